What follows belongs to an exercise in optimizing a design on an open flow for a short achievable clock period and few clock cycles per item; a production flow would make more cautious choices.
Only simulation tests tie the RTL to the original design; equivalence was not proved.
The runs stand in the order in which they began. Some may have run side by side, so a run need not build on the results above it, and the first need not be the original design.
The series may have gaps, and a smaller design here may also do less where the tests do not look.
Power is estimated from default activity; no workload was simulated.

===== flow/config.mk =====
export PLATFORM = sky130hd
export DESIGN_NAME = rs_core
export DESIGN_NICKNAME = rs_core
export VERILOG_FILES = /design/flow/design.v
export SDC_FILE = /design/flow/constraint.sdc
export NUM_CORES = 4
export LEC_CHECK = 0
export CAP_MARGIN = 20
export CORE_MARGIN = 2
export CORE_UTILIZATION = 40
export SLEW_MARGIN = 20

===== flow/constraint.sdc =====
create_clock -name core_clock -period 10.0 [get_ports {clk}]
set_input_delay 2.0000 -clock core_clock [delete_from_list [all_inputs] [get_ports {clk}]]
set_output_delay 2.0000 -clock core_clock [all_outputs]
set_load 0.01 [all_outputs]

===== flow/run.sh =====
#!/bin/bash
# synth_recipe.tcl (not shown) runs the flow's synth.tcl, then flattens the netlist and writes it again
# the make line also repeats each setting of config.mk as NAME=value (left out here)
make -C /OpenROAD-flow-scripts/flow DESIGN_CONFIG=/design/flow/config.mk WORK_HOME=/design/flow/orfs CLKGATE_MAP_FILE= SYNTH_SCRIPT=/design/flow/synth_recipe.tcl finish

===== flow/design.v =====
package tomasulo_pkg;
  localparam int WORD_W   = 32;
  localparam int NUM_REGS = 8;
  localparam int REG_AW   = 3;
  localparam int TAG_W    = 4;
  localparam int NUM_ROWS = 4;  
  typedef logic [WORD_W-1:0] word_t;
  typedef logic [REG_AW-1:0] reg_addr_t;
  typedef logic [TAG_W-1:0]  tag_t;
  typedef enum logic [1:0] {
    OP_ADD  = 2'd0,
    OP_MUL  = 2'd1,
    OP_MV   = 2'd2,
    OP_HALT = 2'd3
  } op_t;
  function automatic logic [2*WORD_W-1:0] csa(input word_t x, input word_t y, input word_t z);
    word_t s, c;
    s = x ^ y ^ z;
    c = ((x & y) | (x & z) | (y & z)) << 1;
    csa = {c, s};
  endfunction
endpackage
module reg_status (
  input  logic                    clk,
  input  logic                    reset,
  input  tomasulo_pkg::reg_addr_t src1,
  input  tomasulo_pkg::reg_addr_t src2,
  output tomasulo_pkg::word_t     op1_data,
  output tomasulo_pkg::word_t     op2_data,
  input  logic                    iss_en,
  input  logic                    iss_mv,
  input  tomasulo_pkg::reg_addr_t iss_reg,
  input  tomasulo_pkg::word_t     iss_data,
  input  logic                    wb_valid,
  input  tomasulo_pkg::reg_addr_t wb_reg,
  input  tomasulo_pkg::word_t     wb_data,
  input  tomasulo_pkg::reg_addr_t rd_addr,
  output tomasulo_pkg::tag_t      rd_tag,
  output tomasulo_pkg::word_t     rd_data
);
  tomasulo_pkg::word_t             rf [0:tomasulo_pkg::NUM_REGS-1];
  logic [tomasulo_pkg::NUM_REGS-1:0] pend;
  assign op1_data = (wb_valid && wb_reg == src1) ? wb_data : rf[src1];
  assign op2_data = (wb_valid && wb_reg == src2) ? wb_data : rf[src2];
  assign rd_tag  = {{(tomasulo_pkg::TAG_W-1){1'b0}}, pend[rd_addr]};
  assign rd_data = rf[rd_addr];
  always_ff @(posedge clk) begin
    if (reset) begin
      for (int r = 0; r < tomasulo_pkg::NUM_REGS; r++) begin
        rf[r]   <= '0;
        pend[r] <= 1'b0;
      end
    end else begin
      for (int r = 0; r < tomasulo_pkg::NUM_REGS; r++) begin
        if (wb_valid && wb_reg == tomasulo_pkg::reg_addr_t'(r)) begin
          rf[r]   <= wb_data;
          pend[r] <= 1'b0;
        end
        if (iss_en && iss_reg == tomasulo_pkg::reg_addr_t'(r)) begin
          if (iss_mv) rf[r] <= iss_data;
          pend[r] <= !iss_mv;
        end
      end
    end
  end
endmodule
module res_station (
  input  logic                    clk,
  input  logic                    reset,
  input  logic                    alloc,
  input  logic                    is_mul,
  input  tomasulo_pkg::reg_addr_t dst,
  input  tomasulo_pkg::word_t     a_data,
  input  tomasulo_pkg::word_t     b_data,
  output logic                    disp_valid,
  output logic                    disp_mul,
  output tomasulo_pkg::reg_addr_t disp_dst,
  output tomasulo_pkg::word_t     disp_a,
  output tomasulo_pkg::word_t     disp_b
);
  always_ff @(posedge clk) begin
    if (reset) disp_valid <= 1'b0;
    else       disp_valid <= alloc;
  end
  always_ff @(posedge clk) begin
    disp_mul <= is_mul;
    disp_dst <= dst;
    disp_a   <= a_data;
    disp_b   <= b_data;
  end
endmodule
module exec_units (
  input  logic                    clk,
  input  logic                    reset,
  input  logic                    in_valid,
  input  logic                    in_mul,
  input  tomasulo_pkg::reg_addr_t in_dst,
  input  tomasulo_pkg::word_t     in_a,
  input  tomasulo_pkg::word_t     in_b,
  output logic                    wb_valid,
  output tomasulo_pkg::reg_addr_t wb_reg,
  output tomasulo_pkg::word_t     wb_data
);
  localparam int W = tomasulo_pkg::WORD_W;
  localparam int N = W / 2;  
  tomasulo_pkg::word_t pp [0:N];
  logic [W:0]          bx;
  assign bx = {in_b, 1'b0};
  always_comb begin
    pp[N] = '0;
    for (int i = 0; i < N; i++) begin
      logic neg, one, two;
      tomasulo_pkg::word_t mag;
      neg = bx[2*i+2];
      one = bx[2*i+1] ^ bx[2*i];
      two = (bx[2*i+2] & ~bx[2*i+1] & ~bx[2*i]) | (~bx[2*i+2] & bx[2*i+1] & bx[2*i]);
      mag = ({W{one}} & in_a) | ({W{two}} & (in_a << 1));
      pp[i] = ({W{neg}} ^ mag) << (2*i);
      pp[N][2*i] = neg;
    end
  end
  tomasulo_pkg::word_t l1 [0:11];
  tomasulo_pkg::word_t l2 [0:7];
  tomasulo_pkg::word_t l3 [0:5];
  tomasulo_pkg::word_t l4 [0:3];
  always_comb begin
    for (int k = 0; k < 5; k++)
      {l1[2*k+1], l1[2*k]} = tomasulo_pkg::csa(pp[3*k], pp[3*k+1], pp[3*k+2]);
    l1[10] = pp[15];
    l1[11] = pp[16];
    for (int k = 0; k < 4; k++)
      {l2[2*k+1], l2[2*k]} = tomasulo_pkg::csa(l1[3*k], l1[3*k+1], l1[3*k+2]);
    {l3[1], l3[0]} = tomasulo_pkg::csa(l2[0], l2[1], l2[2]);
    {l3[3], l3[2]} = tomasulo_pkg::csa(l2[3], l2[4], l2[5]);
    l3[4] = l2[6];
    l3[5] = l2[7];
    {l4[1], l4[0]} = tomasulo_pkg::csa(l3[0], l3[1], l3[2]);
    {l4[3], l4[2]} = tomasulo_pkg::csa(l3[3], l3[4], l3[5]);
  end
  logic                    s2_valid;
  tomasulo_pkg::reg_addr_t s2_dst;
  tomasulo_pkg::word_t     s2_row [0:tomasulo_pkg::NUM_ROWS-1];
  always_ff @(posedge clk) begin
    if (reset) s2_valid <= 1'b0;
    else       s2_valid <= in_valid;
  end
  always_ff @(posedge clk) begin
    s2_dst <= in_dst;
    if (in_mul) begin
      for (int k = 0; k < tomasulo_pkg::NUM_ROWS; k++) s2_row[k] <= l4[k];
    end else begin
      s2_row[0] <= in_a;
      s2_row[1] <= in_b;
      for (int k = 2; k < tomasulo_pkg::NUM_ROWS; k++) s2_row[k] <= '0;
    end
  end
  tomasulo_pkg::word_t m0, m1, m2, m3;
  always_comb begin
    {m1, m0} = tomasulo_pkg::csa(s2_row[0], s2_row[1], s2_row[2]);
    {m3, m2} = tomasulo_pkg::csa(m0, m1, s2_row[3]);
  end
  assign wb_valid = s2_valid;
  assign wb_reg   = s2_dst;
  assign wb_data  = m2 + m3;
endmodule
module issue_ctrl (
  input  logic clk,
  input  logic reset,
  input  logic req,
  output logic ack,
  output logic fire
);
  logic ack_q;
  always_ff @(posedge clk) begin
    if (reset) ack_q <= 1'b0;
    else       ack_q <= req;
  end
  assign ack  = ack_q;
  assign fire = req && !ack_q && !reset;
endmodule
module rs_core (
  input  logic                    clk,
  input  logic                    reset,
  input  logic                    req,
  input  tomasulo_pkg::op_t       op,
  input  tomasulo_pkg::reg_addr_t dst,
  input  tomasulo_pkg::reg_addr_t src1,
  input  tomasulo_pkg::reg_addr_t src2,
  input  logic                    has_imm,
  input  tomasulo_pkg::word_t     imm,
  output logic                    ack,
  input  tomasulo_pkg::reg_addr_t rd_addr,
  output tomasulo_pkg::tag_t      rd_tag,
  output tomasulo_pkg::word_t     rd_data
);
  logic fire, is_mv, is_exec;
  tomasulo_pkg::word_t op1_data, op2_data, b_data, mv_data;
  logic                    disp_valid, disp_mul;
  tomasulo_pkg::reg_addr_t disp_dst;
  tomasulo_pkg::word_t     disp_a, disp_b;
  logic                    wb_valid;
  tomasulo_pkg::reg_addr_t wb_reg;
  tomasulo_pkg::word_t     wb_data;
  issue_ctrl issue (.clk, .reset, .req, .ack, .fire);
  assign is_mv   = (op == tomasulo_pkg::OP_MV);
  assign is_exec = (op == tomasulo_pkg::OP_ADD) || (op == tomasulo_pkg::OP_MUL);
  assign b_data  = has_imm ? imm : op2_data;
  assign mv_data = has_imm ? imm : op1_data;
  reg_status status (
    .clk, .reset, .src1, .src2,
    .op1_data, .op2_data,
    .iss_en(fire && (is_mv || is_exec)), .iss_mv(is_mv), .iss_reg(dst), .iss_data(mv_data),
    .wb_valid, .wb_reg, .wb_data,
    .rd_addr, .rd_tag, .rd_data
  );
  res_station rs (
    .clk, .reset, .alloc(fire && is_exec), .is_mul(op == tomasulo_pkg::OP_MUL),
    .dst, .a_data(op1_data), .b_data,
    .disp_valid, .disp_mul, .disp_dst, .disp_a, .disp_b
  );
  exec_units units (
    .clk, .reset,
    .in_valid(disp_valid), .in_mul(disp_mul), .in_dst(disp_dst),
    .in_a(disp_a), .in_b(disp_b),
    .wb_valid, .wb_reg, .wb_data
  );
endmodule

==> results.cfg, run 1 <==
[clock_tree]
cts_made_buffers = 53
post_cts_buffers = 0
cts_hold_buf = 0
cts_max_path_buffers = 3
h-tree-depth = 2
cts_resized = 0
cts_num_sinks = 433
clk_latency_ns = 0.63
clock-root-buffer = clkbuf_16
cts_tree = done
clk_pin_slew_ns = 0.06

[drt]
dr.pass1.iters = 7
avgRoutedWirePerCell_um = 27.37
route.met2.wl_um = 72260
drt_iter0_markers = 5806
m1WireLength_um = 66380
routed_wl_um = 168300
viasPerCell = 6.568
drcViolationCount = 0
highest_layer = met5
ant_nets = 0
vias = 40380
wl_met3_um = 20450

[sta]
worstMarginPinSlew_ns = 1.182
hold_viol_final = 0
finClkSkew_ns = 0.03326
rsz0062_at_grt = no
max_freq_ghz = 0.1388
setup_viol = 0
period_share_pct = 72.07
period_minus_slack_ns = 7.207
drv_slew = 0
slew_headroom_pct = 21.22
final.setup.tns_ns = 0
worst_slack_ns = 2.793

[setup_path]
crit_fanout = 22
cp_data_arrival_time_ns = 5.21
worst_setup_path_start_kind = input pin
required_ns = 8.00
r2r_cells = 17
r2r-end = units.s2_row[0][31]$_DFF_P_
end_kind = output port
critical_path_class = input pin to output port
reg2reg_slack_ns = 4.52
rr_startpoint = rs.disp_b[9]$_DFF_P_

[pwr]
p_leak_nw = 16.09
power.density_nw_per_um2 = 210.6
ir_drop_mv = 0.1605

[yosys]
netlist.area_leader.share_pct = 21.65
async_flop_share_pct = 0
ys_types = 91
synth_edf_count = 0
synthTopCellsByArea = dfxtp_1, fa_1, a21oi_1
syn_area_per_cell_um2 = 7.893
synthFlopType = dfxtp_1
synth.yosys.seq_area_share_pct = 21.65
synth_cells = 5073
yosysTopAreaCell = dfxtp_1
synth_warnings = 11
syn_area_um2 = 40040
ys_ff_latch = 433

[die]
die_w_um = 320.4
die_h_um = 320.4
die_area_um2 = 102600
ioPinCount = 87
rows = 116
start_util_pct = 40.16
core_um2 = 99710

[cells_and_area]
nNetsFinal = 5163
final_common_cell = nand2_1
final_util_pct = 43.46
area_delta_synth_final_pct = 8.231
fin_area_um2 = 43340
drive_gt1_share_pct = 10.06
final_cell_mix = nand2_1, nor2_1, a21oi_1
fin_cells = 6148

[placed_design]
gp_congestion = 1.004
dp_hpwl_um = 112400
pre_cts_ws_ns = 2.972
postPlaceCellArea_um2 = 41480
portBuffers = 83
dp_cells = 6047

[run]
cap_violations = 0

[worst_hold_path]
min-delay-path-class = flip-flop to flip-flop
hold_path.startpoint = rs.disp_dst[2]$_DFF_P_
whs_path_depth = 0
worstHoldEndpoint = units.s2_dst[2]$_DFF_P_

[grt]
grt_pass1_vias = 36600
grt_first_pass_wirelength_um = 247900
antenna_found_initial = 6
grt_usage_pct = 31.79
grt_max_degree = 84
overflow = 0

[outcome]
status = timing/DRC/antenna clean
[flip-flops by register name (all words and copies together), names as in the netlist]
signal / cells
units.s2_dst: 3
rs.disp_dst: 3
rs.disp_mul: 1
status.pend: 8
rs.disp_a: 32
status.rf: 256
issue.ack_q: 1
rs.disp_valid: 1
units.s2_valid: 1
units.s2_row: 95
rs.disp_b: 32
[critical path, stage by stage]
cell	delay [ns]
buf_4	0.31
clkinv_1	0.11
buf_4	0.22
nor2_1	0.77
a22oi_1	0.20
nor2_1	0.15
o22ai_1	0.09
o21ai_0	0.66
clkdlybuf4s50_1	0.68
[per-layer routing]
layer,global-route usage [%],up-vias
met1,43.06,19340
met4,14.43,2
met2,48.26,2863
li1,-,17660
met5,0,-
met3,7.028,513
[synthesized netlist by cell type, drive strengths merged (18+ instances only)]
library cell,count
nand2,503
nor2,496
a21oi,452
dfxtp,433
clkbuf,424
inv,276
o21ai,258
o22ai,209
fa,203
a211oi,185
a221oi,133
mux2i,131
buf,121
a22oi,108
ha,105
mux2,98
nor2b,78
mux4,75
and2,69
o31ai,67
maj3,66
xnor2,65
xor2,65
nor3,58
o221ai,40
nand3,36
nand2b,32
o211ai,26
a2111oi,21
and3,21
a31oi,18
o21a,18
[worst max path at each step]
stage	startpoint	end	slack (ns)
4_1_cts	rd_addr[1]	rd_data[19]	2.97
3_3_place_gp	rd_addr[1]	rd_data[19]	3.01
6_report	rd_addr[1]	rd_data[19]	2.79
2_1_floorplan	rd_addr[1]	rd_data[25]	4.37
3_5_place_dp	rd_addr[1]	rd_data[19]	2.97
5_1_grt	rd_addr[1]	rd_data[19]	2.84
[report_power, final]
| group | switching (W) | total [W] | internal [W] |
|---|---|---|---|
| logic | 0.00330 | 0.00511 | 0.00181 |
| registers | 0.000112 | 0.00198 | 0.00187 |
| clock network | 0.000831 | 0.00204 | 0.00120 |
[metrics by stage]
stage          total power (W)  hold slack (ns)
6_report              0.009128           0.3255
5_1_grt               0.009649           0.3334
4_1_cts               0.009018           0.3253
3_5_place_dp          0.006952           0.3121
3_3_place_gp          0.006963           0.3110
2_1_floorplan         0.005249           0.3096
[area by class of cell]
cell class,count,area (µm²)
Antenna cell,1,2.502
Clock buffer,77,1589
Clock inverter,22,230.2
Fill cell,9931,56380
Inverter,283,1062
Multi-Input combinational cell,3814,28310
Sequential cell,433,8697
Tap cell,1298,1624
Timing Repair Buffer,220,1819
[kinds of logic (layout without fill, tap and decap cells)]
logic type	Yosys count	after routing	share of synthesized area (%)
AO/OA/AOI/OAI	1675	1675	27.75
XOR/XNOR	131	131	3.003
adder cells (fa/ha/maj)	374	374	15.08
buffers and inverters	828	602	7.922
flip-flops	433	433	21.65
multiplexers	304	304	10.32
other	1	4	0.009366
AND/OR/NAND/NOR	1327	1327	14.26
Testbench counts, summed over its fixed seeds: cycles 6,480, instrs 3,280.
==> inputs of run 2 (changes only) <==
--- a/flow/config.mk
+++ b/flow/config.mk
@@ -6,6 +6,9 @@
 export NUM_CORES = 4
 export LEC_CHECK = 0
+export ABC_CLOCK_PERIOD_IN_PS = 4000
 export CAP_MARGIN = 20
 export CORE_MARGIN = 2
-export CORE_UTILIZATION = 40
+export CORE_UTILIZATION = 60
+export SETUP_SLACK_MARGIN = 5
 export SLEW_MARGIN = 20
+export TNS_END_PERCENT = 100
==> run 2 against run 1 <==
Effect of this change:
- still clean
- wire length grew 0.44%
- fmax grew 31%
- non-clock buffer count grew 114
- highest routed layer unchanged
==> results.cfg, run 2 <==
[outcome]
status = timing/DRC/antenna clean

[grt]
grt_first_pass_wirelength_um = 246300
grt_pass1_vias = 38120
antenna_found_initial = 9
overflow = 0
grt_usage_pct = 46.46
grt_max_degree = 79

[yosys]
async_flop_share_pct = 0
syn_area_um2 = 40040
syn_area_per_cell_um2 = 7.893
ys_ff_latch = 433
ys_types = 91
synthAdderAreaFrac_pct = 15.08
synth_cells = 5073
synth_warnings = 11
synth_compound_area_share_pct = 27.75
synth_simple_gate_area_share_pct = 14.26
synthFlopType = dfxtp_1
synth_most_common_cell = nand2_1
netlist.area_leader.share_pct = 21.65
yosysTopAreaCell = dfxtp_1
synthTopCellsByArea = dfxtp_1, fa_1, a21oi_1
synth_comb_area_leader = compound AO/OA/AOI/OAI gates
synth.yosys.seq_area_share_pct = 21.65
synth_edf_count = 0
synthXorXnorAreaFrac_pct = 3.003
synthMuxAreaShare_pct = 10.32
synthTopCellsByCount = nand2_1, nor2_1, a21oi_1, dfxtp_1, clkbuf_1

[cells_and_area]
final_common_cell = nand2_1
reg_top3 = status.rf (256), units.s2_row (95)
fin_cells = 5823
area_delta_synth_final_pct = 12.53
nNetsFinal = 5276
drive_gt1_share_pct = 14.56
final_cell_mix = nand2_1, nor2_1, a21oi_1
nFillCells = 5535
largest_reg_flops = 256
fin_area_um2 = 45060
regMostFlops = status.rf
antenna_cells = 0

[worst_hold_path]
worstHoldEndpoint = units.s2_dst[0]$_DFF_P_
min-delay-path-class = flip-flop to flip-flop
hold_path.startpoint = rs.disp_dst[0]$_DFF_P_
whs_path_depth = 0

[setup_path]
r2r_cells = 13
rr_startpoint = rs.disp_a[5]$_DFF_P_
cpMaxStageDelayCell = o221ai_2
worst_setup_path_start_kind = input pin
cp_data_arrival_time_ns = 3.52
crit_fanout = 4
required_ns = 8.00
path_cells = buf_8 > buf_12 > clkinvlp_4 > buf_8 > nor2_4 > a22oi_2 > o221ai_2 > o21ai_1 > a21oi_2 > buf_2
reg2reg_slack_ns = 5.15
critPathLaunch = rd_addr[2]
end_kind = output port
critPathMostFrequentCell = buf_8
critical_path_class = input pin to output port
r2r-end = units.s2_row[0][22]$_DFF_P_
max_stage_delay_ns = 0.28

[die]
rows = 94
die_area_um2 = 68810
ioPinCount = 87
die_h_um = 262.3
die_w_um = 262.3
start_util_pct = 60.79
core_um2 = 65860

[sta]
worst_slack_ns = 4.478
finClkSkew_ns = 0.07610
rsz0062_at_grt = yes
hold_viol_final = 0
max_freq_ghz = 0.1811
setup_viol = 0
drv_slew = 0
period_minus_slack_ns = 5.522
final.setup.tns_ns = 0
worstMarginPinSlew_ns = 1.274
slew_headroom_pct = 15.08
period_share_pct = 55.22

[drt]
avgRoutedWirePerCell_um = 29.02
dr.pass1.iters = 10
drcViolationCount = 0
ant_nets = 0
drt_iter0_markers = 7210
viasPerCell = 7.173
vias = 41770
routed_wl_um = 169000

[pwr]
ir_drop_mv = 0.1743
power.density_nw_per_um2 = 205.1
power_w = 0.009240
p_leak_nw = 17.11

[clock_tree]
cts_made_buffers = 51
clk_latency_ns = 0.66
h-tree-depth = 2
cts_max_path_buffers = 3
clock-root-buffer = clkbuf_16
cts_num_sinks = 433
cts_tree = done
clk_pin_slew_ns = 0.05

[placed_design]
portBuffers = 83
gp_congestion = 1.033
pre_cts_ws_ns = 2.891
dp_cells = 5611
postPlaceCellArea_um2 = 40990
dp_hpwl_um = 107800

[run]
cap_violations = 0
## run 2: changes by cell type in the layout (fill, tap and decap cells not counted), moves of 17 or more
cell / previous run / this run
nor2_1: 488 / 469
o21ai_1: 14 / 35
buf_2: 5 / 26
buf_4: 143 / 178
buf_6: 0 / 39
clkdlybuf4s50_1: 72 / 39
a21oi_1: 448 / 431
buf_12: 0 / 18
o21ai_0: 242 / 216
## run 2: kinds of logic after synthesis
logic type,after synthesis
XOR/XNOR,131
flip-flops,433
AND/OR/NAND/NOR,1327
buffers and inverters,828
multiplexers,304
AO/OA/AOI/OAI,1675
other,1
adder cells (fa/ha/maj),374
## run 2: area by class of cell
cell class	count	area (µm²)	share of cell area, %
inverter	283	1100	2.441
clock inverter	20	300.3	0.6664
tap	864	1081	2.399
timing repair buffer	334	3425	7.600
timing repair inverter	1	7.507	0.01666
multi-input combinational	3814	28940	64.23
sequential	433	8700	19.31
clock buffer	74	1504	3.338
## run 2: what timing repair did
action                                  in CTS  in global routing
cloned                                      12                  4
hold buffers                                 0                  0
pin swaps                                   54                 59
endpoints found under the setup margin      51                 69
resized for setup                          281                117
setup buffers                               63                 39
## run 2: worst max path at each step
| stage | endpoint | slack, ns | depth (start not counted) |
|---|---|---|---|
| CTS | rd_data[9] | 4.56 | 10 |
| global placement | rd_data[9] | 2.92 | 10 |
| floorplan | rd_tag[0] | 4.95 | 4 |
| finish | rd_data[1] | 4.48 | 10 |
| global route | rd_data[1] | 4.46 | 10 |
| detailed placement | rd_data[9] | 2.89 | 10 |
## run 2: report_power, final
group | internal [W] | switching, W
registers | 0.00187 | 0.000110
clock network | 0.00118 | 0.000843
logic | 0.00193 | 0.00331
total | 0.00498 | 0.00426
## run 2: metrics by stage
step                      hold slack [ns]  utilization (%)
after floorplan                    0.3096                -
after global placement             0.3105            62.23
after detailed placement           0.3146            62.24
after CTS                          0.3276            66.95
after global routing               0.3446            68.41
final                              0.3248            68.41
## run 2: worst max-delay path, delay by kind of cell
kind            cells  cell delay [ns]
buf+inv             5             0.59
compound gates      4             0.73
simple gates        1             0.20
## run 2: routing by layer
layer / share of wire (%) / wire length, µm / vias to the layer above / global-route usage (%)
met5: 0.14 / 233 / - / 1.594
met4: 8.9 / 14960 / 16 / 33.48
met3: 14 / 22930 / 981 / 11.90
met2: 42 / 71270 / 3469 / 68.77
met1: 35 / 59590 / 19420 / 58.73
li1: - / - / 17890 / -
==> inputs of run 3 (changes only) <==
--- a/flow/config.mk
+++ b/flow/config.mk
@@ -9,6 +9,5 @@
 export CAP_MARGIN = 20
 export CORE_MARGIN = 2
-export CORE_UTILIZATION = 60
+export CORE_UTILIZATION = 40
 export SETUP_SLACK_MARGIN = 5
 export SLEW_MARGIN = 20
-export TNS_END_PERCENT = 100
==> run 3 against run 2 <==
Effect of this change:
- fmax grew 1.0%
- total power grew 1.7%
- final area grew 1.6%
==> results.cfg, run 3 <==
[clock_tree]
clk_latency_ns = 0.67
cts_hold_buf = 0
clock-root-buffer = clkbuf_16
cts_num_sinks = 433
cts_max_path_buffers = 3
cts_made_buffers = 52
h-tree-depth = 2
cts_tree = done
clk_pin_slew_ns = 0.06

[grt]
grt_first_pass_wirelength_um = 255500
grt_max_degree = 108
overflow = 0
antenna_found_initial = 7
grt_usage_pct = 32.85
grt_pass1_vias = 37950

[pwr]
p_leak_nw = 17.25
ir_drop_mv = 0.1576
power.density_nw_per_um2 = 205.2

[die]
die_h_um = 320.4
start_util_pct = 40.16
die_area_um2 = 102600
core_um2 = 99710
rows = 116
die_w_um = 320.4
ioPinCount = 87

[cells_and_area]
nFillCells = 9595
largest_reg_flops = 256
seq_area_um2 = 8702
final_common_cell = nand2_1
area_delta_synth_final_pct = 14.30
drive_gt1_share_pct = 14.92
regMostFlops = status.rf
reg_top3 = status.rf (256), units.s2_row (95)
final_cell_mix = nand2_1, nor2_1, a21oi_1
nNetsFinal = 5282
multi_input_area_um2 = 28880

[yosys]
ys_ff_latch = 433
async_flop_share_pct = 0
syn_area_um2 = 40040
synth_warnings = 11
synthTopCellsByCount = nand2_1, nor2_1, a21oi_1, dfxtp_1, clkbuf_1
synthFlopType = dfxtp_1
synth_edf_count = 0
netlist.area_leader.share_pct = 21.65
syn_area_per_cell_um2 = 7.893
synth_cells = 5073
synth_most_common_cell = nand2_1
yosysTopAreaCell = dfxtp_1
synthTopCellsByArea = dfxtp_1, fa_1, a21oi_1
synth.yosys.seq_area_share_pct = 21.65
ys_types = 91

[setup_path]
cp_data_arrival_time_ns = 3.47
required_ns = 8.00
critical_path_class = input pin to output port
r2r_cells = 12
end_kind = output port
crit_fanout = 6
worst_setup_path_start_kind = input pin

[worst_hold_path]
whs_path_depth = 0
min-delay-path-class = flip-flop to flip-flop

[sta]
drv_slew = 0
slew_headroom_pct = 16.33
period_share_pct = 54.65
max_freq_ghz = 0.1830
finClkSkew_ns = 0.08412
whs_ns = 0.3267
worstMarginPinSlew_ns = 1.246
hold_viol_final = 0
final.setup.tns_ns = 0
rsz0062_at_grt = yes
period_minus_slack_ns = 5.465
setup_viol = 0

[drt]
drcViolationCount = 0
ant_nets = 0
avgRoutedWirePerCell_um = 28.03
dr.pass1.iters = 8
vias = 41680
drt_iter0_markers = 5904
viasPerCell = 6.653
routed_wl_um = 175600

[placed_design]
dp_hpwl_um = 115100
gp_congestion = 1.029
portBuffers = 83

[outcome]
status = timing/DRC/antenna clean

[run]
cap_violations = 0
-- run 3: changes by cell type in the layout (fill, tap and decap cells not counted), sizes merged, moves of 3 or more --
cell and delta:
clkbuf -6, buf +5, bufbuf +5, clkinv +5, clkinvlp -3
-- run 3: worst paths after layout --
path / start / end / slack (ns)
min: rs.disp_dst[0]$_DFF_P_ / units.s2_dst[0]$_DFF_P_ / 0.33
max: rd_addr[2] / rd_data[1] / 4.53
max reg2reg: units.s2_row[2][2]$_SDFF_PN0_ / status.rf[5][21]$_SDFF_PP0_ / 5.16
min reg2reg: rs.disp_dst[0]$_DFF_P_ / units.s2_dst[0]$_DFF_P_ / 0.33
-- run 3: logic make-up (layout without fill, tap and decap cells) --
kind of cell / Yosys count / after routing / synth area share (%)
flip-flops: 433 / 433 / 21.65
buffers and inverters: 828 / 719 / 7.922
adder cells (fa/ha/maj): 374 / 374 / 15.08
AO/OA/AOI/OAI: 1675 / 1675 / 27.75
XOR/XNOR: 131 / 131 / 3.003
AND/OR/NAND/NOR: 1327 / 1327 / 14.26
multiplexers: 304 / 304 / 10.32
other: 1 / 4 / 0.009366
-- run 3: power by group --
| group | total [W] | internal, W | switching (W) |
|---|---|---|---|
| Clock | 0.00210 | 0.00124 | 0.000862 |
| Sequential | 0.00198 | 0.00187 | 0.000112 |
| Combinational | 0.00531 | 0.00192 | 0.00339 |
| Total | 0.00939 | 0.00503 | 0.00436 |
-- run 3: area by class of cell --
class	count	area share, %
inverter	283	2.403
clock buffer	72	3.385
antenna	1	0.005468
multi-input combinational	3814	63.10
tap	1298	3.549
clock inverter	24	0.7245
sequential	433	19.02
timing repair buffer	340	7.817
-- run 3: per-layer routing --
| layer | up-vias | GRT usage, % | part of all wire (%) |
|---|---|---|---|
| li1 | 17890 | - | - |
| met1 | 19930 | 43.98 | 38 |
| met2 | 3179 | 49.32 | 42 |
| met3 | 680 | 6.668 | 13 |
| met4 | 0 | 18.52 | 6.8 |
| met5 | - | 0 | 0 |
-- run 3: timing repair --
item / CTS / global route
endpoints found under the setup margin: 70 / 101
hold endpoints to repair: 0 / 0
gates cloned: 13 / 0
setup buffers: 71 / 34
resized for setup: 312 / 95
pin swaps: 45 / 36
-- run 3: per-stage QoR --
step | instance area, µm² | setup slack, ns | cells | power (W) | util [%]
2_1_floorplan | 40260 | 4.948 | 5075 | 0.005258 | -
3_3_place_gp | 41580 | 2.979 | 6049 | 0.007012 | 41.70
3_5_place_dp | 41590 | 2.961 | 6050 | 0.007029 | 41.71
4_1_cts | 45030 | 4.556 | 6230 | 0.009232 | 45.16
5_1_grt | 45760 | 4.529 | 6264 | 0.009869 | 45.89
6_report | 45760 | 4.535 | 6265 | 0.009393 | 45.90
-- run 3: critical path: stages --
cell and delay (ns):
buf_16 0.10, clkinvlp_4 0.10, buf_8 0.15, nor2_4 0.15
a22oi_2 0.08, o221ai_2 0.24, o21ai_1 0.12, a21oi_2 0.31
buf_2 0.20
==> inputs of run 4 (changes only) <==
==> flow/flow/run.sh (new file) <==
#!/bin/bash
# Standard layout, with the read-port pins (rd_addr in, rd_data/rd_tag out)
# grouped on one edge so the combinational read mux sits next to them.
export PRE_IO_PLACEMENT_TCL=$PWD/flow/pins.tcl
bash standard.sh > standard.log 2>&1
==> flow/flow/pins.tcl (new file) <==
set rd_pins {}
foreach bt [[ord::get_db_block] getBTerms] {
  set n [$bt getName]
  if {[string match "rd_*" $n]} { lappend rd_pins $n }
}
puts "read-port pins: [llength $rd_pins]"
set_io_pin_constraint -pin_names $rd_pins -region top:*
==> flow/standard.sh (new file) <==
#!/bin/bash
# synth_recipe.tcl (not shown) runs the flow's synth.tcl, then flattens the netlist and writes it again
# the make line also repeats each setting of config.mk as NAME=value (left out here)
make -C /OpenROAD-flow-scripts/flow DESIGN_CONFIG=/design/flow/config.mk WORK_HOME=/design/flow/orfs CLKGATE_MAP_FILE= SYNTH_SCRIPT=/design/flow/synth_recipe.tcl "${@:-finish}"
removed: flow/run.sh
==> run 4 against run 3 <==
Effect of this change:
- hold slack lost 0.0019 ns
- die area is the same
- first-iteration DRC count shrank 0.85%
- critical endpoint is now rd_data[20]
- largest power group unchanged
- flip-flop and latch count is the same
- register-to-register slack lost 0.12 ns
- via count shrank 0.77%
- sequential share of layout area grew 0.46 points
- synthesized area is the same
- setup slack lost 0.029 ns
- non-clock buffer count shrank 55
==> results.cfg, run 4 <==
[setup_path]
worst_setup_path_start_kind = input pin
cpMaxStageDelayCell = a221oi_2
critPathLaunch = rd_addr[2]
end_kind = output port
path_delay_family = buffers and inverters
max_stage_delay_ns = 0.21
path_cells = buf_16 > clkinvlp_4 > buf_6 > buf_12 > buf_16 > o21a_1 > a21oi_2 > o22ai_2 > a221oi_2 > a21oi_2 > buf_2
r2r-end = status.rf[0][21]$_SDFF_PP0_
rr_startpoint = units.s2_row[2][6]$_SDFF_PN0_
reg2reg_slack_ns = 5.04
crit_fanout = 4
path_buf_inv = 6
crit_cells = 11
critical_path_class = input pin to output port
endpoint = rd_data[20]
cp_data_arrival_time_ns = 3.49
required_ns = 8.00
r2r_cells = 12

[yosys]
yosysTopAreaCell = dfxtp_1
synthFlopType = dfxtp_1
synth_cells = 5073
synthTopCellsByCount = nand2_1, nor2_1, a21oi_1, dfxtp_1, clkbuf_1
synth.yosys.seq_area_share_pct = 21.65
synth_warnings = 11
synth_most_common_cell = nand2_1
ys_ff_latch = 433
ys_types = 91
synth_edf_count = 0
async_flop_share_pct = 0
netlist.area_leader.share_pct = 21.65
syn_area_um2 = 40040
synthTopCellsByArea = dfxtp_1, fa_1, a21oi_1
syn_area_per_cell_um2 = 7.893

[grt]
overflow = 0
grt_usage_pct = 33.65
grt_first_pass_wirelength_um = 260100
grt_pass1_vias = 38360
grt_max_degree = 82
antenna_found_initial = 4

[drt]
ant_nets = 0
drt_iter0_markers = 5854
avgRoutedWirePerCell_um = 28.72
viasPerCell = 6.663
routed_wl_um = 178300
dr.pass1.iters = 7
drcViolationCount = 0
vias = 41360

[sta]
worstMarginPinSlew_ns = 1.203
max_freq_ghz = 0.1820
finClkSkew_ns = 0.02826
rsz0062_at_grt = yes
period_share_pct = 54.95
drv_slew = 0
setup_viol = 0
period_minus_slack_ns = 5.495
slew_headroom_pct = 19.48
hold_viol_final = 0
final.setup.tns_ns = 0
worst_slack_ns = 4.505

[outcome]
status = timing/DRC/antenna clean

[cells_and_area]
reg_top3 = status.rf (256), units.s2_row (95)
area_delta_synth_final_pct = 11.61
largest_reg_flops = 256
nNetsFinal = 5227
antenna_cells = 0
final_common_cell = nand2_1
final_util_pct = 44.82
regMostFlops = status.rf
drive_gt1_share_pct = 13.63
fin_area_um2 = 44690
final_cell_mix = nand2_1, nor2_1, a21oi_1

[clock_tree]
clk_latency_ns = 0.64
cts_tree = done
cts_max_path_buffers = 3
clock-root-buffer = clkbuf_16
cts_num_sinks = 433
clk_pin_slew_ns = 0.05
cts_made_buffers = 51
h-tree-depth = 2

[die]
ioPinCount = 87
die_area_um2 = 102600
die_w_um = 320.4
start_util_pct = 40.16
core_um2 = 99710
die_h_um = 320.4
rows = 116

[run]
cap_violations = 0

[pwr]
internal_power_w = 0.004830
p_sw_w = 0.004277
power.density_nw_per_um2 = 203.8
switching_share_pct = 46.96
combPwrFrac_pct = 57.0
p_leak_nw = 16.73
p_seq_share_pct = 21.9
pwr-share-clk_pct = 21.1
ir_drop_mv = 0.1733

[placed_design]
gp_congestion = 1.022
pre_cts_ws_ns = 3.029
portBuffers = 83
postPlaceCellArea_um2 = 41500
dp_hpwl_um = 119600

[worst_hold_path]
min-delay-path-class = flip-flop to flip-flop
==> run 4: cell counts after synthesis <==
No cell type changed its count.
==> run 4: worst min-delay path by stage <==
stage                         endpoint  slack, ns              startpoint  cells after the start
3_3_place_gp   units.s2_dst[2]$_DFF_P_       0.31  rs.disp_dst[2]$_DFF_P_                      0
6_report       units.s2_dst[1]$_DFF_P_       0.32  rs.disp_dst[1]$_DFF_P_                      0
4_1_cts        units.s2_dst[2]$_DFF_P_       0.32  rs.disp_dst[2]$_DFF_P_                      0
3_5_place_dp   units.s2_dst[2]$_DFF_P_       0.31  rs.disp_dst[2]$_DFF_P_                      0
5_1_grt        units.s2_dst[2]$_DFF_P_       0.33  rs.disp_dst[2]$_DFF_P_                      0
2_1_floorplan  units.s2_dst[0]$_DFF_P_       0.31  rs.disp_dst[0]$_DFF_P_                      0
==> run 4: per-stage QoR <==
| step | cells | hold slack (ns) | total power [W] |
|---|---|---|---|
| floorplan | 5075 | 0.3096 | 0.005258 |
| global placement | 6037 | 0.3120 | 0.006977 |
| detailed placement | 6037 | 0.3121 | 0.006998 |
| CTS | 6188 | 0.3247 | 0.008973 |
| global route | 6208 | 0.3264 | 0.009648 |
| finish | 6208 | 0.3248 | 0.009106 |
==> run 4: timing repair <==
item,CTS,global route
pin swaps,51,39
gates cloned,11,0
setup buffers,46,19
endpoints found under the setup margin,40,123
hold buffers,0,0
resized for setup,259,92
==> run 4: per-layer routing <==
metal / share of wire (%) / track usage [%] / vias up
met4: 7.1 / 19.81 / 4
met5: 0.015 / 0 / -
met3: 12 / 8.385 / 684
met1: 38 / 44.52 / 19840
met2: 42 / 49.55 / 3046
li1: - / - / 17790
==> run 4: power groups by stage <==
stage	Sequential, W	Clock, W	Combinational, W
final	0.00199	0.00192	0.00519
after global routing	0.00200	0.00199	0.00565
after CTS	0.00199	0.00192	0.00506
after detailed placement	0.00203	0	0.00497
after global placement	0.00203	0	0.00495
after floorplan	0.00195	0	0.00330
==> run 4: area by class of cell <==
type	count	area (µm²)
Clock buffer	73	1430
Clock inverter	21	231.5
Fill cell	9617	55020
Inverter	283	1099
Multi-Input combinational cell	3814	28770
Sequential cell	433	8703
Tap cell	1298	1624
Timing Repair Buffer	285	2821
Timing Repair inverter	1	7.507
==> run 4: logic make-up after synthesis <==
family,synth area share [%]
AOI/OAI and AO/OA,27.75
and+or+nand+nor,14.26
buffers and inverters,7.922
DFF,21.65
adders and majority gates,15.08
muxes,10.32
xor gates and xnor gates,3.003
other,0.009366
==> inputs of run 5 (changes only) <==
==> flow/design.v (replaced) <==
package tomasulo_pkg;
  localparam int WORD_W   = 32;
  localparam int NUM_REGS = 8;
  localparam int REG_AW   = 3;
  localparam int TAG_W    = 4;
  localparam int NUM_ROWS = 8;  
  typedef logic [WORD_W-1:0] word_t;
  typedef logic [REG_AW-1:0] reg_addr_t;
  typedef logic [TAG_W-1:0]  tag_t;
  typedef enum logic [1:0] {
    OP_ADD  = 2'd0,
    OP_MUL  = 2'd1,
    OP_MV   = 2'd2,
    OP_HALT = 2'd3
  } op_t;
  function automatic logic [2*WORD_W-1:0] csa(input word_t x, input word_t y, input word_t z);
    word_t s, c;
    s = x ^ y ^ z;
    c = ((x & y) | (x & z) | (y & z)) << 1;
    csa = {c, s};
  endfunction
endpackage
module reg_status (
  input  logic                    clk,
  input  logic                    reset,
  input  tomasulo_pkg::reg_addr_t src1,
  input  tomasulo_pkg::reg_addr_t src2,
  output tomasulo_pkg::word_t     op1_data,
  output tomasulo_pkg::word_t     op2_data,
  input  logic                    iss_en,
  input  logic                    iss_imm_mv,
  input  tomasulo_pkg::reg_addr_t iss_reg,
  input  tomasulo_pkg::word_t     iss_data,
  input  logic                    wb_valid,
  input  tomasulo_pkg::reg_addr_t wb_reg,
  input  tomasulo_pkg::word_t     wb_data,
  input  tomasulo_pkg::reg_addr_t rd_addr,
  output tomasulo_pkg::tag_t      rd_tag,
  output tomasulo_pkg::word_t     rd_data
);
  tomasulo_pkg::word_t               rf [0:tomasulo_pkg::NUM_REGS-1];
  logic [tomasulo_pkg::NUM_REGS-1:0] pend;
  assign op1_data = rf[src1];
  assign op2_data = rf[src2];
  assign rd_tag  = {{(tomasulo_pkg::TAG_W-1){1'b0}}, pend[rd_addr]};
  assign rd_data = rf[rd_addr];
  always_ff @(posedge clk) begin
    if (reset) begin
      for (int r = 0; r < tomasulo_pkg::NUM_REGS; r++) begin
        rf[r]   <= '0;
        pend[r] <= 1'b0;
      end
    end else begin
      for (int r = 0; r < tomasulo_pkg::NUM_REGS; r++) begin
        if (wb_valid && wb_reg == tomasulo_pkg::reg_addr_t'(r)) begin
          rf[r]   <= wb_data;
          pend[r] <= 1'b0;
        end
        if (iss_en && iss_reg == tomasulo_pkg::reg_addr_t'(r)) begin
          if (iss_imm_mv) rf[r] <= iss_data;
          pend[r] <= !iss_imm_mv;
        end
      end
    end
  end
endmodule
module res_station (
  input  logic                    clk,
  input  logic                    reset,
  input  logic                    alloc,
  input  tomasulo_pkg::op_t       op,
  input  tomasulo_pkg::reg_addr_t dst,
  input  tomasulo_pkg::reg_addr_t src1,
  input  tomasulo_pkg::reg_addr_t src2,
  input  logic                    has_imm,
  input  tomasulo_pkg::word_t     imm,
  output logic                    disp_valid,
  output tomasulo_pkg::op_t       disp_op,
  output tomasulo_pkg::reg_addr_t disp_dst,
  output tomasulo_pkg::reg_addr_t disp_src1,
  output tomasulo_pkg::reg_addr_t disp_src2,
  output logic                    disp_has_imm,
  output tomasulo_pkg::word_t     disp_imm
);
  always_ff @(posedge clk) begin
    if (reset) disp_valid <= 1'b0;
    else       disp_valid <= alloc;
  end
  always_ff @(posedge clk) begin
    disp_op      <= op;
    disp_dst     <= dst;
    disp_src1    <= src1;
    disp_src2    <= src2;
    disp_has_imm <= has_imm;
    disp_imm     <= imm;
  end
endmodule
module exec_units (
  input  logic                    clk,
  input  logic                    reset,
  input  logic                    in_valid,
  input  tomasulo_pkg::op_t       in_op,
  input  tomasulo_pkg::reg_addr_t in_dst,
  input  tomasulo_pkg::word_t     in_a,
  input  tomasulo_pkg::word_t     in_b,
  input  logic                    in_has_imm,
  input  tomasulo_pkg::word_t     in_imm,
  output logic                    wb_valid,
  output tomasulo_pkg::reg_addr_t wb_reg,
  output tomasulo_pkg::word_t     wb_data
);
  localparam int W = tomasulo_pkg::WORD_W;
  localparam int N = W / 2;  
  localparam int R = tomasulo_pkg::NUM_ROWS;
  tomasulo_pkg::word_t a, b;
  logic                is_mul;
  assign a      = in_a;
  assign b      = (in_op == tomasulo_pkg::OP_MV) ? '0 : in_has_imm ? in_imm : in_b;
  assign is_mul = (in_op == tomasulo_pkg::OP_MUL);
  tomasulo_pkg::word_t pp [0:N];
  logic [W:0]          bx;
  assign bx = {b, 1'b0};
  always_comb begin
    pp[N] = '0;
    for (int i = 0; i < N; i++) begin
      logic neg, one, two;
      tomasulo_pkg::word_t mag;
      neg = bx[2*i+2];
      one = bx[2*i+1] ^ bx[2*i];
      two = (bx[2*i+2] & ~bx[2*i+1] & ~bx[2*i]) | (~bx[2*i+2] & bx[2*i+1] & bx[2*i]);
      mag = ({W{one}} & a) | ({W{two}} & (a << 1));
      pp[i] = ({W{neg}} ^ mag) << (2*i);
      pp[N][2*i] = neg;
    end
  end
  tomasulo_pkg::word_t l1 [0:11];
  tomasulo_pkg::word_t l2 [0:7];
  always_comb begin
    for (int k = 0; k < 5; k++)
      {l1[2*k+1], l1[2*k]} = tomasulo_pkg::csa(pp[3*k], pp[3*k+1], pp[3*k+2]);
    l1[10] = pp[15];
    l1[11] = pp[16];
    for (int k = 0; k < 4; k++)
      {l2[2*k+1], l2[2*k]} = tomasulo_pkg::csa(l1[3*k], l1[3*k+1], l1[3*k+2]);
  end
  logic                    s2_valid;
  tomasulo_pkg::reg_addr_t s2_dst;
  tomasulo_pkg::word_t     s2_row [0:R-1];
  always_ff @(posedge clk) begin
    if (reset) s2_valid <= 1'b0;
    else       s2_valid <= in_valid;
  end
  always_ff @(posedge clk) begin
    s2_dst <= in_dst;
    if (is_mul) begin
      for (int k = 0; k < R; k++) s2_row[k] <= l2[k];
    end else begin
      s2_row[0] <= a;
      s2_row[1] <= b;
      for (int k = 2; k < R; k++) s2_row[k] <= '0;
    end
  end
  tomasulo_pkg::word_t l3 [0:5];
  tomasulo_pkg::word_t l4 [0:3];
  tomasulo_pkg::word_t l5 [0:2];
  tomasulo_pkg::word_t l6 [0:1];
  always_comb begin
    {l3[1], l3[0]} = tomasulo_pkg::csa(s2_row[0], s2_row[1], s2_row[2]);
    {l3[3], l3[2]} = tomasulo_pkg::csa(s2_row[3], s2_row[4], s2_row[5]);
    l3[4] = s2_row[6];
    l3[5] = s2_row[7];
    {l4[1], l4[0]} = tomasulo_pkg::csa(l3[0], l3[1], l3[2]);
    {l4[3], l4[2]} = tomasulo_pkg::csa(l3[3], l3[4], l3[5]);
    {l5[1], l5[0]} = tomasulo_pkg::csa(l4[0], l4[1], l4[2]);
    l5[2] = l4[3];
    {l6[1], l6[0]} = tomasulo_pkg::csa(l5[0], l5[1], l5[2]);
  end
  assign wb_valid = s2_valid;
  assign wb_reg   = s2_dst;
  assign wb_data  = l6[0] + l6[1];
endmodule
module issue_ctrl (
  input  logic clk,
  input  logic reset,
  input  logic req,
  output logic ack,
  output logic fire
);
  logic ack_q;
  always_ff @(posedge clk) begin
    if (reset) ack_q <= 1'b0;
    else       ack_q <= req;
  end
  assign ack  = ack_q;
  assign fire = req && !ack_q && !reset;
endmodule
module rs_core (
  input  logic                    clk,
  input  logic                    reset,
  input  logic                    req,
  input  tomasulo_pkg::op_t       op,
  input  tomasulo_pkg::reg_addr_t dst,
  input  tomasulo_pkg::reg_addr_t src1,
  input  tomasulo_pkg::reg_addr_t src2,
  input  logic                    has_imm,
  input  tomasulo_pkg::word_t     imm,
  output logic                    ack,
  input  tomasulo_pkg::reg_addr_t rd_addr,
  output tomasulo_pkg::tag_t      rd_tag,
  output tomasulo_pkg::word_t     rd_data
);
  logic fire, imm_mv, is_exec;
  logic                    disp_valid, disp_has_imm;
  tomasulo_pkg::op_t       disp_op;
  tomasulo_pkg::reg_addr_t disp_dst, disp_src1, disp_src2;
  tomasulo_pkg::word_t     disp_imm, op1_data, op2_data;
  logic                    wb_valid;
  tomasulo_pkg::reg_addr_t wb_reg;
  tomasulo_pkg::word_t     wb_data;
  issue_ctrl issue (.clk, .reset, .req, .ack, .fire);
  assign imm_mv  = (op == tomasulo_pkg::OP_MV) && has_imm;
  assign is_exec = (op != tomasulo_pkg::OP_HALT) && !imm_mv;
  reg_status status (
    .clk, .reset, .src1(disp_src1), .src2(disp_src2),
    .op1_data, .op2_data,
    .iss_en(fire && (op != tomasulo_pkg::OP_HALT)), .iss_imm_mv(imm_mv), .iss_reg(dst), .iss_data(imm),
    .wb_valid, .wb_reg, .wb_data,
    .rd_addr, .rd_tag, .rd_data
  );
  res_station rs (
    .clk, .reset, .alloc(fire && is_exec),
    .op, .dst, .src1, .src2, .has_imm, .imm,
    .disp_valid, .disp_op, .disp_dst, .disp_src1, .disp_src2, .disp_has_imm, .disp_imm
  );
  exec_units units (
    .clk, .reset,
    .in_valid(disp_valid), .in_op(disp_op), .in_dst(disp_dst),
    .in_a(op1_data), .in_b(op2_data), .in_has_imm(disp_has_imm), .in_imm(disp_imm),
    .wb_valid, .wb_reg, .wb_data
  );
endmodule
==> flow/run.sh (new file) <==
#!/bin/bash
# synth_recipe.tcl (not shown) runs the flow's synth.tcl, then flattens the netlist and writes it again
# the make line also repeats each setting of config.mk as NAME=value (left out here)
make -C /OpenROAD-flow-scripts/flow DESIGN_CONFIG=/design/flow/config.mk WORK_HOME=/design/flow/orfs CLKGATE_MAP_FILE= SYNTH_SCRIPT=/design/flow/synth_recipe.tcl finish
removed: flow/flow/run.sh
removed: flow/flow/pins.tcl
removed: flow/standard.sh
==> run 5 against run 4 <==
Effect of this change:
- register-to-register slack got worse by 0.02 ns
- hold slack worse by 0.0072 ns
- combinational power down 21%
- non-clock buffer count grew 50
- final area is 2.1% higher
- via count rose by 1.6%
- clock power up 16%
- flip-flop and latch count is 32 higher
- synthesized cell count is 0.55% lower
==> results.cfg, run 5 <==
[outcome]
status = timing/DRC/antenna clean

[drt]
viasPerCell = 6.727
dr.pass1.iters = 9
drt_iter0_markers = 6769
routed_wl_um = 185100
ant_nets = 0
vias = 42010
avgRoutedWirePerCell_um = 29.65
drcViolationCount = 0

[cells_and_area]
reg_top3 = status.rf (256), units.s2_row (151), rs.disp_imm (32)
area_delta_synth_final_pct = 15.88
fin_area_um2 = 45620
final_util_pct = 46.56
nNetsFinal = 5269
largest_reg_flops = 256
fin_cells = 6245
drive_gt1_share_pct = 15.10
final_cell_mix = nor2_1, dfxtp_1, nand2_1
final_common_cell = nor2_1
nFillCells = 9467
regMostFlops = status.rf

[grt]
grt_max_degree = 125
grt_usage_pct = 35.07
antenna_found_initial = 8
grt_pass1_vias = 38480
grt_first_pass_wirelength_um = 266200
overflow = 0

[clock_tree]
cts_made_buffers = 55
h-tree-depth = 2
cts_num_sinks = 465
cts_max_path_buffers = 3
clk_latency_ns = 0.70
clock-root-buffer = clkbuf_16
cts_tree = done
clk_pin_slew_ns = 0.06

[setup_path]
worst_setup_path_start_kind = input pin
crit_fanout = 7
critical_path_class = input pin to output port
end_kind = output port
cp_data_arrival_time_ns = 3.47
required_ns = 8.00

[yosys]
netlist.area_leader.share_pct = 23.64
syn_area_um2 = 39370
synthFlopType = dfxtp_1
synth_warnings = 13
synth_most_common_cell = nor2_1
synthTopCellsByCount = nor2_1, nand2_1, dfxtp_1, a21oi_1, o21ai_0
ys_ff_latch = 465
synth.yosys.seq_area_share_pct = 23.64
async_flop_share_pct = 0
syn_area_per_cell_um2 = 7.804
ys_types = 102
yosysTopAreaCell = dfxtp_1
synth_cells = 5045
synth_edf_count = 0
synthTopCellsByArea = dfxtp_1, fa_1, a21oi_1

[sta]
finClkSkew_ns = 0.04627
drv_slew = 0
slew_headroom_pct = 19.57
period_share_pct = 54.65
final.setup.tns_ns = 0
worstMarginPinSlew_ns = 1.206
rsz0062_at_grt = yes
hold_viol_final = 0
setup_viol = 0
max_freq_ghz = 0.1830
period_minus_slack_ns = 5.465

[placed_design]
portBuffers = 83
dp_hpwl_um = 116700
gp_congestion = 0.9949
postPlaceCellArea_um2 = 40910
dp_cells = 6018

[die]
die_area_um2 = 101000
core_um2 = 97990
die_h_um = 317.7
die_w_um = 317.7
start_util_pct = 40.18
rows = 115
ioPinCount = 87

[pwr]
ir_drop_mv = 0.2592
power.density_nw_per_um2 = 183.8
p_leak_nw = 17.14

[worst_hold_path]
min-delay-path-class = flip-flop to flip-flop

[run]
cap_violations = 0
run 5: changes by cell type in the layout (fill, tap and decap cells not counted), sizes merged, moves of 41 or more:
cell	delta
o21ai	+194
a211oi	-78
xor2	-48
a221oi	-52
o22ai	-41
nor2	+114
mux2	-69
a22oi	-72
maj3	-51
o221ai	+76
inv	-62
a311oi	+52
o31ai	-55
run 5: metal layers:
layer	vias to the layer above	global-route usage, %	share of wire [%]
li1	17820	-	-
met1	20030	44.45	37
met2	3345	50.68	41
met3	810	10.93	14
met4	6	24.33	8.2
met5	-	0	0.027
run 5: worst max-delay path, cell delays in order:
cell and delay [ns]:
buf_12 0.09, buf_16 0.16, clkinv_16 0.10, nor2_4 0.27
buf_6 0.18, a22o_1 0.12, a221oi_1 0.07, nor2_1 0.25
buf_2 0.19
run 5: cell type report:
cell class                 instances  area [µm²]  share of cell area [%]
tap                             1287        1610                   3.529
inverter                         218       859.6                   1.884
multi-input combinational       3830       28290                   62.00
timing repair buffer             335        3523                   7.723
clock buffer                      78        1623                   3.557
sequential                       465        9331                   20.45
antenna                            5       12.51                 0.02742
timing repair inverter             1       16.27                 0.03565
clock inverter                    26       359.1                  0.7871
run 5: final timing paths:
path	startpoint	slack, ns	cells past startpoint	end
max	rd_addr[1]	4.53	9	rd_data[29]
min	rs.disp_dst[2]$_DFF_P_	0.32	0	units.s2_dst[2]$_DFF_P_
max reg2reg	rs.disp_src2[1]$_DFF_P_	5.02	15	units.s2_row[0][23]$_DFF_P_
min reg2reg	rs.disp_dst[2]$_DFF_P_	0.32	0	units.s2_dst[2]$_DFF_P_
run 5: power by group:
part           switching (W)  total (W)  internal, W
sequential         0.0000745    0.00203      0.00196
clock               0.000941    0.00223      0.00129
combinational        0.00265    0.00412      0.00147
total                0.00366    0.00838      0.00472
run 5: kinds of logic after synthesis:
family / count (synthesis) / share of synthesized area (%)
AOI/OAI and AO/OA: 1758 / 29.13
buffers and inverters: 754 / 7.945
and+or+nand+nor: 1444 / 15.76
muxes: 189 / 6.813
xor gates and xnor gates: 106 / 2.536
DFF: 465 / 23.64
other: 1 / 0.009524
adders and majority gates: 328 / 14.16
run 5: metrics by stage:
step                hold WS, ns  power [W]  setup WS, ns
finish                   0.3177   0.008384         4.535
global route             0.3212   0.008710         4.541
CTS                      0.3190   0.007974         4.573
detailed placement       0.3132   0.005473         3.059
global placement         0.3113   0.005447         3.089
floorplan                0.3096   0.004132         4.954
run 5: timing repair:
action                     in CTS  in global routing
hold buffers                    0                  0
setup buffers                  51                 52
setup endpoints to repair     226                209
gates cloned                   14                  1
resized for setup             292                160
pin swaps                      28                 53
Testbench counts for the RTL of run 5, summed over its fixed seeds: cycles 6,480, instrs 3,280.
==> inputs of run 6 (changes only) <==
==> flow/flow/run.sh (new file) <==
#!/bin/bash
# The standard layout with two changes:
#  - after the standard synthesis, the read port (rd_addr -> rd_data, rd_tag)
#    is rebuilt as a decoded AND-OR mux (flow/rdmux.tcl, same function);
#  - the read-port pins are grouped on one edge (flow/pins.tcl).
# Each tool's output goes to a log file of its own in this folder.
set -e
export FLOWDIR=$PWD/flow
export RESULTS_DIR=$PWD/orfs/results/$FLOW_PLATFORM/rs_core/base
export LIB_FILE=$FLOW_HOME/platforms/$FLOW_PLATFORM/lib/sky130_fd_sc_hd__tt_025C_1v80.lib
bash standard.sh synth > synth.log 2>&1
openroad -no_init -exit $FLOWDIR/eco.tcl > eco.log 2>&1
export PRE_IO_PLACEMENT_TCL=$FLOWDIR/pins.tcl
bash standard.sh > standard.log 2>&1
==> flow/flow/eco.tcl (new file) <==
# Replace the read-port logic of the standard synthesis result in place.
set R $::env(RESULTS_DIR)
read_db $R/1_synth.odb
read_liberty $::env(LIB_FILE)
source $::env(FLOWDIR)/rdmux.tcl
write_db $R/1_synth.odb
==> flow/flow/pins.tcl (new file) <==
set rd_pins {}
foreach bt [[ord::get_db_block] getBTerms] {
  set n [$bt getName]
  if {[string match "rd_*" $n]} { lappend rd_pins $n }
}
puts "read-port pins: [llength $rd_pins]"
set_io_pin_constraint -pin_names $rd_pins -region top:*
==> flow/flow/rdmux.tcl (new file) <==
# Rebuild the read port (rd_data, rd_tag[0]) of the synthesized netlist as a
# one-hot AND-OR mux: rd_addr is decoded by one and3 per register (twice, each for half the bits), then
# per bit four a22oi and a nand4. The logic function is unchanged; only the
# gates between rd_addr / the register outputs and the ports are replaced.
set db    [ord::get_db]
set block [ord::get_db_block]

proc master {name} {
  set m [$::db findMaster "sky130_fd_sc_hd__$name"]
  if {$m eq "NULL" || $m eq ""} { error "rdmux: no cell $name" }
  return $m
}
proc net_of_port {name} {
  set bt [$::block findBTerm $name]
  if {$bt eq "NULL" || $bt eq ""} { error "rdmux: no port $name" }
  return [$bt getNet]
}
proc find_net {name} {
  set n [$::block findNet $name]
  if {$n eq "NULL" || $n eq ""} { error "rdmux: no net $name" }
  return $n
}
proc drv_iterm {net} {
  foreach it [$net getITerms] {
    if {[[$it getMTerm] getIoType] eq "OUTPUT"} { return $it }
  }
  return ""
}

set targets {}
for {set b 0} {$b < 32} {incr b} { lappend targets "rd_data\[$b\]" }
lappend targets "rd_tag\[0\]"
set target_nets {}
foreach t $targets { lappend target_nets [net_of_port $t] }

# cone of combinational cells behind the targets
set cone [dict create]
set work $target_nets
set seen [dict create]
while {[llength $work]} {
  set net [lindex $work 0]; set work [lrange $work 1 end]
  set nn [$net getName]
  if {[dict exists $seen $nn]} continue
  dict set seen $nn 1
  set d [drv_iterm $net]
  if {$d eq ""} continue
  set inst [$d getInst]
  if {[[$inst getMaster] isSequential]} continue
  dict set cone [$inst getName] $inst
  foreach it [$inst getITerms] {
    if {[[$it getMTerm] getIoType] eq "INPUT" && [$it getNet] ne "NULL" && [$it getNet] ne ""} {
      lappend work [$it getNet]
    }
  }
}
# keep only cells whose outputs feed nothing but the cone and the targets
set tnames {}
foreach n $target_nets { lappend tnames [$n getName] }
set changed 1
while {$changed} {
  set changed 0
  foreach name [dict keys $cone] {
    set inst [dict get $cone $name]
    set ok 1
    foreach it [$inst getITerms] {
      if {[[$it getMTerm] getIoType] ne "OUTPUT"} continue
      set net [$it getNet]
      if {$net eq "NULL" || $net eq ""} continue
      foreach l [$net getITerms] {
        if {$l eq $it} continue
        if {![dict exists $cone [[$l getInst] getName]]} { set ok 0 }
      }
      foreach bt [$net getBTerms] {
        if {[lsearch -exact $tnames [$net getName]] < 0} { set ok 0 }
      }
    }
    if {!$ok} { dict unset cone $name; set changed 1 }
  }
}
puts "rdmux: removing [dict size $cone] cells"
set dead_nets {}
foreach name [dict keys $cone] {
  set inst [dict get $cone $name]
  foreach it [$inst getITerms] {
    set net [$it getNet]
    if {$net ne "NULL" && $net ne "" && [[$it getMTerm] getIoType] eq "OUTPUT" && [lsearch -exact $tnames [$net getName]] < 0} { lappend dead_nets $net }
  }
  odb::dbInst_destroy $inst
}
foreach net [lsort -unique $dead_nets] {
  if {[llength [$net getITerms]] == 0 && [llength [$net getBTerms]] == 0} { odb::dbNet_destroy $net }
}

set k 0
proc cell {mname conns} {
  global k block
  set inst [odb::dbInst_create $block [master $mname] "rdmux_$k"]
  incr k
  foreach {pin net} $conns {
    set it [$inst findITerm $pin]
    if {$it eq "NULL" || $it eq ""} { error "rdmux: $mname has no pin $pin" }
    $it connect $net
  }
  return $inst
}
proc new_net {} {
  global k block
  set n [odb::dbNet_create $block "rdmux_n$k"]
  incr k
  return $n
}

set a0 [net_of_port "rd_addr\[0\]"]
set a1 [net_of_port "rd_addr\[1\]"]
set a2 [net_of_port "rd_addr\[2\]"]
# both polarities of the address, then one and3 per register and half of the bits
set an0 [new_net]; set an1 [new_net]; set an2 [new_net]
cell inv_2 [list A $a0 Y $an0]
cell inv_2 [list A $a1 Y $an1]
cell inv_2 [list A $a2 Y $an2]
set pol(0,0) $an0; set pol(0,1) $a0
set pol(1,0) $an1; set pol(1,1) $a1
set pol(2,0) $an2; set pol(2,1) $a2
for {set h 0} {$h < 2} {incr h} {
  for {set r 0} {$r < 8} {incr r} {
    set sel($h,$r) [new_net]
    cell and3_4 [list A $pol(0,[expr {$r & 1}]) B $pol(1,[expr {($r >> 1) & 1}]) C $pol(2,[expr {($r >> 2) & 1}]) X $sel($h,$r)]
  }
}

for {set b 0} {$b <= 32} {incr b} {
  for {set r 0} {$r < 8} {incr r} {
    if {$b < 32} { set dq($r) [find_net "status.rf\\\[$r\\\]\\\[$b\\\]"] } else { set dq($r) [find_net "status.pend\\\[$r\\\]"] }
  }
  set out [lindex $target_nets $b]
  set y {}
  for {set q 0} {$q < 4} {incr q} {
    set n [new_net]
    set r0 [expr {2*$q}]; set r1 [expr {2*$q+1}]
    set h [expr {$b < 16 ? 0 : 1}]
    cell a22oi_1 [list A1 $sel($h,$r0) A2 $dq($r0) B1 $sel($h,$r1) B2 $dq($r1) Y $n]
    lappend y $n
  }
  cell nand4_1 [list A [lindex $y 0] B [lindex $y 1] C [lindex $y 2] D [lindex $y 3] Y $out]
}
puts "rdmux: added [expr {$k}] objects"
==> flow/standard.sh (new file) <==
#!/bin/bash
# synth_recipe.tcl (not shown) runs the flow's synth.tcl, then flattens the netlist and writes it again
# the make line also repeats each setting of config.mk as NAME=value (left out here)
make -C /OpenROAD-flow-scripts/flow DESIGN_CONFIG=/design/flow/config.mk WORK_HOME=/design/flow/orfs CLKGATE_MAP_FILE= SYNTH_SCRIPT=/design/flow/synth_recipe.tcl "${@:-finish}"
removed: flow/run.sh
==> run 6 against run 5 <==
Effect of this change:
- still clean
- wire length grew 7.2%
- clock power shrank 5%
- setup slack lost 0.13 ns
- total power grew 0.70%
- via count grew 1.5%
- largest power group unchanged
==> results.cfg, run 6 <==
[outcome]
status = timing/DRC/antenna clean

[setup_path]
crit_cells = 9
worst_setup_path_start_kind = input pin
required_ns = 8.00
endpoint = rd_data[20]
critPathLaunch = rd_addr[0]
cp_data_arrival_time_ns = 3.59
reg2reg_slack_ns = 4.94
crit_fanout = 5
cpMaxStageDelayCell = nand4_1
path_cells = buf_16 > buf_4 > buf_6 > and3_4 > buf_6 > buf_6 > a22oi_2 > nand4_1 > buf_2
path_delay_family = buffers and inverters
critPathMostFrequentCell = buf_6
r2r_cells = 18
r2r-end = status.rf[6][29]$_SDFF_PP0_
critical_path_class = input pin to output port
path_buf_inv = 6
end_kind = output port
rr_startpoint = units.s2_row[2][21]$_SDFF_PP0_
max_stage_delay_ns = 0.39

[pwr]
p_sw_w = 0.003832
internal_power_w = 0.004611
switching_share_pct = 45.39
ir_drop_mv = 0.2222
p_seq_share_pct = 24.2
pwr-share-clk_pct = 25.0
p_leak_nw = 16.77
combPwrFrac_pct = 50.8
power.density_nw_per_um2 = 187.6

[grt]
grt_max_degree = 96
grt_pass1_vias = 38830
antenna_found_initial = 13
overflow = 0
grt_first_pass_wirelength_um = 280000
grt_usage_pct = 38.42

[clock_tree]
cts_num_sinks = 465
clk_pin_slew_ns = 0.06
cts_tree = done
cts_made_buffers = 55
cts_max_path_buffers = 3
clk_latency_ns = 0.68
h-tree-depth = 2
clock-root-buffer = clkbuf_16

[sta]
finClkSkew_ns = 0.03786
drv_slew = 0
worst_slack_ns = 4.406
setup_viol = 0
final.setup.tns_ns = 0
period_share_pct = 55.94
rsz0062_at_grt = yes
hold_viol_final = 0
max_freq_ghz = 0.1788
slew_headroom_pct = 18.34
period_minus_slack_ns = 5.594
worstMarginPinSlew_ns = 1.218

[placed_design]
dp_hpwl_um = 126800
postPlaceCellArea_um2 = 40380
dp_cells = 5940
portBuffers = 83
pre_cts_ws_ns = 3.716
gp_congestion = 1.011

[cells_and_area]
final_cell_mix = nor2_1, dfxtp_1, nand2_1
final_util_pct = 46.74
fin_cells = 6217
regMostFlops = status.rf
drive_gt1_share_pct = 15.99
final_common_cell = nor2_1
multi_input_area_um2 = 28020
area_delta_synth_final_pct = 16.24
reg_top3 = status.rf (256), units.s2_row (151), rs.disp_imm (32)
nFillCells = 9411
largest_reg_flops = 256
nNetsFinal = 5254
seq_area_um2 = 9333
fin_area_um2 = 45010

[die]
die_h_um = 315.1
core_um2 = 96280
die_area_um2 = 99300
die_w_um = 315.1
ioPinCount = 87
rows = 114
start_util_pct = 40.21

[drt]
ant_nets = 0
vias = 42660
routed_wl_um = 198400
dr.pass1.iters = 10
drcViolationCount = 0
viasPerCell = 6.861
drt_iter0_markers = 7566
avgRoutedWirePerCell_um = 31.92

[run]
cap_violations = 0

[yosys]
syn_area_um2 = 38720
synth_warnings = 13
syn_area_per_cell_um2 = 7.822
synth_cells = 4950

[worst_hold_path]
min-delay-path-class = flip-flop to flip-flop
==> run 6: cell count changes in the layout (fill, tap and decap cells not counted), sizes merged, moves of 27 or more <==
cell and delta:
a22oi +128, nor2 -58, buf +47, nand4 +33, and3 +30, mux4 -27
==> run 6: metal layers <==
layer / GRT usage, % / wire length [µm]
met1: 46.71 / 70700
met2: 56.06 / 81420
met3: 14.25 / 27820
met4: 26.71 / 18330
met5: 0 / 151
==> run 6: layout make-up <==
class                      count  share of cell area [%]
antenna                        6                 0.03336
timing repair buffer         366                   7.453
sequential                   465                   20.74
clock inverter                28                  0.6950
inverter                     218                   1.932
multi-input combinational   3785                   62.26
clock buffer                  73                   3.342
tap                         1276                   3.547
==> run 6: worst min path at each step <==
stage | start | end | slack, ns | depth (start not counted)
after floorplan | rs.disp_dst[0]$_DFF_P_ | units.s2_dst[0]$_DFF_P_ | 0.31 | 0
after global placement | rs.disp_dst[2]$_DFF_P_ | units.s2_dst[2]$_DFF_P_ | 0.31 | 0
after detailed placement | rs.disp_dst[2]$_DFF_P_ | units.s2_dst[2]$_DFF_P_ | 0.31 | 0
after CTS | rs.disp_dst[2]$_DFF_P_ | units.s2_dst[2]$_DFF_P_ | 0.33 | 0
after global routing | rs.disp_dst[1]$_DFF_P_ | units.s2_dst[1]$_DFF_P_ | 0.33 | 0
final | rs.disp_dst[1]$_DFF_P_ | units.s2_dst[1]$_DFF_P_ | 0.33 | 0
==> run 6: power groups by stage <==
stage / Clock [W] / Combinational (W) / Sequential [W]
4_1_cts: 0.00211 / 0.00383 / 0.00204
3_3_place_gp: 0 / 0.00354 / 0.00208
5_1_grt: 0.00219 / 0.00451 / 0.00205
6_report: 0.00211 / 0.00429 / 0.00205
3_5_place_dp: 0 / 0.00353 / 0.00209
2_1_floorplan: 0 / 0.00206 / 0.00204
==> run 6: what timing repair did <==
action / 4_1_cts / 5_1_grt
pin swaps: 64 / 58
endpoints found under the hold margin: 0 / 0
gates resized for setup: 367 / 108
setup buffers: 95 / 51
cloned: 20 / 4
hold buffers: 0 / 0
endpoints found under the setup margin: 217 / 230
==> run 6: worst reg2reg max path, stage by stage (launching register included) <==
cell and delay (ns):
dfxtp_2 0.32, fa_1 0.53, inv_1 0.05, fa_1 0.49, inv_2 0.05, fa_1 0.51
inv_2 0.05, fa_1 0.51, inv_2 0.06, ha_4 0.23, a21oi_4 0.18, o21ai_4 0.14
a21o_1 0.23, a2111oi_4 0.41, a21oi_2 0.18, or4b_1 0.53, and3_4 0.25, a21o_1 0.20
a21oi_1 0.11
==> run 6: through the flow <==
stage | hold slack, ns | power [W]
6_report | 0.3272 | 0.008443
3_5_place_dp | 0.3132 | 0.005614
2_1_floorplan | 0.3096 | 0.004095
5_1_grt | 0.3314 | 0.008748
4_1_cts | 0.3279 | 0.007984
3_3_place_gp | 0.3115 | 0.005621
==> inputs of run 7 (changes only) <==
==> flow/flow/pins.tcl (replaced) <==
# Read-port pins packed into the middle of the top edge, the address pins at
# the centre, so that the read mux, its inputs and its outputs sit together.
set block [ord::get_db_block]
set die [$block getDieArea]
set w [expr {[$die xMax] / 1000.0}]
set names {}
for {set b 0} {$b < 16} {incr b} { lappend names "rd_data\[$b\]" }
lappend names "rd_tag\[0\]" "rd_tag\[1\]" "rd_addr\[0\]" "rd_addr\[1\]" "rd_addr\[2\]" "rd_tag\[2\]" "rd_tag\[3\]"
for {set b 16} {$b < 32} {incr b} { lappend names "rd_data\[$b\]" }
set x0 [expr {int($w * 0.3)}]
set x1 [expr {int($w * 0.7)}]
puts "read-port pins: [llength $names] on top:$x0-$x1"
set_io_pin_constraint -pin_names $names -region top:$x0-$x1 -group -order
--- a/flow/flow/rdmux.tcl
+++ b/flow/flow/rdmux.tcl
@@ -1,4 +1,4 @@
 # Rebuild the read port (rd_data, rd_tag[0]) of the synthesized netlist as a
-# one-hot AND-OR mux: rd_addr is decoded by one and3 per register (twice, each for half the bits), then
+# one-hot AND-OR mux: rd_addr is decoded by one and3 per register (four times, each for a quarter of the bits), then
 # per bit four a22oi and a nand4. The logic function is unchanged; only the
 # gates between rd_addr / the register outputs and the ports are replaced.
@@ -114,13 +114,13 @@
 set a1 [net_of_port "rd_addr\[1\]"]
 set a2 [net_of_port "rd_addr\[2\]"]
-# both polarities of the address, then one and3 per register and half of the bits
+# both polarities of the address, then one and3 per register and quarter of the bits
 set an0 [new_net]; set an1 [new_net]; set an2 [new_net]
-cell inv_2 [list A $a0 Y $an0]
-cell inv_2 [list A $a1 Y $an1]
-cell inv_2 [list A $a2 Y $an2]
+cell inv_4 [list A $a0 Y $an0]
+cell inv_4 [list A $a1 Y $an1]
+cell inv_4 [list A $a2 Y $an2]
 set pol(0,0) $an0; set pol(0,1) $a0
 set pol(1,0) $an1; set pol(1,1) $a1
 set pol(2,0) $an2; set pol(2,1) $a2
-for {set h 0} {$h < 2} {incr h} {
+for {set h 0} {$h < 4} {incr h} {
   for {set r 0} {$r < 8} {incr r} {
     set sel($h,$r) [new_net]
@@ -138,9 +138,9 @@
     set n [new_net]
     set r0 [expr {2*$q}]; set r1 [expr {2*$q+1}]
-    set h [expr {$b < 16 ? 0 : 1}]
+    set h [expr {$b < 32 ? $b / 8 : 3}]
     cell a22oi_1 [list A1 $sel($h,$r0) A2 $dq($r0) B1 $sel($h,$r1) B2 $dq($r1) Y $n]
     lappend y $n
   }
-  cell nand4_1 [list A [lindex $y 0] B [lindex $y 1] C [lindex $y 2] D [lindex $y 3] Y $out]
+  cell nand4_2 [list A [lindex $y 0] B [lindex $y 1] C [lindex $y 2] D [lindex $y 3] Y $out]
 }
 puts "rdmux: added [expr {$k}] objects"
--- a/flow/config.mk
+++ b/flow/config.mk
@@ -9,5 +9,5 @@
 export CAP_MARGIN = 20
 export CORE_MARGIN = 2
-export CORE_UTILIZATION = 40
+export CORE_UTILIZATION = 55
 export SETUP_SLACK_MARGIN = 5
 export SLEW_MARGIN = 20
==> run 7 against run 6 <==
Effect of this change:
- wire length is 5.1% lower
- clock-buffer cell count grew 1
- sequential share of layout area increased by 0.47 points
- die area fell by 26%
- critical path depth up 6
- combinational power down 9.1%
==> results.cfg, run 7 <==
[sta]
setup_viol = 0
period_share_pct = 51.09
slew_headroom_pct = 17.84
drv_slew = 0
worstMarginPinSlew_ns = 1.232
worst_slack_ns = 4.891
hold_viol_final = 0
finClkSkew_ns = 0.05108
rsz0062_at_grt = yes
period_minus_slack_ns = 5.109
max_freq_ghz = 0.1957
final.setup.tns_ns = 0

[worst_hold_path]
min-delay-path-class = flip-flop to flip-flop
whs_path_depth = 0

[clock_tree]
cts_max_path_buffers = 3
cts_hold_buf = 0
h-tree-depth = 2
cts_tree = done
cts_made_buffers = 55
clk_pin_slew_ns = 0.06
clock-root-buffer = clkbuf_16
cts_num_sinks = 465
clk_latency_ns = 0.68

[setup_path]
required_ns = 10.40
critical_path_class = flip-flop to flip-flop
r2r-end = units.s2_row[0][21]$_DFF_P_
critPathMostFrequentCell = nand2_1
cpMaxStageDelayCell = dfxtp_4
crit_cells = 15
path_cells = buf_12 > mux4_2 > mux2i_1 > o21ai_1 > and2_1 > buf_4 > nand2_1 > o22ai_1 > nand2_1 > o21ai_0 > a21oi_1 > fa_1 > fa_1 > nand2_1 > o21ai_0
cp_data_arrival_time_ns = 5.51
rr_startpoint = rs.disp_src2[0]$_DFF_P_
path_delay_family = compound AO/OA/AOI/OAI gates
critPathLaunch = rs.disp_src2[0]$_DFF_P_
reg2reg_slack_ns = 4.89
end_kind = flip-flop
worst_setup_path_start_kind = flip-flop
r2r_cells = 15
crit_fanout = 40
path_buf_inv = 2
max_stage_delay_ns = 0.59
endpoint = units.s2_row[0][21]$_DFF_P_

[cells_and_area]
reg_top3 = status.rf (256), units.s2_row (151), rs.disp_imm (32)
final_cell_mix = nor2_1, dfxtp_1, nand2_1
final_util_pct = 62.65
nNetsFinal = 5133
regMostFlops = status.rf
largest_reg_flops = 256
final_common_cell = nor2_1
fin_cells = 5762
area_delta_synth_final_pct = 12.56
drive_gt1_share_pct = 15.33

[pwr]
power.density_nw_per_um2 = 186.1
ir_drop_mv = 0.5737
p_leak_nw = 16.15

[yosys]
synth_cells = 4966
syn_area_per_cell_um2 = 7.876
syn_area_um2 = 39110
synth_warnings = 13

[drt]
drt_iter0_markers = 7259
vias = 41780
m1WireLength_um = 68950
viasPerCell = 7.252
dr.pass1.iters = 11
route.met2.wl_um = 74310
routed_wl_um = 188300
wl_met3_um = 30210
highest_layer = met5
ant_nets = 0
drcViolationCount = 0
avgRoutedWirePerCell_um = 32.68

[grt]
grt_usage_pct = 49.78
overflow = 0
grt_pass1_vias = 37990
antenna_found_initial = 11
grt_max_degree = 114
grt_first_pass_wirelength_um = 270600

[placed_design]
gp_congestion = 1.064
portBuffers = 83
dp_cells = 5608
dp_hpwl_um = 127100
pre_cts_ws_ns = 3.573

[die]
ioPinCount = 87
die_h_um = 270.7
die_w_um = 270.7
rows = 97
start_util_pct = 55.66
core_um2 = 70270
die_area_um2 = 73260

[run]
cap_violations = 0

[outcome]
status = timing/DRC/antenna clean
## run 7: metal layers
| layer | vias to the layer above | track usage (%) |
|---|---|---|
| met5 | - | 0.4605 |
| met4 | 12 | 30.36 |
| met3 | 913 | 21.40 |
| met2 | 3540 | 68.37 |
| met1 | 19710 | 63.99 |
| li1 | 17610 | - |
## run 7: worst min path at each step
stage,slack [ns],start,to
after global placement,0.31,rs.disp_dst[0]$_DFF_P_,units.s2_dst[0]$_DFF_P_
after detailed placement,0.32,rs.disp_dst[0]$_DFF_P_,units.s2_dst[0]$_DFF_P_
after CTS,0.33,rs.disp_dst[0]$_DFF_P_,units.s2_dst[0]$_DFF_P_
after floorplan,0.31,rs.disp_dst[0]$_DFF_P_,units.s2_dst[0]$_DFF_P_
final,0.33,rs.disp_dst[0]$_DFF_P_,units.s2_dst[0]$_DFF_P_
after global routing,0.33,rs.disp_dst[0]$_DFF_P_,units.s2_dst[0]$_DFF_P_
## run 7: power by group
part | internal, W | switching, W | total, W
clock network | 0.00130 | 0.000933 | 0.00223
registers | 0.00196 | 0.000102 | 0.00206
logic | 0.00138 | 0.00252 | 0.00390
total | 0.00464 | 0.00356 | 0.00819
## run 7: per-stage QoR
step / cell area (µm²) / power, W / hold slack (ns)
global placement: 40170 / 0.005315 / 0.3148
CTS: 43150 / 0.007797 / 0.3335
detailed placement: 40180 / 0.005334 / 0.3186
finish: 44030 / 0.008194 / 0.3289
global route: 44030 / 0.008506 / 0.3296
floorplan: 39120 / 0.004101 / 0.3096
## run 7: final cells by class
class | instances | area (µm²)
antenna | 7 | 17.52
clock buffer | 74 | 1589
clock inverter | 28 | 375.4
fill | 6159 | 26250
inverter | 218 | 858.3
multi-input combinational | 3782 | 28440
sequential | 465 | 9336
tap | 940 | 1176
timing repair buffer | 248 | 2228
## run 7: what timing repair did
item	4_1_cts	5_1_grt
hold endpoints to repair	0	0
gates cloned	1	3
endpoints found under the setup margin	238	212
resized for setup	340	129
pin swaps	31	67
setup buffers	15	26
==> inputs of run 8 (changes only) <==
--- a/flow/config.mk
+++ b/flow/config.mk
@@ -9,5 +9,5 @@
 export CAP_MARGIN = 20
 export CORE_MARGIN = 2
-export CORE_UTILIZATION = 55
+export CORE_UTILIZATION = 40
 export SETUP_SLACK_MARGIN = 5
 export SLEW_MARGIN = 20
==> run 8 against run 7 <==
Effect of this change:
- synthesized cell count did not move
- first-iteration DRC count fell by 3.0%
- setup slack improved by 0.017 ns
- final cell count rose by 6.4%
- global-route usage fell by 11 points
==> results.cfg, run 8 <==
[die]
core_um2 = 96850
start_util_pct = 40.38
ioPinCount = 87
die_h_um = 316.7
rows = 114
die_w_um = 316.7
die_area_um2 = 100300

[setup_path]
r2r-end = units.s2_row[0][9]$_DFF_P_
r2r_cells = 11
critical_path_class = input pin to output port
crit_fanout = 16
rr_startpoint = rs.disp_src1[2]$_DFF_P_
worst_setup_path_start_kind = input pin
reg2reg_slack_ns = 4.97
cp_data_arrival_time_ns = 3.09
end_kind = output port
critPathLaunch = rd_addr[1]
required_ns = 8.00

[grt]
antenna_found_initial = 14
overflow = 0
grt_first_pass_wirelength_um = 280100
grt_usage_pct = 38.36
grt_pass1_vias = 38200
grt_max_degree = 104

[clock_tree]
clk_pin_slew_ns = 0.05
clock-root-buffer = clkbuf_16
cts_num_sinks = 465
clk_latency_ns = 0.71
cts_max_path_buffers = 3
cts_made_buffers = 58
h-tree-depth = 2
cts_tree = done

[drt]
routed_wl_um = 200700
drcViolationCount = 0
ant_nets = 0
avgRoutedWirePerCell_um = 32.72
drt_iter0_markers = 7043
dr.pass1.iters = 9
viasPerCell = 6.819
vias = 41820

[cells_and_area]
final_cell_mix = nor2_1, dfxtp_1, nand2_1
final_common_cell = nor2_1
nNetsFinal = 5163
drive_gt1_share_pct = 15.51
fin_area_um2 = 44830
largest_reg_flops = 256
area_delta_synth_final_pct = 14.61
reg_top3 = status.rf (256), units.s2_row (151), rs.disp_imm (32)
regMostFlops = status.rf
fin_cells = 6133

[run]
cap_violations = 0

[yosys]
synth_warnings = 13
synth_cells = 4966
syn_area_um2 = 39110
syn_area_per_cell_um2 = 7.876

[pwr]
pwr-share-clk_pct = 28.0
combPwrFrac_pct = 47.4
power.density_nw_per_um2 = 186.5
p_seq_share_pct = 24.6
switching_share_pct = 42.90
ir_drop_mv = 0.2650
p_leak_nw = 16.40
internal_power_w = 0.004774
p_sw_w = 0.003586
power_w = 0.008360

[placed_design]
dp_cells = 5951
dp_hpwl_um = 134000
postPlaceCellArea_um2 = 40680
portBuffers = 83
gp_congestion = 1.026

[sta]
period_minus_slack_ns = 5.092
hold_viol_final = 0
slew_headroom_pct = 11.55
worstMarginPinSlew_ns = 1.327
finClkSkew_ns = 0.05429
max_freq_ghz = 0.1964
final.setup.tns_ns = 0
period_share_pct = 50.92
setup_viol = 0
drv_slew = 0
rsz0062_at_grt = yes

[worst_hold_path]
whs_path_depth = 0
min-delay-path-class = flip-flop to flip-flop
hold_path.startpoint = rs.disp_dst[1]$_DFF_P_
worstHoldEndpoint = units.s2_dst[1]$_DFF_P_

[outcome]
status = timing/DRC/antenna clean
run 8: power by group through the flow:
stage / Clock, W / Combinational [W] / Sequential, W
after floorplan: 0 / 0.00206 / 0.00204
final: 0.00234 / 0.00396 / 0.00206
after CTS: 0.00235 / 0.00352 / 0.00205
after global routing: 0.00242 / 0.00422 / 0.00206
after detailed placement: 0 / 0.00324 / 0.00209
after global placement: 0 / 0.00321 / 0.00209
run 8: per-layer routing:
metal | GRT usage [%] | share of wire [%]
met1 | 49.26 | 37
met2 | 56.15 | 42
met3 | 11.69 | 13
met4 | 23.81 | 8.1
met5 | 0.1894 | 0.030
run 8: worst max-delay path by stage:
| stage | end | slack, ns | depth (start not counted) |
|---|---|---|---|
| after global placement | rd_data[21] | 3.61 | 6 |
| after detailed placement | rd_data[20] | 3.55 | 6 |
| final | rd_data[16] | 4.91 | 7 |
| after global routing | rd_data[16] | 4.89 | 7 |
| after CTS | rd_data[20] | 4.88 | 6 |
| after floorplan | status.rf[3][29]$_SDFF_PP0_ | 5.08 | 19 |
run 8: what timing repair did:
| item | 4_1_cts | 5_1_grt |
|---|---|---|
| resized for setup | 310 | 137 |
| cloned | 7 | 6 |
| endpoints found under the setup margin | 242 | 235 |
| hold buffers | 0 | 0 |
| setup buffers | 18 | 33 |
| pin swaps | 31 | 47 |
run 8: critical path, stage by stage:
cell     delay (ns)
buf_16         0.11
inv_12         0.05
and3_4         0.23
buf_4          0.15
a22oi_2        0.16
nand4_2        0.19
buf_2          0.19
run 8: per-stage QoR:
stage	hold slack, ns	setup WS, ns	util, %
global route	0.3382	4.891	46.28
global placement	0.3134	3.612	41.99
CTS	0.3271	4.884	45.13
finish	0.3245	4.908	46.28
floorplan	0.3096	5.077	-
detailed placement	0.3143	3.546	42.01
run 8: layout make-up:
class	count	area, µm²
timing repair buffer	270	2512
antenna	10	25.02
clock buffer	74	1582
sequential	465	9336
clock inverter	33	485.5
fill	9535	52020
tap	1276	1597
multi-input combinational	3787	28420
inverter	218	863.3
==> inputs of run 9 (changes only) <==
==> flow/design.v (replaced) <==
package tomasulo_pkg;
  localparam int WORD_W   = 32;
  localparam int NUM_REGS = 8;
  localparam int REG_AW   = 3;
  localparam int TAG_W    = 4;
  localparam int DIGITS   = WORD_W / 2;   
  localparam int NUM_ROWS = 6;            
  typedef logic [WORD_W-1:0]   word_t;
  typedef logic [REG_AW-1:0]   reg_addr_t;
  typedef logic [TAG_W-1:0]    tag_t;
  typedef logic [3*DIGITS-1:0] booth_t;   
  typedef enum logic [1:0] {
    OP_ADD  = 2'd0,
    OP_MUL  = 2'd1,
    OP_MV   = 2'd2,
    OP_HALT = 2'd3
  } op_t;
  function automatic logic [2*WORD_W-1:0] csa(input word_t x, input word_t y, input word_t z);
    word_t s, c;
    s = x ^ y ^ z;
    c = ((x & y) | (x & z) | (y & z)) << 1;
    csa = {c, s};
  endfunction
  function automatic booth_t booth(input word_t b);
    logic [WORD_W:0] bx;
    booth_t e;
    bx = {b, 1'b0};
    for (int i = 0; i < DIGITS; i++) begin
      e[3*i]   = bx[2*i+2];
      e[3*i+1] = bx[2*i+1] ^ bx[2*i];
      e[3*i+2] = (bx[2*i+2] & ~bx[2*i+1] & ~bx[2*i]) | (~bx[2*i+2] & bx[2*i+1] & bx[2*i]);
    end
    booth = e;
  endfunction
endpackage
module reg_status (
  input  logic                    clk,
  input  logic                    reset,
  output tomasulo_pkg::word_t  [tomasulo_pkg::NUM_REGS-1:0] rf_val,
  output tomasulo_pkg::booth_t [tomasulo_pkg::NUM_REGS-1:0] rf_enc,
  input  logic                    iss_en,
  input  logic                    iss_imm_mv,
  input  tomasulo_pkg::reg_addr_t iss_reg,
  input  tomasulo_pkg::word_t     iss_data,
  input  logic                    wb_valid,
  input  tomasulo_pkg::reg_addr_t wb_reg,
  input  tomasulo_pkg::word_t     wb_data,
  input  tomasulo_pkg::reg_addr_t rd_addr,
  output tomasulo_pkg::tag_t      rd_tag,
  output tomasulo_pkg::word_t     rd_data
);
  tomasulo_pkg::word_t               rf [0:tomasulo_pkg::NUM_REGS-1];
  logic [tomasulo_pkg::NUM_REGS-1:0] pend;
  always_comb begin
    for (int r = 0; r < tomasulo_pkg::NUM_REGS; r++) begin
      rf_val[r] = rf[r];
      rf_enc[r] = tomasulo_pkg::booth(rf[r]);
    end
  end
  assign rd_tag  = {{(tomasulo_pkg::TAG_W-1){1'b0}}, pend[rd_addr]};
  assign rd_data = rf[rd_addr];
  always_ff @(posedge clk) begin
    if (reset) begin
      for (int r = 0; r < tomasulo_pkg::NUM_REGS; r++) begin
        rf[r]   <= '0;
        pend[r] <= 1'b0;
      end
    end else begin
      for (int r = 0; r < tomasulo_pkg::NUM_REGS; r++) begin
        if (wb_valid && wb_reg == tomasulo_pkg::reg_addr_t'(r)) begin
          rf[r]   <= wb_data;
          pend[r] <= 1'b0;
        end
        if (iss_en && iss_reg == tomasulo_pkg::reg_addr_t'(r)) begin
          if (iss_imm_mv) rf[r] <= iss_data;
          pend[r] <= !iss_imm_mv;
        end
      end
    end
  end
endmodule
module res_station (
  input  logic                          clk,
  input  logic                          reset,
  input  logic                          alloc,
  input  tomasulo_pkg::op_t             op,
  input  tomasulo_pkg::reg_addr_t       dst,
  input  tomasulo_pkg::reg_addr_t       src1,
  input  tomasulo_pkg::reg_addr_t       src2,
  input  logic                          has_imm,
  input  tomasulo_pkg::word_t           imm,
  output logic                          disp_valid,
  output tomasulo_pkg::reg_addr_t       disp_dst,
  output logic [tomasulo_pkg::NUM_REGS-1:0] disp_a_sel,   
  output logic [tomasulo_pkg::NUM_REGS-1:0] disp_b_sel,   
  output logic                          disp_b_imm,       
  output logic [tomasulo_pkg::NUM_REGS-1:0] disp_m_sel,   
  output logic                          disp_m_imm,       
  output logic                          disp_m_one,       
  output tomasulo_pkg::word_t           disp_imm,
  output tomasulo_pkg::booth_t          disp_imm_enc
);
  logic is_mul, is_add;
  assign is_mul = (op == tomasulo_pkg::OP_MUL);
  assign is_add = (op == tomasulo_pkg::OP_ADD);
  always_ff @(posedge clk) begin
    if (reset) disp_valid <= 1'b0;
    else       disp_valid <= alloc;
  end
  always_ff @(posedge clk) begin
    disp_dst <= dst;
    for (int r = 0; r < tomasulo_pkg::NUM_REGS; r++) begin
      disp_a_sel[r] <= (src1 == tomasulo_pkg::reg_addr_t'(r));
      disp_b_sel[r] <= is_add && !has_imm && (src2 == tomasulo_pkg::reg_addr_t'(r));
      disp_m_sel[r] <= is_mul && !has_imm && (src2 == tomasulo_pkg::reg_addr_t'(r));
    end
    disp_b_imm   <= is_add && has_imm;
    disp_m_imm   <= is_mul && has_imm;
    disp_m_one   <= !is_mul;
    disp_imm     <= imm;
    disp_imm_enc <= tomasulo_pkg::booth(imm);
  end
endmodule
module exec_units (
  input  logic                    clk,
  input  logic                    reset,
  input  logic                    in_valid,
  input  tomasulo_pkg::reg_addr_t in_dst,
  input  tomasulo_pkg::word_t  [tomasulo_pkg::NUM_REGS-1:0] rf_val,
  input  tomasulo_pkg::booth_t [tomasulo_pkg::NUM_REGS-1:0] rf_enc,
  input  logic [tomasulo_pkg::NUM_REGS-1:0] a_sel,
  input  logic [tomasulo_pkg::NUM_REGS-1:0] b_sel,
  input  logic                    b_imm,
  input  logic [tomasulo_pkg::NUM_REGS-1:0] m_sel,
  input  logic                    m_imm,
  input  logic                    m_one,
  input  tomasulo_pkg::word_t     imm,
  input  tomasulo_pkg::booth_t    imm_enc,
  output logic                    wb_valid,
  output tomasulo_pkg::reg_addr_t wb_reg,
  output tomasulo_pkg::word_t     wb_data
);
  localparam int W = tomasulo_pkg::WORD_W;
  localparam int N = tomasulo_pkg::DIGITS;
  localparam int R = tomasulo_pkg::NUM_ROWS;
  tomasulo_pkg::word_t  a, brow;
  tomasulo_pkg::booth_t enc;
  always_comb begin
    a    = '0;
    brow = b_imm ? imm : '0;
    enc  = (m_imm ? imm_enc : '0) | (m_one ? tomasulo_pkg::booth_t'(3'b010) : '0);
    for (int r = 0; r < tomasulo_pkg::NUM_REGS; r++) begin
      a    = a    | (a_sel[r] ? rf_val[r] : '0);
      brow = brow | (b_sel[r] ? rf_val[r] : '0);
      enc  = enc  | (m_sel[r] ? rf_enc[r] : '0);
    end
  end
  tomasulo_pkg::word_t pp [0:N+1];
  always_comb begin
    pp[N]   = '0;
    pp[N+1] = brow;
    for (int i = 0; i < N; i++) begin
      logic neg, one, two;
      tomasulo_pkg::word_t mag;
      neg = enc[3*i];
      one = enc[3*i+1];
      two = enc[3*i+2];
      mag = ({W{one}} & a) | ({W{two}} & (a << 1));
      pp[i] = ({W{neg}} ^ mag) << (2*i);
      pp[N][2*i] = neg;
    end
  end
  tomasulo_pkg::word_t l1 [0:11];
  tomasulo_pkg::word_t l2 [0:7];
  tomasulo_pkg::word_t l3 [0:5];
  always_comb begin
    for (int k = 0; k < 6; k++)
      {l1[2*k+1], l1[2*k]} = tomasulo_pkg::csa(pp[3*k], pp[3*k+1], pp[3*k+2]);
    for (int k = 0; k < 4; k++)
      {l2[2*k+1], l2[2*k]} = tomasulo_pkg::csa(l1[3*k], l1[3*k+1], l1[3*k+2]);
    {l3[1], l3[0]} = tomasulo_pkg::csa(l2[0], l2[1], l2[2]);
    {l3[3], l3[2]} = tomasulo_pkg::csa(l2[3], l2[4], l2[5]);
    l3[4] = l2[6];
    l3[5] = l2[7];
  end
  logic                    s2_valid;
  tomasulo_pkg::reg_addr_t s2_dst;
  tomasulo_pkg::word_t     s2_row [0:R-1];
  always_ff @(posedge clk) begin
    if (reset) s2_valid <= 1'b0;
    else       s2_valid <= in_valid;
  end
  always_ff @(posedge clk) begin
    s2_dst <= in_dst;
    for (int k = 0; k < R; k++) s2_row[k] <= l3[k];
  end
  tomasulo_pkg::word_t l4 [0:3];
  tomasulo_pkg::word_t l5 [0:2];
  tomasulo_pkg::word_t l6 [0:1];
  always_comb begin
    {l4[1], l4[0]} = tomasulo_pkg::csa(s2_row[0], s2_row[1], s2_row[2]);
    {l4[3], l4[2]} = tomasulo_pkg::csa(s2_row[3], s2_row[4], s2_row[5]);
    {l5[1], l5[0]} = tomasulo_pkg::csa(l4[0], l4[1], l4[2]);
    l5[2] = l4[3];
    {l6[1], l6[0]} = tomasulo_pkg::csa(l5[0], l5[1], l5[2]);
  end
  assign wb_valid = s2_valid;
  assign wb_reg   = s2_dst;
  assign wb_data  = l6[0] + l6[1];
endmodule
module issue_ctrl (
  input  logic clk,
  input  logic reset,
  input  logic req,
  output logic ack,
  output logic fire
);
  logic ack_q;
  always_ff @(posedge clk) begin
    if (reset) ack_q <= 1'b0;
    else       ack_q <= req;
  end
  assign ack  = ack_q;
  assign fire = req && !ack_q && !reset;
endmodule
module rs_core (
  input  logic                    clk,
  input  logic                    reset,
  input  logic                    req,
  input  tomasulo_pkg::op_t       op,
  input  tomasulo_pkg::reg_addr_t dst,
  input  tomasulo_pkg::reg_addr_t src1,
  input  tomasulo_pkg::reg_addr_t src2,
  input  logic                    has_imm,
  input  tomasulo_pkg::word_t     imm,
  output logic                    ack,
  input  tomasulo_pkg::reg_addr_t rd_addr,
  output tomasulo_pkg::tag_t      rd_tag,
  output tomasulo_pkg::word_t     rd_data
);
  localparam int NR = tomasulo_pkg::NUM_REGS;
  logic fire, imm_mv, is_exec;
  tomasulo_pkg::word_t  [NR-1:0] rf_val;
  tomasulo_pkg::booth_t [NR-1:0] rf_enc;
  logic                    disp_valid, disp_b_imm, disp_m_imm, disp_m_one;
  tomasulo_pkg::reg_addr_t disp_dst;
  logic [NR-1:0]           disp_a_sel, disp_b_sel, disp_m_sel;
  tomasulo_pkg::word_t     disp_imm;
  tomasulo_pkg::booth_t    disp_imm_enc;
  logic                    wb_valid;
  tomasulo_pkg::reg_addr_t wb_reg;
  tomasulo_pkg::word_t     wb_data;
  issue_ctrl issue (.clk, .reset, .req, .ack, .fire);
  assign imm_mv  = (op == tomasulo_pkg::OP_MV) && has_imm;
  assign is_exec = (op != tomasulo_pkg::OP_HALT) && !imm_mv;
  reg_status status (
    .clk, .reset, .rf_val, .rf_enc,
    .iss_en(fire && (op != tomasulo_pkg::OP_HALT)), .iss_imm_mv(imm_mv), .iss_reg(dst), .iss_data(imm),
    .wb_valid, .wb_reg, .wb_data,
    .rd_addr, .rd_tag, .rd_data
  );
  res_station rs (
    .clk, .reset, .alloc(fire && is_exec),
    .op, .dst, .src1, .src2, .has_imm, .imm,
    .disp_valid, .disp_dst, .disp_a_sel, .disp_b_sel, .disp_b_imm,
    .disp_m_sel, .disp_m_imm, .disp_m_one, .disp_imm, .disp_imm_enc
  );
  exec_units units (
    .clk, .reset,
    .in_valid(disp_valid), .in_dst(disp_dst),
    .rf_val, .rf_enc,
    .a_sel(disp_a_sel), .b_sel(disp_b_sel), .b_imm(disp_b_imm),
    .m_sel(disp_m_sel), .m_imm(disp_m_imm), .m_one(disp_m_one),
    .imm(disp_imm), .imm_enc(disp_imm_enc),
    .wb_valid, .wb_reg, .wb_data
  );
endmodule
--- a/flow/flow/run.sh
+++ b/flow/flow/run.sh
@@ -12,3 +12,3 @@
 openroad -no_init -exit $FLOWDIR/eco.tcl > eco.log 2>&1
 export PRE_IO_PLACEMENT_TCL=$FLOWDIR/pins.tcl
-bash standard.sh > standard.log 2>&1
+bash standard.sh SETUP_SLACK_MARGIN=5.4 finish > standard.log 2>&1
--- a/flow/flow/rdmux.tcl
+++ b/flow/flow/rdmux.tcl
@@ -129,7 +129,21 @@
 }
 
+# register outputs, found by the register cells' names
+set qnet [dict create]
+foreach inst [$block getInsts] {
+  set n [string map {"\\" ""} [$inst getName]]
+  if {[regexp {^status\.rf\[(\d+)\]\[(\d+)\]\$} $n -> r b]} {
+    dict set qnet "rf $r $b" [[$inst findITerm Q] getNet]
+  } elseif {[regexp {^status\.pend\[(\d+)\]\$} $n -> r]} {
+    dict set qnet "pend $r" [[$inst findITerm Q] getNet]
+  }
+}
+puts "rdmux: [dict size $qnet] register outputs"
+
 for {set b 0} {$b <= 32} {incr b} {
   for {set r 0} {$r < 8} {incr r} {
-    if {$b < 32} { set dq($r) [find_net "status.rf\\\[$r\\\]\\\[$b\\\]"] } else { set dq($r) [find_net "status.pend\\\[$r\\\]"] }
+    if {$b < 32} { set key "rf $r $b" } else { set key "pend $r" }
+    if {![dict exists $qnet $key]} { error "rdmux: no register for $key" }
+    set dq($r) [dict get $qnet $key]
   }
   set out [lindex $target_nets $b]
==> run 9 against run 8 <==
Effect of this change:
- still clean
- global-route usage decreased by 1.1 points
- wire length increased by 1.4%
- final area increased by 5.9%
- clock skew decreased by 0.023 ns
- synthesized cell count increased by 0.64%
- critical endpoint is now rd_data[10]
- largest cell class unchanged
==> results.cfg, run 9 <==
[clock_tree]
h-tree-depth = 2
cts_max_path_buffers = 3
clock-root-buffer = clkbuf_16
cts_hold_buf = 0
cts_num_sinks = 503
clk_latency_ns = 0.68
clk_pin_slew_ns = 0.06
cts_tree = done
cts_made_buffers = 59

[setup_path]
required_ns = 8.00
worst_setup_path_start_kind = input pin
end_kind = output port
crit_fanout = 16
cp_data_arrival_time_ns = 3.14
critical_path_class = input pin to output port

[drt]
drcViolationCount = 0
routed_wl_um = 203600
ant_nets = 0
avgRoutedWirePerCell_um = 32.91
vias = 42830
dr.pass1.iters = 14
viasPerCell = 6.924
drt_iter0_markers = 7361

[grt]
grt_usage_pct = 37.21
grt_first_pass_wirelength_um = 286400
overflow = 0
grt_pass1_vias = 39850
grt_max_degree = 188
antenna_found_initial = 9

[sta]
finClkSkew_ns = 0.03145
period_minus_slack_ns = 5.144
hold_viol_final = 0
final.setup.tns_ns = 0
rsz0062_at_grt = yes
slew_headroom_pct = 15.61
period_share_pct = 51.44
max_freq_ghz = 0.1944
setup_viol = 0
worstMarginPinSlew_ns = 1.263
drv_slew = 0

[cells_and_area]
largest_reg_flops = 256
nNetsFinal = 5165
regMostFlops = status.rf
area_delta_synth_final_pct = 15.74
final_cell_mix = dfxtp_1, nor2_1, nand2_1
multi_input_area_um2 = 29320
nFillCells = 9760
final_common_cell = dfxtp_1
drive_gt1_share_pct = 16.11
seq_area_um2 = 10250
reg_top3 = status.rf (256), units.s2_row (140), rs.disp_imm_enc (48)

[die]
core_um2 = 101700
rows = 117
die_area_um2 = 105100
die_w_um = 324.2
ioPinCount = 87
die_h_um = 324.2
start_util_pct = 40.31

[yosys]
synth_warnings = 13
syn_area_per_cell_um2 = 8.207
synth_cells = 4998
syn_area_um2 = 41020

[placed_design]
dp_hpwl_um = 125700
gp_congestion = 1.008
portBuffers = 83

[outcome]
status = timing/DRC/antenna clean

[worst_hold_path]
min-delay-path-class = flip-flop to flip-flop

[pwr]
p_leak_nw = 17.77
ir_drop_mv = 0.1393
power_w = 0.006759
power.density_nw_per_um2 = 142.4

[run]
cap_violations = 0
## run 9: final timing paths
path	slack, ns	start	depth (start not counted)	end
max	4.86	rd_addr[0]	6	rd_data[10]
min	0.33	rs.disp_dst[0]$_DFF_P_	0	units.s2_dst[0]$_DFF_P_
max reg2reg	5.46	status.rf[5][25]$_SDFF_PP0_	16	units.s2_row[2][31]$_DFF_P_
min reg2reg	0.33	rs.disp_dst[0]$_DFF_P_	0	units.s2_dst[0]$_DFF_P_
## run 9: critical path, cell delays in order
cell     delay, ns
buf_16        0.12
inv_12        0.06
and3_4        0.23
a22oi_2       0.24
nand4_4       0.27
buf_6         0.22
## run 9: through the flow
step / util (%) / setup slack, ns / area, µm² / hold WS [ns] / std cells
after floorplan: - / 5.418 / 41030 / 0.3096 / 5000
after global placement: 41.78 / 3.487 / 42510 / 0.3124 / 5982
after detailed placement: 41.78 / 3.381 / 42510 / 0.3157 / 5982
after CTS: 45.20 / 4.960 / 45990 / 0.3293 / 6117
after global routing: 46.64 / 4.885 / 47450 / 0.3332 / 6178
final: 46.66 / 4.856 / 47470 / 0.3262 / 6185
## run 9: layer usage
layer	track usage, %	part of all wire (%)	wire length [µm]
met1	46.64	37	74320
met5	1.528	0.23	470
met2	51.45	40	80490
met4	23.66	7.8	15890
met3	16.49	16	32390
## run 9: power breakdown
group	total [W]	internal (W)	switching, W
Clock	0.00237	0.00137	0.000999
Sequential	0.00218	0.00209	0.0000923
Combinational	0.00221	0.000770	0.00144
## run 9: timing repair
item / 4_1_cts / 5_1_grt
pin swaps: 54 / 70
endpoints found under the setup margin: 160 / 160
setup buffers: 21 / 53
resized for setup: 397 / 262
cloned: 6 / 8
## run 9: layout make-up
cell class	count	area share (%)
Sequential cell	503	21.59
Clock inverter	28	0.7222
Timing Repair Buffer	274	6.062
Tap cell	1368	3.606
Multi-Input combinational cell	3608	61.75
Clock buffer	80	3.592
Antenna cell	7	0.03690
Inverter	317	2.638
Testbench counts for the RTL of run 9, summed over its fixed seeds: cycles 6,480, instrs 3,280.
==> inputs of run 10 (changes only) <==
--- a/flow/flow/run.sh
+++ b/flow/flow/run.sh
@@ -12,3 +12,3 @@
 openroad -no_init -exit $FLOWDIR/eco.tcl > eco.log 2>&1
 export PRE_IO_PLACEMENT_TCL=$FLOWDIR/pins.tcl
-bash standard.sh SETUP_SLACK_MARGIN=5.4 finish > standard.log 2>&1
+bash standard.sh > standard.log 2>&1
==> run 10 against run 9 <==
Effect of this change:
- wire length decreased by 1.9%
- largest cell class unchanged
- highest routed layer unchanged
- total power shrank 2.5%
- sequential power barely moved
- flip-flop and latch count unchanged
- still clean
- register-to-register slack got worse by 0.49 ns
==> results.cfg, run 10 <==
[outcome]
status = timing/DRC/antenna clean

[setup_path]
r2r-end = units.s2_row[0][31]$_DFF_P_
path_cells = buf_16 > inv_12 > and3_4 > buf_4 > a22oi_2 > nand4_4 > buf_6
cpMaxStageDelayCell = and3_4
r2r_cells = 16
critical_path_class = input pin to output port
path_buf_inv = 4
crit_fanout = 17
required_ns = 8.00
critPathLaunch = rd_addr[2]
end_kind = output port
reg2reg_slack_ns = 4.97
cp_data_arrival_time_ns = 3.10
worst_setup_path_start_kind = input pin
rr_startpoint = rs.disp_m_sel[0]$_DFF_P_
max_stage_delay_ns = 0.21
path_delay_family = buffers and inverters

[sta]
max_freq_ghz = 0.1960
setup_viol = 0
period_minus_slack_ns = 5.103
period_share_pct = 51.03
slew_headroom_pct = 17.47
whs_ns = 0.3261
worstMarginPinSlew_ns = 1.235
finClkSkew_ns = 0.03636
final.setup.tns_ns = 0
drv_slew = 0
hold_viol_final = 0
rsz0062_at_grt = yes

[placed_design]
dp_hpwl_um = 128100
dp_cells = 5987
portBuffers = 83
gp_congestion = 1.023

[yosys]
syn_area_um2 = 41020
synth_cells = 4998
synth_warnings = 13
syn_area_per_cell_um2 = 8.207

[cells_and_area]
nFillCells = 9831
drive_gt1_share_pct = 11.86
fin_cells = 6127
regMostFlops = status.rf
final_util_pct = 45.19
final_cell_mix = dfxtp_1, nor2_1, nand2_1
largest_reg_flops = 256
nNetsFinal = 5109
reg_top3 = status.rf (256), units.s2_row (140), rs.disp_imm_enc (48)
area_delta_synth_final_pct = 12.09
final_common_cell = dfxtp_1

[grt]
overflow = 0
antenna_found_initial = 14
grt_usage_pct = 37.09
grt_first_pass_wirelength_um = 285000
grt_pass1_vias = 39670
grt_max_degree = 88

[drt]
routed_wl_um = 199800
viasPerCell = 6.912
dr.pass1.iters = 13
vias = 42350
drt_iter0_markers = 7223
ant_nets = 0
avgRoutedWirePerCell_um = 32.60
drcViolationCount = 0

[worst_hold_path]
hold_path.startpoint = rs.disp_dst[1]$_DFF_P_
min-delay-path-class = flip-flop to flip-flop
worstHoldEndpoint = units.s2_dst[1]$_DFF_P_
whs_path_depth = 0

[pwr]
power_w = 0.006587
p_leak_nw = 17.26
power.density_nw_per_um2 = 143.3
switching_share_pct = 37.22
pwr-share-clk_pct = 35.5
p_seq_share_pct = 33.2
p_sw_w = 0.002452
internal_power_w = 0.004135
ir_drop_mv = 0.1525
combPwrFrac_pct = 31.3

[die]
rows = 117
core_um2 = 101700
start_util_pct = 40.31
die_h_um = 324.2
ioPinCount = 87
die_area_um2 = 105100
die_w_um = 324.2

[clock_tree]
cts_max_path_buffers = 3
cts_made_buffers = 58
clk_pin_slew_ns = 0.06
h-tree-depth = 2
cts_tree = done
clk_latency_ns = 0.67
cts_num_sinks = 503
clock-root-buffer = clkbuf_16

[run]
cap_violations = 0
## run 10: power groups by stage
stage / sequential (W) / clock [W] / combinational [W]
after floorplan: 0.00217 / 0 / 0.00107
after global placement: 0.00222 / 0 / 0.00169
after detailed placement: 0.00222 / 0 / 0.00170
after CTS: 0.00218 / 0.00234 / 0.00186
after global routing: 0.00219 / 0.00241 / 0.00219
final: 0.00218 / 0.00234 / 0.00206
## run 10: what timing repair did
| action | 4_1_cts | 5_1_grt |
|---|---|---|
| setup endpoints to repair | 94 | 117 |
| setup buffers | 7 | 12 |
| pin swaps | 28 | 20 |
| cloned | 6 | 2 |
| resized for setup | 290 | 69 |
| hold buffers | 0 | 0 |
## run 10: final cells by class
class | count | area [µm²] | area share (%)
Antenna cell | 5 | 12.51 | 0.02722
Multi-Input combinational cell | 3607 | 28770 | 62.58
Inverter | 317 | 1241 | 2.700
Clock inverter | 34 | 411.6 | 0.8954
Tap cell | 1368 | 1712 | 3.723
Clock buffer | 73 | 1619 | 3.522
Timing Repair Buffer | 220 | 2123 | 4.618
Sequential cell | 503 | 10080 | 21.93
## run 10: stage by stage
stage | setup slack, ns | cell area [µm²]
2_1_floorplan | 5.395 | 41020
3_3_place_gp | 3.488 | 42530
3_5_place_dp | 3.462 | 42540
4_1_cts | 4.872 | 45510
5_1_grt | 4.876 | 45960
6_report | 4.897 | 45970
## run 10: worst max path at each step
stage / to / cells past startpoint / slack (ns)
detailed placement: rd_data[4] / 6 / 3.46
global placement: rd_data[11] / 6 / 3.49
finish: rd_data[11] / 7 / 4.90
floorplan: units.s2_row[0][31]$_DFF_P_ / 19 / 5.39
CTS: rd_data[4] / 6 / 4.87
global route: rd_data[9] / 6 / 4.88
## run 10: worst reg2reg max path, delay by kind of cell (launching register included)
family	cells	cell delay, ns
adder cells (fa/ha/maj)	2	0.62
flip-flops	1	0.74
AND/OR/NAND/NOR	3	0.71
buffers and inverters	3	1.19
XOR/XNOR	8	1.65
## run 10: routing by layer
metal | vias to the layer above | GRT usage (%) | wire, µm
met2 | 3668 | 51.17 | 78650
li1 | 17290 | - | -
met3 | 1054 | 16.10 | 30580
met5 | - | 0.3241 | 155
met4 | 16 | 25.86 | 17450
met1 | 20320 | 46.02 | 72930
==> inputs of run 11 (changes only) <==
--- a/flow/flow/run.sh
+++ b/flow/flow/run.sh
@@ -12,3 +12,3 @@
 openroad -no_init -exit $FLOWDIR/eco.tcl > eco.log 2>&1
 export PRE_IO_PLACEMENT_TCL=$FLOWDIR/pins.tcl
-bash standard.sh > standard.log 2>&1
+bash standard.sh SETUP_SLACK_MARGIN=5.4 finish > standard.log 2>&1
--- a/flow/config.mk
+++ b/flow/config.mk
@@ -8,4 +8,5 @@
 export ABC_CLOCK_PERIOD_IN_PS = 4000
 export CAP_MARGIN = 20
+export CORE_ASPECT_RATIO = 0.5
 export CORE_MARGIN = 2
 export CORE_UTILIZATION = 40
==> run 11 against run 10 <==
Effect of this change:
- core utilization is 2.5 points higher
- hold slack improved by 0.00062 ns
- global-route usage grew 2.4 points
- critical path depth down 1
- synthesized cell count unchanged
- fmax increased by 0.83%
- total power up 3.2%
- first-iteration DRC count is 24% higher
- combinational power increased by 17%
- die area rose by 0.15%
- wire length grew 11%
- largest cell class unchanged
==> results.cfg, run 11 <==
[worst_hold_path]
hold_path.startpoint = rs.disp_dst[1]$_DFF_P_
whs_path_depth = 0
worstHoldEndpoint = units.s2_dst[1]$_DFF_P_
min-delay-path-class = flip-flop to flip-flop

[setup_path]
worst_setup_path_start_kind = input pin
r2r_cells = 15
critical_path_class = input pin to output port
required_ns = 8.00
crit_fanout = 8
reg2reg_slack_ns = 5.46
r2r-end = status.rf[1][24]$_SDFF_PP0_
cp_data_arrival_time_ns = 3.06
end_kind = output port
rr_startpoint = units.s2_row[2][16]$_DFF_P_

[die]
ioPinCount = 87
rows = 82
die_area_um2 = 105300
start_util_pct = 40.67
die_h_um = 230.4
die_w_um = 456.9
core_um2 = 100900

[drt]
routed_wl_um = 221100
vias = 44200
viasPerCell = 7.111
avgRoutedWirePerCell_um = 35.58
dr.pass1.iters = 13
ant_nets = 0
drcViolationCount = 0
drt_iter0_markers = 8974

[clock_tree]
cts_max_path_buffers = 3
cts_made_buffers = 53
clk_latency_ns = 0.67
cts_num_sinks = 503
h-tree-depth = 2
clock-root-buffer = clkbuf_16
clk_pin_slew_ns = 0.06
cts_hold_buf = 0
cts_tree = done

[cells_and_area]
reg_top3 = status.rf (256), units.s2_row (140), rs.disp_imm_enc (48)
nFillCells = 9551
drive_gt1_share_pct = 17.99
nNetsFinal = 5223
final_common_cell = nor2_1
final_cell_mix = nor2_1, dfxtp_1, nand2_1
area_delta_synth_final_pct = 17.34
largest_reg_flops = 256
regMostFlops = status.rf

[sta]
final.setup.tns_ns = 0
setup_viol = 0
rsz0062_at_grt = yes
worstMarginPinSlew_ns = 1.265
whs_ns = 0.3267
max_freq_ghz = 0.1976
period_minus_slack_ns = 5.061
slew_headroom_pct = 15.65
hold_viol_final = 0
drv_slew = 0
period_share_pct = 50.61
finClkSkew_ns = 0.03212

[outcome]
status = timing/DRC/antenna clean

[grt]
grt_first_pass_wirelength_um = 303600
grt_max_degree = 115
overflow = 0
grt_usage_pct = 39.52
antenna_found_initial = 9
grt_pass1_vias = 41200

[run]
cap_violations = 0

[pwr]
ir_drop_mv = 0.1777
power.density_nw_per_um2 = 141.3
p_leak_nw = 18.13

[placed_design]
portBuffers = 83
gp_congestion = 0.9874
dp_hpwl_um = 137900

[yosys]
synth_warnings = 13
syn_area_per_cell_um2 = 8.207
syn_area_um2 = 41020
synth_cells = 4998
[run 11: cell count changes in the layout (fill, tap and decap cells not counted), moves of 24 or more]
| cell | previous run | this run |
|---|---|---|
| dfxtp_4 | 0 | 33 |
| buf_12 | 6 | 30 |
| dfxtp_2 | 11 | 101 |
| dfxtp_1 | 492 | 369 |
| buf_4 | 112 | 174 |
[run 11: how the worst max path moves through the flow]
stage / start / to / slack (ns)
finish: rd_addr[0] / rd_data[14] / 4.94
global placement: rd_addr[2] / rd_data[12] / 3.44
floorplan: rd_addr[2] / rd_data[31] / 5.42
global route: rd_addr[0] / rd_data[14] / 4.94
CTS: rd_addr[0] / rd_data[26] / 4.95
detailed placement: rd_addr[2] / rd_data[14] / 3.40
[run 11: power breakdown]
part / internal (W) / switching (W)
Combinational: 0.000865 / 0.00153
Clock: 0.00122 / 0.00101
Sequential: 0.00209 / 0.0000894
[run 11: repair_timing]
item | CTS | global route
setup buffers | 39 | 95
gates resized for setup | 458 | 278
hold endpoints to repair | 0 | 0
pin swaps | 55 | 73
setup endpoints to repair | 165 | 160
cloned | 7 | 11
[run 11: worst max-delay path, stage by stage]
cell     delay (ns)
buf_16         0.13
buf_4          0.14
and3_4         0.21
a22oi_2        0.19
nand4_4        0.21
buf_6          0.18
[run 11: final cells by class]
| class | instances | area [µm²] | area share [%] |
|---|---|---|---|
| antenna | 6 | 15.01 | 0.03120 |
| clock buffer | 71 | 1474 | 3.063 |
| clock inverter | 28 | 361.6 | 0.7513 |
| inverter | 317 | 1250 | 2.597 |
| multi-input combinational | 3607 | 29380 | 61.05 |
| sequential | 503 | 10320 | 21.44 |
| tap | 1344 | 1682 | 3.494 |
| timing repair buffer | 339 | 3645 | 7.573 |
[run 11: per-layer routing]
metal  global-route usage [%]  vias up  routed length [µm]
met5                    1.855        -                 508
met4                    19.95       12               13870
met3                    17.35      988               39350
met2                    53.53     4132               83820
met1                    52.49    21540               83570
li1                         -    17530                   -
[run 11: through the flow]
stage | total power [W] | utilization [%] | cells | instance area [µm²] | worst slack (ns)
after floorplan | 0.003237 | - | 5000 | 41030 | 5.418
after global placement | 0.003937 | 42.13 | 5958 | 42490 | 3.440
after detailed placement | 0.003962 | 42.15 | 5958 | 42510 | 3.401
after CTS | 0.006433 | 45.80 | 6103 | 46190 | 4.947
after global routing | 0.006976 | 47.71 | 6210 | 48110 | 4.939
final | 0.006800 | 47.72 | 6215 | 48130 | 4.939
==> inputs of run 12 (changes only) <==
--- a/flow/flow/run.sh
+++ b/flow/flow/run.sh
@@ -1,7 +1,10 @@
 #!/bin/bash
-# The standard layout with two changes:
+# The standard layout with these changes:
 #  - after the standard synthesis, the read port (rd_addr -> rd_data, rd_tag)
 #    is rebuilt as a decoded AND-OR mux (flow/rdmux.tcl, same function);
-#  - the read-port pins are grouped on one edge (flow/pins.tcl).
+#  - the read-port pins are grouped on one edge (flow/pins.tcl);
+#  - after global placement, the read-port gates are moved next to those
+#    pins (flow/rdplace.tcl), and detailed placement legalizes them;
+#  - timing repair aims at 5.4 ns of setup slack instead of 5.
 # Each tool's output goes to a log file of its own in this folder.
 set -e
@@ -12,3 +15,4 @@
 openroad -no_init -exit $FLOWDIR/eco.tcl > eco.log 2>&1
 export PRE_IO_PLACEMENT_TCL=$FLOWDIR/pins.tcl
+export POST_GLOBAL_PLACE_TCL=$FLOWDIR/rdplace.tcl
 bash standard.sh SETUP_SLACK_MARGIN=5.4 finish > standard.log 2>&1
==> flow/flow/rdplace.tcl (new file) <==
# After global placement: pull the read-port logic (rd_addr input buffers,
# the address decoders, the per-bit AND-OR gates and the output buffers) next
# to the read-port pins on the top edge. Detailed placement legalizes them.
set block [ord::get_db_block]
set core  [$block getCoreArea]
set rowh  2720
set ytop  [expr {[$core yMax] - 2 * $rowh}]

proc pin_x {name} {
  set bb [[lindex [[$::block findBTerm $name] getBPins] 0] getBBox]
  return [expr {([$bb xMin] + [$bb xMax]) / 2}]
}
proc drv_inst {net} {
  foreach it [$net getITerms] {
    if {[[$it getMTerm] getIoType] eq "OUTPUT"} { return [$it getInst] }
  }
  return ""
}
proc in_drivers {inst} {
  set l {}
  foreach it [$inst getITerms] {
    if {[[$it getMTerm] getIoType] ne "INPUT"} continue
    set n [$it getNet]
    if {$n eq "NULL" || $n eq ""} continue
    set d [drv_inst $n]
    if {$d ne ""} { lappend l $d }
  }
  return $l
}
proc put {inst x y} {
  $inst setLocation [expr {int($x - [[$inst getMaster] getWidth] / 2)}] [expr {int($y)}]
  $inst setPlacementStatus PLACED
  incr ::moved
}

set moved 0
set outs {}
for {set b 0} {$b < 32} {incr b} { lappend outs "rd_data\[$b\]" }
lappend outs "rd_tag\[0\]"
foreach o $outs {
  set px [pin_x $o]
  set obuf [drv_inst [[$block findBTerm $o] getNet]]
  put $obuf $px $ytop
  foreach n4 [in_drivers $obuf] {
    if {![string match "rdmux_*" [$n4 getName]]} continue
    put $n4 $px [expr {$ytop - $rowh}]
    set i 0
    foreach a [in_drivers $n4] {
      if {![string match "rdmux_*" [$a getName]]} continue
      put $a [expr {$px + ($i % 2) * 4000 - 2000}] [expr {$ytop - $rowh * (2 + $i / 2)}]
      incr i
    }
  }
}
# decoders: at the middle of the gates they feed; rd_addr buffers and
# inverters: at the middle of the address pins
set ax 0
for {set k 0} {$k < 3} {incr k} { set ax [expr {$ax + [pin_x "rd_addr\[$k\]"] / 3.0}] }
foreach inst [$block getInsts] {
  if {![string match "rdmux_*" [$inst getName]]} continue
  set m [[$inst getMaster] getName]
  if {[string match "*and3_*" $m]} {
    set sx 0; set c 0
    foreach it [$inst getITerms] {
      if {[[$it getMTerm] getIoType] ne "OUTPUT"} continue
      foreach l [[$it getNet] getITerms] {
        if {$l eq $it} continue
        set bb [[$l getInst] getBBox]
        set sx [expr {$sx + ([$bb xMin] + [$bb xMax]) / 2}]; incr c
      }
    }
    if {$c} { put $inst [expr {$sx / $c}] [expr {$ytop - $rowh * 5}] }
  } elseif {[string match "*inv_*" $m]} {
    put $inst $ax [expr {$ytop - $rowh * 4}]
  }
}
for {set k 0} {$k < 3} {incr k} {
  foreach l [[[$block findBTerm "rd_addr\[$k\]"] getNet] getITerms] { put [$l getInst] $ax [expr {$ytop - $rowh * 3}] }
}
puts "rdplace: moved $moved cells"
==> run 12 against run 11 <==
Effect of this change:
- the flow now stops in global placement (3_3_place_gp)
- synthesized cell count stayed put
- synthesized area did not move
==> results.cfg, run 12 <==
[outcome]
failed_stage = global placement (3_3_place_gp)
status = did not finish
error_line = Error: global_place.tcl, 78 can't read "::block": no such variable

[die]
die_w_um = 456.9
ioPinCount = 87
start_util_pct = 40.67
rows = 82
die_h_um = 230.4

[yosys]
syn_area_um2 = 41020
synth_warnings = 13
syn_area_per_cell_um2 = 8.207
synth_cells = 4998

[placed_design]
portBuffers = 83
==> inputs of run 13 (changes only) <==
--- a/flow/flow/run.sh
+++ b/flow/flow/run.sh
@@ -4,6 +4,4 @@
 #    is rebuilt as a decoded AND-OR mux (flow/rdmux.tcl, same function);
 #  - the read-port pins are grouped on one edge (flow/pins.tcl);
-#  - after global placement, the read-port gates are moved next to those
-#    pins (flow/rdplace.tcl), and detailed placement legalizes them;
 #  - timing repair aims at 5.4 ns of setup slack instead of 5.
 # Each tool's output goes to a log file of its own in this folder.
@@ -15,4 +13,3 @@
 openroad -no_init -exit $FLOWDIR/eco.tcl > eco.log 2>&1
 export PRE_IO_PLACEMENT_TCL=$FLOWDIR/pins.tcl
-export POST_GLOBAL_PLACE_TCL=$FLOWDIR/rdplace.tcl
 bash standard.sh SETUP_SLACK_MARGIN=5.4 finish > standard.log 2>&1
--- a/flow/config.mk
+++ b/flow/config.mk
@@ -7,8 +7,8 @@
 export LEC_CHECK = 0
 export ABC_CLOCK_PERIOD_IN_PS = 4000
-export CAP_MARGIN = 20
+export CAP_MARGIN = 40
 export CORE_ASPECT_RATIO = 0.5
 export CORE_MARGIN = 2
 export CORE_UTILIZATION = 40
 export SETUP_SLACK_MARGIN = 5
-export SLEW_MARGIN = 20
+export SLEW_MARGIN = 40
removed: flow/flow/rdplace.tcl
==> run 13 against run 12 <==
Effect of this change:
- synthesized cell count stayed put
- synthesized area stayed put
- now clean on timing, DRC and antenna
==> results.cfg, run 13 <==
[sta]
worst_slack_ns = 4.914
finClkSkew_ns = 0.03729
drv_slew = 0
period_share_pct = 50.86
worstMarginPinSlew_ns = 1.069
period_minus_slack_ns = 5.086
final.setup.tns_ns = 0
slew_headroom_pct = 28.74
hold_viol_final = 0
max_freq_ghz = 0.1966
setup_viol = 0
rsz0062_at_grt = yes

[clock_tree]
cts_hold_buf = 0
h-tree-depth = 2
clock-root-buffer = clkbuf_16
cts_tree = done
clk_latency_ns = 0.67
cts_max_path_buffers = 3
clk_pin_slew_ns = 0.06
cts_made_buffers = 53
cts_num_sinks = 503

[cells_and_area]
area_delta_synth_final_pct = 16.62
drive_gt1_share_pct = 17.35
reg_top3 = status.rf (256), units.s2_row (140), rs.disp_imm_enc (48)
nFillCells = 9534
regMostFlops = status.rf
largest_reg_flops = 256
nNetsFinal = 5181
fin_area_um2 = 47830
final_cell_mix = dfxtp_1, nor2_1, nand2_1
final_common_cell = dfxtp_1

[grt]
grt_pass1_vias = 41060
antenna_found_initial = 12
grt_usage_pct = 39.87
overflow = 0
grt_max_degree = 132
grt_first_pass_wirelength_um = 306200

[die]
die_h_um = 230.4
start_util_pct = 40.67
core_um2 = 100900
die_w_um = 456.9
die_area_um2 = 105300
ioPinCount = 87
rows = 82

[placed_design]
portBuffers = 83
dp_hpwl_um = 140800
pre_cts_ws_ns = 3.362
gp_congestion = 0.9892
postPlaceCellArea_um2 = 42850

[drt]
vias = 43750
avgRoutedWirePerCell_um = 35.54
dr.pass1.iters = 13
drt_iter0_markers = 8391
ant_nets = 0
routed_wl_um = 219300
viasPerCell = 7.089
drcViolationCount = 0

[pwr]
power.density_nw_per_um2 = 141.3
power_w = 0.006760
ir_drop_mv = 0.1657
p_leak_nw = 17.92

[setup_path]
required_ns = 8.00
critical_path_class = input pin to output port
crit_fanout = 8
cp_data_arrival_time_ns = 3.09
worst_setup_path_start_kind = input pin
end_kind = output port

[yosys]
syn_area_um2 = 41020
syn_area_per_cell_um2 = 8.207
synth_warnings = 13
synth_cells = 4998

[worst_hold_path]
min-delay-path-class = flip-flop to flip-flop

[run]
cap_violations = 0

[outcome]
status = timing/DRC/antenna clean
[run 13: critical path: stages]
cell	delay, ns
buf_16	0.13
buf_6	0.12
and3_4	0.21
a22oi_2	0.22
nand4_4	0.21
buf_6	0.18
[run 13: per-layer routing]
layer	routed length [µm]	track usage, %
met1	84180	52.48
met2	81900	52.84
met3	38770	19.36
met4	14330	21.24
met5	111	0.2262
[run 13: path summary, 6_finish.rpt]
check        cells after the start                startpoint                           to  slack [ns]
max reg2reg                     17  rs.disp_m_sel[6]$_DFF_P_  units.s2_row[0][31]$_DFF_P_        5.43
max                              6                rd_addr[0]                  rd_data[12]        4.91
min                              0    rs.disp_dst[2]$_DFF_P_      units.s2_dst[2]$_DFF_P_        0.33
min reg2reg                      0    rs.disp_dst[2]$_DFF_P_      units.s2_dst[2]$_DFF_P_        0.33
[run 13: stage by stage]
stage                     hold WS (ns)  util (%)  std cells
after floorplan                 0.3096         -       5000
after global placement          0.3138     42.17       5962
after detailed placement        0.3150     42.49       5973
after CTS                       0.3355     46.03       6105
after global routing            0.3456     47.41       6165
final                           0.3301     47.43       6171
[run 13: repair_timing]
item / in CTS / in global routing
pin swaps: 57 / 68
setup buffers: 23 / 53
gates resized for setup: 440 / 258
gates cloned: 14 / 5
setup endpoints to repair: 143 / 157
[run 13: layout make-up]
class / count / area, µm² / area share, %
antenna: 8 / 20.02 / 0.04185
clock buffer: 70 / 1500 / 3.136
clock inverter: 25 / 410.4 / 0.8579
inverter: 317 / 1250 / 2.613
multi-input combinational: 3612 / 29450 / 61.57
sequential: 503 / 10300 / 21.53
tap: 1344 / 1682 / 3.515
timing repair buffer: 291 / 3214 / 6.720
timing repair inverter: 1 / 8.758 / 0.01831
[run 13: report_power, final]
group | switching [W] | internal [W]
Clock | 0.000995 | 0.00131
Combinational | 0.00145 | 0.000818
Sequential | 0.0000926 | 0.00209
Total | 0.00254 | 0.00422
==> inputs of run 14 (changes only) <==
--- a/flow/flow/run.sh
+++ b/flow/flow/run.sh
@@ -4,4 +4,6 @@
 #    is rebuilt as a decoded AND-OR mux (flow/rdmux.tcl, same function);
 #  - the read-port pins are grouped on one edge (flow/pins.tcl);
+#  - after global placement, the read-port gates are moved next to those
+#    pins (flow/rdplace.tcl), and detailed placement legalizes them;
 #  - timing repair aims at 5.4 ns of setup slack instead of 5.
 # Each tool's output goes to a log file of its own in this folder.
@@ -13,3 +15,4 @@
 openroad -no_init -exit $FLOWDIR/eco.tcl > eco.log 2>&1
 export PRE_IO_PLACEMENT_TCL=$FLOWDIR/pins.tcl
+export POST_GLOBAL_PLACE_TCL=$FLOWDIR/rdplace.tcl
 bash standard.sh SETUP_SLACK_MARGIN=5.4 finish > standard.log 2>&1
--- a/flow/flow/rdmux.tcl
+++ b/flow/flow/rdmux.tcl
@@ -1,4 +1,4 @@
 # Rebuild the read port (rd_data, rd_tag[0]) of the synthesized netlist as a
-# one-hot AND-OR mux: rd_addr is decoded by one and3 per register (four times, each for a quarter of the bits), then
+# one-hot AND-OR mux: rd_addr is decoded by one and3 per register (eight times, each for four of the bits), then
 # per bit four a22oi and a nand4. The logic function is unchanged; only the
 # gates between rd_addr / the register outputs and the ports are replaced.
@@ -114,13 +114,13 @@
 set a1 [net_of_port "rd_addr\[1\]"]
 set a2 [net_of_port "rd_addr\[2\]"]
-# both polarities of the address, then one and3 per register and quarter of the bits
+# both polarities of the address, then one and3 per register and group of four bits
 set an0 [new_net]; set an1 [new_net]; set an2 [new_net]
-cell inv_4 [list A $a0 Y $an0]
-cell inv_4 [list A $a1 Y $an1]
-cell inv_4 [list A $a2 Y $an2]
+cell inv_8 [list A $a0 Y $an0]
+cell inv_8 [list A $a1 Y $an1]
+cell inv_8 [list A $a2 Y $an2]
 set pol(0,0) $an0; set pol(0,1) $a0
 set pol(1,0) $an1; set pol(1,1) $a1
 set pol(2,0) $an2; set pol(2,1) $a2
-for {set h 0} {$h < 4} {incr h} {
+for {set h 0} {$h < 8} {incr h} {
   for {set r 0} {$r < 8} {incr r} {
     set sel($h,$r) [new_net]
@@ -152,5 +152,5 @@
     set n [new_net]
     set r0 [expr {2*$q}]; set r1 [expr {2*$q+1}]
-    set h [expr {$b < 32 ? $b / 8 : 3}]
+    set h [expr {$b < 32 ? $b / 4 : 7}]
     cell a22oi_1 [list A1 $sel($h,$r0) A2 $dq($r0) B1 $sel($h,$r1) B2 $dq($r1) Y $n]
     lappend y $n
==> flow/flow/rdplace.tcl (new file) <==
# After global placement: pull the read-port logic (rd_addr input buffers,
# the address decoders, the per-bit AND-OR gates and the output buffers) next
# to the read-port pins on the top edge. Detailed placement legalizes them.
set ::block [ord::get_db_block]
set block $::block
set core  [$block getCoreArea]
set rowh  2720
set ytop  [expr {[$core yMax] - 2 * $rowh}]

proc pin_x {name} {
  set bb [[lindex [[$::block findBTerm $name] getBPins] 0] getBBox]
  return [expr {([$bb xMin] + [$bb xMax]) / 2}]
}
proc drv_inst {net} {
  foreach it [$net getITerms] {
    if {[[$it getMTerm] getIoType] eq "OUTPUT"} { return [$it getInst] }
  }
  return ""
}
proc in_drivers {inst} {
  set l {}
  foreach it [$inst getITerms] {
    if {[[$it getMTerm] getIoType] ne "INPUT"} continue
    set n [$it getNet]
    if {$n eq "NULL" || $n eq ""} continue
    set d [drv_inst $n]
    if {$d ne ""} { lappend l $d }
  }
  return $l
}
proc put {inst x y} {
  $inst setLocation [expr {int($x - [[$inst getMaster] getWidth] / 2)}] [expr {int($y)}]
  $inst setPlacementStatus PLACED
  incr ::moved
}

set ::moved 0
set outs {}
for {set b 0} {$b < 32} {incr b} { lappend outs "rd_data\[$b\]" }
lappend outs "rd_tag\[0\]"
foreach o $outs {
  set px [pin_x $o]
  set obuf [drv_inst [[$block findBTerm $o] getNet]]
  put $obuf $px $ytop
  foreach n4 [in_drivers $obuf] {
    if {![string match "rdmux_*" [$n4 getName]]} continue
    put $n4 $px [expr {$ytop - $rowh}]
    set i 0
    foreach a [in_drivers $n4] {
      if {![string match "rdmux_*" [$a getName]]} continue
      put $a [expr {$px + ($i % 2) * 4000 - 2000}] [expr {$ytop - $rowh * (2 + $i / 2)}]
      incr i
    }
  }
}
# decoders: at the middle of the gates they feed; rd_addr buffers and
# inverters: at the middle of the address pins
set ax 0
for {set k 0} {$k < 3} {incr k} { set ax [expr {$ax + [pin_x "rd_addr\[$k\]"] / 3.0}] }
foreach inst [$block getInsts] {
  if {![string match "rdmux_*" [$inst getName]]} continue
  set m [[$inst getMaster] getName]
  if {[string match "*and3_*" $m]} {
    set sx 0; set c 0
    foreach it [$inst getITerms] {
      if {[[$it getMTerm] getIoType] ne "OUTPUT"} continue
      foreach l [[$it getNet] getITerms] {
        if {$l eq $it} continue
        set bb [[$l getInst] getBBox]
        set sx [expr {$sx + ([$bb xMin] + [$bb xMax]) / 2}]; incr c
      }
    }
    if {$c} { put $inst [expr {$sx / $c}] [expr {$ytop - $rowh * 5}] }
  } elseif {[string match "*inv_*" $m]} {
    put $inst $ax [expr {$ytop - $rowh * 4}]
  }
}
for {set k 0} {$k < 3} {incr k} {
  foreach l [[[$block findBTerm "rd_addr\[$k\]"] getNet] getITerms] { put [$l getInst] $ax [expr {$ytop - $rowh * 3}] }
}
puts "rdplace: moved $::moved cells"
==> run 14 against run 13 <==
Effect of this change:
- the run now fails in global routing (5_1_grt)
- synthesized cell count grew 0.64%
- synthesized area grew 0.92%
==> results.cfg, run 14 <==
[grt]
grt_pass1_vias = 45690
grt_max_degree = 121
grt_usage_pct = 49.11
grt_first_pass_wirelength_um = 369100
overflow = 89

[outcome]
status = did not finish
error_line = [ERROR GRT-0116] Global routing finished with congestion. Check the congestion regions in the DRC Viewer.
failed_stage = global routing (5_1_grt)

[placed_design]
portBuffers = 83
dp_hpwl_um = 161100

[die]
ioPinCount = 87
rows = 83
die_w_um = 458.9
start_util_pct = 40.34
die_h_um = 231.5

[yosys]
synth_warnings = 13
synth_cells = 5030
syn_area_per_cell_um2 = 8.229
syn_area_um2 = 41390

[clock_tree]
cts_hold_buf = 0
cts_max_path_buffers = 3
clock-root-buffer = clkbuf_16
cts_num_sinks = 503
cts_made_buffers = 53
h-tree-depth = 2
## run 14: worst max-delay path by stage
stage          startpoint           to  slack (ns)  depth (start not counted)
2_1_floorplan  rd_addr[2]  rd_data[31]        5.43                          4
3_3_place_gp   rd_addr[0]  rd_data[15]        2.93                          7
3_5_place_dp   rd_addr[0]  rd_data[16]        3.24                          7
4_1_cts        rd_addr[0]  rd_data[16]        4.87                          7
## run 14: through the flow
| stage | instance area, µm² | setup WS [ns] | power, W | utilization (%) | instances |
|---|---|---|---|---|---|
| 3_3_place_gp | 42940 | 2.928 | 0.003999 | 41.85 | 6012 |
| 4_1_cts | 47040 | 4.868 | 0.006360 | 45.85 | 6174 |
| 2_1_floorplan | 41400 | 5.435 | 0.003245 | - | 5032 |
| 3_5_place_dp | 43410 | 3.239 | 0.004060 | 42.31 | 6029 |
## run 14: power by group through the flow
stage	registers (W)	logic, W	clock network (W)
after floorplan	0.00217	0.00108	0
after global placement	0.00222	0.00178	0
after detailed placement	0.00223	0.00183	0
after CTS	0.00218	0.00200	0.00217
## run 14: repair_timing
item / CTS
setup endpoints to repair: 144
pin swaps: 68
resized for setup: 495
cloned: 15
setup buffers: 31
endpoints found under the hold margin: 0
## run 14: metal layers
layer | track usage (%) | overflow
met3 | 32.78 | 18
met1 | 57.73 | 8
met2 | 63.55 | 36
met4 | 29.89 | 27
met5 | 14.16 | 0
==> inputs of run 15 (changes only) <==
--- a/flow/flow/run.sh
+++ b/flow/flow/run.sh
@@ -4,6 +4,4 @@
 #    is rebuilt as a decoded AND-OR mux (flow/rdmux.tcl, same function);
 #  - the read-port pins are grouped on one edge (flow/pins.tcl);
-#  - after global placement, the read-port gates are moved next to those
-#    pins (flow/rdplace.tcl), and detailed placement legalizes them;
 #  - timing repair aims at 5.4 ns of setup slack instead of 5.
 # Each tool's output goes to a log file of its own in this folder.
@@ -15,4 +13,3 @@
 openroad -no_init -exit $FLOWDIR/eco.tcl > eco.log 2>&1
 export PRE_IO_PLACEMENT_TCL=$FLOWDIR/pins.tcl
-export POST_GLOBAL_PLACE_TCL=$FLOWDIR/rdplace.tcl
 bash standard.sh SETUP_SLACK_MARGIN=5.4 finish > standard.log 2>&1
removed: flow/flow/rdplace.tcl
==> run 15 against run 14 <==
Effect of this change:
- the run now finishes clean
- synthesized area did not move
- synthesized cell count did not move
==> results.cfg, run 15 <==
[sta]
worst_slack_ns = 4.811
whs_ns = 0.3280
slew_headroom_pct = 32.55
finClkSkew_ns = 0.06211
rsz0062_at_grt = yes
period_share_pct = 51.89
max_freq_ghz = 0.1927
setup_viol = 0
period_minus_slack_ns = 5.189
drv_slew = 0
final.setup.tns_ns = 0
hold_viol_final = 0
worstMarginPinSlew_ns = 1.012

[cells_and_area]
area_delta_synth_final_pct = 15.58
final_common_cell = dfxtp_1
nFillCells = 9829
drive_gt1_share_pct = 17.31
final_util_pct = 46.63
nNetsFinal = 5204
regMostFlops = status.rf
reg_top3 = status.rf (256), units.s2_row (140), rs.disp_imm_enc (48)
final_cell_mix = dfxtp_1, nor2_1, nand2_1
largest_reg_flops = 256

[die]
start_util_pct = 40.34
rows = 83
die_w_um = 458.9
core_um2 = 102600
die_h_um = 231.5
ioPinCount = 87
die_area_um2 = 106200

[worst_hold_path]
whs_path_depth = 0
worstHoldEndpoint = units.s2_dst[0]$_DFF_P_
hold_path.startpoint = rs.disp_dst[0]$_DFF_P_
min-delay-path-class = flip-flop to flip-flop

[clock_tree]
h-tree-depth = 2
clk_latency_ns = 0.71
cts_num_sinks = 503
clock-root-buffer = clkbuf_16
cts_made_buffers = 54
clk_pin_slew_ns = 0.06
cts_tree = done
cts_max_path_buffers = 3

[pwr]
p_leak_nw = 17.92
power.density_nw_per_um2 = 140.2
power_w = 0.006705
ir_drop_mv = 0.1599

[drt]
drcViolationCount = 0
drt_iter0_markers = 7888
ant_nets = 0
routed_wl_um = 220000
dr.pass1.iters = 14
vias = 43710
avgRoutedWirePerCell_um = 35.40
viasPerCell = 7.034

[setup_path]
r2r_cells = 15
path_delay_family = buffers and inverters
cp_data_arrival_time_ns = 3.19
r2r-end = status.rf[5][29]$_SDFF_PP0_
path_cells = buf_12 > buf_12 > inv_12 > and3_4 > a22oi_2 > nand4_2 > buf_6
reg2reg_slack_ns = 5.37
end_kind = output port
worst_setup_path_start_kind = input pin
path_buf_inv = 4
critPathMostFrequentCell = buf_12
max_stage_delay_ns = 0.23
critical_path_class = input pin to output port
cpMaxStageDelayCell = and3_4
crit_fanout = 32
required_ns = 8.00
rr_startpoint = units.s2_row[1][7]$_DFF_P_

[placed_design]
portBuffers = 83
pre_cts_ws_ns = 3.157
dp_hpwl_um = 139900
gp_congestion = 0.9761

[yosys]
synth_warnings = 13
syn_area_per_cell_um2 = 8.229
synth_cells = 5030
syn_area_um2 = 41390

[grt]
antenna_found_initial = 14
grt_pass1_vias = 41010
grt_first_pass_wirelength_um = 307000
grt_max_degree = 103
grt_usage_pct = 39.87
overflow = 0

[run]
cap_violations = 0

[outcome]
status = timing/DRC/antenna clean
[run 15: area by class of cell]
type | instances | area (µm²) | share of cell area, %
flip-flops and latches | 503 | 10250 | 21.43
well taps | 1360 | 1702 | 3.557
clock inverters | 31 | 319.1 | 0.6669
diodes | 7 | 17.52 | 0.03661
inverters | 317 | 1254 | 2.620
repair buffers | 289 | 3097 | 6.473
multi-input cells | 3637 | 29680 | 62.03
clock buffers | 70 | 1523 | 3.183
[run 15: worst max-delay path by stage]
stage | slack, ns | start | to | cells past startpoint
after global routing | 4.81 | rd_addr[2] | rd_data[9] | 7
after global placement | 3.13 | rd_addr[0] | rd_data[15] | 7
after floorplan | 5.43 | rd_addr[2] | rd_data[31] | 4
after CTS | 4.80 | rd_addr[2] | rd_data[16] | 7
after detailed placement | 3.16 | rd_addr[0] | rd_data[15] | 7
final | 4.81 | rd_addr[2] | rd_data[3] | 7
[run 15: metrics by stage]
stage,cells,area [µm²]
after floorplan,5032,41400
after global placement,6011,42910
after detailed placement,6023,43260
after CTS,6159,46690
after global routing,6209,47830
final,6214,47840
[run 15: power by group]
part,switching (W),internal (W),leakage (nW),total (W)
sequential,0.0000865,0.00209,4.16,0.00218
combinational,0.00154,0.000791,12.8,0.00233
clock,0.00101,0.00119,0.911,0.00220
total,0.00264,0.00407,17.9,0.00671
[run 15: per-layer routing]
| layer | global-route usage, % | share of wire (%) | vias up |
|---|---|---|---|
| li1 | - | - | 17540 |
| met1 | 52.94 | 39 | 21330 |
| met4 | 21.02 | 6.1 | 10 |
| met2 | 52.80 | 38 | 3993 |
| met3 | 18.73 | 17 | 845 |
| met5 | 0.4977 | 0.048 | - |
[run 15: repair_timing]
item | in CTS | in global routing
gates resized for setup | 424 | 205
pin swaps | 40 | 73
hold buffers | 0 | 0
gates cloned | 5 | 2
setup buffers | 30 | 46
endpoints found under the setup margin | 159 | 154
==> inputs of run 16 (changes only) <==
--- a/flow/flow/run.sh
+++ b/flow/flow/run.sh
@@ -4,4 +4,6 @@
 #    is rebuilt as a decoded AND-OR mux (flow/rdmux.tcl, same function);
 #  - the read-port pins are grouped on one edge (flow/pins.tcl);
+#  - after global placement, the read-port gates are moved towards those
+#    pins (flow/rdplace.tcl, halfway), and detailed placement legalizes them;
 #  - timing repair aims at 5.4 ns of setup slack instead of 5.
 # Each tool's output goes to a log file of its own in this folder.
@@ -13,3 +15,4 @@
 openroad -no_init -exit $FLOWDIR/eco.tcl > eco.log 2>&1
 export PRE_IO_PLACEMENT_TCL=$FLOWDIR/pins.tcl
+export POST_GLOBAL_PLACE_TCL=$FLOWDIR/rdplace.tcl
 bash standard.sh SETUP_SLACK_MARGIN=5.4 finish > standard.log 2>&1
==> flow/flow/rdplace.tcl (new file) <==
# After global placement: pull the read-port logic (rd_addr input buffers,
# the address decoders, the per-bit AND-OR gates and the output buffers)
# halfway towards the read-port pins on the top edge. Detailed placement
# legalizes them.
set ::block [ord::get_db_block]
set block $::block
set core  [$block getCoreArea]
set rowh  2720
set ytop  [expr {[$core yMax] - 2 * $rowh}]

proc pin_x {name} {
  set bb [[lindex [[$::block findBTerm $name] getBPins] 0] getBBox]
  return [expr {([$bb xMin] + [$bb xMax]) / 2}]
}
proc drv_inst {net} {
  foreach it [$net getITerms] {
    if {[[$it getMTerm] getIoType] eq "OUTPUT"} { return [$it getInst] }
  }
  return ""
}
proc in_drivers {inst} {
  set l {}
  foreach it [$inst getITerms] {
    if {[[$it getMTerm] getIoType] ne "INPUT"} continue
    set n [$it getNet]
    if {$n eq "NULL" || $n eq ""} continue
    set d [drv_inst $n]
    if {$d ne ""} { lappend l $d }
  }
  return $l
}
# move a cell halfway from where global placement put it towards (x, y)
proc put {inst x y} {
  lassign [$inst getLocation] ox oy
  set tx [expr {$x - [[$inst getMaster] getWidth] / 2}]
  $inst setLocation [expr {int($ox + 0.5 * ($tx - $ox))}] [expr {int($oy + 0.5 * ($y - $oy))}]
  $inst setPlacementStatus PLACED
  incr ::moved
}

set ::moved 0
set outs {}
for {set b 0} {$b < 32} {incr b} { lappend outs "rd_data\[$b\]" }
lappend outs "rd_tag\[0\]"
foreach o $outs {
  set px [pin_x $o]
  set obuf [drv_inst [[$block findBTerm $o] getNet]]
  put $obuf $px $ytop
  foreach n4 [in_drivers $obuf] {
    if {![string match "rdmux_*" [$n4 getName]]} continue
    put $n4 $px [expr {$ytop - $rowh}]
    set i 0
    foreach a [in_drivers $n4] {
      if {![string match "rdmux_*" [$a getName]]} continue
      put $a [expr {$px + ($i % 2) * 4000 - 2000}] [expr {$ytop - $rowh * (2 + $i / 2)}]
      incr i
    }
  }
}
# decoders: at the middle of the gates they feed; rd_addr buffers and
# inverters: at the middle of the address pins
set ax 0
for {set k 0} {$k < 3} {incr k} { set ax [expr {$ax + [pin_x "rd_addr\[$k\]"] / 3.0}] }
foreach inst [$block getInsts] {
  if {![string match "rdmux_*" [$inst getName]]} continue
  set m [[$inst getMaster] getName]
  if {[string match "*and3_*" $m]} {
    set sx 0; set c 0
    foreach it [$inst getITerms] {
      if {[[$it getMTerm] getIoType] ne "OUTPUT"} continue
      foreach l [[$it getNet] getITerms] {
        if {$l eq $it} continue
        set bb [[$l getInst] getBBox]
        set sx [expr {$sx + ([$bb xMin] + [$bb xMax]) / 2}]; incr c
      }
    }
    if {$c} { put $inst [expr {$sx / $c}] [expr {$ytop - $rowh * 5}] }
  } elseif {[string match "*inv_*" $m]} {
    put $inst $ax [expr {$ytop - $rowh * 4}]
  }
}
for {set k 0} {$k < 3} {incr k} {
  foreach l [[[$block findBTerm "rd_addr\[$k\]"] getNet] getITerms] { put [$l getInst] $ax [expr {$ytop - $rowh * 3}] }
}
puts "rdplace: moved $::moved cells"
==> run 16 against run 15 <==
Effect of this change:
- still clean on timing, DRC and antenna
- core utilization increased by 0.55 points
- die area unchanged
- synthesized cell count unchanged
- final cell count increased by 0.40%
- largest cell class unchanged
- largest power group unchanged
==> results.cfg, run 16 <==
[clock_tree]
cts_max_path_buffers = 3
cts_num_sinks = 503
cts_made_buffers = 54
cts_hold_buf = 0
clk_latency_ns = 0.70
cts_tree = done
clk_pin_slew_ns = 0.07
h-tree-depth = 2
clock-root-buffer = clkbuf_16

[die]
rows = 83
core_um2 = 102600
die_h_um = 231.5
start_util_pct = 40.34
die_area_um2 = 106200
die_w_um = 458.9
ioPinCount = 87

[cells_and_area]
final_util_pct = 47.18
reg_top3 = status.rf (256), units.s2_row (140), rs.disp_imm_enc (48)
area_delta_synth_final_pct = 16.95
final_common_cell = nor2_1
nNetsFinal = 5223
largest_reg_flops = 256
regMostFlops = status.rf
multi_input_area_um2 = 29720
nFillCells = 9663
final_cell_mix = nor2_1, dfxtp_1, nand2_1
drive_gt1_share_pct = 18.23
seq_area_um2 = 10340
fin_cells = 6239

[setup_path]
end_kind = output port
reg2reg_slack_ns = 5.39
rr_startpoint = units.s2_row[0][24]$_DFF_P_
crit_fanout = 6
cp_data_arrival_time_ns = 3.19
r2r-end = status.rf[1][30]$_SDFF_PP0_
r2r_cells = 18
required_ns = 8.00
critical_path_class = input pin to output port
worst_setup_path_start_kind = input pin

[grt]
grt_usage_pct = 42.14
overflow = 0
grt_pass1_vias = 42450
grt_first_pass_wirelength_um = 321300
antenna_found_initial = 20
grt_max_degree = 98

[pwr]
p_leak_nw = 18.16
power.density_nw_per_um2 = 140.0
ir_drop_mv = 0.2315
power_w = 0.006777

[drt]
dr.pass1.iters = 11
viasPerCell = 7.229
vias = 45100
avgRoutedWirePerCell_um = 37.62
routed_wl_um = 234700
drcViolationCount = 0
ant_nets = 0
drt_iter0_markers = 9372

[yosys]
synth_warnings = 13
syn_area_um2 = 41390
synth_cells = 5030
syn_area_per_cell_um2 = 8.229

[sta]
worstMarginPinSlew_ns = 1.092
drv_slew = 0
slew_headroom_pct = 27.17
max_freq_ghz = 0.1928
hold_viol_final = 0
period_share_pct = 51.88
final.setup.tns_ns = 0
finClkSkew_ns = 0.03509
period_minus_slack_ns = 5.188
setup_viol = 0
rsz0062_at_grt = yes

[placed_design]
portBuffers = 83
dp_cells = 6020
dp_hpwl_um = 149700

[worst_hold_path]
whs_path_depth = 0
min-delay-path-class = flip-flop to flip-flop
worstHoldEndpoint = units.s2_dst[0]$_DFF_P_
hold_path.startpoint = rs.disp_dst[0]$_DFF_P_

[outcome]
status = timing/DRC/antenna clean

[run]
cap_violations = 0
-- run 16: how the worst max path moves through the flow --
stage | to | slack, ns | start | cells past startpoint
after floorplan | rd_data[31] | 5.43 | rd_addr[2] | 4
after global placement | rd_data[7] | 2.92 | rd_addr[0] | 7
after detailed placement | rd_data[9] | 3.30 | rd_addr[1] | 7
after CTS | rd_data[9] | 4.88 | rd_addr[2] | 7
after global routing | rd_data[9] | 4.83 | rd_addr[2] | 7
final | rd_data[9] | 4.81 | rd_addr[2] | 7
-- run 16: power breakdown --
| part | total [W] | leakage (nW) | internal [W] | switching [W] |
|---|---|---|---|---|
| Sequential | 0.00218 | 4.18 | 0.00209 | 0.0000927 |
| Clock | 0.00219 | 0.878 | 0.00116 | 0.00103 |
| Combinational | 0.00241 | 13.1 | 0.000801 | 0.00161 |
| Total | 0.00678 | 18.2 | 0.00405 | 0.00273 |
-- run 16: per-layer routing --
metal	GRT usage, %	up-vias	wire length (µm)
met5	3.032	-	918
met4	25.76	22	18240
met3	23.60	1262	42020
met2	56.29	4527	88210
met1	51.67	21700	85340
li1	-	17590	-
-- run 16: stage by stage --
step           worst slack (ns)  hold WS [ns]  cell area [µm²]
6_report                  4.812        0.3321            48410
5_1_grt                   4.831        0.3425            48400
4_1_cts                   4.879        0.3368            46810
3_5_place_dp              3.301        0.3132            43310
3_3_place_gp              2.923        0.3158            42900
2_1_floorplan             5.435        0.3096            41400
-- run 16: timing repair --
item                                    4_1_cts  5_1_grt
gates resized for setup                     459      220
endpoints found under the setup margin      147      142
setup buffers                                25       58
pin swaps                                    46       77
cloned                                       12        8
-- run 16: layout make-up --
cell class / instances / area share [%]
timing repair inverter: 2 / 0.04652
tap: 1360 / 3.515
clock inverter: 27 / 0.5815
inverter: 317 / 2.592
clock buffer: 74 / 3.156
sequential: 503 / 21.37
antenna: 13 / 0.06720
timing repair buffer: 306 / 7.278
multi-input combinational: 3637 / 61.40
-- run 16: critical path: stages --
cell	delay, ns
buf_12	0.13
buf_12	0.15
buf_6	0.11
and3_4	0.20
a22oi_2	0.24
nand4_2	0.17
buf_2	0.18
==> inputs of run 17 (changes only) <==
--- a/flow/flow/rdmux.tcl
+++ b/flow/flow/rdmux.tcl
@@ -1,4 +1,4 @@
 # Rebuild the read port (rd_data, rd_tag[0]) of the synthesized netlist as a
-# one-hot AND-OR mux: rd_addr is decoded by one and3 per register (eight times, each for four of the bits), then
+# one-hot AND-OR mux: rd_addr is decoded by one and3 per register (four times, each for a quarter of the bits), then
 # per bit four a22oi and a nand4. The logic function is unchanged; only the
 # gates between rd_addr / the register outputs and the ports are replaced.
@@ -114,13 +114,13 @@
 set a1 [net_of_port "rd_addr\[1\]"]
 set a2 [net_of_port "rd_addr\[2\]"]
-# both polarities of the address, then one and3 per register and group of four bits
+# both polarities of the address, then one and3 per register and quarter of the bits
 set an0 [new_net]; set an1 [new_net]; set an2 [new_net]
-cell inv_8 [list A $a0 Y $an0]
-cell inv_8 [list A $a1 Y $an1]
-cell inv_8 [list A $a2 Y $an2]
+cell inv_4 [list A $a0 Y $an0]
+cell inv_4 [list A $a1 Y $an1]
+cell inv_4 [list A $a2 Y $an2]
 set pol(0,0) $an0; set pol(0,1) $a0
 set pol(1,0) $an1; set pol(1,1) $a1
 set pol(2,0) $an2; set pol(2,1) $a2
-for {set h 0} {$h < 8} {incr h} {
+for {set h 0} {$h < 4} {incr h} {
   for {set r 0} {$r < 8} {incr r} {
     set sel($h,$r) [new_net]
@@ -152,5 +152,5 @@
     set n [new_net]
     set r0 [expr {2*$q}]; set r1 [expr {2*$q+1}]
-    set h [expr {$b < 32 ? $b / 4 : 7}]
+    set h [expr {$b < 32 ? $b / 8 : 3}]
     cell a22oi_1 [list A1 $sel($h,$r0) A2 $dq($r0) B1 $sel($h,$r1) B2 $dq($r1) Y $n]
     lappend y $n
==> run 17 against run 16 <==
Effect of this change:
- flip-flop and latch count is the same
- fmax fell by 0.62%
- first-iteration DRC count fell by 3.9%
- register-to-register slack worse by 0.08 ns
- synthesized cell count shrank 0.64%
- combinational power increased by 2%
- total power is 2.6% higher
- final area is 0.80% lower
- core utilization increased by 0.44 points
- clock-buffer cell count decreased by 8
- wire length is 1.9% lower
- sequential share of layout area grew 0.30 points
- critical endpoint is now rd_data[5]
==> results.cfg, run 17 <==
[clock_tree]
clock-root-buffer = clkbuf_16
cts_num_sinks = 503
cts_max_path_buffers = 3
clk_pin_slew_ns = 0.07
cts_made_buffers = 53
clk_latency_ns = 0.66
h-tree-depth = 2
cts_tree = done

[placed_design]
portBuffers = 83
dp_hpwl_um = 148400
dp_cells = 5972

[grt]
grt_first_pass_wirelength_um = 315500
grt_usage_pct = 41.43
grt_max_degree = 151
antenna_found_initial = 18
grt_pass1_vias = 41760
overflow = 0

[drt]
dr.pass1.iters = 14
drt_iter0_markers = 9002
routed_wl_um = 230300
vias = 44860
ant_nets = 0
avgRoutedWirePerCell_um = 37.26
viasPerCell = 7.257
drcViolationCount = 0

[worst_hold_path]
min-delay-path-class = flip-flop to flip-flop

[yosys]
syn_area_um2 = 41020
synth_cells = 4998
syn_area_per_cell_um2 = 8.207
synth_warnings = 13

[cells_and_area]
final_util_pct = 47.62
nNetsFinal = 5187
reg_top3 = status.rf (256), units.s2_row (140), rs.disp_imm_enc (48)
area_delta_synth_final_pct = 17.09
multi_input_area_um2 = 29410
final_common_cell = nor2_1
largest_reg_flops = 256
drive_gt1_share_pct = 18.41
seq_area_um2 = 10410
fin_cells = 6182
regMostFlops = status.rf
final_cell_mix = nor2_1, nand2_1, dfxtp_1
nFillCells = 9356

[sta]
max_freq_ghz = 0.1916
drv_slew = 0
finClkSkew_ns = 0.02773
rsz0062_at_grt = yes
period_share_pct = 52.20
period_minus_slack_ns = 5.220
final.setup.tns_ns = 0
setup_viol = 0
worstMarginPinSlew_ns = 0.9479
hold_viol_final = 0
slew_headroom_pct = 36.81

[pwr]
power.density_nw_per_um2 = 144.8
p_leak_nw = 18.03
ir_drop_mv = 0.1392

[die]
rows = 82
start_util_pct = 40.67
die_h_um = 230.4
ioPinCount = 87
die_area_um2 = 105300
die_w_um = 456.9
core_um2 = 100900

[setup_path]
critical_path_class = input pin to output port
r2r-end = status.rf[6][24]$_SDFF_PP0_
cp_data_arrival_time_ns = 3.22
critPathLaunch = rd_addr[2]
reg2reg_slack_ns = 5.31
rr_startpoint = units.s2_row[0][13]$_DFF_P_
r2r_cells = 18
end_kind = output port
worst_setup_path_start_kind = input pin
crit_fanout = 8
endpoint = rd_data[5]
required_ns = 8.00

[run]
cap_violations = 0

[outcome]
status = timing/DRC/antenna clean
[run 17: cell types whose count changed in the layout (fill, tap and decap cells not counted), moves of 9 or more]
cell | before | now
dfxtp_4 | 39 | 52
dfxtp_2 | 102 | 112
a22oi_1 | 247 | 257
o31ai_1 | 10 | 1
and3_4 | 64 | 37
a221oi_1 | 51 | 42
a221oi_2 | 14 | 28
a22oi_2 | 119 | 109
dfxtp_1 | 362 | 339
buf_6 | 30 | 40
[run 17: worst min path at each step]
stage / endpoint / cells after the start / start / slack, ns
2_1_floorplan: units.s2_dst[0]$_DFF_P_ / 0 / rs.disp_dst[0]$_DFF_P_ / 0.31
3_3_place_gp: units.s2_dst[1]$_DFF_P_ / 0 / rs.disp_dst[1]$_DFF_P_ / 0.32
3_5_place_dp: units.s2_dst[1]$_DFF_P_ / 0 / rs.disp_dst[1]$_DFF_P_ / 0.32
4_1_cts: units.s2_dst[1]$_DFF_P_ / 0 / rs.disp_dst[1]$_DFF_P_ / 0.34
5_1_grt: units.s2_dst[1]$_DFF_P_ / 0 / rs.disp_dst[1]$_DFF_P_ / 0.34
6_report: units.s2_dst[1]$_DFF_P_ / 0 / rs.disp_dst[1]$_DFF_P_ / 0.33
[run 17: what timing repair did]
action,CTS,global route
pin swaps,46,91
setup endpoints to repair,158,147
gates cloned,7,7
setup buffers,21,63
resized for setup,423,321
hold buffers,0,0
[run 17: metrics by stage]
stage / power (W) / hold WS (ns) / setup slack (ns) / instance area, µm²
floorplan: 0.003237 / 0.3096 / 5.418 / 41030
global placement: 0.003933 / 0.3158 / 3.463 / 42530
detailed placement: 0.003993 / 0.3157 / 3.570 / 42890
CTS: 0.006551 / 0.3351 / 4.843 / 46090
global route: 0.007132 / 0.3365 / 4.807 / 48000
finish: 0.006954 / 0.3325 / 4.780 / 48020
[run 17: layout make-up]
cell class              count  share of cell area (%)
clock inverters            28                  0.9301
flip-flops and latches    503                   21.67
well taps                1344                   3.502
clock buffers              66                   3.072
multi-input cells        3611                   61.24
inverters                 317                   2.540
diodes                     14                 0.07295
repair buffers            299                   6.982
[run 17: critical path, stage by stage]
cell	delay [ns]
buf_6	0.09
buf_12	0.14
buf_6	0.12
and3_4	0.24
a22oi_2	0.25
nand4_2	0.20
buf_6	0.17
[run 17: where the power goes]
part	internal, W	total, W	switching, W
clock network	0.00133	0.00231	0.000985
registers	0.00208	0.00218	0.0000974
logic	0.000876	0.00246	0.00159
[run 17: per-layer routing]
layer | GRT usage, % | routed length, µm | vias to the layer above
li1 | - | - | 17480
met3 | 22.63 | 41600 | 1257
met4 | 24.74 | 17630 | 32
met2 | 54.75 | 85550 | 4443
met1 | 51.67 | 84100 | 21650
met5 | 5.339 | 1441 | -
==> inputs of run 18 (changes only) <==
--- a/flow/flow/run.sh
+++ b/flow/flow/run.sh
@@ -4,6 +4,4 @@
 #    is rebuilt as a decoded AND-OR mux (flow/rdmux.tcl, same function);
 #  - the read-port pins are grouped on one edge (flow/pins.tcl);
-#  - after global placement, the read-port gates are moved towards those
-#    pins (flow/rdplace.tcl, halfway), and detailed placement legalizes them;
 #  - timing repair aims at 5.4 ns of setup slack instead of 5.
 # Each tool's output goes to a log file of its own in this folder.
@@ -15,4 +13,3 @@
 openroad -no_init -exit $FLOWDIR/eco.tcl > eco.log 2>&1
 export PRE_IO_PLACEMENT_TCL=$FLOWDIR/pins.tcl
-export POST_GLOBAL_PLACE_TCL=$FLOWDIR/rdplace.tcl
 bash standard.sh SETUP_SLACK_MARGIN=5.4 finish > standard.log 2>&1
--- a/flow/config.mk
+++ b/flow/config.mk
@@ -10,5 +10,5 @@
 export CORE_ASPECT_RATIO = 0.5
 export CORE_MARGIN = 2
-export CORE_UTILIZATION = 40
+export CORE_UTILIZATION = 50
 export SETUP_SLACK_MARGIN = 5
 export SLEW_MARGIN = 40
removed: flow/flow/rdplace.tcl
==> run 18 against run 17 <==
Effect of this change:
- still clean
- die area decreased by 20%
- flip-flop and latch count did not move
- first-iteration DRC count down 12%
- critical path depth unchanged
- final cell count decreased by 3.9%
- hold slack got worse by 0.0032 ns
- clock power decreased by 6%
- global-route usage grew 6.7 points
- via count fell by 3.4%
- core utilization rose by 11 points
==> results.cfg, run 18 <==
[cells_and_area]
reg_top3 = status.rf (256), units.s2_row (140), rs.disp_imm_enc (48)
regMostFlops = status.rf
final_util_pct = 58.21
drive_gt1_share_pct = 17.34
final_cell_mix = dfxtp_1, nor2_1, nand2_1
area_delta_synth_final_pct = 15.49
largest_reg_flops = 256
final_common_cell = dfxtp_1
multi_input_area_um2 = 29270
nNetsFinal = 5194
nFillCells = 7179
seq_area_um2 = 10270

[sta]
whs_ns = 0.3294
worstMarginPinSlew_ns = 0.9643
rsz0062_at_grt = yes
period_minus_slack_ns = 5.087
max_freq_ghz = 0.1966
final.setup.tns_ns = 0
setup_viol = 0
finClkSkew_ns = 0.04287
period_share_pct = 50.87
drv_slew = 0
worst_slack_ns = 4.913
slew_headroom_pct = 35.54
hold_viol_final = 0

[setup_path]
end_kind = output port
endpoint = rd_data[29]
cp_data_arrival_time_ns = 3.09
worst_setup_path_start_kind = input pin
r2r_cells = 16
rr_startpoint = units.s2_row[0][13]$_DFF_P_
r2r-end = status.rf[2][30]$_SDFF_PP0_
required_ns = 8.00
critPathLaunch = rd_addr[0]
crit_fanout = 7
critical_path_class = input pin to output port
reg2reg_slack_ns = 5.46

[yosys]
synth_warnings = 13
syn_area_um2 = 41020
syn_area_per_cell_um2 = 8.207
synth_cells = 4998

[drt]
avgRoutedWirePerCell_um = 35.54
viasPerCell = 7.295
drcViolationCount = 0
dr.pass1.iters = 10
routed_wl_um = 211200
drt_iter0_markers = 7881
vias = 43350
ant_nets = 0

[clock_tree]
cts_tree = done
cts_max_path_buffers = 3
clock-root-buffer = clkbuf_16
cts_made_buffers = 51
clk_pin_slew_ns = 0.06
cts_num_sinks = 503
h-tree-depth = 2
clk_latency_ns = 0.66

[worst_hold_path]
min-delay-path-class = flip-flop to flip-flop

[grt]
antenna_found_initial = 10
grt_max_degree = 128
grt_pass1_vias = 40190
overflow = 0
grt_first_pass_wirelength_um = 294300
grt_usage_pct = 48.13

[die]
ioPinCount = 87
rows = 74
die_area_um2 = 84480
start_util_pct = 50.40
die_h_um = 206.5
die_w_um = 409.1
core_um2 = 81390

[placed_design]
dp_hpwl_um = 136500
portBuffers = 83
pre_cts_ws_ns = 3.442
gp_congestion = 0.9874

[pwr]
ir_drop_mv = 0.2060
power.density_nw_per_um2 = 142.9
p_leak_nw = 17.93

[outcome]
status = timing/DRC/antenna clean

[run]
cap_violations = 0
==> run 18: worst max-delay path, cell delays in order <==
cell and delay, ns:
buf_16 0.13, inv_16 0.05, and3_4 0.22, buf_6 0.13, a22oi_2 0.21, nand4_4 0.17, buf_6 0.16
==> run 18: per-stage QoR <==
step	area [µm²]	instances	power (W)
2_1_floorplan	41030	5000	0.003237
3_3_place_gp	42260	5735	0.004077
3_5_place_dp	42540	5742	0.004141
4_1_cts	46030	5877	0.006391
5_1_grt	47350	5934	0.006943
6_report	47370	5942	0.006771
==> run 18: repair_timing <==
item                                    CTS  global route
endpoints found under the setup margin  173           163
hold buffers                              0             0
resized for setup                       447           216
pin swaps                                51            80
cloned                                   15             4
setup buffers                            31            47
==> run 18: final cells by class <==
cell class                 count  area share (%)
timing repair inverter         2         0.03698
clock buffer                  62           2.934
clock inverter                27          0.7712
antenna                       12         0.06339
tap                         1102           2.911
inverter                     317           2.652
timing repair buffer         310           7.168
sequential                   503           21.68
multi-input combinational   3607           61.78
==> run 18: report_power, final <==
part           switching (W)  total [W]  internal (W)
combinational        0.00164    0.00244      0.000794
clock               0.000979    0.00216       0.00118
sequential         0.0000870    0.00218       0.00209
==> run 18: metal layers <==
metal	share of wire, %	wire [µm]	GRT usage [%]	vias up
met5	0.36	757	1.502	-
li1	-	-	-	17480
met3	18	38600	26.62	860
met4	5.3	11190	21.45	8
met1	39	81370	62.78	21130
met2	38	79280	63.95	3867
==> run 18: worst min-delay path by stage <==
stage | start | to | slack [ns] | cells past startpoint
after detailed placement | rs.disp_dst[0]$_DFF_P_ | units.s2_dst[0]$_DFF_P_ | 0.32 | 0
after floorplan | rs.disp_dst[0]$_DFF_P_ | units.s2_dst[0]$_DFF_P_ | 0.31 | 0
final | rs.disp_dst[0]$_DFF_P_ | units.s2_dst[0]$_DFF_P_ | 0.33 | 0
after global routing | rs.disp_dst[2]$_DFF_P_ | units.s2_dst[2]$_DFF_P_ | 0.34 | 0
after CTS | rs.disp_dst[0]$_DFF_P_ | units.s2_dst[0]$_DFF_P_ | 0.33 | 0
after global placement | rs.disp_dst[2]$_DFF_P_ | units.s2_dst[2]$_DFF_P_ | 0.32 | 0
==> inputs of run 19 (changes only) <==
--- a/flow/flow/rdmux.tcl
+++ b/flow/flow/rdmux.tcl
@@ -1,4 +1,4 @@
 # Rebuild the read port (rd_data, rd_tag[0]) of the synthesized netlist as a
-# one-hot AND-OR mux: rd_addr is decoded by one and3 per register (four times, each for a quarter of the bits), then
+# one-hot AND-OR mux: rd_addr is decoded by one and3 per register (four times, each for a quarter of the bits, each with inverters of its own), then
 # per bit four a22oi and a nand4. The logic function is unchanged; only the
 # gates between rd_addr / the register outputs and the ports are replaced.
@@ -114,13 +114,12 @@
 set a1 [net_of_port "rd_addr\[1\]"]
 set a2 [net_of_port "rd_addr\[2\]"]
-# both polarities of the address, then one and3 per register and quarter of the bits
-set an0 [new_net]; set an1 [new_net]; set an2 [new_net]
-cell inv_4 [list A $a0 Y $an0]
-cell inv_4 [list A $a1 Y $an1]
-cell inv_4 [list A $a2 Y $an2]
-set pol(0,0) $an0; set pol(0,1) $a0
-set pol(1,0) $an1; set pol(1,1) $a1
-set pol(2,0) $an2; set pol(2,1) $a2
+# for each quarter of the bits: its own inverters of the address, then one
+# and3 per register
 for {set h 0} {$h < 4} {incr h} {
+  set pol(0,1) $a0; set pol(1,1) $a1; set pol(2,1) $a2
+  foreach i {0 1 2} a [list $a0 $a1 $a2] {
+    set pol($i,0) [new_net]
+    cell inv_4 [list A $a Y $pol($i,0)]
+  }
   for {set r 0} {$r < 8} {incr r} {
     set sel($h,$r) [new_net]
@@ -153,8 +152,8 @@
     set r0 [expr {2*$q}]; set r1 [expr {2*$q+1}]
     set h [expr {$b < 32 ? $b / 8 : 3}]
-    cell a22oi_1 [list A1 $sel($h,$r0) A2 $dq($r0) B1 $sel($h,$r1) B2 $dq($r1) Y $n]
+    cell a22oi_2 [list A1 $sel($h,$r0) A2 $dq($r0) B1 $sel($h,$r1) B2 $dq($r1) Y $n]
     lappend y $n
   }
-  cell nand4_2 [list A [lindex $y 0] B [lindex $y 1] C [lindex $y 2] D [lindex $y 3] Y $out]
+  cell nand4_4 [list A [lindex $y 0] B [lindex $y 1] C [lindex $y 2] D [lindex $y 3] Y $out]
 }
 puts "rdmux: added [expr {$k}] objects"
--- a/flow/config.mk
+++ b/flow/config.mk
@@ -10,5 +10,5 @@
 export CORE_ASPECT_RATIO = 0.5
 export CORE_MARGIN = 2
-export CORE_UTILIZATION = 50
+export CORE_UTILIZATION = 40
 export SETUP_SLACK_MARGIN = 5
 export SLEW_MARGIN = 40
==> run 19 against run 18 <==
Effect of this change:
- still clean
- final area rose by 1.6%
- setup slack better by 0.060 ns
- total power is 0.32% lower
- synthesized cell count rose by 0.18%
- critical path type unchanged
- critical endpoint is now rd_data[12]
==> results.cfg, run 19 <==
[pwr]
power.density_nw_per_um2 = 140.3
power_w = 0.006749
ir_drop_mv = 0.1805
p_leak_nw = 18.04

[sta]
finClkSkew_ns = 0.02238
period_minus_slack_ns = 5.027
setup_viol = 0
worstMarginPinSlew_ns = 1.014
hold_viol_final = 0
period_share_pct = 50.27
drv_slew = 0
worst_slack_ns = 4.973
rsz0062_at_grt = yes
slew_headroom_pct = 32.41
max_freq_ghz = 0.1989
final.setup.tns_ns = 0

[placed_design]
gp_congestion = 0.9853
dp_hpwl_um = 135900
pre_cts_ws_ns = 4.229
portBuffers = 83
dp_cells = 6037

[die]
ioPinCount = 87
die_h_um = 233.2
rows = 83
die_area_um2 = 107800
die_w_um = 462.4
core_um2 = 103300
start_util_pct = 40.67

[grt]
overflow = 0
grt_usage_pct = 37.36
grt_first_pass_wirelength_um = 296500
grt_pass1_vias = 41520
antenna_found_initial = 14
grt_max_degree = 148

[clock_tree]
clock-root-buffer = clkbuf_16
clk_latency_ns = 0.68
clk_pin_slew_ns = 0.06
cts_made_buffers = 53
cts_tree = done
cts_num_sinks = 503
cts_hold_buf = 0
cts_max_path_buffers = 3
h-tree-depth = 2

[drt]
ant_nets = 0
dr.pass1.iters = 10
routed_wl_um = 210400
avgRoutedWirePerCell_um = 33.70
drcViolationCount = 0
vias = 43270
viasPerCell = 6.931
drt_iter0_markers = 7975

[setup_path]
end_kind = output port
worst_setup_path_start_kind = input pin
r2r_cells = 16
crit_fanout = 8
critical_path_class = input pin to output port
cp_data_arrival_time_ns = 3.03
required_ns = 8.00

[cells_and_area]
final_util_pct = 46.57
multi_input_area_um2 = 29540
reg_top3 = status.rf (256), units.s2_row (140), rs.disp_imm_enc (48)
final_common_cell = dfxtp_1
drive_gt1_share_pct = 17.51
final_cell_mix = dfxtp_1, nor2_1, nand2_1
area_delta_synth_final_pct = 14.50
regMostFlops = status.rf
fin_cells = 6242
largest_reg_flops = 256
seq_area_um2 = 10250
nNetsFinal = 5196
nFillCells = 9804

[yosys]
syn_area_per_cell_um2 = 8.393
synth_cells = 5007
synth_warnings = 13
syn_area_um2 = 42020

[worst_hold_path]
min-delay-path-class = flip-flop to flip-flop
whs_path_depth = 0

[run]
cap_violations = 0

[outcome]
status = timing/DRC/antenna clean
[run 19: report_power, final]
group	switching, W	internal [W]
clock network	0.000983	0.00128
logic	0.00150	0.000801
registers	0.0000893	0.00209
total	0.00257	0.00418
[run 19: path summary, 6_finish.rpt]
kind	from	to	slack, ns
hold reg to reg	rs.disp_dst[0]$_DFF_P_	units.s2_dst[0]$_DFF_P_	0.33
setup / recovery	rd_addr[1]	rd_data[12]	4.97
hold / removal	rs.disp_dst[0]$_DFF_P_	units.s2_dst[0]$_DFF_P_	0.33
setup reg to reg	units.s2_row[0][15]$_DFF_P_	status.rf[6][23]$_SDFF_PP0_	5.42
[run 19: worst max-delay path, cell delays in order]
cell and delay (ns):
buf_16 0.13, inv_4 0.04, and3_4 0.24, a22oi_2 0.24, nand4_4 0.18, buf_6 0.17
[run 19: layout make-up]
class | count | area share [%]
Multi-Input combinational cell | 3606 | 61.40
Clock inverter | 26 | 0.7671
Timing Repair Buffer | 304 | 7.016
Sequential cell | 503 | 21.29
Clock buffer | 71 | 3.188
Inverter | 326 | 2.673
Antenna cell | 4 | 0.02080
Tap cell | 1402 | 3.646
[run 19: per-stage QoR]
stage,hold slack (ns),area [µm²]
floorplan,0.3096,42030
global placement,0.3145,43600
detailed placement,0.3197,43810
CTS,0.3386,46910
global route,0.3473,48110
finish,0.3342,48120
[run 19: layer usage]
metal / up-vias / routed length (µm) / GRT usage, %
met3: 914 / 35570 / 16.79
met5: - / 183 / 0.7130
met1: 21040 / 80160 / 48.22
met2: 3830 / 81130 / 51.11
met4: 14 / 13330 / 21.09
li1: 17470 / - / -
[run 19: repair_timing]
action                                  4_1_cts  5_1_grt
endpoints found under the setup margin      188      176
gates cloned                                  9        3
setup buffers                                47       41
pin swaps                                    97      117
resized for setup                           331      187
==> inputs of run 20 (changes only) <==
--- a/flow/config.mk
+++ b/flow/config.mk
@@ -11,4 +11,5 @@
 export CORE_MARGIN = 2
 export CORE_UTILIZATION = 40
+export GPL_ROUTABILITY_DRIVEN = 0
 export SETUP_SLACK_MARGIN = 5
 export SLEW_MARGIN = 40
==> run 20 against run 19 <==
Effect of this change:
- fmax shrank 0.14%
- wire length shrank 1.9%
- setup slack lost 0.0072 ns
- still clean on timing, DRC and antenna
- sequential share of layout area is essentially flat
- synthesized cell count is the same
- highest routed layer unchanged
- total power is essentially flat
- clock-buffer cell count shrank 3
- register-to-register slack is essentially flat
- final area is essentially flat
==> results.cfg, run 20 <==
[yosys]
synth_warnings = 13
synth_cells = 5007
syn_area_um2 = 42020
syn_area_per_cell_um2 = 8.393

[grt]
overflow = 0
grt_usage_pct = 36.43
grt_max_degree = 140
grt_pass1_vias = 41960
grt_first_pass_wirelength_um = 292500
antenna_found_initial = 13

[setup_path]
crit_fanout = 8
cpMaxStageDelayCell = and3_4
path_delay_family = simple AND/OR/NAND/NOR gates
end_kind = output port
rr_startpoint = units.s2_row[0][15]$_DFF_P_
r2r_cells = 15
worst_setup_path_start_kind = input pin
path_cells = buf_16 > inv_8 > and3_4 > a22oi_2 > nand4_4 > buf_6
critical_path_class = input pin to output port
r2r-end = status.rf[4][29]$_SDFF_PP0_
required_ns = 8.00
max_stage_delay_ns = 0.23
path_buf_inv = 3
cp_data_arrival_time_ns = 3.03
reg2reg_slack_ns = 5.43

[drt]
wl_met3_um = 38300
drcViolationCount = 0
highest_layer = met5
dr.pass1.iters = 12
avgRoutedWirePerCell_um = 33.08
routed_wl_um = 206300
drt_iter0_markers = 8161
route.met2.wl_um = 77760
m1WireLength_um = 74850
vias = 43890
viasPerCell = 7.037
ant_nets = 0

[worst_hold_path]
whs_path_depth = 0
worstHoldEndpoint = units.s2_dst[1]$_DFF_P_
min-delay-path-class = flip-flop to flip-flop
hold_path.startpoint = rs.disp_dst[1]$_DFF_P_

[cells_and_area]
nFillCells = 9774
final_common_cell = dfxtp_1
reg_top3 = status.rf (256), units.s2_row (140), rs.disp_imm_enc (48)
nNetsFinal = 5189
regMostFlops = status.rf
area_delta_synth_final_pct = 14.59
final_cell_mix = dfxtp_1, nor2_1, nand2_1
drive_gt1_share_pct = 17.75
largest_reg_flops = 256

[sta]
finClkSkew_ns = 0.04571
worst_slack_ns = 4.966
hold_viol_final = 0
slew_headroom_pct = 24.07
drv_slew = 0
final.setup.tns_ns = 0
worstMarginPinSlew_ns = 1.139
period_minus_slack_ns = 5.034
period_share_pct = 50.34
rsz0062_at_grt = yes
max_freq_ghz = 0.1987
setup_viol = 0

[die]
die_area_um2 = 107800
ioPinCount = 87
die_w_um = 462.4
rows = 83
start_util_pct = 40.67
die_h_um = 233.2
core_um2 = 103300

[pwr]
ir_drop_mv = 0.1546
power.density_nw_per_um2 = 140.0
p_leak_nw = 18.02

[clock_tree]
h-tree-depth = 2
clock-root-buffer = clkbuf_16
clk_latency_ns = 0.68
cts_tree = done
cts_made_buffers = 53
clk_pin_slew_ns = 0.06
cts_num_sinks = 503
cts_max_path_buffers = 3

[run]
cap_violations = 0

[placed_design]
pre_cts_ws_ns = 4.265
portBuffers = 83
dp_hpwl_um = 128800

[outcome]
status = timing/DRC/antenna clean
==> run 20: per-stage QoR <==
step	power [W]	instances	hold slack, ns	instance area, µm²	utilization [%]
after floorplan	0.003250	5009	0.3096	42030	-
after global placement	0.003901	6030	0.3171	43570	42.16
after detailed placement	0.003956	6038	0.3157	43800	42.39
after CTS	0.006367	6173	0.3306	46830	45.32
after global routing	0.006924	6233	0.3433	48140	46.59
final	0.006743	6237	0.3292	48150	46.60
==> run 20: power by group <==
part | internal [W] | switching [W]
registers | 0.00209 | 0.0000896
logic | 0.000824 | 0.00148
clock network | 0.00128 | 0.000980
total | 0.00419 | 0.00255
==> run 20: timing repair <==
| item | CTS | global route |
|---|---|---|
| pin swaps | 108 | 128 |
| gates cloned | 18 | 6 |
| gates resized for setup | 333 | 202 |
| hold buffers | 0 | 0 |
| endpoints found under the setup margin | 155 | 150 |
| setup buffers | 21 | 49 |
==> run 20: metal layers <==
metal | vias up | track usage (%)
met1 | 21120 | 46.15
li1 | 17460 | -
met3 | 1090 | 18.05
met2 | 4208 | 48.98
met5 | - | 0
met4 | 12 | 22.14
==> run 20: area by class of cell <==
cell class	count	area (µm²)	area share (%)
repair buffers	290	3263	6.776
inverters	326	1281	2.661
flip-flops and latches	503	10260	21.31
clock inverters	28	374.1	0.7769
well taps	1402	1754	3.643
clock buffers	68	1514	3.144
multi-input cells	3613	29690	61.65
diodes	7	17.52	0.03638
==> run 20: how the worst max path moves through the flow <==
stage | depth (start not counted) | start | endpoint
after global placement | 5 | rd_addr[0] | rd_data[3]
final | 6 | rd_addr[1] | rd_data[10]
after floorplan | 4 | rd_addr[2] | rd_data[24]
after global routing | 6 | rd_addr[1] | rd_data[2]
after detailed placement | 6 | rd_addr[2] | rd_data[4]
after CTS | 6 | rd_addr[2] | rd_data[6]
==> run 20: worst register-to-register path, delay by kind of cell (launching register included) <==
family,cells,cell delay (ns)
adder cells (fa/ha/maj),4,1.91
AO/OA/AOI/OAI,6,1.57
buffers and inverters,4,0.41
flip-flops,1,0.32
AND/OR/NAND/NOR,1,0.21
==> inputs of run 21 (changes only) <==
--- a/flow/flow/rdmux.tcl
+++ b/flow/flow/rdmux.tcl
@@ -1,4 +1,4 @@
 # Rebuild the read port (rd_data, rd_tag[0]) of the synthesized netlist as a
-# one-hot AND-OR mux: rd_addr is decoded by one and3 per register (four times, each for a quarter of the bits, each with inverters of its own), then
+# one-hot AND-OR mux: rd_addr is decoded by one and3 per register (eight times, each for four of the bits, each with inverters of its own), then
 # per bit four a22oi and a nand4. The logic function is unchanged; only the
 # gates between rd_addr / the register outputs and the ports are replaced.
@@ -114,7 +114,7 @@
 set a1 [net_of_port "rd_addr\[1\]"]
 set a2 [net_of_port "rd_addr\[2\]"]
-# for each quarter of the bits: its own inverters of the address, then one
+# for each group of four bits: its own inverters of the address, then one
 # and3 per register
-for {set h 0} {$h < 4} {incr h} {
+for {set h 0} {$h < 8} {incr h} {
   set pol(0,1) $a0; set pol(1,1) $a1; set pol(2,1) $a2
   foreach i {0 1 2} a [list $a0 $a1 $a2] {
@@ -151,5 +151,5 @@
     set n [new_net]
     set r0 [expr {2*$q}]; set r1 [expr {2*$q+1}]
-    set h [expr {$b < 32 ? $b / 8 : 3}]
+    set h [expr {$b < 32 ? $b / 4 : 7}]
     cell a22oi_2 [list A1 $sel($h,$r0) A2 $dq($r0) B1 $sel($h,$r1) B2 $dq($r1) Y $n]
     lappend y $n
--- a/flow/config.mk
+++ b/flow/config.mk
@@ -11,5 +11,4 @@
 export CORE_MARGIN = 2
 export CORE_UTILIZATION = 40
-export GPL_ROUTABILITY_DRIVEN = 0
 export SETUP_SLACK_MARGIN = 5
 export SLEW_MARGIN = 40
==> run 21 against run 20 <==
Effect of this change:
- highest routed layer unchanged
- non-clock buffer count up 1
- via count decreased by 0.39%
- total power fell by 2.7%
- setup slack better by 0.020 ns
- register-to-register slack worse by 0.16 ns
- flip-flop and latch count unchanged
- synthesized area rose by 1.0%
- fmax increased by 0.41%
==> results.cfg, run 21 <==
[setup_path]
cp_data_arrival_time_ns = 3.01
r2r_cells = 16
required_ns = 8.00
crit_fanout = 5
rr_startpoint = status.rf[6][11]$_SDFF_PP0_
end_kind = output port
critical_path_class = input pin to output port
r2r-end = units.s2_row[2][31]$_DFF_P_
worst_setup_path_start_kind = input pin
reg2reg_slack_ns = 5.27

[die]
die_w_um = 464.8
core_um2 = 105100
rows = 84
die_h_um = 234.4
ioPinCount = 87
die_area_um2 = 108900
start_util_pct = 40.40

[sta]
max_freq_ghz = 0.1995
period_share_pct = 50.14
period_minus_slack_ns = 5.014
finClkSkew_ns = 0.02623
rsz0062_at_grt = yes
worstMarginPinSlew_ns = 0.9964
hold_viol_final = 0
setup_viol = 0
worst_slack_ns = 4.986
final.setup.tns_ns = 0
slew_headroom_pct = 33.57
drv_slew = 0

[grt]
antenna_found_initial = 18
use_met3_pct = 15.82
gr-usage-met2_pct = 52.18
overflow = 0
grt_usage_pct = 37.85
grt.busiest_layer = met2
grt_max_degree = 112
grt_first_pass_wirelength_um = 300800
grt.met1_usage_pct = 48.71
grt_pass1_vias = 41430

[placed_design]
dp_hpwl_um = 136700
portBuffers = 83
gp_congestion = 0.9858
pre_cts_ws_ns = 4.233

[pwr]
p_leak_nw = 18.08
p_seq_share_pct = 33.2
switching_share_pct = 39.00
power.density_nw_per_um2 = 135.9
internal_power_w = 0.004002
p_sw_w = 0.002558
ir_drop_mv = 0.2975
pwr-share-clk_pct = 31.5
combPwrFrac_pct = 35.3
power_w = 0.006560

[clock_tree]
h-tree-depth = 2
cts_num_sinks = 503
clk_pin_slew_ns = 0.06
clock-root-buffer = clkbuf_16
clk_latency_ns = 0.66
cts_max_path_buffers = 3
cts_hold_buf = 0
cts_made_buffers = 53
cts_tree = done

[drt]
drcViolationCount = 0
viasPerCell = 6.953
vias = 43720
dr.pass1.iters = 12
avgRoutedWirePerCell_um = 33.93
ant_nets = 0
routed_wl_um = 213400
drt_iter0_markers = 8188

[yosys]
syn_area_per_cell_um2 = 8.406
synth_warnings = 13
syn_area_um2 = 42460
synth_cells = 5051

[cells_and_area]
regMostFlops = status.rf
reg_top3 = status.rf (256), units.s2_row (140), rs.disp_imm_enc (48)
nFillCells = 10080
largest_reg_flops = 256
drive_gt1_share_pct = 16.42
final_cell_mix = dfxtp_1, nor2_1, nand2_1
nNetsFinal = 5226
final_common_cell = dfxtp_1
area_delta_synth_final_pct = 13.68

[worst_hold_path]
min-delay-path-class = flip-flop to flip-flop
hold_path.startpoint = rs.disp_dst[1]$_DFF_P_
worstHoldEndpoint = units.s2_dst[1]$_DFF_P_
whs_path_depth = 0

[run]
cap_violations = 0

[outcome]
status = timing/DRC/antenna clean
[run 21: critical path, stage by stage]
cell and delay, ns:
buf_16 0.13, inv_8 0.04, and3_4 0.20, a22oi_2 0.25, nand4_4 0.20, buf_6 0.18
[run 21: how the worst max path moves through the flow]
stage	startpoint	cells past startpoint	endpoint	slack [ns]
2_1_floorplan	rd_addr[2]	4	rd_data[31]	5.48
3_3_place_gp	rd_addr[1]	5	rd_data[5]	3.90
3_5_place_dp	rd_addr[2]	6	rd_data[18]	4.23
4_1_cts	rd_addr[0]	6	rd_data[17]	4.99
5_1_grt	rd_addr[0]	6	rd_data[16]	4.98
6_report	rd_addr[0]	6	rd_data[16]	4.99
[run 21: through the flow]
stage	instances	hold WS [ns]	util (%)	instance area, µm²
after CTS	6244	0.3233	45.03	47330
after floorplan	5053	0.3096	-	42470
after global routing	6286	0.3375	45.92	48260
after detailed placement	6113	0.3121	42.29	44440
final	6288	0.3234	45.92	48270
after global placement	6102	0.3126	41.96	44100
[run 21: area by class of cell]
| class | count | area [µm²] | area share, % |
|---|---|---|---|
| clock buffers | 74 | 1526 | 3.163 |
| multi-input cells | 3637 | 29790 | 61.72 |
| diodes | 9 | 22.52 | 0.04666 |
| repair buffers | 291 | 3441 | 7.129 |
| well taps | 1419 | 1775 | 3.678 |
| inverters | 338 | 1373 | 2.844 |
| clock inverters | 17 | 168.9 | 0.3500 |
| flip-flops and latches | 503 | 10170 | 21.07 |
[run 21: metal layers]
metal	vias up	wire length (µm)
li1	17620	-
met1	21170	81080
met2	3912	82700
met3	1007	34250
met4	12	15010
met5	-	333
[run 21: what timing repair did]
action | in CTS | in global routing
cloned | 14 | 1
pin swaps | 83 | 100
resized for setup | 317 | 126
endpoints found under the setup margin | 169 | 159
setup buffers | 26 | 29
[run 21: power groups by stage]
| stage | Combinational [W] | Clock [W] | Sequential [W] |
|---|---|---|---|
| 3_5_place_dp | 0.00184 | 0 | 0.00222 |
| 3_3_place_gp | 0.00179 | 0 | 0.00222 |
| 5_1_grt | 0.00242 | 0.00213 | 0.00218 |
| 6_report | 0.00232 | 0.00206 | 0.00218 |
| 2_1_floorplan | 0.00109 | 0 | 0.00217 |
| 4_1_cts | 0.00203 | 0.00206 | 0.00217 |
==> inputs of run 22 (changes only) <==
--- a/flow/flow/rdmux.tcl
+++ b/flow/flow/rdmux.tcl
@@ -1,4 +1,4 @@
 # Rebuild the read port (rd_data, rd_tag[0]) of the synthesized netlist as a
-# one-hot AND-OR mux: rd_addr is decoded by one and3 per register (eight times, each for four of the bits, each with inverters of its own), then
+# one-hot AND-OR mux: rd_addr is decoded by one and3 per register (four times, each for a quarter of the bits, each with inverters of its own), then
 # per bit four a22oi and a nand4. The logic function is unchanged; only the
 # gates between rd_addr / the register outputs and the ports are replaced.
@@ -114,7 +114,7 @@
 set a1 [net_of_port "rd_addr\[1\]"]
 set a2 [net_of_port "rd_addr\[2\]"]
-# for each group of four bits: its own inverters of the address, then one
+# for each quarter of the bits: its own inverters of the address, then one
 # and3 per register
-for {set h 0} {$h < 8} {incr h} {
+for {set h 0} {$h < 4} {incr h} {
   set pol(0,1) $a0; set pol(1,1) $a1; set pol(2,1) $a2
   foreach i {0 1 2} a [list $a0 $a1 $a2] {
@@ -151,5 +151,5 @@
     set n [new_net]
     set r0 [expr {2*$q}]; set r1 [expr {2*$q+1}]
-    set h [expr {$b < 32 ? $b / 4 : 7}]
+    set h [expr {$b < 32 ? $b / 8 : 3}]
     cell a22oi_2 [list A1 $sel($h,$r0) A2 $dq($r0) B1 $sel($h,$r1) B2 $dq($r1) Y $n]
     lappend y $n
--- a/flow/config.mk
+++ b/flow/config.mk
@@ -10,5 +10,5 @@
 export CORE_ASPECT_RATIO = 0.5
 export CORE_MARGIN = 2
-export CORE_UTILIZATION = 40
+export CORE_UTILIZATION = 50
 export SETUP_SLACK_MARGIN = 5
 export SLEW_MARGIN = 40
==> run 22 against run 21 <==
Effect of this change:
- still clean
- final cell count shrank 4.8%
- clock skew is 0.0079 ns higher
- setup slack got worse by 0.023 ns
- core utilization rose by 12 points
- die area is 21% lower
- first-iteration DRC count grew 3.0%
==> results.cfg, run 22 <==
[outcome]
status = timing/DRC/antenna clean

[yosys]
syn_area_um2 = 42020
synth_warnings = 13
synth_cells = 5007
syn_area_per_cell_um2 = 8.393

[cells_and_area]
final_cell_mix = dfxtp_1, nor2_1, nand2_1
fin_area_um2 = 48140
nFillCells = 7466
area_delta_synth_final_pct = 14.55
reg_top3 = status.rf (256), units.s2_row (140), rs.disp_imm_enc (48)
largest_reg_flops = 256
regMostFlops = status.rf
nNetsFinal = 5227
drive_gt1_share_pct = 18.35
final_common_cell = dfxtp_1
final_util_pct = 57.64

[sta]
finClkSkew_ns = 0.03416
period_minus_slack_ns = 5.037
period_share_pct = 50.37
max_freq_ghz = 0.1985
drv_slew = 0
worstMarginPinSlew_ns = 0.9151
slew_headroom_pct = 38.99
hold_viol_final = 0
setup_viol = 0
worst_slack_ns = 4.963
final.setup.tns_ns = 0
rsz0062_at_grt = yes

[drt]
drt_iter0_markers = 8433
avgRoutedWirePerCell_um = 35.90
viasPerCell = 7.295
drcViolationCount = 0
routed_wl_um = 214900
vias = 43680
ant_nets = 0
dr.pass1.iters = 11

[setup_path]
path_delay_family = buffers and inverters
critPathMostFrequentCell = buf_6
critical_path_class = input pin to output port
path_cells = buf_16 > inv_4 > and3_4 > buf_6 > a22oi_2 > nand4_4 > buf_6
path_buf_inv = 4
rr_startpoint = units.s2_row[2][15]$_DFF_P_
end_kind = output port
required_ns = 8.00
worst_setup_path_start_kind = input pin
max_stage_delay_ns = 0.24
critPathLaunch = rd_addr[2]
crit_fanout = 6
cpMaxStageDelayCell = a22oi_2
cp_data_arrival_time_ns = 3.04

[run]
cap_violations = 0

[die]
rows = 75
ioPinCount = 87
die_area_um2 = 86520
start_util_pct = 50.32
die_w_um = 414.0
core_um2 = 83520
die_h_um = 209.0

[clock_tree]
clk_pin_slew_ns = 0.06
cts_hold_buf = 0
cts_made_buffers = 51
h-tree-depth = 2
cts_tree = done
clk_latency_ns = 0.67
cts_num_sinks = 503
clock-root-buffer = clkbuf_16
cts_max_path_buffers = 3

[pwr]
combPwrFrac_pct = 35.4
power_w = 0.006779
pwr-share-clk_pct = 32.5
power.density_nw_per_um2 = 140.8
p_leak_nw = 18.21
p_sw_w = 0.002694
internal_power_w = 0.004086
p_seq_share_pct = 32.1
switching_share_pct = 39.73
ir_drop_mv = 0.2409

[grt]
grt_pass1_vias = 40930
grt_max_degree = 168
grt_first_pass_wirelength_um = 299400
grt.met1_usage_pct = 64.10
use_met3_pct = 23.35
gr-usage-met2_pct = 62.32
overflow = 0
antenna_found_initial = 6
grt.busiest_layer = met1
grt_usage_pct = 47.60

[worst_hold_path]
min-delay-path-class = flip-flop to flip-flop
hold_path.startpoint = rs.disp_dst[1]$_DFF_P_

[placed_design]
postPlaceCellArea_um2 = 43450
pre_cts_ws_ns = 4.228
dp_hpwl_um = 136500
gp_congestion = 0.9886
portBuffers = 83
## run 22: worst register-to-register path, stage by stage, from the launching register on
cell	delay [ns]
dfxtp_1	0.32
fa_1	0.58
inv_1	0.09
fa_1	0.46
fa_1	0.40
inv_1	0.07
ha_1	0.34
a21o_1	0.22
a211oi_1	0.39
nand3_1	0.15
nor3_2	0.34
o31ai_1	0.16
o41ai_2	0.34
xnor2_2	0.19
buf_12	0.17
nand2_1	0.06
a211oi_1	0.22
## run 22: routing by layer
layer / vias up / share of wire (%) / routed length, µm
li1: 17540 / - / -
met1: 21200 / 38 / 81660
met2: 3954 / 37 / 80560
met3: 980 / 18 / 39180
met4: 4 / 6.3 / 13480
met5: - / 0.014 / 30
## run 22: final timing paths
kind,endpoint,slack [ns],cells after the start
worst min register to register,units.s2_dst[1]$_DFF_P_,0.33,0
worst max-delay path,rd_data[30],4.96,7
worst min-delay path,units.s2_dst[1]$_DFF_P_,0.33,0
worst max register to register,status.rf[4][23]$_SDFF_PP0_,5.41,16
## run 22: power by group through the flow
| stage | logic, W | registers, W | clock network [W] |
|---|---|---|---|
| global route | 0.00247 | 0.00218 | 0.00228 |
| finish | 0.00240 | 0.00218 | 0.00220 |
| CTS | 0.00204 | 0.00218 | 0.00219 |
| global placement | 0.00183 | 0.00222 | 0 |
| floorplan | 0.00108 | 0.00217 | 0 |
| detailed placement | 0.00187 | 0.00222 | 0 |
## run 22: through the flow
stage,cells,hold WS (ns)
after CTS,5904,0.3294
after detailed placement,5757,0.3143
final,5987,0.3268
after global routing,5984,0.3317
after global placement,5751,0.3118
after floorplan,5009,0.3096
## run 22: cell type report
type | count | area (µm²) | area share [%]
diodes | 4 | 10.01 | 0.02079
clock buffers | 62 | 1430 | 2.971
clock inverters | 33 | 397.9 | 0.8266
inverters | 326 | 1301 | 2.703
multi-input cells | 3607 | 29520 | 61.32
flip-flops and latches | 503 | 10290 | 21.38
well taps | 1116 | 1396 | 2.901
repair buffers | 336 | 3794 | 7.881
## run 22: repair_timing
action                     in CTS  in global routing
pin swaps                      97                118
gates resized for setup       311                269
setup buffers                  41                 71
setup endpoints to repair     182                147
cloned                         11                  7

## afterwards: timing with drivers on the ports
Ports are ideal in the flow. The routed layouts listed here were re-timed in OpenROAD. Step 1 sets driving cells, clkbuf_16 on the clock port and buf_2 on the other inputs (assumed; they add their load-dependent delay and slew). Step 2 times the ports against the registers' clock, not the clock port: input delays grow and output delays shrink by t, the midpoint of the rising clock arrivals with the driver on. a / b / c = no drivers / after step 1 / after step 2; a / b = the first two.
run	t (ns)	slack for setup (ns)	clock arrival spread, ns	worst slew at a driven data input, ns
run 1	0.686	2.793 / 2.743 / 2.743	0.033 / 0.033	0.06
run 2	0.693	4.478 / 4.293 / 4.293	0.076 / 0.077	0.31
run 3	0.694	4.535 / 4.144 / 4.144	0.084 / 0.084	0.46
run 4	0.698	4.505 / 4.281 / 4.281	0.028 / 0.028	0.35
run 5	0.743	4.535 / 4.384 / 4.384	0.046 / 0.046	0.21
run 6	0.740	4.406 / 4.208 / 4.208	0.038 / 0.038	0.22
run 7	0.726	4.891 / 4.787 / 4.787	0.051 / 0.051	0.24
run 8	0.748	4.908 / 4.673 / 4.673	0.054 / 0.055	0.29
run 9	0.731	4.856 / 4.606 / 4.606	0.033 / 0.034	0.29
run 10	0.724	4.897 / 4.622 / 4.614	0.036 / 0.036	0.31
run 11	0.723	4.939 / 4.697 / 4.697	0.032 / 0.032	0.28
run 13	0.728	4.914 / 4.678 / 4.678	0.038 / 0.037	0.28
run 15	0.752	4.811 / 4.746 / 4.746	0.062 / 0.062	0.20
run 16	0.759	4.812 / 4.724 / 4.724	0.038 / 0.038	0.20
run 17	0.716	4.780 / 4.745 / 4.745	0.028 / 0.027	0.15
run 18	0.716	4.913 / 4.646 / 4.646	0.043 / 0.043	0.30
run 19	0.738	4.973 / 4.710 / 4.710	0.023 / 0.023	0.28
run 20	0.733	4.966 / 4.694 / 4.694	0.046 / 0.046	0.31
run 21	0.718	4.986 / 4.620 / 4.620	0.026 / 0.026	0.47
run 22	0.732	4.963 / 4.688 / 4.688	0.035 / 0.035	0.30
After both steps setup and hold are still met in every run listed. For run 3, which loses most, drivers alone change the setup slack by -0.391 ns; drivers and shift together by -0.391 ns.
